Source: an optimization exercise on an open RTL-to-GDS flow (aim: small area and a short achievable clock period). Production flows keep margins and buffers that such runs may drop. RTL that was checked went through simulation tests only; none was proved equivalent to the original. The runs stand in the order in which they began. Some may have run side by side, so a run need not build on the results above it, and the first need not be the original design. Some runs may be left out. An edit can pass the tests and still lose a function that they never use. Only the layout flow was run in runs 2, 4, 13 and 14; the RTL was not checked for function there. Power is estimated from default activity; no workload was simulated. The flow treats the clock pin as an ideal source, which a real chip does not have.

<file path="flow/run.sh">
#!/bin/bash
# synth_recipe.tcl (not shown) runs the flow's synth.tcl, then flattens the netlist and writes it again
# the make line also repeats each setting of config.mk as NAME=value (left out here)
make -C /OpenROAD-flow-scripts/flow DESIGN_CONFIG=/design/flow/config.mk WORK_HOME=/design/flow/orfs CLKGATE_MAP_FILE= SYNTH_SCRIPT=/design/flow/synth_recipe.tcl finish
</file>
<file path="flow/config.mk">
export PLATFORM = sky130hd
export DESIGN_NAME = bbox_top
export DESIGN_NICKNAME = bbox_top
export VERILOG_FILES = /design/flow/design.v
export SDC_FILE = /design/flow/constraint.sdc
export NUM_CORES = 4
export LEC_CHECK = 0
export CAP_MARGIN = 20
export CORE_MARGIN = 2
export CORE_UTILIZATION = 40
export SLEW_MARGIN = 20
</file>
<file path="flow/constraint.sdc">
create_clock -name core_clock -period 7.5 [get_ports {clk}]
set_input_delay 1.5000 -clock core_clock [delete_from_list [all_inputs] [get_ports {clk}]]
set_output_delay 1.5000 -clock core_clock [all_outputs]
set_load 0.01 [all_outputs]
</file>
<file path="flow/design.v">
package bbox_pkg;
    localparam int COORD_W = 24;
    localparam int RADIX = 10;
    localparam int MSAA_SHIFT = RADIX - 3;
    localparam int NUM_VERTS = 3;
    typedef logic signed [COORD_W-1:0] coord_t;
    typedef logic [3:0] msaa_t;
endpackage
module bbox_extent (
    input  logic [bbox_pkg::NUM_VERTS*2*bbox_pkg::COORD_W-1:0] tri_in,
    output logic [4*bbox_pkg::COORD_W-1:0]                     raw_box
);
    localparam int W = bbox_pkg::COORD_W;
    logic [bbox_pkg::NUM_VERTS-1:0] sel [1:0][1:0];
    bbox_pkg::coord_t               v0, v1, v2;
    bbox_pkg::coord_t               acc;
    always_comb begin
        for (int a = 0; a < 2; a++) begin
            v0 = tri_in[(0*2+a)*W +: W];
            v1 = tri_in[(1*2+a)*W +: W];
            v2 = tri_in[(2*2+a)*W +: W];
            if ((v0 <= v1) && (v0 <= v2)) begin
                sel[0][a] = 3'b001;
            end else if (v1 <= v2) begin
                sel[0][a] = 3'b010;
            end else begin
                sel[0][a] = 3'b100;
            end
            if ((v0 >= v1) && (v0 >= v2)) begin
                sel[1][a] = 3'b001;
            end else if (v1 >= v2) begin
                sel[1][a] = 3'b010;
            end else begin
                sel[1][a] = 3'b100;
            end
        end
        for (int c = 0; c < 2; c++) begin
            for (int a = 0; a < 2; a++) begin
                acc = '0;
                for (int v = 0; v < bbox_pkg::NUM_VERTS; v++) begin
                    if (sel[c][a][v]) begin
                        acc = acc | tri_in[(v*2+a)*W +: W];
                    end
                end
                raw_box[(c*2+a)*W +: W] = acc;
            end
        end
    end
endmodule
module bbox_snap (
    input  logic [4*bbox_pkg::COORD_W-1:0] raw_box,
    input  bbox_pkg::msaa_t                msaa,
    output logic [4*bbox_pkg::COORD_W-1:0] snapped_box
);
    localparam int W = bbox_pkg::COORD_W;
    localparam int R = bbox_pkg::RADIX;
    bbox_pkg::coord_t step;
    logic [R-1:0] frac_mask;
    assign step = bbox_pkg::coord_t'(msaa) << bbox_pkg::MSAA_SHIFT;
    assign frac_mask = ~(step[R-1:0] - R'(1));
    always_comb begin
        for (int i = 0; i < 4; i++) begin
            snapped_box[i*W +: W] = {raw_box[i*W+R +: W-R], raw_box[i*W +: R] & frac_mask};
        end
    end
endmodule
module bbox_clip (
    input  logic [4*bbox_pkg::COORD_W-1:0] snapped_box,
    input  logic [2*bbox_pkg::COORD_W-1:0] screen,
    input  logic                           tri_valid,
    output logic [4*bbox_pkg::COORD_W-1:0] clipped_box,
    output logic                           clip_valid
);
    localparam int W = bbox_pkg::COORD_W;
    logic [1:0]       on_screen;
    bbox_pkg::coord_t lo, hi, lim;
    always_comb begin
        for (int a = 0; a < 2; a++) begin
            lim = screen[a*W +: W];
            lo = snapped_box[(0*2+a)*W +: W];
            if (lo < 0) begin
                lo = '0;
            end
            hi = snapped_box[(1*2+a)*W +: W];
            if (hi > lim) begin
                hi = lim;
            end
            clipped_box[(0*2+a)*W +: W] = lo;
            clipped_box[(1*2+a)*W +: W] = hi;
            on_screen[a] = (lo <= lim) && (hi >= 0);
        end
    end
    assign clip_valid = tri_valid && (&on_screen);
endmodule
module bbox_pipe #(
    parameter int PIPE_DEPTH = 3
) (
    input  logic                                              clk,
    input  logic                                              rst_n,
    input  logic                                              stall,
    input  logic                                              clip_valid,
    input  logic [4*bbox_pkg::COORD_W-1:0]                    clipped_box,
    input  logic [bbox_pkg::NUM_VERTS*2*bbox_pkg::COORD_W-1:0] tri_in,
    output logic                                              box_valid,
    output logic [4*bbox_pkg::COORD_W-1:0]                    box,
    output logic [bbox_pkg::NUM_VERTS*2*bbox_pkg::COORD_W-1:0] tri_out
);
    localparam int BW = 4 * bbox_pkg::COORD_W;
    localparam int TW = bbox_pkg::NUM_VERTS * 2 * bbox_pkg::COORD_W;
    logic [PIPE_DEPTH-1:0] valid_q;
    logic [BW-1:0]         box_q [PIPE_DEPTH-1:0];
    logic [TW-1:0]         tri_q [PIPE_DEPTH-1:0];
    always_ff @(posedge clk) begin
        if (!rst_n) begin
            valid_q <= '0;
        end else if (!stall) begin
            valid_q[0] <= clip_valid;
            for (int s = 1; s < PIPE_DEPTH; s++) begin
                valid_q[s] <= valid_q[s-1];
            end
        end
    end
    always_ff @(posedge clk) begin
        if (!stall) begin
            box_q[0] <= clipped_box;
            tri_q[0] <= tri_in;
            for (int s = 1; s < PIPE_DEPTH; s++) begin
                box_q[s] <= box_q[s-1];
                tri_q[s] <= tri_q[s-1];
            end
        end
    end
    assign box_valid = valid_q[PIPE_DEPTH-1];
    assign box       = box_q[PIPE_DEPTH-1];
    assign tri_out   = tri_q[PIPE_DEPTH-1];
endmodule
module bbox_top #(
    parameter int PIPE_DEPTH = 3
) (
    input  logic          clk,
    input  logic          rst_n,
    input  logic [143:0]  tri_in,
    input  logic          tri_valid,
    input  logic          stall,
    input  logic [47:0]   screen,
    input  logic [3:0]    msaa,
    output logic [143:0]  tri_out,
    output logic [95:0]   box,
    output logic          box_valid
);
    logic [95:0] raw_box;
    logic [95:0] snapped_box;
    logic [95:0] clipped_box;
    logic        clip_valid;
    bbox_extent u_extent (
        .tri_in  (tri_in),
        .raw_box (raw_box)
    );
    bbox_snap u_snap (
        .raw_box     (raw_box),
        .msaa        (msaa),
        .snapped_box (snapped_box)
    );
    bbox_clip u_clip (
        .snapped_box (snapped_box),
        .screen      (screen),
        .tri_valid   (tri_valid),
        .clipped_box (clipped_box),
        .clip_valid  (clip_valid)
    );
    bbox_pipe #(
        .PIPE_DEPTH (PIPE_DEPTH)
    ) u_pipe (
        .clk         (clk),
        .rst_n       (rst_n),
        .stall       (stall),
        .clip_valid  (clip_valid),
        .clipped_box (clipped_box),
        .tri_in      (tri_in),
        .box_valid   (box_valid),
        .box         (box),
        .tri_out     (tri_out)
    );
endmodule
</file>
==> results of run 1 <==
-- path summary, 6_finish.rpt --
path / from / end / slack [ns] / cells after the start
worst max-delay path: tri_in[23] / u_pipe.valid_q[0] / 0.43 / 21
worst min-delay path: u_pipe.box_q[1][70] / u_pipe.box_q[2][70] / 0.40 / 0
worst max register to register: u_pipe.valid_q[0] / u_pipe.valid_q[0] / 6.79 / 2
worst min register to register: u_pipe.box_q[1][70] / u_pipe.box_q[2][70] / 0.40 / 0
-- sequential cells by signal, indices dropped and copies added, names as in the netlist --
register,count
u_pipe.tri_q,432
u_pipe.box_q,240
u_pipe.valid_q,3
-- metal layers --
layer	wire (um)	GRT usage [%]
met3	4258	4.515
met2	35250	33.93
met4	2078	6.840
met1	27850	22.88
met5	118	0
-- cell usage after synthesis (3+ instances only) --
cell	number	area (um^2)
a2111oi_0	4	35.03
a211oi_1	42	315.3
a21boi_0	4	30.03
a21o_1	21	157.7
a21oi_1	98	490.5
a21oi_2	7	61.31
a221oi_1	3	26.28
and2_1	14	87.58
and3_1	4	25.02
buf_2	11	55.05
buf_4	18	135.1
clkbuf_1	13	48.80
dfxtp_1	3	60.06
edfxtp_1	672	20180
ha_1	211	2640
inv_1	144	540.5
mux2_2	28	315.3
mux2i_1	70	700.7
nand2_1	41	153.9
nand2b_1	3	18.77
nand3_1	15	75.07
nand4_1	46	287.8
nor2_1	72	270.3
nor2b_1	15	93.84
nor3_1	28	140.1
nor4_1	7	43.79
nor4b_1	3	26.28
o211ai_1	9	67.56
o21a_1	4	30.03
o21ai_0	44	220.2
o22ai_1	3	18.77
o31ai_1	6	45.04
or3_1	5	31.28
or4_1	5	37.54
xnor2_1	4	35.03
-- power by group through the flow --
stage                     Combinational (mW)  Sequential [mW]  Clock, mW
after floorplan                        0.736             4.90          0
after global placement                  1.55             4.82          0
after detailed placement                1.57             4.83          0
after CTS                               1.58             4.75       3.64
after global routing                    1.70             4.78       3.78
final                                   1.56             4.75       3.54
-- cell families (layout without fill, tap and decap cells) --
logic type | count (synthesis) | after routing
other | 1 | 18
AOI/OAI and AO/OA | 266 | 266
muxes | 99 | 99
adders and majority gates | 211 | 211
xor gates and xnor gates | 5 | 5
DFF | 675 | 675
and+or+nand+nor | 268 | 268
buffers and inverters | 188 | 810
-- critical path: stages --
cell	delay, ns
clkdlybuf4s50_1	0.57
ha_1	0.48
nand4_1	0.23
nor4_1	0.86
buf_4	0.24
o31ai_1	0.16
and3_1	0.27
xnor2_1	0.16
o32ai_4	0.13
mux2_2	0.41
buf_4	0.19
buf_4	0.15
a211oi_1	0.47
buf_4	0.20
ha_1	0.23
a2111oi_0	0.45
o21ai_0	0.18
a21oi_1	0.16
a41o_1	0.14
o21ai_0	0.17
o31ai_2	0.21
-- area by class of cell --
type | count | area [um^2]
antenna | 2 | 5.005
clock buffer | 94 | 1937
clock inverter | 36 | 419.2
fill | 5679 | 32370
inverter | 144 | 544.3
multi-input combinational | 865 | 6885
sequential | 675 | 20240
tap | 931 | 1165
timing repair buffer | 536 | 5145
==> out/metrics.cfg, run 1 <==
[pwr]
p_sw_mw=2.381
p_leak_nw=13.99
power_density_nw_per_um2=270.9
ir_worst_vdd_mv=0.2247
p_int_mw=7.465
p_clk_share_pct=35.9
fin_total_pwr_mw=9.846
p_sw_share_pct=24.19
power_frac_comb_pct=15.8
pwr-share-seq_pct=48.2

[clock_tree]
hold_buffers=0
cts_sinks=675
cts_buffer_depth=3
clock_latency_ns=0.62
cts_max_level=3
postCtsResizedCells=0
numCtsBuffers=72
clkTransAtPathRegs_ns=0.06
clock-root-buffer=clkbuf_16
cts_tree=built
cts_setup_buffers=0

[synthesis]
async_reset_ff_share_pct=0
synth_cell_types=66
ys_ff_latch=675
yosys.area_share.simple_pct=4.939
syn_inst=1713
yosysWarnings=7
synth_comb_area_leader=adder cells
syn_area_um2=27820
postSynthAreaPerCell_um2=16.24
synth_ff_type=edfxtp_1
synthMuxAreaShare_pct=3.706
synth-edff-count=672
synthAdderAreaFrac_pct=9.491
synthXorXnorAreaFrac_pct=0.1574
synth-compound-area-share_pct=6.077
ys_seq_area_share_pct=72.76

[place]
port_buffers=423
gp_congestion=0.8570
place_area_um2=33980
pre_cts_ws_ns=-0.2806
dpl.hpwl_um=52990
dp_cells=3151

[floorplanning]
die_w_um=267.7
core_um2=68710
dieArea_um2=71670
ios=441
initial_utilization_pct=40.49
rows=96
die_y_um=267.7

[worst_hold_path]
hp-class=flip-flop to flip-flop

[timing]
slew_violations=0
fin_crit_sh_pct=94.28
hold_slack_ns=0.4026
tns_ns=0
worst_slew_pin_slew_ns=1.120
finalHoldViolCount=0
relSlewSlack_pct=25.35
timing.fmax_mhz=141.4
skew_ns=0.02310
finalCriticalPeriod_ns=7.071
setup_viol=0
setup_ws_ns=0.4291
rsz0062_at_grt=no

[route]
dr.pass1.iters=4
viasPerCell=4.963
ant_nets=0
drc=0
wl_um=69550
vias=16290
routedWlPerCell_um=21.19
drtIter0Drc=1155

[finish]
fin_util_pct=52.89
layout-drive-gt1-share_pct=11.11
num-nets-final=2705
final_cell_area_um2=36340
fin_cells=3283
mostFrequentLayoutCells=edfxtp_1, clkdlybuf4s50_1, ha_1
syn_to_final_growth_pct=30.64
final_common_cell=edfxtp_1

[critical_path]
worst-setup-path-type=input pin to flip-flop
required_ns=8.01
arrival_ns=7.58
critPathCaptureType=flip-flop
worst_setup_path_start_kind=input pin
path_max_fanout=9

[grt]
grt-ovfl-total=0
grt_pass1_wl_um=101100
grt_pass1_vias=16650
grt_use_total_pct=19.21
grt_max_degree=193
antenna_found_initial=12

[job]
drv_cap=0

[run_status]
status=finished clean

==> inputs of run 2 (changes only) <==
==> flow/design.v (replaced) <==
package bbox_pkg;
    localparam int COORD_W = 24;
    localparam int RADIX = 10;
    localparam int MSAA_SHIFT = RADIX - 3;
    localparam int NUM_VERTS = 3;
    typedef logic signed [COORD_W-1:0] coord_t;
    typedef logic [3:0] msaa_t;
endpackage
module bbox_extent (
    input  logic [3*bbox_pkg::COORD_W-1:0] x,         
    output logic [2:0]                     min_sel,
    output logic [2:0]                     max_sel
);
    localparam int W = bbox_pkg::COORD_W;
    logic signed [W-1:0] x0, x1, x2;
    logic                l01, l02, l12;
    assign x0 = x[0*W +: W];
    assign x1 = x[1*W +: W];
    assign x2 = x[2*W +: W];
    assign l01 = x0 < x1;
    assign l02 = x0 < x2;
    assign l12 = x1 < x2;
    assign min_sel[0] = l01 & l02;
    assign min_sel[1] = ~min_sel[0] & l12;
    assign min_sel[2] = ~min_sel[0] & ~l12;
    assign max_sel[0] = ~l01 & ~l02;
    assign max_sel[1] = ~max_sel[0] & ~l12;
    assign max_sel[2] = ~max_sel[0] & l12;
endmodule
module bbox_snap (
    input  logic [3:0] msaa,
    output logic [2:0] keep     
);
    assign keep = 3'd0 - msaa[2:0];
endmodule
module bbox_clip (
    input  logic [3*bbox_pkg::COORD_W-1:0] x,         
    input  logic [2:0]                     min_sel,
    input  logic [2:0]                     max_sel,
    input  logic [2:0]                     keep,
    input  logic [bbox_pkg::COORD_W-2:0]   lim,       
    output logic [bbox_pkg::COORD_W-2:0]   hi,        
    output logic [2:0]                     lo_sel,    
    output logic                           on_screen
);
    localparam int W = bbox_pkg::COORD_W;
    logic signed [W-1:0] f   [3];
    logic        [2:0]   gt;
    logic                min_gt, max_gt, min_neg, max_neg;
    logic        [W-2:0] fmax;
    always_comb begin
        for (int v = 0; v < 3; v++) begin
            f[v]  = {x[v*W+10 +: W-10], x[v*W+7 +: 3] & keep, 7'b0};
            gt[v] = f[v] > $signed({1'b0, lim});
        end
    end
    assign min_gt  = |(min_sel & gt);
    assign max_gt  = |(max_sel & gt);
    assign min_neg = |(min_sel & {x[3*W-1], x[2*W-1], x[W-1]});
    assign max_neg = |(max_sel & {x[3*W-1], x[2*W-1], x[W-1]});
    always_comb begin
        fmax = '0;
        for (int v = 0; v < 3; v++) begin
            if (max_sel[v]) fmax = fmax | f[v][W-2:0];
        end
    end
    assign hi        = max_gt ? lim : fmax;
    assign lo_sel    = min_neg ? 3'b000 : min_sel;
    assign on_screen = ~min_gt & ~max_neg;
endmodule
module bbox_pipe #(
    parameter int DW = 1
) (
    input  logic          clk,
    input  logic          rst_n,
    input  logic          stall,
    input  logic          valid_d,
    input  logic [DW-1:0] data_d,
    output logic          valid_q,
    output logic [DW-1:0] data_q
);
    always_ff @(posedge clk) begin
        if (!rst_n) begin
            valid_q <= 1'b0;
        end else if (!stall) begin
            valid_q <= valid_d;
        end
    end
    always_ff @(posedge clk) begin
        if (!stall) begin
            data_q <= data_d;
        end
    end
endmodule
module bbox_top (
    input  logic          clk,
    input  logic          rst_n,
    input  logic [143:0]  tri_in,
    input  logic          tri_valid,
    input  logic          stall,
    input  logic [47:0]   screen,
    input  logic [3:0]    msaa,
    output logic [143:0]  tri_out,
    output logic [95:0]   box,
    output logic          box_valid
);
    localparam int W = bbox_pkg::COORD_W;
    logic [2:0]   keep_in;
    logic         v0;
    logic [143:0] t0;
    logic [45:0]  s0;
    logic [2:0]   k0;
    bbox_snap u_snap (
        .msaa (msaa),
        .keep (keep_in)
    );
    bbox_pipe #(.DW(144 + 46 + 3)) u_s0 (
        .clk     (clk),
        .rst_n   (rst_n),
        .stall   (stall),
        .valid_d (tri_valid & ~screen[W-1] & ~screen[2*W-1]),
        .data_d  ({tri_in, screen[W +: W-1], screen[0 +: W-1], keep_in}),
        .valid_q (v0),
        .data_q  ({t0, s0, k0})
    );
    logic [1:0]   on_screen;
    logic [45:0]  hi_d;
    logic [5:0]   lo_sel_d;
    for (genvar a = 0; a < 2; a++) begin : g_axis
        logic [3*W-1:0] x;
        logic [2:0]     min_sel, max_sel;
        assign x = {t0[(4+a)*W +: W], t0[(2+a)*W +: W], t0[a*W +: W]};
        bbox_extent u_extent (
            .x       (x),
            .min_sel (min_sel),
            .max_sel (max_sel)
        );
        bbox_clip u_clip (
            .x         (x),
            .min_sel   (min_sel),
            .max_sel   (max_sel),
            .keep      (k0),
            .lim       (s0[a*(W-1) +: W-1]),
            .hi        (hi_d[a*(W-1) +: W-1]),
            .lo_sel    (lo_sel_d[a*3 +: 3]),
            .on_screen (on_screen[a])
        );
    end
    localparam int DW = 144 + 46 + 6 + 3;
    logic          v1, v2;
    logic [DW-1:0] d1, d2;
    bbox_pipe #(.DW(DW)) u_s1 (
        .clk     (clk),
        .rst_n   (rst_n),
        .stall   (stall),
        .valid_d (v0 & (&on_screen)),
        .data_d  ({t0, hi_d, lo_sel_d, k0}),
        .valid_q (v1),
        .data_q  (d1)
    );
    bbox_pipe #(.DW(DW)) u_s2 (
        .clk     (clk),
        .rst_n   (rst_n),
        .stall   (stall),
        .valid_d (v1),
        .data_d  (d1),
        .valid_q (v2),
        .data_q  (d2)
    );
    logic [143:0] t2;
    logic [45:0]  hi2;
    logic [5:0]   ls2;
    logic [2:0]   k2;
    assign {t2, hi2, ls2, k2} = d2;
    assign tri_out   = t2;
    assign box_valid = v2;
    for (genvar a = 0; a < 2; a++) begin : g_out
        logic [W-1:0] lo;
        always_comb begin
            lo = '0;
            for (int v = 0; v < 3; v++) begin
                if (ls2[a*3 + v]) lo = lo | t2[(v*2+a)*W +: W];
            end
        end
        assign box[a*W +: W]     = {1'b0, lo[W-2:10], lo[9:7] & k2, 7'b0};
        assign box[(2+a)*W +: W] = {1'b0, hi2[a*(W-1) +: W-1]};
    end
endmodule
--- a/flow/config.mk
+++ b/flow/config.mk
@@ -7,5 +7,6 @@
 export LEC_CHECK = 0
 export CAP_MARGIN = 20
 export CORE_MARGIN = 2
-export CORE_UTILIZATION = 40
+export CORE_UTILIZATION = 60
+export CTS_BUF_LIST = sky130_fd_sc_hd__clkbuf_4 sky130_fd_sc_hd__clkbuf_8
 export SLEW_MARGIN = 20
==> out/metrics.cfg, run 2 <==
[synthesis]
syn_inst=1816  ; +6.0%
synthTopCellsByArea=edfxtp_1, ha_1, buf_4
synth-edff-count=591  ; -12%
syn_area_um2=27050  ; -2.8%
synth_cell_types=69  ; +4.5%
synth_ff_type=edfxtp_1
netlist_top_cells_count=edfxtp_1, ha_1, buf_4
ys_ff_latch=594  ; -12%
yosysMostFrequentCell=edfxtp_1
async_reset_ff_share_pct=0  ; unchanged
postSynthAreaPerCell_um2=14.89  ; -8.3%
synth_top_area_share_pct=65.61  ; -6.9 points
yosysTopAreaCell=edfxtp_1
ys_seq_area_share_pct=65.83  ; -6.9 points
yosysWarnings=5  ; -2

[critical_path]
r2r_start=u_s0.data_q[168]
crit_buf_inv=1  ; -4
cpMaxStageDelayCell=o21ai_4
timing.rr.end=u_s1.data_q[31]
arrival_ns=4.91  ; -2.67 ns
reg2regPathDepth=10  ; +8
cp_top_family=compound AO/OA/AOI/OAI gates
path_max_fanout=35  ; +26
slowest_delay_ns=0.85  ; about the same
crit_chain=inv_1 -> ha_1 -> nand4_2 -> nor4_1 -> o21ai_1 -> a21oi_2 -> o22ai_4 -> mux2i_1 -> o21ai_4 -> mux2_2
worst-setup-path-type=flip-flop to flip-flop
critPathCaptureType=flip-flop
worst_setup_path_start_kind=flip-flop
rrSetupSlack_ns=2.99  ; -3.80 ns
required_ns=7.90  ; -0.11 ns

[route]
routedWlPerCell_um=21.64  ; +2.1%
drc=0  ; unchanged
vias=15540  ; -4.6%
drtIter0Drc=1410  ; +22%
viasPerCell=5.560  ; +12%
wl_um=60470  ; -13%
ant_nets=0  ; unchanged
dr.pass1.iters=6  ; +2

[grt]
grt_max_degree=170  ; -12%
antenna_found_initial=8  ; -4
grt-ovfl-total=0  ; unchanged
grt_pass1_vias=15570  ; -6.5%
grt_pass1_wl_um=89670  ; -11%
grt_use_total_pct=25.79  ; +6.6 points

[clock_tree]
clkTransAtPathRegs_ns=0.07  ; about the same
cts_buffer_depth=3  ; unchanged
cts_max_level=3  ; unchanged
clock-root-buffer=clkbuf_8
hold_buffers=0  ; unchanged
numCtsBuffers=93  ; +29%
postCtsResizedCells=0  ; unchanged
clock_latency_ns=0.69  ; +0.07 ns
cts_tree=built
cts_setup_buffers=0  ; unchanged
cts_sinks=594  ; -12%

[timing]
slew_violations=0  ; unchanged
timing.fmax_mhz=221.9  ; +57%
skew_ns=0.03722  ; +0.01412 ns
finalCriticalPeriod_ns=4.506  ; -2.565 ns
fin_crit_sh_pct=60.08  ; -34 points
hold_slack_ns=0.3963  ; -0.006317 ns
rsz0062_at_grt=no
finalHoldViolCount=0  ; unchanged
relSlewSlack_pct=27.48  ; +2.1 points
setup_viol=0  ; unchanged
worst_slew_pin_slew_ns=1.088  ; -0.03185 ns

[finish]
syn_to_final_growth_pct=19.37
final_common_cell=edfxtp_1
reg.largest.list=u_s1.data_q (199), u_s2.data_q (199), u_s0.data_q (193)
num-nets-final=2561  ; -5.3%
mostFrequentLayoutCells=edfxtp_1, clkdlybuf4s50_1, ha_1
fin_cells=2795  ; -15%
layout-drive-gt1-share_pct=8.682  ; -2.4 points

[pwr]
power_density_nw_per_um2=247.9  ; -8.5%
p_sw_share_pct=25.23  ; +1.0 points
p_int_mw=5.984  ; -20%
p_sw_mw=2.019  ; -15%
ir_worst_vdd_mv=0.2308  ; +2.7%
pwr-share-seq_pct=52.3  ; +4.1 points
p_clk_share_pct=32.7  ; -3.2 points
power_frac_comb_pct=15.0  ; -0.8 points
p_leak_nw=12.79  ; -8.6%

[worst_hold_path]
min-delay-start=u_s1.data_q[51]
hp-class=flip-flop to flip-flop
min_path_cells=0  ; unchanged
hold_end=u_s2.data_q[51]

[floorplanning]
initial_utilization_pct=61.03  ; +21 points
rows=77  ; -20%
die_w_um=216.3  ; -19%
ios=441  ; unchanged
core_um2=44320  ; -35%
dieArea_um2=46790  ; -35%
die_y_um=216.3  ; -19%

[place]
dpl.hpwl_um=44030  ; -17%
dp_cells=2623  ; -17%
gp_congestion=0.9194  ; +7.3%
port_buffers=421  ; -0.47%

[job]
drv_cap=0  ; unchanged

[run_status]
status=finished clean

run 2: cell types whose count changed after synthesis, moves of 14 or more:
cell      before  now
nand4_1       46   31
nor3_1        28   11
mux2i_1       70   56
edfxtp_1     672  591
mux2_2        28    2
buf_4         18  211
nand2_1       41   59
a222oi_1       0   32
inv_1        144  161
nor2_1        72   47
a21oi_1       98   83
a211oi_1      42   18
ha_1         211  235
run 2: metal layers:
layer	wire length [um]	share of wire, %	global-route usage (%)
met5	61	0.10	0
met4	1385	2.3	7.192
met3	5613	9.3	8.112
met2	27940	46	40.18
met1	25470	42	35.29
run 2: cell families (layout without fill, tap and decap cells):
family | count (synthesis) | after routing | synth area share (%)
muxes | 77 | 77 | 3.169
and+or+nand+nor | 248 | 248 | 4.889
xor gates and xnor gates | 1 | 1 | 0.03239
other | 1 | 21 | 0.01386
AOI/OAI and AO/OA | 267 | 267 | 6.684
DFF | 594 | 594 | 65.83
buffers and inverters | 393 | 760 | 8.507
adders and majority gates | 235 | 235 | 10.87
run 2: how the worst max path moves through the flow:
stage / startpoint / cells past startpoint / endpoint / slack [ns]
detailed placement: u_s0.data_q[168] / 10 / u_s1.data_q[31] / 3.08
global placement: u_s0.data_q[168] / 10 / u_s1.data_q[31] / 3.10
finish: u_s0.data_q[168] / 10 / u_s1.data_q[31] / 2.99
global route: u_s0.data_q[168] / 10 / u_s1.data_q[31] / 2.89
floorplan: stall / 1 / u_s0.data_q[0] / -3.17
CTS: u_s0.data_q[168] / 10 / u_s1.data_q[31] / 3.05
run 2: layout make-up:
type | count | area [um^2]
sequential | 594 | 17810
fill | 2916 | 12030
multi-input combinational | 846 | 7010
timing repair buffer | 430 | 4319
clock buffer | 130 | 1570
tap | 592 | 740.7
inverter | 161 | 608.1
clock inverter | 39 | 224.0
antenna | 3 | 7.507
run 2: power groups by stage:
stage	registers [mW]	clock network (mW)	logic (mW)
2_1_floorplan	4.21	0	0.807
3_3_place_gp	4.24	0	1.16
3_5_place_dp	4.25	0	1.19
4_1_cts	4.19	2.69	1.20
5_1_grt	4.21	2.82	1.32
6_report	4.19	2.62	1.20
run 2: worst reg2reg max path: stages, from the launching register on:
cell and delay, ns:
edfxtp_1 0.54, inv_1 0.11, ha_1 0.42, nand4_2 0.19
nor4_1 0.66, o21ai_1 0.18, a21oi_2 0.28, o22ai_4 0.35
mux2i_1 0.24, o21ai_4 0.85, mux2_2 0.43
run 2: metrics by stage:
step / TNS [ns] / setup WS (ns) / utilization (%) / total power, mW / instance area (um^2)
2_1_floorplan: -1874.42 / -3.168 / - / 5.013 / 27120
3_3_place_gp: 0 / 3.098 / 68.79 / 5.400 / 30490
3_5_place_dp: 0 / 3.080 / 68.79 / 5.441 / 30490
4_1_cts: 0 / 3.052 / 72.84 / 8.078 / 32280
5_1_grt: 0 / 2.888 / 72.84 / 8.352 / 32280
6_report: 0 / 2.994 / 72.85 / 8.003 / 32290
==> inputs of run 3 (changes only) <==
--- a/flow/design.v
+++ b/flow/design.v
@@ -48,10 +48,12 @@
     logic        [2:0]   gt;
     logic                min_gt, max_gt, min_neg, max_neg;
     logic        [W-2:0] fmax;
+    logic signed [W-1:0] lim_s;
+    assign lim_s = {1'b0, lim};
     always_comb begin
         for (int v = 0; v < 3; v++) begin
             f[v]  = {x[v*W+10 +: W-10], x[v*W+7 +: 3] & keep, 7'b0};
-            gt[v] = f[v] > $signed({1'b0, lim});
+            gt[v] = f[v] > lim_s;
         end
     end
     assign min_gt  = |(min_sel & gt);
--- a/flow/config.mk
+++ b/flow/config.mk
@@ -7,6 +7,5 @@
 export LEC_CHECK = 0
 export CAP_MARGIN = 20
 export CORE_MARGIN = 2
-export CORE_UTILIZATION = 60
-export CTS_BUF_LIST = sky130_fd_sc_hd__clkbuf_4 sky130_fd_sc_hd__clkbuf_8
+export CORE_UTILIZATION = 40
 export SLEW_MARGIN = 20
==> out/metrics.cfg, run 3 <==
[floorplanning]
die_w_um=264.0  ; +22%
initial_utilization_pct=40.35  ; -21 points
die_y_um=264.0  ; +22%
ios=441  ; unchanged
dieArea_um2=69720  ; +49%
rows=95  ; +23%
core_um2=67040  ; +51%

[route]
top_layer=met5
viasPerCell=5.033  ; -9.5%
wl_um=66270  ; +9.6%
ant_nets=0  ; unchanged
drtIter0Drc=1277  ; -9.4%
routedWlPerCell_um=21.90  ; +1.2%
wl_met3_um=4562  ; -19%
vias=15230  ; -2.0%
routed-wl-met2_um=31320  ; +12%
drc=0  ; unchanged
wl_met1_um=28840  ; +13%
dr.pass1.iters=5  ; -1

[run_status]
status=finished clean

[clock_tree]
cts_max_level=3  ; unchanged
cts_setup_buffers=0  ; unchanged
cts_tree=built
clock_latency_ns=0.60  ; -0.09 ns
hold_buffers=0  ; unchanged
cts_sinks=594  ; unchanged
postCtsResizedCells=0  ; unchanged
numCtsBuffers=66  ; -29%
clkTransAtPathRegs_ns=0.06  ; about the same
clock-root-buffer=clkbuf_16
cts_buffer_depth=3  ; unchanged

[place]
pre_cts_ws_ns=3.025  ; -0.05580 ns
dp_cells=2904  ; +11%
port_buffers=421  ; unchanged
place_area_um2=30840  ; +1.2%
gp_congestion=0.8674  ; -5.7%
dpl.hpwl_um=49200  ; +12%

[pwr]
pwr-share-seq_pct=48.8  ; -3.5 points
ir_worst_vdd_mv=0.1999  ; -13%
power_density_nw_per_um2=260.7  ; +5.2%
p_leak_nw=12.87  ; +0.60%
power_frac_comb_pct=14.0  ; -1.0 points
p_sw_share_pct=24.65  ; -0.58 points
p_clk_share_pct=37.2  ; +4.5 points
p_sw_mw=2.121  ; +5.0%
p_int_mw=6.483  ; +8.3%
fin_total_pwr_mw=8.604  ; +7.5%

[job]
drv_cap=0  ; unchanged

[timing]
finalCriticalPeriod_ns=4.535  ; +0.02903 ns
skew_ns=0.02047  ; -0.01675 ns
setup_viol=0  ; unchanged
fin_crit_sh_pct=60.47  ; +0.39 points
finalHoldViolCount=0  ; unchanged
setup_ws_ns=2.965  ; -0.02903 ns
hold_slack_ns=0.4048  ; +0.008443 ns
worst_slew_pin_slew_ns=1.102  ; +0.01407 ns
slew_violations=0  ; unchanged
tns_ns=0  ; unchanged
rsz0062_at_grt=no
relSlewSlack_pct=26.54  ; -0.94 points
timing.fmax_mhz=220.5  ; -0.64%

[synthesis]
postSynthAreaPerCell_um2=14.89  ; unchanged
yosysTopAreaCell=edfxtp_1
syn_inst=1816  ; unchanged
synth_ff_type=edfxtp_1
synth-edff-count=591  ; unchanged
yosysWarnings=5  ; unchanged
synthTopCellsByArea=edfxtp_1, ha_1, buf_4
synth_cell_types=69  ; unchanged
synth_top_area_share_pct=65.61  ; unchanged
ys_ff_latch=594  ; unchanged
yosysMostFrequentCell=edfxtp_1
netlist_top_cells_count=edfxtp_1, ha_1, buf_4
syn_area_um2=27050  ; unchanged
ys_seq_area_share_pct=65.83  ; unchanged
async_reset_ff_share_pct=0  ; unchanged

[finish]
syn_to_final_growth_pct=22.00
final_cell_area_um2=33000  ; +2.2%
fin_cells=3026  ; +8.3%
reg.largest.list=u_s1.data_q (199), u_s2.data_q (199), u_s0.data_q (193)
fillers=5681  ; +95%
layout-drive-gt1-share_pct=6.471  ; -2.2 points
mostFrequentLayoutCells=edfxtp_1, clkdlybuf4s50_1, ha_1
num-nets-final=2534  ; -1.1%
fin_util_pct=49.22  ; -24 points
final_common_cell=edfxtp_1

[worst_hold_path]
hp-class=flip-flop to flip-flop

[critical_path]
arrival_ns=4.87  ; -0.04 ns
worst_setup_path_start_kind=flip-flop
worst-setup-path-type=flip-flop to flip-flop
required_ns=7.83  ; -0.07 ns
critPathCaptureType=flip-flop
path_max_fanout=35  ; unchanged

[grt]
antenna_found_initial=13  ; +5
grt_pass1_wl_um=97320  ; +8.5%
grt-ovfl-total=0  ; unchanged
grt_pass1_vias=15340  ; -1.5%
grt_max_degree=186  ; +9.4%
grt_use_total_pct=18.79  ; -7.0 points

==> run 3: cell counts after synthesis <==
Identical to the previous run, type by type.
==> run 3: power by group through the flow <==
| stage | clock, mW | combinational, mW | sequential, mW |
|---|---|---|---|
| floorplan | 0 | 0.807 | 4.21 |
| global placement | 0 | 1.19 | 4.26 |
| detailed placement | 0 | 1.21 | 4.27 |
| CTS | 3.30 | 1.21 | 4.20 |
| global route | 3.43 | 1.33 | 4.23 |
| finish | 3.21 | 1.20 | 4.19 |
==> run 3: kinds of logic (layout without fill, tap and decap cells) <==
logic type / after synthesis / count (layout) / synth area share [%]
other: 1 / 23 / 0.01386
multiplexers: 77 / 77 / 3.169
buffers and inverters: 393 / 708 / 8.507
adder cells (fa/ha/maj): 235 / 235 / 10.87
AO/OA/AOI/OAI: 267 / 267 / 6.684
XOR/XNOR: 1 / 1 / 0.03239
flip-flops: 594 / 594 / 65.83
AND/OR/NAND/NOR: 248 / 248 / 4.889
==> run 3: cell type report <==
| cell class | instances | area (um^2) | share of cell area [%] |
|---|---|---|---|
| Sequential cell | 594 | 17810 | 53.96 |
| Clock buffer | 77 | 1714 | 5.195 |
| Timing Repair Buffer | 430 | 4319 | 13.09 |
| Clock inverter | 40 | 435.4 | 1.319 |
| Multi-Input combinational cell | 846 | 7010 | 21.24 |
| Antenna cell | 5 | 12.51 | 0.03792 |
| Inverter | 161 | 608.1 | 1.843 |
| Tap cell | 873 | 1092 | 3.310 |
==> run 3: worst max-delay path, cell delays in order (launching register included) <==
cell and delay, ns:
edfxtp_1 0.55, inv_1 0.12, ha_1 0.41, nand4_2 0.19, nor4_1 0.63, o21ai_1 0.17, a21oi_2 0.31, o22ai_4 0.37
mux2i_1 0.25, o21ai_4 0.84, mux2_2 0.42
==> run 3: layer usage <==
layer	track usage [%]	vias up
met4	5.805	16
li1	-	7198
met1	24.77	7438
met3	4.856	104
met5	0	-
met2	30.49	473
==> run 3: worst paths after layout <==
path	slack (ns)	cells after the start	endpoint	start
setup / recovery	2.96	10	u_s1.data_q[31]	u_s0.data_q[168]
hold / removal	0.40	0	u_s2.data_q[0]	u_s1.data_q[0]
setup reg to reg	2.96	10	u_s1.data_q[31]	u_s0.data_q[168]
hold reg to reg	0.40	0	u_s2.data_q[0]	u_s1.data_q[0]
==> inputs of run 4 (changes only) <==
--- a/flow/design.v
+++ b/flow/design.v
@@ -5,6 +5,18 @@
     localparam int NUM_VERTS = 3;
     typedef logic signed [COORD_W-1:0] coord_t;
     typedef logic [3:0] msaa_t;
+    function automatic logic less24(input logic [23:0] a, input logic [23:0] b);
+        logic [23:0] lt, gt;
+        lt = ~a & b;
+        gt = a & ~b;
+        for (int step = 1; step < 24; step = step * 2) begin
+            for (int i = 0; i + step < 24; i = i + 2 * step) begin
+                lt[i] = lt[i+step] | (~gt[i+step] & lt[i]);
+                gt[i] = gt[i+step] | (~lt[i+step] & gt[i]);
+            end
+        end
+        less24 = lt[0];
+    endfunction
 endpackage
 module bbox_extent (
     input  logic [3*bbox_pkg::COORD_W-1:0] x,         
@@ -12,14 +24,14 @@
     output logic [2:0]                     max_sel
 );
     localparam int W = bbox_pkg::COORD_W;
-    logic signed [W-1:0] x0, x1, x2;
-    logic                l01, l02, l12;
-    assign x0 = x[0*W +: W];
-    assign x1 = x[1*W +: W];
-    assign x2 = x[2*W +: W];
-    assign l01 = x0 < x1;
-    assign l02 = x0 < x2;
-    assign l12 = x1 < x2;
+    logic [W-1:0] x0, x1, x2;
+    logic         l01, l02, l12;
+    assign x0 = x[0*W +: W] ^ {1'b1, {(W-1){1'b0}}};
+    assign x1 = x[1*W +: W] ^ {1'b1, {(W-1){1'b0}}};
+    assign x2 = x[2*W +: W] ^ {1'b1, {(W-1){1'b0}}};
+    assign l01 = bbox_pkg::less24(x0, x1);
+    assign l02 = bbox_pkg::less24(x0, x2);
+    assign l12 = bbox_pkg::less24(x1, x2);
     assign min_sel[0] = l01 & l02;
     assign min_sel[1] = ~min_sel[0] & l12;
     assign min_sel[2] = ~min_sel[0] & ~l12;
@@ -48,12 +60,10 @@
     logic        [2:0]   gt;
     logic                min_gt, max_gt, min_neg, max_neg;
     logic        [W-2:0] fmax;
-    logic signed [W-1:0] lim_s;
-    assign lim_s = {1'b0, lim};
     always_comb begin
         for (int v = 0; v < 3; v++) begin
             f[v]  = {x[v*W+10 +: W-10], x[v*W+7 +: 3] & keep, 7'b0};
-            gt[v] = f[v] > lim_s;
+            gt[v] = ~x[v*W+W-1] & bbox_pkg::less24({8'b0, lim[W-2:7]}, {8'b0, f[v][W-2:7]});
         end
     end
     assign min_gt  = |(min_sel & gt);
==> flow/flow/run.sh (new file) <==
#!/bin/bash
cp standard.sh standard_sh.txt
export BUFFER_PORTS_ARGS="-buffer_cell sky130_fd_sc_hd__buf_1"
export CTS_ARGS="-sink_clustering_enable -repair_clock_nets -dont_use_dummy_load -buf_list {sky130_fd_sc_hd__clkbuf_4 sky130_fd_sc_hd__clkbuf_8 sky130_fd_sc_hd__clkbuf_16}"
bash standard.sh > standard.log 2>&1
==> flow/standard.sh (new file) <==
#!/bin/bash
# synth_recipe.tcl (not shown) runs the flow's synth.tcl, then flattens the netlist and writes it again
# the make line also repeats each setting of config.mk as NAME=value (left out here)
make -C /OpenROAD-flow-scripts/flow DESIGN_CONFIG=/design/flow/config.mk WORK_HOME=/design/flow/orfs CLKGATE_MAP_FILE= SYNTH_SCRIPT=/design/flow/synth_recipe.tcl "${@:-finish}"
--- a/flow/config.mk
+++ b/flow/config.mk
@@ -5,6 +5,7 @@
 export SDC_FILE = /design/flow/constraint.sdc
 export NUM_CORES = 4
 export LEC_CHECK = 0
+export ABC_CLOCK_PERIOD_IN_PS = 2500
 export CAP_MARGIN = 20
 export CORE_MARGIN = 2
 export CORE_UTILIZATION = 40
removed: flow/run.sh
==> out/metrics.cfg, run 4 <==
[run_status]
status=finished clean

[timing]
fin_crit_sh_pct=56.39  ; -4.1 points
rsz0062_at_grt=no
relSlewSlack_pct=21.71  ; -4.8 points
finalHoldViolCount=0  ; unchanged
skew_ns=0.02777  ; +0.007298 ns
tns_ns=0  ; unchanged
hold_slack_ns=0.3986  ; -0.006127 ns
setup_viol=0  ; unchanged
slew_violations=0  ; unchanged
worst_slew_pin_slew_ns=1.174  ; +0.07242 ns
finalCriticalPeriod_ns=4.229  ; -0.3058 ns
timing.fmax_mhz=236.4  ; +7.2%

[floorplanning]
ios=441  ; unchanged
core_um2=64120  ; -4.4%
die_y_um=258.1  ; -2.3%
dieArea_um2=66600  ; -4.5%
die_w_um=258.1  ; -2.3%
initial_utilization_pct=40.27  ; -0.074 points
rows=93  ; -2.1%

[synthesis]
syn_inst=1800  ; -0.88%
synth_top_area_share_pct=68.73  ; +3.1 points
async_reset_ff_share_pct=0  ; unchanged
synthTopCellsByArea=edfxtp_1, buf_4, maj3_1
yosysTopAreaCell=edfxtp_1
yosysMostFrequentCell=edfxtp_1
synth-edff-count=591  ; unchanged
ys_ff_latch=594  ; unchanged
syn_area_um2=25820  ; -4.5%
postSynthAreaPerCell_um2=14.35  ; -3.7%
netlist_top_cells_count=edfxtp_1, buf_4, inv_1
yosysWarnings=6  ; +1
ys_seq_area_share_pct=68.96  ; +3.1 points
synth_ff_type=edfxtp_1
synth_cell_types=77  ; +12%

[place]
gp_congestion=0.8945  ; +3.1%
dp_cells=2853  ; -1.8%
dpl.hpwl_um=43150  ; -12%
port_buffers=421  ; unchanged

[critical_path]
reg2regPathDepth=12  ; +2
worst-setup-path-type=flip-flop to flip-flop
required_ns=7.84  ; about the same
path_max_fanout=33  ; -5.7%
worst_setup_path_start_kind=flip-flop
arrival_ns=4.57  ; -0.30 ns
critPathCaptureType=flip-flop

[job]
drv_cap=0  ; unchanged

[route]
dr.pass1.iters=6  ; +1
routed-wl-met2_um=31270  ; -0.17%
viasPerCell=5.252  ; +4.4%
ant_nets=0  ; unchanged
drc=0  ; unchanged
vias=15310  ; +0.53%
wl_met3_um=4096  ; -10%
routedWlPerCell_um=21.07  ; -3.8%
top_layer=met5
drtIter0Drc=1242  ; -2.7%
wl_met1_um=24300  ; -16%
wl_um=61410  ; -7.3%

[clock_tree]
clock-root-buffer=clkbuf_16
cts_sinks=594  ; unchanged
cts_max_level=2  ; -1
postCtsResizedCells=0  ; unchanged
clkTransAtPathRegs_ns=0.06  ; about the same
cts_tree=built
cts_buffer_depth=3  ; unchanged
hold_buffers=0  ; unchanged
clock_latency_ns=0.60  ; about the same
cts_setup_buffers=0  ; unchanged
numCtsBuffers=60  ; -9.1%

[finish]
fillers=5769  ; +1.5%
reg.largest.list=u_s1.data_q (199), u_s2.data_q (199), u_s0.data_q (193)
final_common_cell=edfxtp_1
multi_input_area_um2=5818  ; -17%
fin_cells=2915  ; -3.7%
layout-drive-gt1-share_pct=5.925  ; -0.55 points
num-nets-final=2262  ; -11%
mostFrequentLayoutCells=edfxtp_1, buf_1, inv_1
ff_latch_area_um2=17810  ; unchanged
syn_to_final_growth_pct=10.10
fin_util_pct=44.34  ; -4.9 points

[grt]
grt_max_degree=181  ; -2.7%
grt_pass1_wl_um=90520  ; -7.0%
grt_use_total_pct=17.82  ; -0.97 points
grt_pass1_vias=14950  ; -2.5%
grt-ovfl-total=0  ; unchanged
antenna_found_initial=4  ; -9

[worst_hold_path]
min_path_cells=0  ; unchanged
hp-class=flip-flop to flip-flop

[pwr]
power_density_nw_per_um2=273.6  ; +4.9%
p_leak_nw=9.769  ; -24%
fin_total_pwr_mw=7.779  ; -9.6%
ir_worst_vdd_mv=0.1624  ; -19%

run 4: changes by cell type in the layout (fill, tap and decap cells not counted), moves of 22 or more:
cell / change
maj3_2: +23
inv_1: -22
nand4_1: -30
mux2i_1: -24
nor2_1: +29
o22ai_1: +23
ha_1: -234
clkdlybuf4s50_1: -421
buf_1: +421
nor2b_1: +35
maj3_1: +95
nand2b_1: +39
run 4: cells by family (layout without fill, tap and decap cells):
logic type / Yosys count / count (layout) / synth area share, %
flops: 594 / 594 / 68.96
xor+xnor: 1 / 1 / 0.03393
fa+ha+maj: 119 / 119 / 4.734
other cells: 1 / 19 / 0.01452
buf+inv: 389 / 631 / 8.780
compound gates: 353 / 353 / 9.643
simple gates: 299 / 299 / 5.994
mux: 44 / 44 / 1.837
run 4: path summary, 6_finish.rpt:
| path | start | to | slack (ns) |
|---|---|---|---|
| worst min-delay path | u_s1.data_q[54] | u_s2.data_q[54] | 0.40 |
| worst max-delay path | u_s0.data_q[89] | u_s1.data_q[51] | 3.27 |
| worst min register to register | u_s1.data_q[54] | u_s2.data_q[54] | 0.40 |
| worst max register to register | u_s0.data_q[89] | u_s1.data_q[51] | 3.27 |
run 4: routing by layer:
layer	global-route usage, %	vias up
met5	0	-
met4	5.620	6
met3	3.828	114
met2	31.21	616
met1	22.01	7530
li1	-	7043
run 4: worst max-delay path: stages, from the launching register on:
cell and delay (ns):
edfxtp_1 0.50, nor2b_1 0.19, maj3_1 0.37, maj3_2 0.32
maj3_2 0.34, a211oi_1 0.40, o41ai_2 0.21, nand2_1 0.09
buf_4 0.40, a21oi_1 0.13, a21oi_4 0.46, buf_16 0.24
mux2_4 0.31
run 4: where the power goes:
part	switching (mW)	total, mW	internal, mW
Sequential	0.245	4.28	4.03
Combinational	0.611	1.01	0.401
Clock	1.10	2.49	1.39
Total	1.96	7.78	5.82
run 4: layout make-up:
cell class,instances,area share (%)
diodes,1,0.008802
repair buffers,431,5.981
flip-flops and latches,594,62.64
multi-input cells,834,20.47
clock buffers,60,5.281
well taps,855,3.763
inverters,140,1.862
run 4: stage by stage:
| stage | setup WS, ns | instance area, um^2 |
|---|---|---|
| 2_1_floorplan | -3.168 | 25890 |
| 3_3_place_gp | 2.938 | 26900 |
| 3_5_place_dp | 2.968 | 26900 |
| 4_1_cts | 2.940 | 28400 |
| 5_1_grt | 3.113 | 28430 |
| 6_report | 3.271 | 28430 |
==> inputs of run 5 (changes only) <==
==> flow/design.v (replaced) <==
package bbox_pkg;
    localparam int COORD_W = 24;
    localparam int RADIX = 10;
    localparam int MSAA_SHIFT = RADIX - 3;
    localparam int NUM_VERTS = 3;
    typedef logic signed [COORD_W-1:0] coord_t;
    typedef logic [3:0] msaa_t;
    function automatic logic less17(input logic [16:0] a, input logic [16:0] b);
        logic [16:0] lt, gt;
        lt = ~a & b;
        gt = a & ~b;
        for (int step = 1; step < 17; step = step * 2) begin
            for (int i = 0; i + step < 17; i = i + 2 * step) begin
                lt[i] = lt[i+step] | (~gt[i+step] & lt[i]);
                gt[i] = gt[i+step] | (~lt[i+step] & gt[i]);
            end
        end
        less17 = lt[0];
    endfunction
    function automatic logic less16(input logic [15:0] a, input logic [15:0] b);
        logic [15:0] lt, gt;
        lt = ~a & b;
        gt = a & ~b;
        for (int step = 1; step < 16; step = step * 2) begin
            for (int i = 0; i + step < 16; i = i + 2 * step) begin
                lt[i] = lt[i+step] | (~gt[i+step] & lt[i]);
                gt[i] = gt[i+step] | (~lt[i+step] & gt[i]);
            end
        end
        less16 = lt[0];
    endfunction
endpackage
module bbox_extent (
    input  logic [3*17-1:0]              f,      
    input  logic [bbox_pkg::COORD_W-2:0] lim,    
    output logic [2:0]                   lt,     
    output logic [2:0]                   gt      
);
    logic [16:0] f0, f1, f2;
    assign f0 = f[0*17 +: 17] ^ 17'h10000;
    assign f1 = f[1*17 +: 17] ^ 17'h10000;
    assign f2 = f[2*17 +: 17] ^ 17'h10000;
    assign lt[0] = bbox_pkg::less17(f0, f1);
    assign lt[1] = bbox_pkg::less17(f0, f2);
    assign lt[2] = bbox_pkg::less17(f1, f2);
    always_comb begin
        for (int v = 0; v < 3; v++) begin
            gt[v] = ~f[v*17 + 16] & bbox_pkg::less16(lim[bbox_pkg::COORD_W-2:7], f[v*17 +: 16]);
        end
    end
endmodule
module bbox_snap (
    input  logic [3:0] msaa,
    output logic [2:0] keep     
);
    assign keep = 3'd0 - msaa[2:0];
endmodule
module bbox_clip (
    input  logic [3*17-1:0]              f,         
    input  logic [2:0]                   lt,        
    input  logic [2:0]                   gt,        
    input  logic [bbox_pkg::COORD_W-2:0] lim,       
    output logic [15:0]                  lo,        
    output logic [bbox_pkg::COORD_W-2:0] hi,        
    output logic                         on_screen
);
    logic [2:0]  min_sel, max_sel, neg;
    logic        min_gt, max_gt, min_neg, max_neg;
    logic [15:0] fmin, fmax;
    assign min_sel[0] = lt[0] & lt[1];
    assign min_sel[1] = ~min_sel[0] & lt[2];
    assign min_sel[2] = ~min_sel[0] & ~lt[2];
    assign max_sel[0] = ~lt[0] & ~lt[1];
    assign max_sel[1] = ~max_sel[0] & ~lt[2];
    assign max_sel[2] = ~max_sel[0] & lt[2];
    assign neg = {f[3*17-1], f[2*17-1], f[17-1]};
    assign min_gt  = |(min_sel & gt);
    assign max_gt  = |(max_sel & gt);
    assign min_neg = |(min_sel & neg);
    assign max_neg = |(max_sel & neg);
    always_comb begin
        fmin = '0;
        fmax = '0;
        for (int v = 0; v < 3; v++) begin
            if (min_sel[v]) fmin = fmin | f[v*17 +: 16];
            if (max_sel[v]) fmax = fmax | f[v*17 +: 16];
        end
    end
    assign lo        = min_neg ? 16'b0 : fmin;
    assign hi        = max_gt ? lim : {fmax, 7'b0};
    assign on_screen = ~min_gt & ~max_neg;
endmodule
module bbox_pipe #(
    parameter int DW = 1
) (
    input  logic          clk,
    input  logic          rst_n,
    input  logic          stall,
    input  logic          valid_d,
    input  logic [DW-1:0] data_d,
    output logic          valid_q,
    output logic [DW-1:0] data_q
);
    always_ff @(posedge clk) begin
        if (!rst_n) begin
            valid_q <= 1'b0;
        end else if (!stall) begin
            valid_q <= valid_d;
        end
    end
    always_ff @(posedge clk) begin
        if (!stall) begin
            data_q <= data_d;
        end
    end
endmodule
module bbox_top (
    input  logic          clk,
    input  logic          rst_n,
    input  logic [143:0]  tri_in,
    input  logic          tri_valid,
    input  logic          stall,
    input  logic [47:0]   screen,
    input  logic [3:0]    msaa,
    output logic [143:0]  tri_out,
    output logic [95:0]   box,
    output logic          box_valid
);
    localparam int W = bbox_pkg::COORD_W;
    logic [2:0]   keep_in;
    logic         v0;
    logic [143:0] t0;
    logic [45:0]  s0;
    logic [2:0]   k0;
    bbox_snap u_snap (
        .msaa (msaa),
        .keep (keep_in)
    );
    bbox_pipe #(.DW(144 + 46 + 3)) u_s0 (
        .clk     (clk),
        .rst_n   (rst_n),
        .stall   (stall),
        .valid_d (tri_valid & ~screen[W-1] & ~screen[2*W-1]),
        .data_d  ({tri_in, screen[W +: W-1], screen[0 +: W-1], keep_in}),
        .valid_q (v0),
        .data_q  ({t0, s0, k0})
    );
    logic [5:0] lt_d, gt_d;
    for (genvar a = 0; a < 2; a++) begin : g_cmp
        logic [3*17-1:0] f;
        for (genvar v = 0; v < 3; v++) begin : g_vert
            assign f[v*17 +: 17] = {t0[(v*2+a)*W+10 +: W-10], t0[(v*2+a)*W+7 +: 3] & k0};
        end
        bbox_extent u_extent (
            .f   (f),
            .lim (s0[a*(W-1) +: W-1]),
            .lt  (lt_d[a*3 +: 3]),
            .gt  (gt_d[a*3 +: 3])
        );
    end
    logic         v1;
    logic [143:0] t1;
    logic [45:0]  s1;
    logic [2:0]   k1;
    logic [5:0]   lt1, gt1;
    bbox_pipe #(.DW(144 + 46 + 3 + 12)) u_s1 (
        .clk     (clk),
        .rst_n   (rst_n),
        .stall   (stall),
        .valid_d (v0),
        .data_d  ({t0, s0, k0, lt_d, gt_d}),
        .valid_q (v1),
        .data_q  ({t1, s1, k1, lt1, gt1})
    );
    logic [1:0]  on_screen;
    logic [31:0] lo_d;
    logic [45:0] hi_d;
    for (genvar a = 0; a < 2; a++) begin : g_box
        logic [3*17-1:0] f;
        for (genvar v = 0; v < 3; v++) begin : g_vert
            assign f[v*17 +: 17] = {t1[(v*2+a)*W+10 +: W-10], t1[(v*2+a)*W+7 +: 3] & k1};
        end
        bbox_clip u_clip (
            .f         (f),
            .lt        (lt1[a*3 +: 3]),
            .gt        (gt1[a*3 +: 3]),
            .lim       (s1[a*(W-1) +: W-1]),
            .lo        (lo_d[a*16 +: 16]),
            .hi        (hi_d[a*(W-1) +: W-1]),
            .on_screen (on_screen[a])
        );
    end
    logic         v2;
    logic [143:0] t2;
    logic [31:0]  lo2;
    logic [45:0]  hi2;
    bbox_pipe #(.DW(144 + 32 + 46)) u_s2 (
        .clk     (clk),
        .rst_n   (rst_n),
        .stall   (stall),
        .valid_d (v1 & (&on_screen)),
        .data_d  ({t1, lo_d, hi_d}),
        .valid_q (v2),
        .data_q  ({t2, lo2, hi2})
    );
    assign tri_out   = t2;
    assign box_valid = v2;
    for (genvar a = 0; a < 2; a++) begin : g_out
        assign box[a*W +: W]     = {1'b0, lo2[a*16 +: 16], 7'b0};
        assign box[(2+a)*W +: W] = {1'b0, hi2[a*(W-1) +: W-1]};
    end
endmodule
==> flow/flow/run.sh (replaced) <==
#!/bin/bash
cp standard.sh standard_sh.txt
export ADDER_MAP_FILE=
export BUFFER_PORTS_ARGS="-buffer_cell sky130_fd_sc_hd__buf_1"
export CTS_ARGS="-sink_clustering_enable -repair_clock_nets -dont_use_dummy_load -buf_list {sky130_fd_sc_hd__clkbuf_4 sky130_fd_sc_hd__clkbuf_8 sky130_fd_sc_hd__clkbuf_16}"
bash standard.sh > standard.log 2>&1
--- a/flow/config.mk
+++ b/flow/config.mk
@@ -5,7 +5,6 @@
 export SDC_FILE = /design/flow/constraint.sdc
 export NUM_CORES = 4
 export LEC_CHECK = 0
-export ABC_CLOCK_PERIOD_IN_PS = 2500
 export CAP_MARGIN = 20
 export CORE_MARGIN = 2
 export CORE_UTILIZATION = 40
==> out/metrics.cfg, run 5 <==
[synthesis]
synth-edff-count=620  ; +4.9%
postSynthAreaPerCell_um2=15.51  ; +8.1%
yosysMostFrequentCell=edfxtp_1
ys_seq_area_share_pct=76.45  ; +7.5 points
synth_ff_type=edfxtp_1
yosysWarnings=5  ; -1
synthTopCellsByArea=edfxtp_1, mux2i_1, maj3_1
syn_inst=1575  ; -13%
syn_area_um2=24430  ; -5.4%
ys_ff_latch=623  ; +4.9%
async_reset_ff_share_pct=0  ; unchanged
synth_top_area_share_pct=76.20  ; +7.5 points
synth_cell_types=62  ; -19%
yosysTopAreaCell=edfxtp_1
netlist_top_cells_count=edfxtp_1, nor2_1, nand2_1

[pwr]
ir_worst_vdd_mv=0.1484  ; -8.6%
power_density_nw_per_um2=278.9  ; +1.9%
fin_total_pwr_mw=7.995  ; +2.8%
p_sw_mw=1.917  ; -2.0%
p_leak_nw=9.844  ; +0.76%
p_clk_share_pct=34.7  ; +2.7 points
p_sw_share_pct=23.98  ; -1.2 points
pwr-share-seq_pct=55.0  ; about the same
power_frac_comb_pct=10.4  ; -2.6 points
p_int_mw=6.078  ; +4.4%

[timing]
finalHoldViolCount=0  ; unchanged
worst_slew_pin_slew_ns=1.179  ; +0.005051 ns
rsz0062_at_grt=no
relSlewSlack_pct=21.37  ; -0.34 points
setup_viol=0  ; unchanged
finalCriticalPeriod_ns=3.425  ; -0.8047 ns
timing.fmax_mhz=292.0  ; +23%
slew_violations=0  ; unchanged
skew_ns=0.05489  ; +0.02712 ns
fin_crit_sh_pct=45.66  ; -11 points

[finish]
reg.largest.list=u_s2.data_q (222), u_s1.data_q (205), u_s0.data_q (193)
final_common_cell=edfxtp_1
mostFrequentLayoutCells=edfxtp_1, buf_1, nand2_1
syn_to_final_growth_pct=17.31
num-nets-final=2237  ; -1.1%
regMostFlops=u_s2.data_q
layout-drive-gt1-share_pct=5.061  ; -0.86 points
fin_util_pct=47.49  ; +3.1 points
largest_reg_flops=222

[grt]
grt_pass1_vias=14160  ; -5.3%
antenna_found_initial=13  ; +9
grt-ovfl-total=0  ; unchanged
grt_max_degree=198  ; +9.4%
grt_use_total_pct=18.33  ; +0.51 points
grt_pass1_wl_um=86510  ; -4.4%

[critical_path]
arrival_ns=3.52  ; -1.05 ns
worst-setup-path-type=input pin to flip-flop
cpMaxStageDelayCell=clkinvlp_4
slowest_delay_ns=0.85  ; +0.35 ns
path_max_fanout=197  ; +500%
crit_chain=buf_1 -> clkinvlp_4 -> buf_12
crit_buf_inv=3  ; +1
reg2regPathDepth=7  ; -5
required_ns=7.60  ; -0.24 ns
worst_setup_path_start_kind=input pin
critPathCaptureType=flip-flop
crit_cells=3  ; -9
cp_top_family=buffers and inverters

[floorplanning]
dieArea_um2=63070  ; -5.3%
core_um2=60360  ; -5.9%
die_y_um=251.1  ; -2.7%
rows=90  ; -3.2%
die_w_um=251.1  ; -2.7%
initial_utilization_pct=40.48  ; +0.21 points
ios=441  ; unchanged

[place]
gp_congestion=0.8514  ; -4.8%
port_buffers=421  ; unchanged
dpl.hpwl_um=41450  ; -3.9%

[clock_tree]
clock_latency_ns=0.60  ; about the same
cts_max_level=3  ; +1
clock-root-buffer=clkbuf_16
hold_buffers=0  ; unchanged
cts_setup_buffers=0  ; unchanged
cts_buffer_depth=3  ; unchanged
clkTransAtPathRegs_ns=0.05  ; about the same
cts_tree=built
numCtsBuffers=68  ; +13%
postCtsResizedCells=0  ; unchanged
cts_sinks=623  ; +4.9%

[route]
ant_nets=0  ; unchanged
routedWlPerCell_um=20.88  ; -0.88%
drtIter0Drc=1206  ; -2.9%
viasPerCell=5.208  ; -0.83%
drc=0  ; unchanged
wl_um=58930  ; -4.0%
dr.pass1.iters=5  ; -1
vias=14700  ; -4.0%

[run_status]
status=finished clean

[job]
drv_cap=0  ; unchanged

[worst_hold_path]
hp-class=flip-flop to flip-flop
min_path_cells=0  ; unchanged

==> run 5: path summary, 6_finish.rpt <==
path	start	to	slack (ns)
max	stall	u_s2.data_q[36]	4.08
min	u_s0.data_q[74]	u_s1.data_q[86]	0.40
max reg2reg	u_s0.data_q[68]	u_s1.data_q[0]	4.91
min reg2reg	u_s0.data_q[74]	u_s1.data_q[86]	0.40
==> run 5: per-layer routing <==
metal	wire length (um)	part of all wire, %	global-route usage (%)	vias up
li1	-	-	-	6905
met1	24230	41	23.51	7175
met2	29110	49	30.40	478
met3	3835	6.5	4.825	122
met4	1626	2.8	5.986	18
met5	121	0.21	0	-
==> run 5: power by group through the flow <==
stage	clock network, mW	logic (mW)	registers (mW)
3_5_place_dp	0	0.829	4.46
5_1_grt	2.99	0.918	4.43
3_3_place_gp	0	0.815	4.45
6_report	2.77	0.828	4.39
4_1_cts	2.87	0.833	4.39
2_1_floorplan	0	0.490	4.48
==> run 5: layout make-up <==
class                           instances  area [um^2]
Sequential cell                       623        18680
Tap cell                              782        978.4
Inverter                               79        300.3
Multi-Input combinational cell        833         5271
Antenna cell                            5        12.51
Clock buffer                           68         1702
Fill cell                            5272        31700
Timing Repair Buffer                  432         1720
==> run 5: cells by family (layout without fill, tap and decap cells) <==
logic type	Yosys count	in the layout	synth area share (%)
buffers and inverters	136	579	2.422
other	1	23	0.01535
AND/OR/NAND/NOR	319	319	6.012
AO/OA/AOI/OAI	347	347	8.967
multiplexers	70	70	2.868
XOR/XNOR	2	2	0.07171
flip-flops	623	623	76.45
adder cells (fa/ha/maj)	77	77	3.196
==> run 5: through the flow <==
stage | worst slack (ns) | setup TNS [ns] | area [um^2] | hold WS (ns) | std cells
detailed placement | 3.661 | 0 | 26920 | 0.4045 | 2748
global placement | 3.748 | 0 | 26920 | 0.4008 | 2748
global route | 4.038 | 0 | 28660 | 0.4067 | 2819
CTS | 4.268 | 0 | 28620 | 0.4048 | 2816
floorplan | -3.601 | -2235.80 | 24500 | 0.4003 | 1592
finish | 4.075 | 0 | 28660 | 0.4035 | 2822
==> run 5: worst reg2reg max path: stages (launching register included) <==
cell	delay [ns]
edfxtp_1	0.53
nand2b_1	0.21
maj3_1	0.36
o221ai_1	0.21
nor2_1	0.09
o31a_1	0.13
a2111oi_0	0.63
a211oi_1	0.11
==> inputs of run 6 (changes only) <==
--- a/flow/config.mk
+++ b/flow/config.mk
@@ -8,4 +8,5 @@
 export CAP_MARGIN = 20
 export CORE_MARGIN = 2
 export CORE_UTILIZATION = 40
+export SETUP_SLACK_MARGIN = 4.8
 export SLEW_MARGIN = 20
==> out/metrics.cfg, run 6 <==
[run_status]
status=finished clean

[clock_tree]
clock_latency_ns=0.60  ; about the same
clock-root-buffer=clkbuf_16
cts_buffer_depth=3  ; unchanged
numCtsBuffers=68  ; unchanged
clkTransAtPathRegs_ns=0.06  ; about the same
cts_tree=built
hold_buffers=0  ; unchanged
cts_max_level=3  ; unchanged
cts_sinks=623  ; unchanged

[grt]
grt_max_degree=198  ; unchanged
grt-ovfl-total=0  ; unchanged
grt_pass1_wl_um=86710  ; +0.22%
grt_use_total_pct=18.38  ; +0.046 points
grtUsageMet3_pct=4.825  ; unchanged
antenna_found_initial=13  ; unchanged
gr-usage-met1_pct=23.61  ; +0.10 points
grtUsageMet2_pct=30.47  ; +0.071 points
grt_pass1_vias=14170  ; +0.035%
busiest_layer=met2

[place]
pre_cts_ws_ns=3.661  ; unchanged
gp_congestion=0.8514  ; unchanged
dpl.hpwl_um=41450  ; unchanged
port_buffers=421  ; unchanged

[synthesis]
synthTopCellsByArea=edfxtp_1, mux2i_1, maj3_1
synth_cell_types=62  ; unchanged
netlist_top_cells_count=edfxtp_1, nor2_1, nand2_1
synth_top_area_share_pct=76.20  ; unchanged
synth-edff-count=620  ; unchanged
ys_ff_latch=623  ; unchanged
yosysTopAreaCell=edfxtp_1
async_reset_ff_share_pct=0  ; unchanged
ys_seq_area_share_pct=76.45  ; unchanged
syn_inst=1575  ; unchanged
yosysMostFrequentCell=edfxtp_1
yosysWarnings=5  ; unchanged
syn_area_um2=24430  ; unchanged
synth_ff_type=edfxtp_1
postSynthAreaPerCell_um2=15.51  ; unchanged

[timing]
relSlewSlack_pct=15.91  ; -5.5 points
worst_slew_pin_slew_ns=1.261  ; +0.08194 ns
timing.fmax_mhz=344.2  ; +18%
fin_crit_sh_pct=38.74  ; -6.9 points
finalCriticalPeriod_ns=2.905  ; -0.5195 ns
slew_violations=0  ; unchanged
skew_ns=0.05539  ; +0.0005024 ns
setup_viol=0  ; unchanged
finalHoldViolCount=0  ; unchanged
rsz0062_at_grt=yes
tns_ns=0  ; unchanged
setup_ws_ns=4.595  ; +0.5195 ns

[pwr]
power_frac_comb_pct=10.5  ; about the same
fin_total_pwr_mw=8.005  ; +0.12%
p_leak_nw=9.953  ; +1.1%
power_density_nw_per_um2=278.2  ; -0.26%
p_sw_mw=1.918  ; about the same
pwr-share-seq_pct=54.9  ; about the same
p_clk_share_pct=34.6  ; about the same
p_sw_share_pct=23.96  ; about the same
p_int_mw=6.086  ; +0.14%
ir_worst_vdd_mv=0.1483  ; about the same

[worst_hold_path]
min-delay-start=u_s1.data_q[134]
hp-class=flip-flop to flip-flop
hold_end=u_s2.data_q[151]
min_path_cells=0  ; unchanged

[route]
viasPerCell=5.212  ; about the same
drc=0  ; unchanged
ant_nets=0  ; unchanged
drtIter0Drc=1163  ; -3.6%
dr.pass1.iters=6  ; +1
vias=14740  ; +0.28%
routedWlPerCell_um=20.88  ; about the same
wl_um=59060  ; +0.23%

[floorplanning]
core_um2=60360  ; unchanged
dieArea_um2=63070  ; unchanged
rows=90  ; unchanged
die_w_um=251.1  ; unchanged
die_y_um=251.1  ; unchanged
ios=441  ; unchanged
initial_utilization_pct=40.48  ; unchanged

[critical_path]
reg2regPathDepth=7  ; unchanged
required_ns=7.52  ; -0.08 ns
critPathCaptureType=flip-flop
worst-setup-path-type=input pin to flip-flop
arrival_ns=2.93  ; -0.59 ns
rrSetupSlack_ns=4.93  ; +0.02 ns
r2r_start=u_s0.data_q[68]
timing.rr.end=u_s1.data_q[0]
worst_setup_path_start_kind=input pin
path_max_fanout=194  ; -1.5%

[job]
drv_cap=0  ; unchanged

[finish]
reg.largest.list=u_s2.data_q (222), u_s1.data_q (205), u_s0.data_q (193)
syn_to_final_growth_pct=17.77
regMostFlops=u_s2.data_q
ff_latch_area_um2=18680  ; unchanged
layout-drive-gt1-share_pct=6.614  ; +1.6 points
final_common_cell=edfxtp_1
multi_input_area_um2=5271  ; unchanged
fin_util_pct=47.67  ; +0.18 points
mostFrequentLayoutCells=edfxtp_1, buf_1, nand2_1
fillers=5252  ; -0.38%
largest_reg_flops=222  ; unchanged
num-nets-final=2243  ; +0.27%

==> run 6: cell counts after synthesis <==
No cell type changed its count.
==> run 6: final cells by class <==
class                   count  share of cell area, %
repair inverters            2                0.03479
well taps                 782                  3.401
clock buffers              68                  5.914
flip-flops and latches    623                  64.92
diodes                      5                0.04349
multi-input cells         833                  18.32
repair buffers            436                  6.327
inverters                  79                  1.044
==> run 6: worst max-delay path, stage by stage <==
cell and delay (ns):
buf_1 0.38, clkinvlp_4 0.16, buf_4 0.21, buf_16 0.23
==> run 6: per-stage QoR <==
| stage | instances | hold slack [ns] | cell area [um^2] |
|---|---|---|---|
| final | 2828 | 0.4033 | 28770 |
| after global routing | 2825 | 0.4067 | 28770 |
| after CTS | 2820 | 0.4048 | 28690 |
| after detailed placement | 2748 | 0.4045 | 26920 |
| after global placement | 2748 | 0.4008 | 26920 |
| after floorplan | 1592 | 0.4003 | 24500 |
==> run 6: cells by family after synthesis <==
| family | after synthesis | share of synthesized area [%] |
|---|---|---|
| AO/OA/AOI/OAI | 347 | 8.967 |
| XOR/XNOR | 2 | 0.07171 |
| adder cells (fa/ha/maj) | 77 | 3.196 |
| buffers and inverters | 136 | 2.422 |
| flip-flops | 623 | 76.45 |
| multiplexers | 70 | 2.868 |
| other | 1 | 0.01535 |
| AND/OR/NAND/NOR | 319 | 6.012 |
==> run 6: repair_timing <==
item | in CTS | in global routing
setup endpoints to repair | 609 | 468
endpoints found under the hold margin | 0 | 0
resized for setup | 24 | 11
cloned | 2 | 0
setup buffers | 2 | 2
==> run 6: worst max path at each step <==
| stage | start | endpoint | slack [ns] |
|---|---|---|---|
| after global placement | stall | u_s1.data_q[87] | 3.75 |
| after floorplan | stall | u_s0.data_q[0] | -3.60 |
| after CTS | u_s2.data_q[111] | tri_out[33] | 4.77 |
| after detailed placement | stall | u_s1.data_q[163] | 3.66 |
| after global routing | stall | u_s1.data_q[115] | 4.66 |
| final | stall | u_s0.data_q[145] | 4.59 |
==> run 6: per-layer routing <==
layer / routed length (um) / up-vias
met1: 24380 / 7211
met5: 121 / -
li1: - / 6918
met2: 29210 / 470
met3: 3798 / 122
met4: 1551 / 18
==> run 6: power by group through the flow <==
| stage | combinational, mW | clock (mW) | sequential [mW] |
|---|---|---|---|
| 2_1_floorplan | 0.490 | 0 | 4.48 |
| 3_5_place_dp | 0.829 | 0 | 4.46 |
| 4_1_cts | 0.839 | 2.87 | 4.39 |
| 6_report | 0.839 | 2.77 | 4.39 |
| 5_1_grt | 0.929 | 2.99 | 4.42 |
| 3_3_place_gp | 0.815 | 0 | 4.45 |
==> inputs of run 7 (changes only) <==
==> flow/flow/run.sh (replaced) <==
#!/bin/bash
cp standard.sh standard_sh.txt
export ADDER_MAP_FILE=
export BUFFER_PORTS_ARGS="-buffer_cell sky130_fd_sc_hd__buf_1"
export CTS_ARGS="-sink_clustering_enable -repair_clock_nets -dont_use_dummy_load -buf_list {sky130_fd_sc_hd__clkbuf_4 sky130_fd_sc_hd__clkbuf_8 sky130_fd_sc_hd__clkbuf_16} ${CTS_EXTRA:-}"
export PRE_RESIZE_TCL=$PWD/flow/pre_resize.tcl
bash standard.sh > standard.log 2>&1
==> flow/flow/pre_resize.tcl (new file) <==
# Limit fanout so repair_design builds buffer trees for wide nets (stall)
set_max_fanout 20 [current_design]
--- a/flow/config.mk
+++ b/flow/config.mk
@@ -8,5 +8,5 @@
 export CAP_MARGIN = 20
 export CORE_MARGIN = 2
 export CORE_UTILIZATION = 40
-export SETUP_SLACK_MARGIN = 4.8
+export SETUP_SLACK_MARGIN = 5.0
 export SLEW_MARGIN = 20
==> out/metrics.cfg, run 7 <==
[run_status]
status=finished clean

[clock_tree]
clkTransAtPathRegs_ns=0.05  ; about the same
clock_latency_ns=0.60  ; about the same
cts_max_level=3  ; unchanged
cts_sinks=623  ; unchanged
clock-root-buffer=clkbuf_16
cts_tree=built
cts_buffer_depth=3  ; unchanged
numCtsBuffers=68  ; unchanged

[grt]
grt_max_degree=21  ; -89%
grtUsageMet3_pct=5.063  ; +0.24 points
gr-usage-met1_pct=24.28  ; +0.67 points
busiest_layer=met2
grt_pass1_vias=14900  ; +5.2%
grt-ovfl-total=0  ; unchanged
grt_use_total_pct=19.21  ; +0.83 points
grtUsageMet2_pct=32.15  ; +1.7 points
antenna_found_initial=16  ; +3
grt_pass1_wl_um=90280  ; +4.1%

[critical_path]
crit_chain=buf_1
cp_top_family=flip-flops
arrival_ns=1.21  ; -1.72 ns
cpMaxStageDelayCell=edfxtp_1
slowest_delay_ns=0.46  ; +0.08 ns
critPathCaptureType=output port
path_max_fanout=1  ; -99%
crit_buf_inv=1  ; -3
worst-setup-path-type=flip-flop to output port
worst_setup_path_start_kind=flip-flop
required_ns=6.00  ; -1.52 ns

[pwr]
p_leak_nw=10.88  ; +9.4%
p_sw_mw=1.939  ; +1.1%
power_frac_comb_pct=11.6  ; +1.1 points
power_density_nw_per_um2=271.6  ; -2.4%
p_int_mw=6.151  ; +1.1%
p_clk_share_pct=34.2  ; -0.4 points
ir_worst_vdd_mv=0.1324  ; -11%
p_sw_share_pct=23.97  ; about the same
pwr-share-seq_pct=54.3  ; -0.6 points

[timing]
finalHoldViolCount=0  ; unchanged
skew_ns=0.04999  ; -0.005394 ns
slew_violations=0  ; unchanged
worst_slew_pin_slew_ns=0.8495  ; -0.4119 ns
rsz0062_at_grt=yes
setup_viol=0  ; unchanged
setup_ws_ns=4.794  ; +0.1996 ns
tns_ns=0  ; unchanged
timing.fmax_mhz=369.6  ; +7.4%
finalCriticalPeriod_ns=2.706  ; -0.1996 ns
fin_crit_sh_pct=36.08  ; -2.7 points
relSlewSlack_pct=43.28  ; +27 points

[route]
drc=0  ; unchanged
viasPerCell=5.223  ; +0.22%
drtIter0Drc=1309  ; +13%
wl_um=61900  ; +4.8%
routedWlPerCell_um=21.38  ; +2.4%
dr.pass1.iters=5  ; -1
ant_nets=0  ; unchanged
vias=15120  ; +2.6%

[finish]
final_common_cell=edfxtp_1
regMostFlops=u_s2.data_q
fillers=5178  ; -1.4%
reg.largest.list=u_s2.data_q (222), u_s1.data_q (205), u_s0.data_q (193)
largest_reg_flops=222  ; unchanged
mostFrequentLayoutCells=edfxtp_1, buf_1, clkbuf_2
layout-drive-gt1-share_pct=18.10  ; +11 points
syn_to_final_growth_pct=21.90
num-nets-final=2307  ; +2.9%

[synthesis]
yosysMostFrequentCell=edfxtp_1
netlist_top_cells_count=edfxtp_1, nor2_1, nand2_1
async_reset_ff_share_pct=0  ; unchanged
synth_top_area_share_pct=76.20  ; unchanged
yosysWarnings=5  ; unchanged
ys_ff_latch=623  ; unchanged
synth_cell_types=62  ; unchanged
synthTopCellsByArea=edfxtp_1, mux2i_1, maj3_1
synth-edff-count=620  ; unchanged
synth_ff_type=edfxtp_1
postSynthAreaPerCell_um2=15.51  ; unchanged
syn_inst=1575  ; unchanged
syn_area_um2=24430  ; unchanged
yosysTopAreaCell=edfxtp_1
ys_seq_area_share_pct=76.45  ; unchanged

[floorplanning]
die_w_um=251.1  ; unchanged
rows=90  ; unchanged
core_um2=60360  ; unchanged
dieArea_um2=63070  ; unchanged
ios=441  ; unchanged
initial_utilization_pct=40.48  ; unchanged
die_y_um=251.1  ; unchanged

[place]
port_buffers=421  ; unchanged
pre_cts_ws_ns=0.7254  ; -2.936 ns
gp_congestion=0.8514  ; unchanged
dpl.hpwl_um=45250  ; +9.2%

[job]
drv_cap=0  ; unchanged

[worst_hold_path]
hp-class=flip-flop to flip-flop

## run 7: final timing paths
path                                  startpoint               end  slack (ns)  cells past startpoint
worst min-delay path            u_s1.data_q[134]  u_s2.data_q[151]        0.41                      0
worst max register to register    u_s0.data_q[2]    u_s1.data_q[2]        5.12                      7
worst min register to register  u_s1.data_q[134]  u_s2.data_q[151]        0.41                      0
worst max-delay path            u_s2.data_q[111]       tri_out[33]        4.79                      1
## run 7: power by group through the flow
stage	combinational [mW]	sequential, mW	clock (mW)
2_1_floorplan	0.490	4.48	0
3_3_place_gp	0.815	4.45	0
3_5_place_dp	0.883	4.46	0
4_1_cts	0.914	4.39	2.86
5_1_grt	1.02	4.42	2.98
6_report	0.935	4.39	2.76
## run 7: final cells by class
class                           instances  area (um^2)  share of cell area, %
Tap cell                              782        978.4                  3.285
Inverter                               79        300.3                  1.008
Sequential cell                       623        18680                  62.72
Timing Repair Buffer                  502         2813                  9.444
Clock buffer                           68         1702                  5.714
Antenna cell                            8        20.02                0.06722
Multi-Input combinational cell        833         5290                  17.76
## run 7: cell families after synthesis
family	count (synthesis)	synth area share, %
mux	70	2.868
other cells	1	0.01535
xor+xnor	2	0.07171
simple gates	319	6.012
fa+ha+maj	77	3.196
compound gates	347	8.967
buf+inv	136	2.422
flops	623	76.45
## run 7: routing by layer
| layer | part of all wire (%) | vias up | wire length, um |
|---|---|---|---|
| met3 | 6.8 | 117 | 4194 |
| li1 | - | 7059 | - |
| met1 | 41 | 7407 | 25130 |
| met5 | 0.17 | - | 107 |
| met2 | 50 | 522 | 30700 |
| met4 | 2.9 | 16 | 1769 |
## run 7: repair_timing
| action | CTS | global route |
|---|---|---|
| pin swaps | 0 | 1 |
| endpoints found under the setup margin | 902 | 355 |
| setup buffers | 7 | 11 |
| gates resized for setup | 395 | 163 |
| hold buffers | 0 | 0 |
## run 7: metrics by stage
| stage | total power [mW] | util [%] | std cells | hold WS [ns] | cell area (um^2) |
|---|---|---|---|---|---|
| floorplan | 4.973 | - | 1592 | 0.4003 | 24500 |
| global placement | 5.268 | 44.60 | 2748 | 0.4008 | 26920 |
| detailed placement | 5.345 | 45.46 | 2801 | 0.4045 | 27440 |
| CTS | 8.162 | 48.82 | 2876 | 0.4119 | 29470 |
| global route | 8.420 | 49.33 | 2892 | 0.4196 | 29770 |
| finish | 8.089 | 49.34 | 2895 | 0.4081 | 29780 |
==> inputs of run 8 (changes only) <==
==> flow/flow/run.sh (replaced) <==
#!/bin/bash
cp standard.sh standard_sh.txt
export ADDER_MAP_FILE=
export BUFFER_PORTS_ARGS="-buffer_cell sky130_fd_sc_hd__buf_1"
export CTS_EXTRA="-sink_clustering_size 30 -sink_clustering_max_diameter 100"
export CTS_ARGS="-sink_clustering_enable -repair_clock_nets -dont_use_dummy_load -buf_list {sky130_fd_sc_hd__clkbuf_4 sky130_fd_sc_hd__clkbuf_8 sky130_fd_sc_hd__clkbuf_16} ${CTS_EXTRA:-}"
export PRE_RESIZE_TCL=$PWD/flow/pre_resize.tcl
bash standard.sh > standard.log 2>&1
==> out/metrics.cfg, run 8 <==
[run_status]
status=finished clean

[synthesis]
synth-compound-area-share_pct=8.967  ; unchanged
synthTopCellsByArea=edfxtp_1, mux2i_1, maj3_1
synthXorXnorAreaFrac_pct=0.07170  ; unchanged
yosysMostFrequentCell=edfxtp_1
netlist_top_cells_count=edfxtp_1, nor2_1, nand2_1
yosysWarnings=5  ; unchanged
synthMuxAreaShare_pct=2.868  ; unchanged
syn_area_um2=24430  ; unchanged
syn_inst=1575  ; unchanged
ys_ff_latch=623  ; unchanged
yosys.area_share.simple_pct=6.012  ; unchanged
yosysTopAreaCell=edfxtp_1
synth_cell_types=62  ; unchanged
synth_top_area_share_pct=76.20  ; unchanged
synth-edff-count=620  ; unchanged
synth_ff_type=edfxtp_1
synthAdderAreaFrac_pct=3.196  ; unchanged
async_reset_ff_share_pct=0  ; unchanged
synth_comb_area_leader=compound AO/OA/AOI/OAI gates
ys_seq_area_share_pct=76.45  ; unchanged
postSynthAreaPerCell_um2=15.51  ; unchanged

[finish]
fin_cells=2856  ; -1.3%
syn_to_final_growth_pct=17.79
reg.largest.list=u_s2.data_q (222), u_s1.data_q (205), u_s0.data_q (193)
num-nets-final=2269  ; -1.6%
ff_latch_area_um2=18680  ; unchanged
fin_util_pct=47.68  ; -1.7 points
largest_reg_flops=222  ; unchanged
mostFrequentLayoutCells=edfxtp_1, buf_1, clkbuf_2
final_common_cell=edfxtp_1
multi_input_area_um2=5309  ; +0.35%
fillers=5263  ; +1.6%
layout-drive-gt1-share_pct=16.88  ; -1.2 points
regMostFlops=u_s2.data_q

[worst_hold_path]
hp-class=flip-flop to flip-flop

[critical_path]
endpoint=tri_out[33]
cpMaxStageDelayCell=edfxtp_1
arrival_ns=1.23  ; +0.02 ns
cp_top_family=flip-flops
timing.rr.end=u_s1.data_q[4]
critPathCaptureType=output port
slowest_delay_ns=0.46  ; about the same
crit_path_start=u_s2.data_q[111]
r2r_start=u_s0.data_q[0]
rrSetupSlack_ns=5.11  ; about the same
worst_setup_path_start_kind=flip-flop
crit_chain=buf_1
path_max_fanout=1  ; unchanged
crit_buf_inv=1  ; unchanged
worst-setup-path-type=flip-flop to output port
required_ns=6.00  ; about the same
crit_cells=1  ; unchanged
reg2regPathDepth=7  ; unchanged

[route]
viasPerCell=5.207  ; -0.30%
drtIter0Drc=1278  ; -2.4%
vias=14870  ; -1.6%
ant_nets=0  ; unchanged
dr.pass1.iters=6  ; +1
drc=0  ; unchanged
wl_um=60940  ; -1.5%
routedWlPerCell_um=21.34  ; -0.20%

[timing]
rsz0062_at_grt=yes
finalHoldViolCount=0  ; unchanged
slew_violations=0  ; unchanged
fin_crit_sh_pct=36.45  ; +0.37 points
relSlewSlack_pct=44.82  ; +1.5 points
setup_viol=0  ; unchanged
hold_slack_ns=0.3758  ; -0.03236 ns
worst_slew_pin_slew_ns=0.8277  ; -0.02182 ns
skew_ns=0.08706  ; +0.03706 ns
timing.fmax_mhz=365.8  ; -1.0%
finalCriticalPeriod_ns=2.734  ; +0.02798 ns

[grt]
grt_pass1_vias=14600  ; -2.0%
grt-ovfl-total=0  ; unchanged
grt_use_total_pct=18.65  ; -0.56 points
grt_max_degree=31  ; +48%
grt_pass1_wl_um=88870  ; -1.6%
antenna_found_initial=15  ; -1

[clock_tree]
cts_max_level=1  ; -2
cts_buffer_depth=3  ; unchanged
clkTransAtPathRegs_ns=0.11  ; +0.06 ns
clock_latency_ns=0.62  ; +0.02 ns
clock-root-buffer=clkbuf_16
numCtsBuffers=27  ; -60%
cts_sinks=623  ; unchanged
cts_tree=built

[floorplanning]
initial_utilization_pct=40.48  ; unchanged
dieArea_um2=63070  ; unchanged
core_um2=60360  ; unchanged
die_y_um=251.1  ; unchanged
rows=90  ; unchanged
die_w_um=251.1  ; unchanged
ios=441  ; unchanged

[pwr]
ir_worst_vdd_mv=0.1574  ; +19%
power_density_nw_per_um2=241.2  ; -11%
p_leak_nw=10.39  ; -4.6%
fin_total_pwr_mw=6.942  ; -14%

[place]
port_buffers=421  ; unchanged
gp_congestion=0.8514  ; unchanged
dp_cells=2801  ; unchanged
dpl.hpwl_um=45250  ; unchanged

[job]
drv_cap=0  ; unchanged

[run 8: per-layer routing]
metal	routed length (um)	GRT usage, %	vias up
li1	-	-	6951
met1	25110	24.29	7332
met2	30180	31.80	485
met5	105	0	-
met4	1583	5.357	16
met3	3961	3.655	88
[run 8: through the flow]
stage	instance area, um^2	setup WS, ns	TNS [ns]
after CTS	28410	4.701	0
after detailed placement	27440	0.7254	0
after floorplan	24500	-3.601	-2235.80
after global routing	28770	4.718	0
after global placement	26920	3.748	0
final	28780	4.766	0
[run 8: worst min path at each step]
stage / slack, ns / from / cells after the start / endpoint
detailed placement: 0.40 / u_s0.data_q[102] / 0 / u_s1.data_q[114]
CTS: 0.38 / u_s1.data_q[137] / 0 / u_s2.data_q[154]
global placement: 0.40 / u_s0.data_q[74] / 0 / u_s1.data_q[86]
finish: 0.38 / u_s1.data_q[64] / 0 / u_s2.data_q[81]
floorplan: 0.40 / u_s0.data_q[97] / 0 / u_s1.data_q[109]
global route: 0.39 / u_s1.data_q[64] / 0 / u_s2.data_q[81]
[run 8: area by class of cell]
type                       count  share of cell area (%)
clock buffer                  27                   2.348
sequential                   623                   64.91
antenna                        7                 0.06087
inverter                      79                   1.043
timing repair buffer         505                   9.795
tap                          782                   3.400
multi-input combinational    833                   18.45
[run 8: power by group]
part	internal (mW)	switching, mW
clock	0.645	0.981
sequential	4.17	0.206
combinational	0.382	0.556
total	5.20	1.74
[run 8: cell families (layout without fill, tap and decap cells)]
kind of cell    count (synthesis)  count (layout)
other cells                     1              25
xor+xnor                        2               2
fa+ha+maj                      77              77
buf+inv                       136             611
mux                            70              70
compound gates                347             347
simple gates                  319             319
flops                         623             623
[run 8: repair_timing]
action / in CTS / in global routing
hold buffers: 0 / 0
gates resized for setup: 383 / 175
setup endpoints to repair: 903 / 354
setup buffers: 9 / 12
pin swaps: 0 / 7
==> inputs of run 9 (changes only) <==
--- a/flow/config.mk
+++ b/flow/config.mk
@@ -8,5 +8,5 @@
 export CAP_MARGIN = 20
 export CORE_MARGIN = 2
 export CORE_UTILIZATION = 40
-export SETUP_SLACK_MARGIN = 5.0
+export SETUP_SLACK_MARGIN = 4.7
 export SLEW_MARGIN = 20
==> out/metrics.cfg, run 9 <==
[run_status]
status=finished clean

[floorplanning]
rows=90  ; unchanged
ios=441  ; unchanged
dieArea_um2=63070  ; unchanged
initial_utilization_pct=40.48  ; unchanged
die_y_um=251.1  ; unchanged
core_um2=60360  ; unchanged
die_w_um=251.1  ; unchanged

[worst_hold_path]
hold_end=u_s2.data_q[81]
min-delay-start=u_s1.data_q[64]
hp-class=flip-flop to flip-flop
min_path_cells=0  ; unchanged

[synthesis]
synth_cell_types=62  ; unchanged
netlist_top_cells_count=edfxtp_1, nor2_1, nand2_1
yosysMostFrequentCell=edfxtp_1
postSynthAreaPerCell_um2=15.51  ; unchanged
yosysTopAreaCell=edfxtp_1
synth_ff_type=edfxtp_1
synth-edff-count=620  ; unchanged
async_reset_ff_share_pct=0  ; unchanged
ys_ff_latch=623  ; unchanged
syn_area_um2=24430  ; unchanged
synth_top_area_share_pct=76.20  ; unchanged
syn_inst=1575  ; unchanged
ys_seq_area_share_pct=76.45  ; unchanged
synthTopCellsByArea=edfxtp_1, mux2i_1, maj3_1
yosysWarnings=5  ; unchanged

[place]
pre_cts_ws_ns=0.7254  ; unchanged
dp_cells=2801  ; unchanged
dpl.hpwl_um=45250  ; unchanged
gp_congestion=0.8514  ; unchanged
place_area_um2=27440  ; unchanged
port_buffers=421  ; unchanged

[route]
ant_nets=0  ; unchanged
viasPerCell=5.222  ; +0.28%
dr.pass1.iters=7  ; +1
vias=14800  ; -0.46%
drtIter0Drc=1268  ; -0.78%
drc=0  ; unchanged
wl_um=60540  ; -0.66%
routedWlPerCell_um=21.35  ; about the same

[pwr]
power_density_nw_per_um2=244.7  ; +1.5%
ir_worst_vdd_mv=0.1653  ; +5.0%
fin_total_pwr_mw=6.870  ; -1.0%
p_leak_nw=9.613  ; -7.5%

[finish]
largest_reg_flops=222  ; unchanged
num-nets-final=2248  ; -0.93%
reg.largest.list=u_s2.data_q (222), u_s1.data_q (205), u_s0.data_q (193)
mostFrequentLayoutCells=edfxtp_1, buf_1, nand2_1
regMostFlops=u_s2.data_q
fin_cells=2835  ; -0.74%
layout-drive-gt1-share_pct=5.621  ; -11 points
final_cell_area_um2=28070  ; -2.5%
final_common_cell=edfxtp_1
syn_to_final_growth_pct=14.90
fin_util_pct=46.51  ; -1.2 points

[grt]
grt_pass1_vias=14530  ; -0.49%
grt_pass1_wl_um=88610  ; -0.29%
grt-ovfl-total=0  ; unchanged
antenna_found_initial=15  ; unchanged
grt_use_total_pct=18.59  ; -0.064 points
grt_max_degree=31  ; unchanged

[clock_tree]
cts_sinks=623  ; unchanged
hold_buffers=0  ; unchanged
cts_tree=built
cts_buffer_depth=3  ; unchanged
numCtsBuffers=27  ; unchanged
cts_setup_buffers=0  ; -9
clock_latency_ns=0.62  ; about the same
cts_max_level=1  ; unchanged
clock-root-buffer=clkbuf_16
clkTransAtPathRegs_ns=0.11  ; about the same

[timing]
slew_violations=0  ; unchanged
fin_crit_sh_pct=36.76  ; +0.31 points
relSlewSlack_pct=23.13  ; -22 points
timing.fmax_mhz=362.7  ; -0.85%
setup_ws_ns=4.743  ; -0.02348 ns
rsz0062_at_grt=no
finalCriticalPeriod_ns=2.757  ; +0.02348 ns
setup_viol=0  ; unchanged
hold_slack_ns=0.3755  ; -0.0002810 ns
skew_ns=0.08980  ; +0.002738 ns
tns_ns=0  ; unchanged
finalHoldViolCount=0  ; unchanged
worst_slew_pin_slew_ns=1.153  ; +0.3253 ns

[job]
drv_cap=0  ; unchanged

[critical_path]
arrival_ns=2.96  ; +1.73 ns
cpMaxStageDelayCell=dlygate4sd2_1
worst-setup-path-type=input pin to flip-flop
r2r_start=u_s1.data_q[8]
timing.rr.end=u_s2.data_q[52]
path_max_fanout=20  ; +19
worst_setup_path_start_kind=input pin
cp_top_family=buffers and inverters
crit_chain=buf_1 -> clkinvlp_4 -> buf_8 -> buf_12 -> dlygate4sd2_1
slowest_delay_ns=0.70  ; +0.24 ns
reg2regPathDepth=6  ; -1
critPathCaptureType=flip-flop
required_ns=7.71  ; +1.71 ns
crit_buf_inv=5  ; +4
rrSetupSlack_ns=4.87  ; -0.24 ns

run 9: cell counts after synthesis:
No cell type changed its count.
run 9: logic make-up after synthesis:
| family | Yosys count | synth area share (%) |
|---|---|---|
| flops | 623 | 76.45 |
| compound gates | 347 | 8.967 |
| simple gates | 319 | 6.012 |
| buf+inv | 136 | 2.422 |
| fa+ha+maj | 77 | 3.196 |
| mux | 70 | 2.868 |
| xor+xnor | 2 | 0.07171 |
| other cells | 1 | 0.01535 |
run 9: cell type report:
cell class                 count  area [um^2]
timing repair buffer         484         2152
inverter                      79        300.3
antenna                        7        17.52
fill                        5341        32280
tap                          782        978.4
sequential                   623        18680
clock buffer                  27        675.6
multi-input combinational    833         5271
run 9: power by group:
group | leakage [nW] | switching [mW] | total, mW | internal (mW)
combinational | 3.16 | 0.544 | 0.868 | 0.324
clock | 0.333 | 0.977 | 1.62 | 0.645
sequential | 6.12 | 0.208 | 4.38 | 4.17
run 9: metal layers:
layer | GRT usage [%] | part of all wire (%) | up-vias
li1 | - | - | 6915
met5 | 0 | 0.18 | -
met1 | 24.44 | 41 | 7291
met3 | 3.334 | 6.5 | 89
met2 | 31.68 | 49 | 493
met4 | 5.306 | 2.6 | 16
run 9: how the worst max path moves through the flow:
stage	to	slack (ns)	depth (start not counted)	from
after global placement	u_s1.data_q[87]	3.75	3	stall
final	u_s2.data_q[96]	4.74	5	stall
after global routing	tri_out[57]	4.70	1	u_s2.data_q[135]
after CTS	u_s2.data_q[183]	4.68	7	stall
after floorplan	u_s0.data_q[0]	-3.60	1	stall
after detailed placement	u_s0.data_q[100]	0.73	7	stall
run 9: worst reg2reg max path, delay by kind of cell, from the launching register on:
kind | cells | cell delay, ns
flops | 1 | 0.38
buf+inv | 3 | 1.41
compound gates | 2 | 0.31
mux | 1 | 0.23
run 9: repair_timing:
action / 4_1_cts / 5_1_grt
gates cloned: 0 / 0
setup endpoints to repair: 678 / 286
resized for setup: 233 / 18
==> inputs of run 10 (changes only) <==
--- a/flow/config.mk
+++ b/flow/config.mk
@@ -5,8 +5,9 @@
 export SDC_FILE = /design/flow/constraint.sdc
 export NUM_CORES = 4
 export LEC_CHECK = 0
+export ABC_AREA = 1
 export CAP_MARGIN = 20
 export CORE_MARGIN = 2
 export CORE_UTILIZATION = 40
-export SETUP_SLACK_MARGIN = 4.7
+export SETUP_SLACK_MARGIN = 5.0
 export SLEW_MARGIN = 20
==> out/metrics.cfg, run 10 <==
[synthesis]
yosysWarnings=5  ; unchanged
yosysMostFrequentCell=edfxtp_1
postSynthAreaPerCell_um2=12.13  ; -22%
synth_ff_type=edfxtp_1
syn_area_um2=24900  ; +1.9%
ys_ff_latch=623  ; unchanged
yosys.area_share.simple_pct=14.65  ; +8.6 points
ys_seq_area_share_pct=75.02  ; -1.4 points
synthXorXnorAreaFrac_pct=0.07036  ; -0.0013 points
synth-edff-count=620  ; unchanged
netlist_top_cells_count=edfxtp_1, nand2_1, nor2_1
synth_cell_types=36  ; -42%
synth-compound-area-share_pct=5.960  ; -3.0 points
syn_inst=2052  ; +30%
async_reset_ff_share_pct=0  ; unchanged
yosysTopAreaCell=edfxtp_1
synthTopCellsByArea=edfxtp_1, nand2_1, nor2_1
synth_top_area_share_pct=74.78  ; -1.4 points
synthAdderAreaFrac_pct=0  ; -3.2 points
synth_comb_area_leader=simple AND/OR/NAND/NOR gates
synthMuxAreaShare_pct=0  ; -2.9 points

[place]
port_buffers=421  ; unchanged
dpl.hpwl_um=47730  ; +5.5%
gp_congestion=0.8469  ; -0.53%

[critical_path]
crit_buf_inv=1  ; -4
worst_setup_path_start_kind=flip-flop
cp_top_family=flip-flops
slowest_delay_ns=0.49  ; -0.21 ns
path_max_fanout=1  ; -95%
critPathCaptureType=output port
crit_chain=clkbuf_2
required_ns=6.00  ; -1.71 ns
worst-setup-path-type=flip-flop to output port
cpMaxStageDelayCell=edfxtp_1
arrival_ns=1.25  ; -1.71 ns

[floorplanning]
initial_utilization_pct=40.42  ; -0.061 points
die_y_um=253.5  ; +0.93%
die_w_um=253.5  ; +0.93%
ios=441  ; unchanged
dieArea_um2=64250  ; +1.9%
core_um2=61600  ; +2.1%
rows=91  ; +1.1%

[timing]
relSlewSlack_pct=42.57  ; +19 points
finalHoldViolCount=0  ; unchanged
fin_crit_sh_pct=36.71  ; -0.056 points
worst_slew_pin_slew_ns=0.8605  ; -0.2924 ns
slew_violations=0  ; unchanged
skew_ns=0.05639  ; -0.03341 ns
setup_viol=0  ; unchanged
finalCriticalPeriod_ns=2.753  ; -0.004170 ns
tns_ns=0  ; unchanged
timing.fmax_mhz=363.2  ; +0.15%
rsz0062_at_grt=yes

[pwr]
ir_worst_vdd_mv=0.1759  ; +6.5%
power_density_nw_per_um2=240.4  ; -1.8%
p_leak_nw=12.02  ; +25%
fin_total_pwr_mw=7.073  ; +3.0%

[route]
drtIter0Drc=1402  ; +11%
viasPerCell=4.936  ; -5.5%
drc=0  ; unchanged
dr.pass1.iters=6  ; -1
wl_um=64990  ; +7.4%
ant_nets=0  ; unchanged
routedWlPerCell_um=19.18  ; -10%
vias=16720  ; +13%

[finish]
num-nets-final=2753  ; +22%
fin_util_pct=47.77  ; +1.3 points
largest_reg_flops=222  ; unchanged
reg.largest.list=u_s2.data_q (222), u_s1.data_q (205), u_s0.data_q (193)
fillers=5574  ; +4.4%
final_common_cell=edfxtp_1
diodes=0  ; -7
mostFrequentLayoutCells=edfxtp_1, nand2_1, nor2_1
layout-drive-gt1-share_pct=13.41  ; +7.8 points
syn_to_final_growth_pct=18.20
regMostFlops=u_s2.data_q

[clock_tree]
clkTransAtPathRegs_ns=0.10  ; about the same
cts_sinks=623  ; unchanged
cts_max_level=1  ; unchanged
clock_latency_ns=0.62  ; about the same
cts_buffer_depth=3  ; unchanged
cts_tree=built
numCtsBuffers=27  ; unchanged
clock-root-buffer=clkbuf_16

[grt]
grt_max_degree=31  ; unchanged
grt-ovfl-total=0  ; unchanged
grt_pass1_wl_um=94490  ; +6.6%
grt_use_total_pct=19.49  ; +0.91 points
antenna_found_initial=2  ; -13
grt_pass1_vias=16080  ; +11%

[worst_hold_path]
hp-class=flip-flop to flip-flop

[job]
drv_cap=0  ; unchanged

[run_status]
status=finished clean

## run 10: changes by cell type in the layout (fill, tap and decap cells not counted), sizes merged, moves of 32 or more
cell,change
nand2,+486
clkbuf,+172
buf,-150
inv,+134
nor2,+104
nand3,+90
maj3,-77
mux2i,-70
nand2b,-32
## run 10: layout make-up
class | count | area (um^2) | share of cell area (%)
sequential | 623 | 18680 | 63.48
inverter | 214 | 813.3 | 2.764
tap | 837 | 1047 | 3.559
multi-input combinational | 1188 | 5255 | 17.86
clock buffer | 27 | 675.6 | 2.296
timing repair buffer | 499 | 2957 | 10.05
## run 10: kinds of logic after synthesis
group | count (synthesis)
xor+xnor | 2
simple gates | 919
other cells | 1
compound gates | 249
buf+inv | 258
flops | 623
## run 10: where the power goes
group	total [mW]	leakage, nW	switching, mW	internal, mW
Combinational	1.06	5.57	0.694	0.367
Clock	1.65	0.333	1.00	0.644
Sequential	4.36	6.12	0.188	4.18
## run 10: worst paths after layout
kind,start,to,slack (ns),cells after the start
worst max register to register,u_s1.data_q[6],u_s2.data_q[51],5.19,6
worst min register to register,u_s0.data_q[103],u_s1.data_q[115],0.39,0
worst min-delay path,u_s0.data_q[103],u_s1.data_q[115],0.39,0
worst max-delay path,u_s2.data_q[173],tri_out[95],4.75,1
## run 10: what timing repair did
action / in CTS / in global routing
pin swaps: 1 / 1
setup endpoints to repair: 914 / 498
setup buffers: 16 / 6
hold buffers: 0 / 0
gates resized for setup: 336 / 214
cloned: 2 / 6
## run 10: per-layer routing
layer | wire length (um) | GRT usage [%]
met2 | 29990 | 31.37
met3 | 4391 | 3.616
met5 | 22 | 0
met1 | 28730 | 27.13
met4 | 1857 | 5.511
## run 10: metrics by stage
step           area, um^2  std cells  setup WS, ns  hold slack (ns)
5_1_grt             29430       3388         4.678           0.4000
2_1_floorplan       24960       2069        -3.630           0.4003
6_report            29430       3388         4.747           0.3937
4_1_cts             28950       3376         4.686           0.3917
3_3_place_gp        27400       3289         2.716           0.4006
3_5_place_dp        27820       3331        -1.688           0.4045
==> inputs of run 11 (changes only) <==
==> flow/flow/pre_resize.tcl (replaced) <==
# Limit fanout so repair_design builds buffer trees for wide nets (stall)
set_max_fanout 20 [current_design]
# Keep the output port buffers at their minimum size
set_dont_touch [get_cells output*]
--- a/flow/config.mk
+++ b/flow/config.mk
@@ -5,9 +5,8 @@
 export SDC_FILE = /design/flow/constraint.sdc
 export NUM_CORES = 4
 export LEC_CHECK = 0
-export ABC_AREA = 1
 export CAP_MARGIN = 20
 export CORE_MARGIN = 2
-export CORE_UTILIZATION = 40
+export CORE_UTILIZATION = 60
 export SETUP_SLACK_MARGIN = 5.0
 export SLEW_MARGIN = 20
==> out/metrics.cfg, run 11 <==
[grt]
antenna_found_initial=1  ; -1
grt_pass1_wl_um=84730  ; -10%
grt_use_total_pct=26.96  ; +7.5 points
grt_pass1_vias=14010  ; -13%
grt-ovfl-total=0  ; unchanged
grt_max_degree=31  ; unchanged

[synthesis]
ys_seq_area_share_pct=76.45  ; +1.4 points
syn_area_um2=24430  ; -1.9%
postSynthAreaPerCell_um2=15.51  ; +28%
synth_top_area_share_pct=76.20  ; +1.4 points
yosysMostFrequentCell=edfxtp_1
syn_inst=1575  ; -23%
async_reset_ff_share_pct=0  ; unchanged
ys_ff_latch=623  ; unchanged
synth_cell_types=62  ; +72%
netlist_top_cells_count=edfxtp_1, nor2_1, nand2_1
yosysWarnings=5  ; unchanged
yosysTopAreaCell=edfxtp_1
synthTopCellsByArea=edfxtp_1, mux2i_1, maj3_1
synth_ff_type=edfxtp_1
synth-edff-count=620  ; unchanged

[floorplanning]
initial_utilization_pct=61.07  ; +21 points
die_y_um=205.8  ; -19%
rows=73  ; -20%
ios=441  ; unchanged
dieArea_um2=42350  ; -34%
core_um2=40010  ; -35%
die_w_um=205.8  ; -19%

[finish]
mostFrequentLayoutCells=edfxtp_1, buf_1, nand2_1
fillers=2711  ; -51%
diodes=0  ; unchanged
layout-drive-gt1-share_pct=7.459  ; -5.9 points
regMostFlops=u_s2.data_q
num-nets-final=2280  ; -17%
fin_cells=2603  ; -23%
largest_reg_flops=222  ; unchanged
syn_to_final_growth_pct=14.93
multi_input_area_um2=5326  ; +1.4%
ff_latch_area_um2=18680  ; unchanged
final_common_cell=edfxtp_1
reg.largest.list=u_s2.data_q (222), u_s1.data_q (205), u_s0.data_q (193)
final_cell_area_um2=28080  ; -4.6%
fin_util_pct=70.19  ; +22 points

[place]
place_area_um2=27070  ; -2.7%
gp_congestion=0.8968  ; +5.9%
dp_cells=2539  ; -24%
dpl.hpwl_um=42270  ; -11%
port_buffers=421  ; unchanged

[critical_path]
crit_cells=1  ; unchanged
r2r_start=u_s0.data_q[45]
crit_path_start=u_s2.data_q[206]
path_max_fanout=1  ; unchanged
worst_setup_path_start_kind=flip-flop
endpoint=tri_out[128]
required_ns=6.00  ; about the same
cp_top_family=flip-flops
timing.rr.end=u_s1.data_q[3]
rrSetupSlack_ns=5.08  ; -0.11 ns
arrival_ns=1.22  ; -0.03 ns
crit_buf_inv=1  ; unchanged
critPathCaptureType=output port
cpMaxStageDelayCell=edfxtp_1
slowest_delay_ns=0.48  ; about the same
reg2regPathDepth=8  ; +2
worst-setup-path-type=flip-flop to output port
crit_chain=buf_1

[worst_hold_path]
min_path_cells=0  ; unchanged
min-delay-start=u_s1.data_q[182]
hp-class=flip-flop to flip-flop

[timing]
rsz0062_at_grt=yes
relSlewSlack_pct=37.12  ; -5.4 points
finalHoldViolCount=0  ; unchanged
tns_ns=0  ; unchanged
skew_ns=0.02973  ; -0.02666 ns
setup_viol=0  ; unchanged
slew_violations=0  ; unchanged
fin_crit_sh_pct=36.22  ; -0.48 points
worst_slew_pin_slew_ns=0.9416  ; +0.08107 ns
finalCriticalPeriod_ns=2.717  ; -0.03635 ns
timing.fmax_mhz=368.1  ; +1.3%

[clock_tree]
clock-root-buffer=clkbuf_16
cts_sinks=623  ; unchanged
hold_buffers=0  ; unchanged
clkTransAtPathRegs_ns=0.11  ; about the same
cts_buffer_depth=3  ; unchanged
clock_latency_ns=0.58  ; -0.04 ns
cts_max_level=1  ; unchanged
numCtsBuffers=24  ; -11%
cts_tree=built

[route]
drc=0  ; unchanged
wl_um=58130  ; -11%
dr.pass1.iters=6  ; unchanged
routedWlPerCell_um=22.33  ; +16%
vias=15090  ; -9.8%
ant_nets=0  ; unchanged
drtIter0Drc=1584  ; +13%
viasPerCell=5.797  ; +17%

[pwr]
power_density_nw_per_um2=242.4  ; +0.83%
p_clk_share_pct=22.3  ; -1.0 points
power_frac_comb_pct=13.3  ; -1.7 points
fin_total_pwr_mw=6.805  ; -3.8%
p_sw_mw=1.706  ; -9.5%
p_leak_nw=9.794  ; -19%
ir_worst_vdd_mv=0.2187  ; +24%
pwr-share-seq_pct=64.4  ; +2.7 points
p_sw_share_pct=25.07  ; -1.6 points
p_int_mw=5.099  ; -1.7%

[run_status]
status=finished clean

[job]
drv_cap=0  ; unchanged

-- run 11: how the worst min path moves through the flow --
stage / to / slack, ns
after floorplan: u_s1.data_q[109] / 0.40
after global placement: u_s1.data_q[158] / 0.40
after detailed placement: u_s1.data_q[114] / 0.40
after CTS: u_s2.data_q[199] / 0.43
after global routing: u_s2.data_q[199] / 0.43
final: u_s2.data_q[199] / 0.42
-- run 11: area by class of cell --
class	instances	share of cell area (%)
flip-flops and latches	623	66.52
repair buffers	519	8.965
clock buffers	24	2.139
well taps	525	2.339
multi-input cells	833	18.97
inverters	79	1.069
-- run 11: stage by stage --
step	hold WS (ns)	worst slack (ns)
final	0.4237	4.783
after global routing	0.4313	4.750
after CTS	0.4252	4.760
after detailed placement	0.4045	-0.2450
after global placement	0.4004	3.736
after floorplan	0.4003	-3.601
-- run 11: repair_timing --
item,CTS,global route
cloned,1,0
pin swaps,0,7
resized for setup,222,44
endpoints found under the setup margin,891,594
setup buffers,12,27
-- run 11: routing by layer --
metal / wire length [um] / global-route usage (%) / vias to the layer above
li1: - / - / 6967
met1: 24790 / 40.08 / 7381
met2: 27530 / 43.16 / 678
met3: 4732 / 3.548 / 64
met4: 1076 / 6.071 / 0
met5: 0 / 0 / -
-- run 11: power by group through the flow --
stage	Combinational [mW]	Clock, mW	Sequential, mW
after floorplan	0.490	0	4.48
after global placement	0.806	0	4.45
after detailed placement	0.862	0	4.47
after CTS	0.880	1.55	4.38
after global routing	0.993	1.65	4.41
final	0.905	1.52	4.38
-- run 11: cells by family after synthesis --
| family | count (synthesis) | synth area share, % |
|---|---|---|
| compound gates | 347 | 8.967 |
| xor+xnor | 2 | 0.07171 |
| fa+ha+maj | 77 | 3.196 |
| buf+inv | 136 | 2.422 |
| flops | 623 | 76.45 |
| mux | 70 | 2.868 |
| other cells | 1 | 0.01535 |
| simple gates | 319 | 6.012 |
==> inputs of run 12 (changes only) <==
==> flow/flow/pre_resize.tcl (replaced) <==
# Limit fanout so repair_design builds buffer trees for wide nets (stall)
set_max_fanout 20 [current_design]
==> out/metrics.cfg, run 12 <==
[route]
viasPerCell=5.768  ; -0.50%
ant_nets=0  ; unchanged
vias=15020  ; -0.50%
routedWlPerCell_um=22.42  ; +0.40%
dr.pass1.iters=6  ; unchanged
drtIter0Drc=1536  ; -3.0%
drc=0  ; unchanged
wl_um=58360  ; +0.40%

[clock_tree]
numCtsBuffers=24  ; unchanged
hold_buffers=0  ; unchanged
cts_max_level=1  ; unchanged
cts_sinks=623  ; unchanged
clkTransAtPathRegs_ns=0.12  ; about the same
cts_tree=built
clock-root-buffer=clkbuf_16
clock_latency_ns=0.58  ; about the same
cts_buffer_depth=3  ; unchanged

[synthesis]
yosysWarnings=5  ; unchanged
synth-edff-count=620  ; unchanged
ys_ff_latch=623  ; unchanged
synth_cell_types=62  ; unchanged
async_reset_ff_share_pct=0  ; unchanged
syn_inst=1575  ; unchanged
synthTopCellsByArea=edfxtp_1, mux2i_1, maj3_1
synth_top_area_share_pct=76.20  ; unchanged
netlist_top_cells_count=edfxtp_1, nor2_1, nand2_1
yosysTopAreaCell=edfxtp_1
syn_area_um2=24430  ; unchanged
postSynthAreaPerCell_um2=15.51  ; unchanged
yosysMostFrequentCell=edfxtp_1
ys_seq_area_share_pct=76.45  ; unchanged
synth_ff_type=edfxtp_1

[critical_path]
slowest_delay_ns=0.47  ; about the same
crit_buf_inv=1  ; unchanged
crit_path_start=u_s2.data_q[158]
worst_setup_path_start_kind=flip-flop
path_max_fanout=1  ; unchanged
cpMaxStageDelayCell=edfxtp_1
required_ns=6.00  ; about the same
cp_top_family=flip-flops
critPathCaptureType=output port
r2r_start=u_s0.data_q[45]
worst-setup-path-type=flip-flop to output port
crit_chain=clkbuf_2
arrival_ns=1.22  ; about the same

[finish]
syn_to_final_growth_pct=16.24
largest_reg_flops=222  ; unchanged
diodes=0  ; unchanged
num-nets-final=2280  ; unchanged
final_common_cell=edfxtp_1
reg.largest.list=u_s2.data_q (222), u_s1.data_q (205), u_s0.data_q (193)
regMostFlops=u_s2.data_q
mostFrequentLayoutCells=edfxtp_1, buf_1, clkbuf_2
fillers=2696  ; -0.55%
layout-drive-gt1-share_pct=17.08  ; +9.6 points

[grt]
grt_pass1_wl_um=84810  ; about the same
grt_use_total_pct=26.97  ; about the same
grt_max_degree=31  ; unchanged
grt-ovfl-total=0  ; unchanged
grt_pass1_vias=14030  ; +0.086%
antenna_found_initial=1  ; unchanged

[timing]
slew_violations=0  ; unchanged
rsz0062_at_grt=yes
hold_slack_ns=0.4238  ; +0.0001870 ns
setup_viol=0  ; unchanged
skew_ns=0.03296  ; +0.003232 ns
timing.fmax_mhz=367.9  ; about the same
fin_crit_sh_pct=36.24  ; about the same
relSlewSlack_pct=35.15  ; -2.0 points
worst_slew_pin_slew_ns=0.9711  ; +0.02947 ns
setup_ws_ns=4.782  ; -0.001250 ns
finalHoldViolCount=0  ; unchanged
finalCriticalPeriod_ns=2.718  ; +0.001250 ns

[floorplanning]
dieArea_um2=42350  ; unchanged
rows=73  ; unchanged
die_y_um=205.8  ; unchanged
die_w_um=205.8  ; unchanged
ios=441  ; unchanged
initial_utilization_pct=61.07  ; unchanged
core_um2=40010  ; unchanged

[place]
pre_cts_ws_ns=-0.2450  ; unchanged
port_buffers=421  ; unchanged
dpl.hpwl_um=42270  ; unchanged
gp_congestion=0.8968  ; unchanged

[pwr]
power_density_nw_per_um2=240.8  ; -0.65%
fin_total_pwr_mw=6.838  ; +0.48%
ir_worst_vdd_mv=0.2188  ; about the same
p_leak_nw=10.41  ; +6.3%

[worst_hold_path]
min-delay-start=u_s1.data_q[182]
hp-class=flip-flop to flip-flop

[run_status]
status=finished clean

[job]
drv_cap=0  ; unchanged

==> run 12: cell count changes in the layout (fill, tap and decap cells not counted), sizes merged <==
cell	delta
clkbuf	+144
buf	-144
==> run 12: kinds of logic (layout without fill, tap and decap cells) <==
kind of cell | Yosys count | in the layout | synth area share, %
AOI/OAI and AO/OA | 347 | 347 | 8.967
buffers and inverters | 136 | 622 | 2.422
xor gates and xnor gates | 2 | 2 | 0.07171
adders and majority gates | 77 | 77 | 3.196
muxes | 70 | 70 | 2.868
other | 1 | 18 | 0.01535
DFF | 623 | 623 | 76.45
and+or+nand+nor | 319 | 319 | 6.012
==> run 12: final cells by class <==
cell class / instances / area, um^2 / area share [%]
Inverter: 79 / 300.3 / 1.057
Tap cell: 525 / 656.9 / 2.313
Timing Repair Buffer: 519 / 2836 / 9.988
Multi-Input combinational cell: 833 / 5326 / 18.75
Clock buffer: 24 / 600.6 / 2.115
Sequential cell: 623 / 18680 / 65.77
==> run 12: path summary, 6_finish.rpt <==
path | to | slack [ns] | depth (start not counted)
worst min-delay path | u_s2.data_q[199] | 0.42 | 0
worst max-delay path | tri_out[80] | 4.78 | 1
worst min register to register | u_s2.data_q[199] | 0.42 | 0
worst max register to register | u_s1.data_q[3] | 5.08 | 8
==> run 12: power by group <==
group | internal [mW] | switching (mW)
Sequential | 4.17 | 0.211
Clock | 0.579 | 0.940
Combinational | 0.378 | 0.558
==> run 12: through the flow <==
step | utilization, % | std cells | TNS (ns) | cell area (um^2)
after floorplan | - | 1592 | -2235.80 | 24500
after global placement | 66.53 | 2493 | 0 | 26610
after detailed placement | 67.66 | 2539 | -4.891 | 27070
after CTS | 69.87 | 2576 | 0 | 27950
after global routing | 70.99 | 2603 | 0 | 28400
final | 70.99 | 2603 | 0 | 28400
==> run 12: routing by layer <==
layer / routed length (um) / up-vias / track usage (%) / share of wire [%]
met5: 0 / - / 0 / 0
met4: 1062 / 0 / 6.046 / 1.8
met3: 4674 / 68 / 3.579 / 8.0
met2: 27780 / 642 / 43.19 / 48
met1: 24840 / 7339 / 40.08 / 43
li1: - / 6966 / - / -
==> run 12: timing repair <==
action | in CTS | in global routing
resized for setup | 285 | 204
setup buffers | 12 | 27
cloned | 1 | 0
pin swaps | 0 | 7
setup endpoints to repair | 891 | 594
==> inputs of run 13 (changes only) <==
--- a/flow/design.v
+++ b/flow/design.v
@@ -31,23 +31,24 @@
     endfunction
 endpackage
 module bbox_extent (
-    input  logic [3*17-1:0]              f,      
-    input  logic [bbox_pkg::COORD_W-2:0] lim,    
-    output logic [2:0]                   lt,     
-    output logic [2:0]                   gt      
-);
-    logic [16:0] f0, f1, f2;
-    assign f0 = f[0*17 +: 17] ^ 17'h10000;
-    assign f1 = f[1*17 +: 17] ^ 17'h10000;
-    assign f2 = f[2*17 +: 17] ^ 17'h10000;
-    assign lt[0] = bbox_pkg::less17(f0, f1);
-    assign lt[1] = bbox_pkg::less17(f0, f2);
-    assign lt[2] = bbox_pkg::less17(f1, f2);
-    always_comb begin
-        for (int v = 0; v < 3; v++) begin
-            gt[v] = ~f[v*17 + 16] & bbox_pkg::less16(lim[bbox_pkg::COORD_W-2:7], f[v*17 +: 16]);
-        end
-    end
+    input  logic [3*17-1:0] x,         
+    output logic [2:0]      min_sel,
+    output logic [2:0]      max_sel
+);
+    logic [16:0] x0, x1, x2;
+    logic        l01, l02, l12;
+    assign x0 = x[0*17 +: 17] ^ 17'h10000;
+    assign x1 = x[1*17 +: 17] ^ 17'h10000;
+    assign x2 = x[2*17 +: 17] ^ 17'h10000;
+    assign l01 = bbox_pkg::less17(x0, x1);
+    assign l02 = bbox_pkg::less17(x0, x2);
+    assign l12 = bbox_pkg::less17(x1, x2);
+    assign min_sel[0] = l01 & l02;
+    assign min_sel[1] = ~min_sel[0] & l12;
+    assign min_sel[2] = ~min_sel[0] & ~l12;
+    assign max_sel[0] = ~l01 & ~l02;
+    assign max_sel[1] = ~max_sel[0] & ~l12;
+    assign max_sel[2] = ~max_sel[0] & l12;
 endmodule
 module bbox_snap (
     input  logic [3:0] msaa,
@@ -56,36 +57,33 @@
     assign keep = 3'd0 - msaa[2:0];
 endmodule
 module bbox_clip (
-    input  logic [3*17-1:0]              f,         
-    input  logic [2:0]                   lt,        
-    input  logic [2:0]                   gt,        
+    input  logic [3*17-1:0]              x,         
+    input  logic [2:0]                   min_sel,
+    input  logic [2:0]                   max_sel,
+    input  logic [2:0]                   keep,      
     input  logic [bbox_pkg::COORD_W-2:0] lim,       
     output logic [15:0]                  lo,        
     output logic [bbox_pkg::COORD_W-2:0] hi,        
     output logic                         on_screen
 );
-    logic [2:0]  min_sel, max_sel, neg;
+    logic [16:0] xmin, xmax;
+    logic [15:0] fmin, fmax, lim_hi;
     logic        min_gt, max_gt, min_neg, max_neg;
-    logic [15:0] fmin, fmax;
-    assign min_sel[0] = lt[0] & lt[1];
-    assign min_sel[1] = ~min_sel[0] & lt[2];
-    assign min_sel[2] = ~min_sel[0] & ~lt[2];
-    assign max_sel[0] = ~lt[0] & ~lt[1];
-    assign max_sel[1] = ~max_sel[0] & ~lt[2];
-    assign max_sel[2] = ~max_sel[0] & lt[2];
-    assign neg = {f[3*17-1], f[2*17-1], f[17-1]};
-    assign min_gt  = |(min_sel & gt);
-    assign max_gt  = |(max_sel & gt);
-    assign min_neg = |(min_sel & neg);
-    assign max_neg = |(max_sel & neg);
     always_comb begin
-        fmin = '0;
-        fmax = '0;
+        xmin = '0;
+        xmax = '0;
         for (int v = 0; v < 3; v++) begin
-            if (min_sel[v]) fmin = fmin | f[v*17 +: 16];
-            if (max_sel[v]) fmax = fmax | f[v*17 +: 16];
-        end
-    end
+            if (min_sel[v]) xmin = xmin | x[v*17 +: 17];
+            if (max_sel[v]) xmax = xmax | x[v*17 +: 17];
+        end
+    end
+    assign min_neg = xmin[16];
+    assign max_neg = xmax[16];
+    assign fmin    = {xmin[15:3], xmin[2:0] & keep};
+    assign fmax    = {xmax[15:3], xmax[2:0] & keep};
+    assign lim_hi = lim[bbox_pkg::COORD_W-2:7];
+    assign min_gt = ~min_neg & bbox_pkg::less16(lim_hi, fmin);
+    assign max_gt = ~max_neg & bbox_pkg::less16(lim_hi, fmax);
     assign lo        = min_neg ? 16'b0 : fmin;
     assign hi        = max_gt ? lim : {fmax, 7'b0};
     assign on_screen = ~min_gt & ~max_neg;
@@ -145,45 +143,46 @@
         .valid_q (v0),
         .data_q  ({t0, s0, k0})
     );
-    logic [5:0] lt_d, gt_d;
-    for (genvar a = 0; a < 2; a++) begin : g_cmp
-        logic [3*17-1:0] f;
-        for (genvar v = 0; v < 3; v++) begin : g_vert
-            assign f[v*17 +: 17] = {t0[(v*2+a)*W+10 +: W-10], t0[(v*2+a)*W+7 +: 3] & k0};
-        end
+    function automatic logic [3*17-1:0] verts(input logic [143:0] t, input int ax);
+        for (int v = 0; v < 3; v++) begin
+            verts[v*17 +: 17] = t[(v*2+ax)*W+7 +: 17];
+        end
+    endfunction
+    logic [5:0] min_sel_d, max_sel_d;
+    for (genvar a = 0; a < 2; a++) begin : g_order
+        logic [3*17-1:0] x;
+        assign x = verts(t0, a);
         bbox_extent u_extent (
-            .f   (f),
-            .lim (s0[a*(W-1) +: W-1]),
-            .lt  (lt_d[a*3 +: 3]),
-            .gt  (gt_d[a*3 +: 3])
+            .x       (x),
+            .min_sel (min_sel_d[a*3 +: 3]),
+            .max_sel (max_sel_d[a*3 +: 3])
         );
     end
     logic         v1;
     logic [143:0] t1;
     logic [45:0]  s1;
     logic [2:0]   k1;
-    logic [5:0]   lt1, gt1;
+    logic [5:0]   min_sel1, max_sel1;
     bbox_pipe #(.DW(144 + 46 + 3 + 12)) u_s1 (
         .clk     (clk),
         .rst_n   (rst_n),
         .stall   (stall),
         .valid_d (v0),
-        .data_d  ({t0, s0, k0, lt_d, gt_d}),
+        .data_d  ({t0, s0, k0, min_sel_d, max_sel_d}),
         .valid_q (v1),
-        .data_q  ({t1, s1, k1, lt1, gt1})
+        .data_q  ({t1, s1, k1, min_sel1, max_sel1})
     );
     logic [1:0]  on_screen;
     logic [31:0] lo_d;
     logic [45:0] hi_d;
     for (genvar a = 0; a < 2; a++) begin : g_box
-        logic [3*17-1:0] f;
-        for (genvar v = 0; v < 3; v++) begin : g_vert
-            assign f[v*17 +: 17] = {t1[(v*2+a)*W+10 +: W-10], t1[(v*2+a)*W+7 +: 3] & k1};
-        end
+        logic [3*17-1:0] x;
+        assign x = verts(t1, a);
         bbox_clip u_clip (
-            .f         (f),
-            .lt        (lt1[a*3 +: 3]),
-            .gt        (gt1[a*3 +: 3]),
+            .x         (x),
+            .min_sel   (min_sel1[a*3 +: 3]),
+            .max_sel   (max_sel1[a*3 +: 3]),
+            .keep      (k1),
             .lim       (s1[a*(W-1) +: W-1]),
             .lo        (lo_d[a*16 +: 16]),
             .hi        (hi_d[a*(W-1) +: W-1]),
==> out/metrics.cfg, run 13 <==
[run_status]
status=finished clean

[pwr]
p_sw_share_pct=25.28  ; +0.29 points
power_frac_comb_pct=18.2  ; +4.5 points
p_sw_mw=1.819  ; +6.5%
pwr-share-seq_pct=60.7  ; -3.4 points
p_clk_share_pct=21.1  ; -1.1 points
ir_worst_vdd_mv=0.2466  ; +13%
p_leak_nw=11.08  ; +6.4%
fin_total_pwr_mw=7.197  ; +5.2%
power_density_nw_per_um2=243.3  ; +1.1%
p_int_mw=5.378  ; +4.8%

[critical_path]
worst_setup_path_start_kind=flip-flop
crit_chain=a222oi_1 -> maj3_2 -> nor2_2 -> nor4_2 -> maj3_2 -> a22oi_4 -> nor2_4 -> buf_12 -> mux2_4
critPathCaptureType=flip-flop
arrival_ns=3.54  ; +2.32 ns
worst-setup-path-type=flip-flop to flip-flop
crit_buf_inv=1  ; unchanged
cpMostUsedCell=maj3_2
required_ns=7.83  ; +1.83 ns
cp_top_family=compound AO/OA/AOI/OAI gates
path_max_fanout=8  ; +7
cpMaxStageDelayCell=a222oi_1
slowest_delay_ns=0.73  ; +0.26 ns

[finish]
reg.largest.list=u_s2.data_q (222), u_s1.data_q (205), u_s0.data_q (193)
num-nets-final=2197  ; -3.6%
largest_reg_flops=222  ; unchanged
syn_to_final_growth_pct=26.53
fillers=2335  ; -13%
layout-drive-gt1-share_pct=25.36  ; +8.3 points
mostFrequentLayoutCells=edfxtp_1, buf_1, clkbuf_2
regMostFlops=u_s2.data_q
final_common_cell=edfxtp_1

[floorplanning]
rows=72  ; -1.4%
dieArea_um2=40550  ; -4.2%
die_y_um=201.4  ; -2.1%
initial_utilization_pct=60.62  ; -0.45 points
core_um2=38560  ; -3.6%
die_w_um=201.4  ; -2.1%
ios=441  ; unchanged

[timing]
finalCriticalPeriod_ns=3.206  ; +0.4877 ns
fin_crit_sh_pct=42.74  ; +6.5 points
timing.fmax_mhz=312.0  ; -15%
skew_ns=0.02360  ; -0.009363 ns
relSlewSlack_pct=36.16  ; +1.0 points
tns_ns=0  ; unchanged
setup_viol=0  ; unchanged
worst_slew_pin_slew_ns=0.9576  ; -0.01345 ns
finalHoldViolCount=0  ; unchanged
slew_violations=0  ; unchanged
rsz0062_at_grt=yes

[synthesis]
postSynthAreaPerCell_um2=17.17  ; +11%
async_reset_ff_share_pct=0  ; unchanged
ys_seq_area_share_pct=79.91  ; +3.5 points
syn_area_um2=23370  ; -4.3%
synth_cell_types=70  ; +13%
synth_top_area_share_pct=79.65  ; +3.4 points
yosysTopAreaCell=edfxtp_1
synth-edff-count=620  ; unchanged
ys_ff_latch=623  ; unchanged
synth_ff_type=edfxtp_1
syn_inst=1361  ; -14%
synthTopCellsByArea=edfxtp_1, a222oi_1, maj3_1
yosysWarnings=6  ; +1
yosysMostFrequentCell=edfxtp_1
netlist_top_cells_count=edfxtp_1, inv_1, nor2_1

[worst_hold_path]
hp-class=flip-flop to flip-flop

[clock_tree]
clock-root-buffer=clkbuf_16
cts_sinks=623  ; unchanged
numCtsBuffers=24  ; unchanged
cts_max_level=1  ; unchanged
cts_tree=built
clock_latency_ns=0.58  ; about the same
clkTransAtPathRegs_ns=0.11  ; about the same
cts_buffer_depth=3  ; unchanged

[grt]
antenna_found_initial=4  ; +3
grt-ovfl-total=0  ; unchanged
grt_max_degree=31  ; unchanged
grt_pass1_vias=13580  ; -3.2%
grt_use_total_pct=26.33  ; -0.64 points
grt_pass1_wl_um=80070  ; -5.6%

[place]
port_buffers=421  ; unchanged
gp_congestion=0.9032  ; +0.71%
dpl.hpwl_um=38240  ; -9.5%

[route]
drtIter0Drc=1398  ; -9.0%
routedWlPerCell_um=22.43  ; about the same
vias=14550  ; -3.1%
ant_nets=0  ; unchanged
wl_um=56430  ; -3.3%
drc=0  ; unchanged
viasPerCell=5.784  ; +0.27%
dr.pass1.iters=9  ; +3

[job]
drv_cap=0  ; unchanged

run 13: changes by cell type after synthesis, moves of 10 or more:
cell / before / now
clkbuf_1: 30 / 12
a211oi_1: 30 / 7
o21ai_0: 86 / 27
a21oi_1: 97 / 35
nor2_1: 110 / 87
a222oi_1: 4 / 59
and2_1: 14 / 2
mux2i_1: 70 / 21
nand2_1: 109 / 60
maj3_1: 69 / 46
nor3_1: 3 / 20
o22ai_1: 27 / 9
a22oi_1: 6 / 16
inv_1: 78 / 94
run 13: timing repair:
item	CTS	global route
hold buffers	0	0
resized for setup	266	371
setup buffers	88	50
gates cloned	26	9
setup endpoints to repair	883	767
pin swaps	21	44
run 13: layout make-up:
cell class	count	area, um^2	area share (%)
inverter	95	360.3	1.218
clock buffer	24	600.6	2.031
multi-input combinational	612	4437	15.00
sequential	623	18680	63.16
timing repair inverter	1	5.005	0.01692
timing repair buffer	640	4838	16.36
antenna	3	7.507	0.02538
tap	518	648.1	2.191
run 13: routing by layer:
metal	track usage [%]	routed length (um)	vias to the layer above	part of all wire, %
li1	-	-	6600	-
met1	36.98	22330	7068	40
met2	41.13	26360	774	47
met3	6.171	5710	107	10
met4	9.191	1997	4	3.5
met5	0	29	-	0.051
run 13: metrics by stage:
| step | hold slack, ns | util [%] | cells | setup slack [ns] | area [um^2] |
|---|---|---|---|---|---|
| after CTS | 0.4059 | 73.27 | 2454 | 4.295 | 28250 |
| after global placement | 0.4005 | 66.15 | 2281 | 3.362 | 25510 |
| after floorplan | 0.4003 | - | 1378 | -3.601 | 23520 |
| final | 0.4054 | 76.71 | 2516 | 4.294 | 29580 |
| after global routing | 0.4151 | 76.69 | 2513 | 4.178 | 29570 |
| after detailed placement | 0.4045 | 67.06 | 2316 | -2.079 | 25860 |
run 13: cell families after synthesis:
| family | after synthesis | synth area share, % |
|---|---|---|
| and+or+nand+nor | 259 | 5.289 |
| buffers and inverters | 143 | 2.767 |
| other | 1 | 0.01604 |
| DFF | 623 | 79.91 |
| muxes | 27 | 1.253 |
| AOI/OAI and AO/OA | 251 | 8.291 |
| adders and majority gates | 55 | 2.403 |
| xor gates and xnor gates | 2 | 0.07495 |
run 13: power by group through the flow:
stage	Combinational (mW)	Sequential, mW	Clock, mW
CTS	1.09	4.37	1.55
global placement	0.822	4.47	0
floorplan	0.552	4.48	0
detailed placement	0.861	4.48	0
finish	1.31	4.37	1.52
global route	1.39	4.40	1.65
run 13: worst reg2reg max path: stages, from the launching register on:
cell and delay (ns):
edfxtp_1 0.56, a222oi_1 0.73, maj3_2 0.40, nor2_2 0.05
nor4_2 0.25, maj3_2 0.27, a22oi_4 0.11, nor2_4 0.14
buf_12 0.16, mux2_4 0.30
run 13: worst paths after layout:
check | cells after the start | from | endpoint | slack [ns]
max | 9 | u_s1.data_q[3] | u_s2.data_q[44] | 4.29
min | 0 | u_s1.data_q[64] | u_s2.data_q[81] | 0.41
max reg2reg | 9 | u_s1.data_q[3] | u_s2.data_q[44] | 4.29
min reg2reg | 0 | u_s1.data_q[64] | u_s2.data_q[81] | 0.41
==> inputs of run 14 (changes only) <==
==> flow/flow/pre_resize.tcl (replaced) <==
# Limit fanout so repair_design builds buffer trees for wide nets (stall)
set_max_fanout 20 [current_design]
# Keep the output port buffers at their minimum size
set_dont_touch [get_cells output*]
==> out/metrics.cfg, run 14 <==
[run_status]
status=finished clean

[worst_hold_path]
hp-class=flip-flop to flip-flop

[synthesis]
synthTopCellsByArea=edfxtp_1, a222oi_1, maj3_1
synth_ff_type=edfxtp_1
ys_seq_area_share_pct=79.91  ; unchanged
ys_ff_latch=623  ; unchanged
netlist_top_cells_count=edfxtp_1, inv_1, nor2_1
yosysTopAreaCell=edfxtp_1
syn_area_um2=23370  ; unchanged
synth_cell_types=70  ; unchanged
yosysWarnings=6  ; unchanged
synth-edff-count=620  ; unchanged
postSynthAreaPerCell_um2=17.17  ; unchanged
async_reset_ff_share_pct=0  ; unchanged
yosysMostFrequentCell=edfxtp_1
syn_inst=1361  ; unchanged
synth_top_area_share_pct=79.65  ; unchanged

[grt]
grt_pass1_wl_um=80070  ; unchanged
antenna_found_initial=4  ; unchanged
grt-ovfl-total=0  ; unchanged
grt_use_total_pct=26.33  ; unchanged
grt_pass1_vias=13580  ; unchanged
grt_max_degree=31  ; unchanged

[clock_tree]
cts_buffer_depth=3  ; unchanged
hold_buffers=0  ; unchanged
clkTransAtPathRegs_ns=0.11  ; about the same
cts_sinks=623  ; unchanged
clock_latency_ns=0.58  ; about the same
numCtsBuffers=24  ; unchanged
cts_max_level=1  ; unchanged
clock-root-buffer=clkbuf_16
cts_tree=built

[timing]
finalCriticalPeriod_ns=3.177  ; -0.02832 ns
setup_viol=0  ; unchanged
timing.fmax_mhz=314.7  ; +0.89%
relSlewSlack_pct=35.13  ; -1.0 points
finalHoldViolCount=0  ; unchanged
fin_crit_sh_pct=42.36  ; -0.38 points
worst_slew_pin_slew_ns=0.9731  ; +0.01547 ns
tns_ns=0  ; unchanged
slew_violations=0  ; unchanged
rsz0062_at_grt=yes
skew_ns=0.02468  ; +0.001084 ns

[floorplanning]
core_um2=38560  ; unchanged
die_y_um=201.4  ; unchanged
initial_utilization_pct=60.62  ; unchanged
die_w_um=201.4  ; unchanged
rows=72  ; unchanged
dieArea_um2=40550  ; unchanged
ios=441  ; unchanged

[finish]
layout-drive-gt1-share_pct=15.64  ; -9.7 points
regMostFlops=u_s2.data_q
largest_reg_flops=222  ; unchanged
final_common_cell=edfxtp_1
reg.largest.list=u_s2.data_q (222), u_s1.data_q (205), u_s0.data_q (193)
mostFrequentLayoutCells=edfxtp_1, buf_1, buf_4
syn_to_final_growth_pct=25.14
num-nets-final=2197  ; unchanged

[route]
drtIter0Drc=1598  ; +14%
vias=14610  ; +0.36%
routedWlPerCell_um=22.36  ; -0.31%
viasPerCell=5.805  ; +0.36%
ant_nets=0  ; unchanged
wl_um=56250  ; -0.31%
dr.pass1.iters=11  ; +2
drc=0  ; unchanged

[critical_path]
rrSetupSlack_ns=4.32  ; +0.03 ns
arrival_ns=3.51  ; -0.03 ns
critPathCaptureType=flip-flop
required_ns=7.83  ; about the same
worst-setup-path-type=flip-flop to flip-flop
path_max_fanout=8  ; unchanged
worst_setup_path_start_kind=flip-flop

[pwr]
ir_worst_vdd_mv=0.2497  ; +1.3%
power_density_nw_per_um2=244.6  ; +0.53%
fin_total_pwr_mw=7.156  ; -0.57%
p_leak_nw=10.48  ; -5.4%

[job]
drv_cap=0  ; unchanged

[place]
gp_congestion=0.9032  ; unchanged
dpl.hpwl_um=38240  ; unchanged
port_buffers=421  ; unchanged

## run 14: per-stage QoR
| step | cell area, um^2 | utilization (%) | hold WS [ns] | instances | worst slack [ns] |
|---|---|---|---|---|---|
| detailed placement | 25860 | 67.06 | 0.4045 | 2316 | -2.079 |
| finish | 29250 | 75.87 | 0.4059 | 2516 | 4.323 |
| global route | 29240 | 75.85 | 0.4151 | 2513 | 4.177 |
| global placement | 25510 | 66.15 | 0.4005 | 2281 | 3.362 |
| floorplan | 23520 | - | 0.4003 | 1378 | -3.601 |
| CTS | 28250 | 73.27 | 0.4059 | 2454 | 4.295 |
## run 14: layout make-up
| cell class | instances | area, um^2 |
|---|---|---|
| multi-input cells | 612 | 4437 |
| inverters | 95 | 360.3 |
| well taps | 518 | 648.1 |
| repair buffers | 640 | 4514 |
| clock buffers | 24 | 600.6 |
| fillers | 2344 | 9305 |
| repair inverters | 1 | 5.005 |
| diodes | 3 | 7.507 |
| flip-flops and latches | 623 | 18680 |
## run 14: power breakdown
group	internal [mW]	switching (mW)	total, mW
clock	0.578	0.939	1.52
sequential	4.19	0.181	4.37
combinational	0.579	0.694	1.27
## run 14: worst paths after layout
path,to,depth (start not counted),start
setup / recovery,u_s2.data_q[44],12,u_s1.data_q[3]
hold reg to reg,u_s2.data_q[81],0,u_s1.data_q[64]
hold / removal,u_s2.data_q[81],0,u_s1.data_q[64]
setup reg to reg,u_s2.data_q[44],12,u_s1.data_q[3]
## run 14: critical path, stage by stage, from the launching register on
cell      delay (ns)
edfxtp_1        0.56
buf_6           0.20
a222oi_1        0.40
nor2b_1         0.14
buf_4           0.16
buf_6           0.10
o211ai_1        0.16
nor2_1          0.08
o211ai_1        0.37
a22oi_4         0.16
nor2_4          0.14
buf_12          0.16
mux2_4          0.30
## run 14: layer usage
| metal | track usage, % | routed length [um] | up-vias | part of all wire [%] |
|---|---|---|---|---|
| met3 | 6.171 | 5875 | 112 | 10 |
| li1 | - | - | 6594 | - |
| met4 | 9.191 | 2091 | 4 | 3.7 |
| met2 | 41.13 | 26050 | 832 | 46 |
| met1 | 36.98 | 22210 | 7063 | 39 |
| met5 | 0 | 29 | - | 0.052 |
## run 14: what timing repair did
action | CTS | global route
setup endpoints to repair | 883 | 767
pin swaps | 21 | 44
setup buffers | 88 | 50
gates cloned | 26 | 9
resized for setup | 266 | 131
## run 14: logic make-up (layout without fill, tap and decap cells)
logic type	after synthesis	count (layout)	share of synthesized area, %
AOI/OAI and AO/OA	251	251	8.291
xor gates and xnor gates	2	2	0.07495
adders and majority gates	55	55	2.403
buffers and inverters	143	760	2.767
DFF	623	623	79.91
muxes	27	27	1.253
other	1	21	0.01604
and+or+nand+nor	259	259	5.289
==> inputs of run 15 (changes only) <==
==> flow/design.v: back to that of run 5 <==
==> flow/flow/run.sh (replaced) <==
#!/bin/bash
cp standard.sh standard_sh.txt
export ADDER_MAP_FILE=
export BUFFER_PORTS_ARGS="-buffer_cell sky130_fd_sc_hd__buf_1"
export CTS_EXTRA="-sink_clustering_size 20 -sink_clustering_max_diameter 80"
export CTS_ARGS="-sink_clustering_enable -repair_clock_nets -dont_use_dummy_load -buf_list {sky130_fd_sc_hd__clkbuf_4 sky130_fd_sc_hd__clkbuf_8 sky130_fd_sc_hd__clkbuf_16} ${CTS_EXTRA:-}"
export PRE_RESIZE_TCL=$PWD/flow/pre_resize.tcl
bash standard.sh > standard.log 2>&1
==> out/metrics.cfg, run 15 <==
[run_status]
status=finished clean

[timing]
hold_slack_ns=0.3683  ; -0.03756 ns
relSlewSlack_pct=36.96  ; +1.8 points
rsz0062_at_grt=yes
fin_crit_sh_pct=36.28  ; -6.1 points
slew_violations=0  ; unchanged
tns_ns=0  ; unchanged
finalCriticalPeriod_ns=2.721  ; -0.4563 ns
setup_ws_ns=4.779  ; +0.4563 ns
setup_viol=0  ; unchanged
skew_ns=0.04459  ; +0.01991 ns
worst_slew_pin_slew_ns=0.9441  ; -0.02904 ns
timing.fmax_mhz=367.5  ; +17%
finalHoldViolCount=0  ; unchanged

[route]
viasPerCell=5.803  ; about the same
ant_nets=0  ; unchanged
routedWlPerCell_um=22.47  ; +0.49%
dr.pass1.iters=8  ; -3
drtIter0Drc=1404  ; -12%
wl_um=58770  ; +4.5%
drc=0  ; unchanged
vias=15180  ; +3.9%

[synthesis]
yosysWarnings=5  ; -1
postSynthAreaPerCell_um2=15.51  ; -9.7%
async_reset_ff_share_pct=0  ; unchanged
netlist_top_cells_count=edfxtp_1, nor2_1, nand2_1
synth_ff_type=edfxtp_1
syn_inst=1575  ; +16%
synth_cell_types=62  ; -11%
yosysTopAreaCell=edfxtp_1
synth-edff-count=620  ; unchanged
synth_top_area_share_pct=76.20  ; -3.4 points
ys_ff_latch=623  ; unchanged
synthTopCellsByArea=edfxtp_1, mux2i_1, maj3_1
syn_area_um2=24430  ; +4.5%
yosysMostFrequentCell=edfxtp_1
ys_seq_area_share_pct=76.45  ; -3.5 points

[critical_path]
cpMaxStageDelayCell=edfxtp_1
crit_chain=buf_1
crit_path_start=u_s2.data_q[31]
worst_setup_path_start_kind=flip-flop
critPathCaptureType=output port
path_max_fanout=1  ; -7
arrival_ns=1.22  ; -2.29 ns
crit_buf_inv=1  ; -3
slowest_delay_ns=0.49  ; -0.07 ns
cp_top_family=flip-flops
worst-setup-path-type=flip-flop to output port
r2r_start=u_s0.data_q[45]
required_ns=6.00  ; -1.83 ns

[floorplanning]
initial_utilization_pct=61.07  ; +0.45 points
die_w_um=205.8  ; +2.2%
die_y_um=205.8  ; +2.2%
rows=73  ; +1.4%
dieArea_um2=42350  ; +4.4%
ios=441  ; unchanged
core_um2=40010  ; +3.8%

[place]
gp_congestion=0.8968  ; -0.71%
dpl.hpwl_um=42270  ; +11%
port_buffers=421  ; unchanged
place_area_um2=27070  ; +4.7%
pre_cts_ws_ns=-0.2450  ; +1.834 ns
dp_cells=2539  ; +9.6%

[finish]
final_cell_area_um2=28420  ; -2.9%
reg.largest.list=u_s2.data_q (222), u_s1.data_q (205), u_s0.data_q (193)
syn_to_final_growth_pct=16.31
regMostFlops=u_s2.data_q
mostFrequentLayoutCells=edfxtp_1, buf_1, nand2_1
fin_util_pct=71.03  ; -4.8 points
final_common_cell=edfxtp_1
num-nets-final=2292  ; +4.3%
largest_reg_flops=222  ; unchanged
fin_cells=2616  ; +4.0%
layout-drive-gt1-share_pct=7.943  ; -7.7 points

[job]
drv_cap=0  ; unchanged

[clock_tree]
cts_sinks=623  ; unchanged
cts_buffer_depth=3  ; unchanged
clock_latency_ns=0.57  ; about the same
hold_buffers=0  ; unchanged
clock-root-buffer=clkbuf_16
clkTransAtPathRegs_ns=0.08  ; -0.03 ns
numCtsBuffers=39  ; +63%
cts_tree=built
cts_max_level=2  ; +1

[worst_hold_path]
hp-class=flip-flop to flip-flop
min-delay-start=u_s1.data_q[182]

[grt]
grtUsageMet3_pct=5.812  ; -0.36 points
grt-ovfl-total=0  ; unchanged
antenna_found_initial=4  ; unchanged
busiest_layer=met2
grt_max_degree=21  ; -32%
grt_pass1_vias=14270  ; +5.1%
grt_pass1_wl_um=85240  ; +6.4%
gr-usage-met1_pct=39.09  ; +2.1 points
grtUsageMet2_pct=41.96  ; +0.82 points
grt_use_total_pct=27.44  ; +1.1 points

[pwr]
ir_worst_vdd_mv=0.2209  ; -12%
p_leak_nw=9.955  ; -5.0%
fin_total_pwr_mw=7.241  ; +1.2%
power_density_nw_per_um2=254.8  ; +4.2%

## run 15: cell count changes after synthesis, moves of 23 or more
cell / previous run / this run
maj3_1: 46 / 69
o21ai_0: 27 / 86
mux2i_1: 21 / 70
a211oi_1: 7 / 30
nand2_1: 60 / 109
nor2_1: 87 / 110
a222oi_1: 59 / 4
a21oi_1: 35 / 97
## run 15: per-layer routing
layer  part of all wire (%)  up-vias
li1                       -     6997
met1                     41     7358
met2                     46      695
met3                    9.3      122
met4                    3.5        8
met5                  0.094        -
## run 15: kinds of logic (layout without fill, tap and decap cells)
kind of cell             count (synthesis)  count (layout)  synth area share [%]
AO/OA/AOI/OAI                          347             347                 8.967
adder cells (fa/ha/maj)                 77              77                 3.196
XOR/XNOR                                 2               2               0.07171
buffers and inverters                  136             634                 2.422
AND/OR/NAND/NOR                        319             319                 6.012
multiplexers                            70              70                 2.868
flip-flops                             623             623                 76.45
other                                    1              19               0.01535
## run 15: timing repair
action,4_1_cts,5_1_grt
endpoints found under the hold margin,0,0
setup buffers,11,25
resized for setup,223,40
gates cloned,1,0
pin swaps,0,4
endpoints found under the setup margin,892,459
## run 15: power by group
| part | switching, mW | leakage [nW] | internal (mW) |
|---|---|---|---|
| clock network | 1.03 | 0.481 | 0.924 |
| registers | 0.208 | 6.12 | 4.17 |
| logic | 0.559 | 3.36 | 0.345 |
## run 15: final timing paths
kind | end | slack (ns) | cells past startpoint
worst min register to register | u_s2.data_q[199] | 0.37 | 0
worst max register to register | u_s1.data_q[4] | 5.01 | 8
worst max-delay path | box[80] | 4.78 | 1
worst min-delay path | u_s2.data_q[199] | 0.37 | 0
## run 15: cell type report
class / count / area, um^2
well taps: 525 / 656.9
fillers: 2663 / 11590
multi-input cells: 833 / 5319
clock buffers: 39 / 975.9
inverters: 79 / 300.3
diodes: 1 / 2.502
repair buffers: 516 / 2482
flip-flops and latches: 623 / 18680
==> inputs of run 16 (changes only) <==
==> flow/flow/run.sh (replaced) <==
#!/bin/bash
cp standard.sh standard_sh.txt
export ADDER_MAP_FILE=
export BUFFER_PORTS_ARGS="-buffer_cell sky130_fd_sc_hd__buf_1"
export CTS_EXTRA="-sink_clustering_size 30 -sink_clustering_max_diameter 100"
export CTS_ARGS="-sink_clustering_enable -repair_clock_nets -dont_use_dummy_load -buf_list {sky130_fd_sc_hd__clkbuf_4 sky130_fd_sc_hd__clkbuf_8 sky130_fd_sc_hd__clkbuf_16} ${CTS_EXTRA:-}"
export PRE_RESIZE_TCL=$PWD/flow/pre_resize.tcl
bash standard.sh > standard.log 2>&1
==> flow/flow/pre_resize.tcl (replaced) <==
# Limit fanout so repair_design builds buffer trees for wide nets (stall)
set_max_fanout 60 [current_design]
# Keep the output port buffers at their minimum size
set_dont_touch [get_cells output*]
==> out/metrics.cfg, run 16 <==
[run_status]
status=finished clean

[clock_tree]
clock_latency_ns=0.59  ; +0.02 ns
cts_sinks=623  ; unchanged
clock-root-buffer=clkbuf_16
cts_max_level=1  ; -1
cts_tree=built
clkTransAtPathRegs_ns=0.11  ; +0.03 ns
cts_buffer_depth=3  ; unchanged
numCtsBuffers=24  ; -38%

[floorplanning]
core_um2=40010  ; unchanged
ios=441  ; unchanged
die_w_um=205.8  ; unchanged
dieArea_um2=42350  ; unchanged
die_y_um=205.8  ; unchanged
initial_utilization_pct=61.07  ; unchanged
rows=73  ; unchanged

[timing]
timing.fmax_mhz=364.9  ; -0.70%
tns_ns=0  ; unchanged
hold_slack_ns=0.4211  ; +0.05281 ns
finalHoldViolCount=0  ; unchanged
finalCriticalPeriod_ns=2.740  ; +0.01919 ns
rsz0062_at_grt=yes
slew_violations=0  ; unchanged
setup_viol=0  ; unchanged
fin_crit_sh_pct=36.54  ; +0.26 points
worst_slew_pin_slew_ns=1.076  ; +0.1323 ns
skew_ns=0.03520  ; -0.009387 ns
relSlewSlack_pct=27.97  ; -9.0 points

[finish]
largest_reg_flops=222  ; unchanged
mostFrequentLayoutCells=edfxtp_1, buf_1, nand2_1
syn_to_final_growth_pct=14.49
reg.largest.list=u_s2.data_q (222), u_s1.data_q (205), u_s0.data_q (193)
final_common_cell=edfxtp_1
regMostFlops=u_s2.data_q
fillers=2706  ; +1.6%
diodes=0  ; -1
num-nets-final=2234  ; -2.5%
layout-drive-gt1-share_pct=5.315  ; -2.6 points
fin_cells=2557  ; -2.3%

[synthesis]
ys_seq_area_share_pct=76.45  ; unchanged
syn_area_um2=24430  ; unchanged
synthTopCellsByArea=edfxtp_1, mux2i_1, maj3_1
synth_ff_type=edfxtp_1
syn_inst=1575  ; unchanged
synth-edff-count=620  ; unchanged
async_reset_ff_share_pct=0  ; unchanged
synth_top_area_share_pct=76.20  ; unchanged
yosysMostFrequentCell=edfxtp_1
yosysWarnings=5  ; unchanged
yosysTopAreaCell=edfxtp_1
ys_ff_latch=623  ; unchanged
postSynthAreaPerCell_um2=15.51  ; unchanged
netlist_top_cells_count=edfxtp_1, nor2_1, nand2_1
synth_cell_types=62  ; unchanged

[route]
drc=0  ; unchanged
wl_um=58990  ; +0.36%
drtIter0Drc=1529  ; +8.9%
vias=15130  ; -0.30%
routedWlPerCell_um=23.07  ; +2.7%
dr.pass1.iters=6  ; -2
viasPerCell=5.919  ; +2.0%
ant_nets=0  ; unchanged

[critical_path]
cp_top_family=flip-flops
worst_setup_path_start_kind=flip-flop
arrival_ns=1.24  ; +0.02 ns
worst-setup-path-type=flip-flop to output port
crit_buf_inv=1  ; unchanged
crit_chain=buf_1
crit_path_start=u_s2.data_q[110]
required_ns=6.00  ; about the same
path_max_fanout=1  ; unchanged
cpMaxStageDelayCell=edfxtp_1
critPathCaptureType=output port
slowest_delay_ns=0.48  ; about the same
r2r_start=u_s0.data_q[14]

[pwr]
ir_worst_vdd_mv=0.2091  ; -5.4%
p_leak_nw=9.677  ; -2.8%
power_density_nw_per_um2=243.8  ; -4.3%
fin_total_pwr_mw=6.820  ; -5.8%

[place]
gp_congestion=0.8968  ; unchanged
dp_cells=2504  ; -1.4%
dpl.hpwl_um=40030  ; -5.3%
port_buffers=421  ; unchanged

[grt]
antenna_found_initial=2  ; -2
grt_pass1_vias=14010  ; -1.8%
grt_pass1_wl_um=84400  ; -0.98%
grt_use_total_pct=27.05  ; -0.39 points
grtUsageMet3_pct=3.864  ; -1.9 points
grtUsageMet2_pct=42.89  ; +0.94 points
busiest_layer=met2
grt-ovfl-total=0  ; unchanged
grt_max_degree=61  ; +190%
gr-usage-met1_pct=39.85  ; +0.76 points

[worst_hold_path]
min-delay-start=u_s0.data_q[103]
hp-class=flip-flop to flip-flop

[job]
drv_cap=0  ; unchanged

==> run 16: final timing paths <==
path,to,slack (ns),cells past startpoint
setup / recovery,tri_out[32],4.76,1
hold / removal,u_s1.data_q[115],0.42,0
setup reg to reg,u_s1.data_q[0],5.10,7
hold reg to reg,u_s1.data_q[115],0.42,0
==> run 16: kinds of logic (layout without fill, tap and decap cells) <==
logic type	count (synthesis)	in the layout	synth area share, %
fa+ha+maj	77	77	3.196
buf+inv	136	574	2.422
xor+xnor	2	2	0.07171
flops	623	623	76.45
compound gates	347	347	8.967
simple gates	319	321	6.012
mux	70	70	2.868
other cells	1	18	0.01535
==> run 16: timing repair <==
action                                  4_1_cts  5_1_grt
resized for setup                            46       11
endpoints found under the setup margin      796      515
setup buffers                                 6       11
pin swaps                                     2        0
hold buffers                                  0        0
cloned                                        8        4
hold endpoints to repair                      0        0
==> run 16: metal layers <==
layer  part of all wire, %  vias up
li1                      -     6891
met1                    41     7383
met2                    47      765
met3                   9.4       91
met4                   2.5        4
met5                 0.046        -
==> run 16: final cells by class <==
type,instances,area [um^2],area share (%)
repair buffers,471,2416,8.638
well taps,525,656.9,2.348
inverters,79,300.3,1.074
multi-input cells,835,5319,19.02
flip-flops and latches,623,18680,66.78
clock buffers,24,600.6,2.147
==> run 16: per-stage QoR <==
stage	instance area [um^2]	utilization, %	setup WS [ns]
3_5_place_dp	26710	66.76	2.690
2_1_floorplan	24500	-	-3.601
3_3_place_gp	26610	66.53	3.736
4_1_cts	27740	69.34	4.736
6_report	27970	69.92	4.760
5_1_grt	27970	69.92	4.726
==> run 16: power by group <==
part	leakage, nW	switching (mW)	internal [mW]	total, mW
Sequential	6.12	0.214	4.17	4.39
Clock	0.296	0.955	0.578	1.53
Combinational	3.26	0.555	0.345	0.900
Total	9.68	1.73	5.09	6.82
==> inputs of run 17 (changes only) <==
==> flow/flow/pre_resize.tcl (replaced) <==
# Limit fanout so repair_design builds buffer trees for wide nets (stall)
set_max_fanout 20 [current_design]
# Keep the output port buffers at their minimum size
set_dont_touch [get_cells output*]
--- a/flow/config.mk
+++ b/flow/config.mk
@@ -8,5 +8,5 @@
 export CAP_MARGIN = 20
 export CORE_MARGIN = 2
 export CORE_UTILIZATION = 60
-export SETUP_SLACK_MARGIN = 5.0
+export SETUP_SLACK_MARGIN = 4.8
 export SLEW_MARGIN = 20
==> out/metrics.cfg, run 17 <==
[run_status]
status=finished clean

[synthesis]
synth_cell_types=62  ; unchanged
async_reset_ff_share_pct=0  ; unchanged
synth-edff-count=620  ; unchanged
syn_area_um2=24430  ; unchanged
synth_ff_type=edfxtp_1
postSynthAreaPerCell_um2=15.51  ; unchanged
yosysMostFrequentCell=edfxtp_1
ys_ff_latch=623  ; unchanged
synth_top_area_share_pct=76.20  ; unchanged
ys_seq_area_share_pct=76.45  ; unchanged
syn_inst=1575  ; unchanged
synthTopCellsByArea=edfxtp_1, mux2i_1, maj3_1
yosysTopAreaCell=edfxtp_1
yosysWarnings=5  ; unchanged
netlist_top_cells_count=edfxtp_1, nor2_1, nand2_1

[pwr]
p_leak_nw=9.597  ; -0.83%
p_clk_share_pct=22.4  ; about the same
fin_total_pwr_mw=6.778  ; -0.62%
power_density_nw_per_um2=244.2  ; +0.18%
p_sw_mw=1.698  ; -1.6%
pwr-share-seq_pct=64.7  ; +0.4 points
power_frac_comb_pct=12.9  ; -0.3 points
p_int_mw=5.080  ; -0.29%
p_sw_share_pct=25.05  ; -0.24 points
ir_worst_vdd_mv=0.2175  ; +4.0%

[floorplanning]
die_y_um=205.8  ; unchanged
ios=441  ; unchanged
core_um2=40010  ; unchanged
rows=73  ; unchanged
dieArea_um2=42350  ; unchanged
die_w_um=205.8  ; unchanged
initial_utilization_pct=61.07  ; unchanged

[route]
top_layer=met4
viasPerCell=5.794  ; -2.1%
drtIter0Drc=1692  ; +11%
wl_met1_um=24610  ; +1.2%
drc=0  ; unchanged
routedWlPerCell_um=22.44  ; -2.7%
dr.pass1.iters=6  ; unchanged
wl_met3_um=4732  ; -14%
wl_um=57760  ; -2.1%
routed-wl-met2_um=27290  ; -1.1%
vias=14910  ; -1.5%
ant_nets=0  ; unchanged

[clock_tree]
numCtsBuffers=24  ; unchanged
cts_sinks=623  ; unchanged
clock-root-buffer=clkbuf_16
cts_buffer_depth=3  ; unchanged
clock_latency_ns=0.59  ; about the same
cts_tree=built
cts_max_level=1  ; unchanged
clkTransAtPathRegs_ns=0.12  ; about the same

[grt]
grt_max_degree=31  ; -49%
grt-ovfl-total=0  ; unchanged
grt_pass1_wl_um=84190  ; -0.25%
antenna_found_initial=1  ; -1
grt_use_total_pct=26.79  ; -0.26 points
grt_pass1_vias=13920  ; -0.64%

[finish]
mostFrequentLayoutCells=edfxtp_1, buf_1, nand2_1, nor2_1, a21oi_1
num-nets-final=2250  ; +0.72%
final_common_cell=edfxtp_1
fin_util_pct=69.37  ; -0.55 points
reg.largest.list=u_s2.data_q (222), u_s1.data_q (205), u_s0.data_q (193)
largest_reg_flops=222  ; unchanged
fillers=2739  ; +1.2%
syn_to_final_growth_pct=13.58
regMostFlops=u_s2.data_q
layout-drive-gt1-share_pct=5.469  ; +0.15 points
final_cell_area_um2=27750  ; -0.79%

[timing]
fin_crit_sh_pct=36.41  ; -0.13 points
timing.fmax_mhz=366.2  ; +0.35%
worst_slew_pin_slew_ns=0.9943  ; -0.08204 ns
rsz0062_at_grt=yes
setup_viol=0  ; unchanged
slew_violations=0  ; unchanged
finalHoldViolCount=0  ; unchanged
finalCriticalPeriod_ns=2.731  ; -0.009430 ns
relSlewSlack_pct=33.51  ; +5.5 points
skew_ns=0.03306  ; -0.002142 ns
setup_ws_ns=4.769  ; +0.009430 ns

[critical_path]
worst_setup_path_start_kind=flip-flop
crit_chain=buf_1
critPathCaptureType=output port
slowest_delay_ns=0.48  ; about the same
worst-setup-path-type=flip-flop to output port
crit_buf_inv=1  ; unchanged
reg2regPathDepth=7  ; unchanged
required_ns=6.00  ; about the same
arrival_ns=1.23  ; about the same
path_max_fanout=1  ; unchanged
cpMaxStageDelayCell=edfxtp_1
crit_cells=1  ; unchanged
cp_top_family=flip-flops

[place]
pre_cts_ws_ns=-0.2450  ; -2.935 ns
port_buffers=421  ; unchanged
dpl.hpwl_um=42270  ; +5.6%
place_area_um2=27070  ; +1.4%
gp_congestion=0.8968  ; unchanged

[job]
drv_cap=0  ; unchanged

[worst_hold_path]
hp-class=flip-flop to flip-flop
min_path_cells=0  ; unchanged

## run 17: repair_timing
| action | CTS | global route |
|---|---|---|
| setup buffers | 1 | 9 |
| hold buffers | 0 | 0 |
| gates cloned | 0 | 0 |
| gates resized for setup | 181 | 24 |
| setup endpoints to repair | 668 | 250 |
| pin swaps | 0 | 0 |
## run 17: final cells by class
| class | count | area, um^2 | area share (%) |
|---|---|---|---|
| flip-flops and latches | 623 | 18680 | 67.31 |
| multi-input cells | 833 | 5279 | 19.02 |
| diodes | 1 | 2.502 | 0.009018 |
| inverters | 79 | 300.3 | 1.082 |
| clock buffers | 24 | 600.6 | 2.164 |
| well taps | 525 | 656.9 | 2.367 |
| repair buffers | 489 | 2233 | 8.048 |
## run 17: worst paths after layout
check	endpoint	start	slack (ns)
setup / recovery	tri_out[80]	u_s2.data_q[158]	4.77
hold / removal	u_s2.data_q[201]	u_s1.data_q[184]	0.42
setup reg to reg	u_s1.data_q[6]	u_s0.data_q[108]	4.90
hold reg to reg	u_s2.data_q[201]	u_s1.data_q[184]	0.42
## run 17: worst reg2reg max path: cells and delay by family (launching register included)
| family | cells | cell delay [ns] |
|---|---|---|
| and+or+nand+nor | 2 | 0.45 |
| adders and majority gates | 3 | 1.09 |
| DFF | 1 | 0.52 |
| AOI/OAI and AO/OA | 2 | 0.30 |
## run 17: power by group through the flow
| stage | sequential, mW | combinational [mW] | clock (mW) |
|---|---|---|---|
| floorplan | 4.48 | 0.490 | 0 |
| global placement | 4.45 | 0.806 | 0 |
| detailed placement | 4.47 | 0.862 | 0 |
| CTS | 4.39 | 0.863 | 1.55 |
| global route | 4.42 | 0.961 | 1.65 |
| finish | 4.39 | 0.874 | 1.52 |
## run 17: routing by layer
layer | GRT usage [%] | up-vias
li1 | - | 6905
met1 | 39.82 | 7272
met2 | 42.71 | 669
met3 | 3.706 | 68
met4 | 6.173 | 0
met5 | 0 | -
## run 17: per-stage QoR
step           hold slack, ns  TNS [ns]  cells
6_report               0.4236         0   2574
5_1_grt                0.4313         0   2573
4_1_cts                0.4252         0   2564
3_5_place_dp           0.4045    -4.891   2539
3_3_place_gp           0.4004         0   2493
2_1_floorplan          0.4003  -2235.80   1592
## run 17: cell families (layout without fill, tap and decap cells)
group / after synthesis / count (layout) / share of synthesized area (%)
compound gates: 347 / 347 / 8.967
xor+xnor: 2 / 2 / 0.07171
fa+ha+maj: 77 / 77 / 3.196
buf+inv: 136 / 592 / 2.422
flops: 623 / 623 / 76.45
mux: 70 / 70 / 2.868
other cells: 1 / 19 / 0.01535
simple gates: 319 / 319 / 6.012
==> inputs of run 18 (changes only) <==
==> flow/flow/pre_resize.tcl (replaced) <==
# Limit fanout so repair_design builds buffer trees for wide nets (stall)
set_max_fanout 60 [current_design]
# Keep the output port buffers at their minimum size
set_dont_touch [get_cells output*]
==> out/metrics.cfg, run 18 <==
[finish]
layout-drive-gt1-share_pct=3.932  ; -1.5 points
multi_input_area_um2=5274  ; about the same
fin_cells=2534  ; -1.6%
diodes=0  ; -1
final_common_cell=edfxtp_1
mostFrequentLayoutCells=edfxtp_1, buf_1, nand2_1, nor2_1, a21oi_1
largest_reg_flops=222  ; unchanged
reg.largest.list=u_s2.data_q (222), u_s1.data_q (205), u_s0.data_q (193)
num-nets-final=2211  ; -1.7%
ff_latch_area_um2=18680  ; unchanged
syn_to_final_growth_pct=12.87
fillers=2756  ; +0.62%
regMostFlops=u_s2.data_q

[timing]
timing.fmax_mhz=363.3  ; -0.79%
slew_violations=0  ; unchanged
relSlewSlack_pct=28.37  ; -5.1 points
finalCriticalPeriod_ns=2.752  ; +0.02172 ns
worst_slew_pin_slew_ns=1.070  ; +0.07605 ns
rsz0062_at_grt=yes
hold_slack_ns=0.4158  ; -0.007813 ns
skew_ns=0.04122  ; +0.008159 ns
setup_viol=0  ; unchanged
fin_crit_sh_pct=36.70  ; +0.29 points
finalHoldViolCount=0  ; unchanged
tns_ns=0  ; unchanged

[floorplanning]
core_um2=40010  ; unchanged
die_w_um=205.8  ; unchanged
initial_utilization_pct=61.07  ; unchanged
ios=441  ; unchanged
die_y_um=205.8  ; unchanged
dieArea_um2=42350  ; unchanged
rows=73  ; unchanged

[clock_tree]
clock-root-buffer=clkbuf_16
cts_max_level=1  ; unchanged
cts_buffer_depth=3  ; unchanged
clock_latency_ns=0.60  ; about the same
cts_tree=built
clkTransAtPathRegs_ns=0.12  ; about the same
cts_sinks=623  ; unchanged
numCtsBuffers=24  ; unchanged
hold_buffers=0  ; unchanged

[critical_path]
required_ns=6.00  ; about the same
crit_chain=buf_1
cpMaxStageDelayCell=edfxtp_1
slowest_delay_ns=0.48  ; about the same
worst-setup-path-type=flip-flop to output port
crit_cells=1  ; unchanged
path_max_fanout=1  ; unchanged
cp_top_family=flip-flops
worst_setup_path_start_kind=flip-flop
reg2regPathDepth=6  ; -1
arrival_ns=1.25  ; +0.02 ns
crit_buf_inv=1  ; unchanged
critPathCaptureType=output port

[synthesis]
yosysTopAreaCell=edfxtp_1
syn_inst=1575  ; unchanged
postSynthAreaPerCell_um2=15.51  ; unchanged
yosysWarnings=5  ; unchanged
async_reset_ff_share_pct=0  ; unchanged
synth_ff_type=edfxtp_1
synth-edff-count=620  ; unchanged
syn_area_um2=24430  ; unchanged
synth_cell_types=62  ; unchanged
ys_ff_latch=623  ; unchanged
netlist_top_cells_count=edfxtp_1, nor2_1, nand2_1
ys_seq_area_share_pct=76.45  ; unchanged
synth_top_area_share_pct=76.20  ; unchanged
yosysMostFrequentCell=edfxtp_1
synthTopCellsByArea=edfxtp_1, mux2i_1, maj3_1

[route]
dr.pass1.iters=5  ; -1
ant_nets=0  ; unchanged
routedWlPerCell_um=22.29  ; -0.68%
drc=0  ; unchanged
wl_um=56470  ; -2.2%
drtIter0Drc=1656  ; -2.1%
vias=14800  ; -0.78%
viasPerCell=5.839  ; +0.78%

[grt]
grt_max_degree=61  ; +97%
grt_pass1_wl_um=82100  ; -2.5%
antenna_found_initial=2  ; +1
grt-ovfl-total=0  ; unchanged
grt_use_total_pct=26.15  ; -0.64 points
grt_pass1_vias=13730  ; -1.4%

[worst_hold_path]
hp-class=flip-flop to flip-flop
min_path_cells=0  ; unchanged

[place]
dp_cells=2504  ; -1.4%
gp_congestion=0.8968  ; unchanged
dpl.hpwl_um=40030  ; -5.3%
port_buffers=421  ; unchanged

[pwr]
ir_worst_vdd_mv=0.2120  ; -2.6%
p_leak_nw=9.482  ; -1.2%
power_density_nw_per_um2=245.4  ; +0.46%

[run_status]
status=finished clean

[job]
drv_cap=0  ; unchanged

[run 18: cell counts after synthesis]
No cell type changed its count.
[run 18: cells by family after synthesis]
logic type                 after synthesis  share of synthesized area (%)
DFF                                    623                          76.45
AOI/OAI and AO/OA                      347                          8.967
and+or+nand+nor                        319                          6.012
buffers and inverters                  136                          2.422
adders and majority gates               77                          3.196
muxes                                   70                          2.868
xor gates and xnor gates                 2                        0.07171
other                                    1                        0.01535
[run 18: cell type report]
| cell class | count | area share [%] |
|---|---|---|
| timing repair buffer | 450 | 7.500 |
| sequential | 623 | 67.73 |
| multi-input combinational | 833 | 19.12 |
| inverter | 79 | 1.089 |
| tap | 525 | 2.382 |
| clock buffer | 24 | 2.178 |
[run 18: repair_timing]
item / in CTS / in global routing
setup buffers: 3 / 0
endpoints found under the setup margin: 478 / 268
gates cloned: 2 / 1
gates resized for setup: 33 / 6
[run 18: power by group]
group / switching, mW / leakage (nW) / internal (mW)
Clock: 0.948 / 0.296 / 0.579
Combinational: 0.532 / 3.07 / 0.322
Sequential: 0.214 / 6.12 / 4.17
[run 18: path summary, 6_finish.rpt]
| kind | from | endpoint | slack [ns] |
|---|---|---|---|
| min reg2reg | u_s0.data_q[103] | u_s1.data_q[115] | 0.42 |
| min | u_s0.data_q[103] | u_s1.data_q[115] | 0.42 |
| max reg2reg | u_s0.data_q[1] | u_s1.data_q[1] | 4.93 |
| max | u_s2.data_q[158] | tri_out[80] | 4.75 |
[run 18: worst register-to-register path: cells and delay by family (launching register included)]
family | cells | cell delay, ns
AO/OA/AOI/OAI | 3 | 0.87
adder cells (fa/ha/maj) | 2 | 0.71
flip-flops | 1 | 0.64
AND/OR/NAND/NOR | 1 | 0.14
[run 18: metrics by stage]
step	setup WS [ns]	area [um^2]	util [%]	power, mW
after detailed placement	2.690	26710	66.76	5.298
after global placement	3.736	26610	66.53	5.261
final	4.748	27580	68.93	6.767
after global routing	4.726	27580	68.93	7.014
after CTS	4.736	27530	68.81	6.795
after floorplan	-3.601	24500	-	4.973
[run 18: metal layers]
| layer | vias up | GRT usage (%) | part of all wire (%) |
|---|---|---|---|
| met4 | 4 | 6.862 | 2.5 |
| met5 | - | 0 | 0.050 |
| li1 | 6820 | - | - |
| met2 | 665 | 41.05 | 46 |
| met1 | 7216 | 38.99 | 42 |
| met3 | 92 | 3.801 | 8.6 |
==> inputs of run 19 (changes only) <==
==> flow/flow/run.sh (replaced) <==
#!/bin/bash
# The standard layout (standard.sh), with these changes:
# - no adder extraction in synthesis, so abc maps the comparators itself
# - port buffers are buf_1, and the output port buffers are kept at that size
# - CTS without dummy loads, with larger sink clusters
# - a fanout limit for the buffering step, so the stall net gets a buffer tree
# Each tool's full output goes to the ORFS logs under orfs/logs; make's own
# output goes to standard.log.
cp standard.sh standard_sh.txt
export ADDER_MAP_FILE=
export BUFFER_PORTS_ARGS="-buffer_cell sky130_fd_sc_hd__buf_1"
export CTS_ARGS="-sink_clustering_enable -repair_clock_nets -dont_use_dummy_load -buf_list {sky130_fd_sc_hd__clkbuf_4 sky130_fd_sc_hd__clkbuf_8 sky130_fd_sc_hd__clkbuf_16} -sink_clustering_size 30 -sink_clustering_max_diameter 100"
export PRE_RESIZE_TCL=$PWD/flow/pre_resize.tcl
bash standard.sh > standard.log 2>&1
==> flow/flow/pre_resize.tcl (replaced) <==
# Limit fanout so repair_design builds buffer trees for wide nets (stall)
set_max_fanout 20 [current_design]
# Keep the output port buffers at their minimum size
set_dont_touch [get_cells output*]
--- a/flow/config.mk
+++ b/flow/config.mk
@@ -7,6 +7,6 @@
 export LEC_CHECK = 0
 export CAP_MARGIN = 20
 export CORE_MARGIN = 2
-export CORE_UTILIZATION = 60
+export CORE_UTILIZATION = 75
 export SETUP_SLACK_MARGIN = 4.8
 export SLEW_MARGIN = 20
==> out/metrics.cfg, run 19 <==
[worst_hold_path]
hp-class=flip-flop to flip-flop

[critical_path]
slowest_delay_ns=0.41  ; -0.07 ns
path_max_fanout=1  ; unchanged
arrival_ns=1.30  ; +0.05 ns
cp_top_family=flip-flops
worst_setup_path_start_kind=flip-flop
crit_chain=buf_1
required_ns=6.00  ; about the same
worst-setup-path-type=flip-flop to output port
crit_buf_inv=1  ; unchanged
critPathCaptureType=output port
cpMaxStageDelayCell=edfxtp_1

[place]
port_buffers=421  ; unchanged
dp_cells=2460  ; -1.8%
dpl.hpwl_um=45610  ; +14%
gp_congestion=0.9236  ; +3.0%

[timing]
rsz0062_at_grt=yes
finalCriticalPeriod_ns=2.799  ; +0.04696 ns
finalHoldViolCount=0  ; unchanged
worst_slew_pin_slew_ns=1.000  ; -0.07000 ns
fin_crit_sh_pct=37.33  ; +0.63 points
tns_ns=0  ; unchanged
relSlewSlack_pct=33.31  ; +4.9 points
slew_violations=0  ; unchanged
setup_viol=0  ; unchanged
timing.fmax_mhz=357.2  ; -1.7%
skew_ns=0.02080  ; -0.02042 ns
hold_slack_ns=0.4260  ; +0.01018 ns

[synthesis]
synth_cell_types=62  ; unchanged
ys_ff_latch=623  ; unchanged
postSynthAreaPerCell_um2=15.51  ; unchanged
synthTopCellsByArea=edfxtp_1, mux2i_1, maj3_1
async_reset_ff_share_pct=0  ; unchanged
netlist_top_cells_count=edfxtp_1, nor2_1, nand2_1
yosysTopAreaCell=edfxtp_1
synth_ff_type=edfxtp_1
syn_area_um2=24430  ; unchanged
yosysMostFrequentCell=edfxtp_1
synth-edff-count=620  ; unchanged
ys_seq_area_share_pct=76.45  ; unchanged
syn_inst=1575  ; unchanged
yosysWarnings=5  ; unchanged
synth_top_area_share_pct=76.20  ; unchanged

[route]
wl_um=65230  ; +16%
drtIter0Drc=2266  ; +37%
vias=16300  ; +10%
ant_nets=0  ; unchanged
routedWlPerCell_um=26.12  ; +17%
dr.pass1.iters=6  ; +1
drc=0  ; unchanged
viasPerCell=6.526  ; +12%

[floorplanning]
core_um2=32290  ; -19%
ios=441  ; unchanged
die_y_um=184.5  ; -10%
dieArea_um2=34040  ; -20%
rows=66  ; -9.6%
die_w_um=184.5  ; -10%
initial_utilization_pct=75.67  ; +15 points

[clock_tree]
clock_latency_ns=0.57  ; -0.03 ns
cts_max_level=1  ; unchanged
hold_buffers=0  ; unchanged
numCtsBuffers=24  ; unchanged
cts_buffer_depth=3  ; unchanged
clkTransAtPathRegs_ns=0.12  ; about the same
cts_tree=built
clock-root-buffer=clkbuf_16
cts_sinks=623  ; unchanged

[grt]
grt_max_degree=31  ; -49%
grt_use_total_pct=37.55  ; +11 points
grt-ovfl-total=0  ; unchanged
grt_pass1_vias=15380  ; +12%
grt_pass1_wl_um=93430  ; +14%
antenna_found_initial=5  ; +3

[pwr]
p_leak_nw=9.612  ; +1.4%
ir_worst_vdd_mv=0.2194  ; +3.5%
power_density_nw_per_um2=247.8  ; +0.98%

[run_status]
status=finished clean

[finish]
largest_reg_flops=222  ; unchanged
layout-drive-gt1-share_pct=5.317  ; +1.4 points
fin_cells=2497  ; -1.5%
multi_input_area_um2=5260  ; -0.26%
ff_latch_area_um2=18680  ; unchanged
num-nets-final=2252  ; +1.9%
regMostFlops=u_s2.data_q
final_common_cell=edfxtp_1
mostFrequentLayoutCells=edfxtp_1, buf_1, nand2_1
reg.largest.list=u_s2.data_q (222), u_s1.data_q (205), u_s0.data_q (193)
syn_to_final_growth_pct=13.21
fillers=1414  ; -49%

[job]
drv_cap=0  ; unchanged

==> run 19: cell counts after synthesis <==
No cell type changed its count.
==> run 19: power by group <==
| group | switching, mW | internal, mW | total, mW |
|---|---|---|---|
| clock network | 0.955 | 0.579 | 1.53 |
| registers | 0.236 | 4.17 | 4.41 |
| logic | 0.580 | 0.329 | 0.909 |
| total | 1.77 | 5.08 | 6.85 |
==> run 19: worst reg2reg max path, stage by stage, from the launching register on <==
cell,delay (ns)
edfxtp_1,0.35
buf_4,0.10
buf_4,0.32
buf_8,0.28
mux2i_1,0.13
o21ai_2,0.21
buf_4,0.14
buf_2,0.31
buf_4,0.31
o21ai_0,0.15
==> run 19: final timing paths <==
check             slack [ns]  cells after the start         endpoint            start
setup / recovery        4.70                      1          box[79]  u_s2.data_q[30]
hold / removal          0.43                      0  u_s2.data_q[79]  u_s1.data_q[62]
hold reg to reg         0.43                      0  u_s2.data_q[79]  u_s1.data_q[62]
setup reg to reg        4.92                      9  u_s2.data_q[41]  u_s1.data_q[11]
==> run 19: area by class of cell <==
cell class	instances	share of cell area [%]
antenna	5	0.04524
clock buffer	24	2.171
inverter	79	1.086
multi-input combinational	833	19.02
sequential	623	67.53
tap	442	1.999
timing repair buffer	491	8.152
==> run 19: timing repair <==
item / CTS / global route
setup endpoints to repair: 700 / 160
pin swaps: 0 / 1
setup buffers: 0 / 7
gates cloned: 1 / 0
resized for setup: 206 / 14
==> run 19: metal layers <==
| layer | track usage [%] | part of all wire [%] |
|---|---|---|
| met4 | 16.48 | 5.0 |
| met1 | 49.27 | 34 |
| met2 | 61.25 | 48 |
| met5 | 0 | 0 |
| met3 | 8.536 | 13 |
==> run 19: metrics by stage <==
step                      area (um^2)  total power, mW  util (%)  worst slack [ns]
after floorplan                 24500            4.973         -            -3.601
after global placement          26500            5.233     82.06             3.761
after detailed placement        26970            5.344     83.53           -0.8153
after CTS                       27610            6.801     85.50             4.741
after global routing            27660            7.033     85.66             4.699
final                           27660            6.853     85.66             4.701
==> run 19: logic make-up after synthesis <==
kind of cell    synth area share [%]
compound gates                 8.967
xor+xnor                     0.07171
fa+ha+maj                      3.196
buf+inv                        2.422
flops                          76.45
mux                            2.868
other cells                  0.01535
simple gates                   6.012
==> inputs of run 20 (changes only) <==
--- a/flow/flow/run.sh
+++ b/flow/flow/run.sh
@@ -2,6 +2,7 @@
 # The standard layout (standard.sh), with these changes:
 # - no adder extraction in synthesis, so abc maps the comparators itself
 # - port buffers are buf_1, and the output port buffers are kept at that size
+#   (released again before the final global_connect)
 # - CTS without dummy loads, with larger sink clusters
 # - a fanout limit for the buffering step, so the stall net gets a buffer tree
 # Each tool's full output goes to the ORFS logs under orfs/logs; make's own
@@ -11,4 +12,5 @@
 export BUFFER_PORTS_ARGS="-buffer_cell sky130_fd_sc_hd__buf_1"
 export CTS_ARGS="-sink_clustering_enable -repair_clock_nets -dont_use_dummy_load -buf_list {sky130_fd_sc_hd__clkbuf_4 sky130_fd_sc_hd__clkbuf_8 sky130_fd_sc_hd__clkbuf_16} -sink_clustering_size 30 -sink_clustering_max_diameter 100"
 export PRE_RESIZE_TCL=$PWD/flow/pre_resize.tcl
+export PRE_FINAL_REPORT_TCL=$PWD/flow/pre_final_report.tcl
 bash standard.sh > standard.log 2>&1
==> flow/flow/pre_final_report.tcl (new file) <==
# Release the output port buffers so the final global_connect wires
# their power and ground pins like every other cell's
unset_dont_touch [get_cells output*]
--- a/flow/config.mk
+++ b/flow/config.mk
@@ -7,6 +7,6 @@
 export LEC_CHECK = 0
 export CAP_MARGIN = 20
 export CORE_MARGIN = 2
-export CORE_UTILIZATION = 75
+export CORE_UTILIZATION = 60
 export SETUP_SLACK_MARGIN = 4.8
 export SLEW_MARGIN = 20
==> out/metrics.cfg, run 20 <==
[critical_path]
path_max_fanout=1  ; unchanged
rrSetupSlack_ns=4.90  ; -0.02 ns
critPathCaptureType=output port
arrival_ns=1.23  ; -0.07 ns
cp_top_family=flip-flops
endpoint=tri_out[80]
worst-setup-path-type=flip-flop to output port
r2r_start=u_s0.data_q[108]
reg2regPathDepth=7  ; -2
crit_chain=buf_1
crit_path_start=u_s2.data_q[158]
worst_setup_path_start_kind=flip-flop
crit_cells=1  ; unchanged
crit_buf_inv=1  ; unchanged
timing.rr.end=u_s1.data_q[6]
cpMaxStageDelayCell=edfxtp_1
slowest_delay_ns=0.48  ; +0.07 ns
required_ns=6.00  ; about the same

[synthesis]
postSynthAreaPerCell_um2=15.51  ; unchanged
synthTopCellsByArea=edfxtp_1, mux2i_1, maj3_1
synth_ff_type=edfxtp_1
ys_seq_area_share_pct=76.45  ; unchanged
synth_cell_types=62  ; unchanged
synth-edff-count=620  ; unchanged
yosysWarnings=5  ; unchanged
ys_ff_latch=623  ; unchanged
yosysMostFrequentCell=edfxtp_1
synth_top_area_share_pct=76.20  ; unchanged
netlist_top_cells_count=edfxtp_1, nor2_1, nand2_1
syn_inst=1575  ; unchanged
yosysTopAreaCell=edfxtp_1
syn_area_um2=24430  ; unchanged
async_reset_ff_share_pct=0  ; unchanged

[run_status]
status=finished clean

[grt]
grt-ovfl-total=0  ; unchanged
grt_use_total_pct=26.79  ; -11 points
grt_pass1_wl_um=84190  ; -9.9%
grt_pass1_vias=13920  ; -9.5%
antenna_found_initial=1  ; -4
grt_max_degree=31  ; unchanged

[timing]
rsz0062_at_grt=yes
relSlewSlack_pct=33.51  ; +0.20 points
skew_ns=0.03306  ; +0.01226 ns
setup_ws_ns=4.769  ; +0.06868 ns
timing.fmax_mhz=366.2  ; +2.5%
fin_crit_sh_pct=36.41  ; -0.92 points
slew_violations=0  ; unchanged
setup_viol=0  ; unchanged
finalCriticalPeriod_ns=2.731  ; -0.06868 ns
worst_slew_pin_slew_ns=0.9943  ; -0.006052 ns
finalHoldViolCount=0  ; unchanged

[clock_tree]
cts_max_level=1  ; unchanged
cts_buffer_depth=3  ; unchanged
clock-root-buffer=clkbuf_16
cts_sinks=623  ; unchanged
clock_latency_ns=0.59  ; +0.02 ns
clkTransAtPathRegs_ns=0.12  ; about the same
numCtsBuffers=24  ; unchanged
cts_tree=built

[finish]
num-nets-final=2250  ; -0.089%
final_cell_area_um2=27750  ; +0.33%
final_common_cell=edfxtp_1
regMostFlops=u_s2.data_q
fillers=2739  ; +94%
multi_input_area_um2=5279  ; +0.36%
mostFrequentLayoutCells=edfxtp_1, buf_1, nand2_1, nor2_1, a21oi_1
largest_reg_flops=222  ; unchanged
layout-drive-gt1-share_pct=5.469  ; +0.15 points
syn_to_final_growth_pct=13.58
ff_latch_area_um2=18680  ; unchanged
reg.largest.list=u_s2.data_q (222), u_s1.data_q (205), u_s0.data_q (193)

[place]
gp_congestion=0.8968  ; -2.9%
dpl.hpwl_um=42270  ; -7.3%
port_buffers=421  ; unchanged
pre_cts_ws_ns=-0.2450  ; +0.5703 ns
place_area_um2=27070  ; +0.36%

[pwr]
ir_worst_vdd_mv=0.2177  ; -0.81%
p_leak_nw=9.597  ; -0.16%
pwr-share-seq_pct=64.7  ; +0.4 points
p_sw_share_pct=25.05  ; -0.79 points
p_sw_mw=1.698  ; -4.1%
p_int_mw=5.080  ; about the same
p_clk_share_pct=22.4  ; about the same
power_density_nw_per_um2=244.2  ; -1.4%
power_frac_comb_pct=12.9  ; -0.4 points

[floorplanning]
initial_utilization_pct=61.07  ; -15 points
rows=73  ; +11%
core_um2=40010  ; +24%
die_w_um=205.8  ; +12%
dieArea_um2=42350  ; +24%
ios=441  ; unchanged
die_y_um=205.8  ; +12%

[route]
drtIter0Drc=1692  ; -25%
routedWlPerCell_um=22.44  ; -14%
dr.pass1.iters=6  ; unchanged
wl_um=57760  ; -11%
ant_nets=0  ; unchanged
viasPerCell=5.794  ; -11%
drc=0  ; unchanged
vias=14910  ; -8.5%

[worst_hold_path]
hp-class=flip-flop to flip-flop

[job]
drv_cap=0  ; unchanged

## run 20: cell type report
class	count	share of cell area, %
diodes	1	0.009018
clock buffers	24	2.164
inverters	79	1.082
multi-input cells	833	19.02
flip-flops and latches	623	67.31
well taps	525	2.367
repair buffers	489	8.048
## run 20: how the worst min path moves through the flow
stage | endpoint | cells after the start | start
after floorplan | u_s1.data_q[109] | 0 | u_s0.data_q[97]
after global placement | u_s1.data_q[158] | 0 | u_s0.data_q[146]
after detailed placement | u_s1.data_q[114] | 0 | u_s0.data_q[102]
after CTS | u_s2.data_q[199] | 0 | u_s1.data_q[182]
after global routing | u_s2.data_q[199] | 0 | u_s1.data_q[182]
final | u_s2.data_q[201] | 0 | u_s1.data_q[184]
## run 20: timing repair
action / 4_1_cts / 5_1_grt
endpoints found under the hold margin: 0 / 0
hold buffers: 0 / 0
pin swaps: 0 / 0
setup endpoints to repair: 668 / 250
gates resized for setup: 181 / 24
setup buffers: 1 / 9
## run 20: cell families (layout without fill, tap and decap cells)
group,count (synthesis),after routing,share of synthesized area [%]
other cells,1,19,0.01535
compound gates,347,347,8.967
simple gates,319,319,6.012
fa+ha+maj,77,77,3.196
mux,70,70,2.868
xor+xnor,2,2,0.07171
buf+inv,136,592,2.422
flops,623,623,76.45
## run 20: power groups by stage
stage | clock network, mW | registers [mW] | logic (mW)
2_1_floorplan | 0 | 4.48 | 0.490
3_3_place_gp | 0 | 4.45 | 0.806
3_5_place_dp | 0 | 4.47 | 0.862
4_1_cts | 1.55 | 4.39 | 0.863
5_1_grt | 1.65 | 4.42 | 0.961
6_report | 1.52 | 4.39 | 0.874
## run 20: routing by layer
metal	track usage, %	up-vias	share of wire [%]
met5	0	-	0
met4	6.173	0	1.9
met3	3.706	68	8.2
met2	42.71	669	47
met1	39.82	7272	43
li1	-	6905	-
## run 20: per-stage QoR
step | hold WS, ns | utilization, % | TNS (ns) | std cells | total power [mW]
after floorplan | 0.4003 | - | -2235.80 | 1592 | 4.973
after global placement | 0.4004 | 66.53 | 0 | 2493 | 5.261
after detailed placement | 0.4045 | 67.66 | -4.891 | 2539 | 5.330
after CTS | 0.4252 | 69.18 | 0 | 2564 | 6.802
after global routing | 0.4313 | 69.36 | 0 | 2573 | 7.025
final | 0.4236 | 69.37 | 0 | 2574 | 6.778
==> inputs of run 21 (changes only) <==
==> flow/flow/run.sh (replaced) <==
#!/bin/bash
# The standard layout (standard.sh), with these changes:
# - no adder extraction in synthesis, so abc maps the comparators itself
# - port buffers start as buf_1
# - CTS without dummy loads, with larger sink clusters
# - a fanout limit for the buffering step, so the stall net gets a buffer tree
# Each tool's full output goes to the ORFS logs under orfs/logs; make's own
# output goes to standard.log.
cp standard.sh standard_sh.txt
export ADDER_MAP_FILE=
export BUFFER_PORTS_ARGS="-buffer_cell sky130_fd_sc_hd__buf_1"
export CTS_ARGS="-sink_clustering_enable -repair_clock_nets -dont_use_dummy_load -buf_list {sky130_fd_sc_hd__clkbuf_4 sky130_fd_sc_hd__clkbuf_8 sky130_fd_sc_hd__clkbuf_16} -sink_clustering_size 30 -sink_clustering_max_diameter 100"
export PRE_RESIZE_TCL=$PWD/flow/pre_resize.tcl
bash standard.sh > standard.log 2>&1
==> flow/flow/pre_resize.tcl (replaced) <==
# Limit fanout so repair_design builds buffer trees for wide nets (stall)
set_max_fanout 20 [current_design]
removed: flow/flow/pre_final_report.tcl
==> out/metrics.cfg, run 21 <==
[timing]
worst_slew_pin_slew_ns=0.9593  ; -0.03497 ns
finalHoldViolCount=0  ; unchanged
timing.fmax_mhz=367.0  ; +0.22%
slew_violations=0  ; unchanged
hold_slack_ns=0.4239  ; +0.0002560 ns
fin_crit_sh_pct=36.33  ; -0.081 points
setup_viol=0  ; unchanged
rsz0062_at_grt=yes
relSlewSlack_pct=35.85  ; +2.3 points
finalCriticalPeriod_ns=2.725  ; -0.006090 ns
skew_ns=0.03075  ; -0.002310 ns

[critical_path]
worst_setup_path_start_kind=flip-flop
path_max_fanout=1  ; unchanged
slowest_delay_ns=0.48  ; about the same
crit_chain=clkbuf_2
crit_buf_inv=1  ; unchanged
required_ns=6.00  ; about the same
worst-setup-path-type=flip-flop to output port
cp_top_family=flip-flops
cpMaxStageDelayCell=edfxtp_1
arrival_ns=1.22  ; about the same
reg2regPathDepth=7  ; unchanged
timing.rr.end=u_s1.data_q[6]
rrSetupSlack_ns=4.90  ; about the same
r2r_start=u_s0.data_q[108]
critPathCaptureType=output port

[run_status]
status=finished clean

[grt]
antenna_found_initial=1  ; unchanged
grt-ovfl-total=0  ; unchanged
grt_max_degree=31  ; unchanged
grt_use_total_pct=26.79  ; about the same
grt_pass1_wl_um=84170  ; about the same
grt_pass1_vias=13920  ; -0.022%

[finish]
num-nets-final=2250  ; unchanged
reg.largest.list=u_s2.data_q (222), u_s1.data_q (205), u_s0.data_q (193)
regMostFlops=u_s2.data_q
layout-drive-gt1-share_pct=5.762  ; +0.29 points
largest_reg_flops=222  ; unchanged
syn_to_final_growth_pct=13.63  ; about the same
final_common_cell=edfxtp_1
mostFrequentLayoutCells=edfxtp_1, buf_1, nand2_1, nor2_1, a21oi_1
fillers=2737  ; -0.073%
diodes=0  ; -1

[synthesis]
netlist_top_cells_count=edfxtp_1, nor2_1, nand2_1
syn_area_um2=24430  ; unchanged
ys_ff_latch=623  ; unchanged
yosysTopAreaCell=edfxtp_1
syn_inst=1575  ; unchanged
synth-edff-count=620  ; unchanged
async_reset_ff_share_pct=0  ; unchanged
synth_top_area_share_pct=76.20  ; unchanged
yosysMostFrequentCell=edfxtp_1
synth_ff_type=edfxtp_1
synth_cell_types=62  ; unchanged
ys_seq_area_share_pct=76.45  ; unchanged
synthTopCellsByArea=edfxtp_1, mux2i_1, maj3_1
postSynthAreaPerCell_um2=15.51  ; unchanged
yosysWarnings=5  ; unchanged

[worst_hold_path]
min_path_cells=0  ; unchanged
min-delay-start=u_s1.data_q[182]
hold_end=u_s2.data_q[199]
hp-class=flip-flop to flip-flop

[place]
gp_congestion=0.8968  ; unchanged
port_buffers=421  ; unchanged
dpl.hpwl_um=42270  ; unchanged

[route]
drc=0  ; unchanged
viasPerCell=5.803  ; +0.15%
drtIter0Drc=1601  ; -5.4%
routedWlPerCell_um=22.43  ; about the same
vias=14930  ; +0.11%
dr.pass1.iters=6  ; unchanged
ant_nets=0  ; unchanged
wl_um=57710  ; about the same

[clock_tree]
cts_max_level=1  ; unchanged
clkTransAtPathRegs_ns=0.11  ; about the same
clock-root-buffer=clkbuf_16
cts_tree=built
cts_sinks=623  ; unchanged
clock_latency_ns=0.58  ; about the same
numCtsBuffers=24  ; unchanged
cts_buffer_depth=3  ; unchanged

[pwr]
ir_worst_vdd_mv=0.2173  ; -0.19%
power_density_nw_per_um2=244.2  ; about the same
p_leak_nw=9.616  ; +0.21%
fin_total_pwr_mw=6.780  ; about the same

[floorplanning]
die_w_um=205.8  ; unchanged
dieArea_um2=42350  ; unchanged
die_y_um=205.8  ; unchanged
ios=441  ; unchanged
rows=73  ; unchanged
core_um2=40010  ; unchanged
initial_utilization_pct=61.07  ; unchanged

[job]
drv_cap=0  ; unchanged

## run 21: cell count changes in the layout (fill, tap and decap cells not counted)
cell      previous run  this run
diode_2              1         0
buf_2                4         5
buf_1              420       414
buf_6                7         8
clkbuf_2             6        10
## run 21: worst register-to-register path, delay by kind of cell, from the launching register on
family	cells	cell delay (ns)
flops	1	0.53
compound gates	2	0.30
simple gates	2	0.45
fa+ha+maj	3	1.09
## run 21: repair_timing
action                     CTS  global route
hold buffers                 0             0
setup endpoints to repair  668           249
setup buffers                1             9
cloned                       0             0
gates resized for setup    185            28
## run 21: final cells by class
| type | count | area, um^2 | area share [%] |
|---|---|---|---|
| timing repair buffer | 489 | 2247 | 8.094 |
| tap | 525 | 656.9 | 2.366 |
| clock buffer | 24 | 600.6 | 2.163 |
| sequential | 623 | 18680 | 67.28 |
| multi-input combinational | 833 | 5279 | 19.01 |
| inverter | 79 | 300.3 | 1.082 |
## run 21: how the worst max path moves through the flow
| stage | start | end | slack (ns) | depth (start not counted) |
|---|---|---|---|---|
| finish | u_s2.data_q[158] | tri_out[80] | 4.78 | 1 |
| global route | u_s2.data_q[110] | tri_out[32] | 4.75 | 1 |
| CTS | stall | u_s2.data_q[198] | 4.71 | 5 |
| detailed placement | stall | u_s0.data_q[76] | -0.24 | 9 |
| global placement | stall | u_s0.data_q[103] | 3.74 | 4 |
| floorplan | stall | u_s0.data_q[0] | -3.60 | 1 |
## run 21: cell families after synthesis
family                   after synthesis  synth area share [%]
XOR/XNOR                               2               0.07171
buffers and inverters                136                 2.422
AND/OR/NAND/NOR                      319                 6.012
other                                  1               0.01535
multiplexers                          70                 2.868
AO/OA/AOI/OAI                        347                 8.967
adder cells (fa/ha/maj)               77                 3.196
flip-flops                           623                 76.45
## run 21: where the power goes
group | internal, mW | switching, mW | total (mW)
sequential | 4.17 | 0.212 | 4.38
combinational | 0.330 | 0.545 | 0.875
clock | 0.579 | 0.942 | 1.52
total | 5.08 | 1.70 | 6.78
## run 21: metrics by stage
step	area, um^2	instances	setup TNS (ns)	worst slack, ns	util (%)
3_5_place_dp	27070	2539	-4.891	-0.2450	67.66
6_report	27760	2573	0	4.775	69.39
4_1_cts	27680	2564	0	4.710	69.20
3_3_place_gp	26610	2493	0	3.736	66.53
2_1_floorplan	24500	1592	-2235.80	-3.601	-
5_1_grt	27760	2573	0	4.752	69.39
## run 21: layer usage
metal,global-route usage (%),wire length (um),vias up
li1,-,-,6907
met1,39.81,24410,7271
met2,42.71,27190,681
met3,3.706,4892,71
met4,6.173,1209,0
met5,0,0,-
==> inputs of run 22 (changes only) <==
--- a/flow/design.v
+++ b/flow/design.v
@@ -31,21 +31,24 @@
     endfunction
 endpackage
 module bbox_extent (
-    input  logic [3*17-1:0]              f,      
+    input  logic [3*17-1:0]              x,      
+    input  logic [2:0]                   keep,   
     input  logic [bbox_pkg::COORD_W-2:0] lim,    
     output logic [2:0]                   lt,     
     output logic [2:0]                   gt      
 );
-    logic [16:0] f0, f1, f2;
-    assign f0 = f[0*17 +: 17] ^ 17'h10000;
-    assign f1 = f[1*17 +: 17] ^ 17'h10000;
-    assign f2 = f[2*17 +: 17] ^ 17'h10000;
-    assign lt[0] = bbox_pkg::less17(f0, f1);
-    assign lt[1] = bbox_pkg::less17(f0, f2);
-    assign lt[2] = bbox_pkg::less17(f1, f2);
+    logic [16:0] x0, x1, x2;
+    assign x0 = x[0*17 +: 17] ^ 17'h10000;
+    assign x1 = x[1*17 +: 17] ^ 17'h10000;
+    assign x2 = x[2*17 +: 17] ^ 17'h10000;
+    assign lt[0] = bbox_pkg::less17(x0, x1);
+    assign lt[1] = bbox_pkg::less17(x0, x2);
+    assign lt[2] = bbox_pkg::less17(x1, x2);
     always_comb begin
         for (int v = 0; v < 3; v++) begin
-            gt[v] = ~f[v*17 + 16] & bbox_pkg::less16(lim[bbox_pkg::COORD_W-2:7], f[v*17 +: 16]);
+            gt[v] = ~x[v*17 + 16] &
+                    bbox_pkg::less16(lim[bbox_pkg::COORD_W-2:7],
+                                     {x[v*17+3 +: 13], x[v*17 +: 3] & keep});
         end
     end
 endmodule
@@ -56,7 +59,8 @@
     assign keep = 3'd0 - msaa[2:0];
 endmodule
 module bbox_clip (
-    input  logic [3*17-1:0]              f,         
+    input  logic [3*17-1:0]              x,         
+    input  logic [2:0]                   keep,      
     input  logic [2:0]                   lt,        
     input  logic [2:0]                   gt,        
     input  logic [bbox_pkg::COORD_W-2:0] lim,       
@@ -66,26 +70,28 @@
 );
     logic [2:0]  min_sel, max_sel, neg;
     logic        min_gt, max_gt, min_neg, max_neg;
-    logic [15:0] fmin, fmax;
+    logic [15:0] xmin, xmax, fmin, fmax;
     assign min_sel[0] = lt[0] & lt[1];
     assign min_sel[1] = ~min_sel[0] & lt[2];
     assign min_sel[2] = ~min_sel[0] & ~lt[2];
     assign max_sel[0] = ~lt[0] & ~lt[1];
     assign max_sel[1] = ~max_sel[0] & ~lt[2];
     assign max_sel[2] = ~max_sel[0] & lt[2];
-    assign neg = {f[3*17-1], f[2*17-1], f[17-1]};
-    assign min_gt  = |(min_sel & gt);
-    assign max_gt  = |(max_sel & gt);
-    assign min_neg = |(min_sel & neg);
-    assign max_neg = |(max_sel & neg);
+    assign neg     = {x[3*17-1], x[2*17-1], x[17-1]};
+    assign min_neg = |neg;
+    assign max_neg = &neg;
+    assign min_gt = |(min_sel & gt);
+    assign max_gt = |(max_sel & gt);
     always_comb begin
-        fmin = '0;
-        fmax = '0;
+        xmin = '0;
+        xmax = '0;
         for (int v = 0; v < 3; v++) begin
-            if (min_sel[v]) fmin = fmin | f[v*17 +: 16];
-            if (max_sel[v]) fmax = fmax | f[v*17 +: 16];
-        end
-    end
+            if (min_sel[v]) xmin = xmin | x[v*17 +: 16];
+            if (max_sel[v]) xmax = xmax | x[v*17 +: 16];
+        end
+    end
+    assign fmin = {xmin[15:3], xmin[2:0] & keep};
+    assign fmax = {xmax[15:3], xmax[2:0] & keep};
     assign lo        = min_neg ? 16'b0 : fmin;
     assign hi        = max_gt ? lim : {fmax, 7'b0};
     assign on_screen = ~min_gt & ~max_neg;
@@ -147,15 +153,16 @@
     );
     logic [5:0] lt_d, gt_d;
     for (genvar a = 0; a < 2; a++) begin : g_cmp
-        logic [3*17-1:0] f;
+        logic [3*17-1:0] x;
         for (genvar v = 0; v < 3; v++) begin : g_vert
-            assign f[v*17 +: 17] = {t0[(v*2+a)*W+10 +: W-10], t0[(v*2+a)*W+7 +: 3] & k0};
+            assign x[v*17 +: 17] = t0[(v*2+a)*W+7 +: 17];
         end
         bbox_extent u_extent (
-            .f   (f),
-            .lim (s0[a*(W-1) +: W-1]),
-            .lt  (lt_d[a*3 +: 3]),
-            .gt  (gt_d[a*3 +: 3])
+            .x    (x),
+            .keep (k0),
+            .lim  (s0[a*(W-1) +: W-1]),
+            .lt   (lt_d[a*3 +: 3]),
+            .gt   (gt_d[a*3 +: 3])
         );
     end
     logic         v1;
@@ -176,12 +183,13 @@
     logic [31:0] lo_d;
     logic [45:0] hi_d;
     for (genvar a = 0; a < 2; a++) begin : g_box
-        logic [3*17-1:0] f;
+        logic [3*17-1:0] x;
         for (genvar v = 0; v < 3; v++) begin : g_vert
-            assign f[v*17 +: 17] = {t1[(v*2+a)*W+10 +: W-10], t1[(v*2+a)*W+7 +: 3] & k1};
+            assign x[v*17 +: 17] = t1[(v*2+a)*W+7 +: 17];
         end
         bbox_clip u_clip (
-            .f         (f),
+            .x         (x),
+            .keep      (k1),
             .lt        (lt1[a*3 +: 3]),
             .gt        (gt1[a*3 +: 3]),
             .lim       (s1[a*(W-1) +: W-1]),
==> flow/flow/run.sh (replaced) <==
#!/bin/bash
# The standard layout (standard.sh), with these changes:
# - no adder extraction in synthesis, so abc maps the comparators itself
# - port buffers are buf_1, and the output port buffers are kept at that size
#   (released again before the final global_connect)
# - CTS without dummy loads, with larger sink clusters
# - a fanout limit for the buffering step, so the stall net gets a buffer tree
# Each tool's full output goes to the ORFS logs under orfs/logs; make's own
# output goes to standard.log.
cp standard.sh standard_sh.txt
export ADDER_MAP_FILE=
export BUFFER_PORTS_ARGS="-buffer_cell sky130_fd_sc_hd__buf_1"
export CTS_ARGS="-sink_clustering_enable -repair_clock_nets -dont_use_dummy_load -buf_list {sky130_fd_sc_hd__clkbuf_4 sky130_fd_sc_hd__clkbuf_8 sky130_fd_sc_hd__clkbuf_16} -sink_clustering_size 30 -sink_clustering_max_diameter 100"
export PRE_RESIZE_TCL=$PWD/flow/pre_resize.tcl
export PRE_FINAL_REPORT_TCL=$PWD/flow/pre_final_report.tcl
bash standard.sh > standard.log 2>&1
==> flow/flow/pre_final_report.tcl (new file) <==
# Release the output port buffers so the final global_connect wires
# their power and ground pins like every other cell's
unset_dont_touch [get_cells output*]
==> flow/flow/pre_resize.tcl (replaced) <==
# Limit fanout so repair_design builds buffer trees for wide nets (stall)
set_max_fanout 20 [current_design]
# Keep the output port buffers at their minimum size
set_dont_touch [get_cells output*]
==> out/metrics.cfg, run 22 <==
[clock_tree]
numCtsBuffers=24  ; unchanged
cts_tree=built
clkTransAtPathRegs_ns=0.12  ; about the same
clock_latency_ns=0.58  ; about the same
cts_max_level=1  ; unchanged
cts_sinks=623  ; unchanged
cts_buffer_depth=3  ; unchanged
hold_buffers=0  ; unchanged
clock-root-buffer=clkbuf_16

[timing]
hold_slack_ns=0.4272  ; +0.003359 ns
setup_viol=0  ; unchanged
relSlewSlack_pct=33.45  ; -2.4 points
finalHoldViolCount=0  ; unchanged
slew_violations=0  ; unchanged
timing.fmax_mhz=367.2  ; about the same
skew_ns=0.02308  ; -0.007667 ns
finalCriticalPeriod_ns=2.724  ; -0.001090 ns
rsz0062_at_grt=yes
worst_slew_pin_slew_ns=0.9967  ; +0.03736 ns
fin_crit_sh_pct=36.31  ; about the same

[critical_path]
crit_buf_inv=1  ; unchanged
reg2regPathDepth=7  ; unchanged
cpMaxStageDelayCell=edfxtp_1
critPathCaptureType=output port
worst_setup_path_start_kind=flip-flop
arrival_ns=1.22  ; about the same
crit_chain=buf_1
required_ns=6.00  ; about the same
path_max_fanout=1  ; unchanged
cp_top_family=flip-flops
worst-setup-path-type=flip-flop to output port
slowest_delay_ns=0.48  ; about the same
crit_cells=1  ; unchanged

[floorplanning]
die_y_um=205.1  ; -0.34%
core_um2=39820  ; -0.46%
dieArea_um2=42060  ; -0.68%
initial_utilization_pct=60.92  ; -0.15 points
rows=73  ; unchanged
ios=441  ; unchanged
die_w_um=205.1  ; -0.34%

[finish]
num-nets-final=2206  ; -2.0%
largest_reg_flops=222  ; unchanged
multi_input_area_um2=5075  ; -3.9%
mostFrequentLayoutCells=edfxtp_1, buf_1, nand2_1
fillers=2799  ; +2.3%
regMostFlops=u_s2.data_q
final_common_cell=edfxtp_1
syn_to_final_growth_pct=13.22
ff_latch_area_um2=18680  ; about the same
final_cell_area_um2=27470  ; -1.1%
layout-drive-gt1-share_pct=4.940  ; -0.82 points
reg.largest.list=u_s2.data_q (222), u_s1.data_q (205), u_s0.data_q (193)

[place]
place_area_um2=26870  ; -0.73%
gp_congestion=0.8805  ; -1.8%
port_buffers=421  ; unchanged
dpl.hpwl_um=42260  ; about the same

[worst_hold_path]
min_path_cells=0  ; unchanged
hp-class=flip-flop to flip-flop

[synthesis]
yosysMostFrequentCell=edfxtp_1
synth-edff-count=620  ; unchanged
synthTopCellsByArea=edfxtp_1, maj3_1, mux2i_1
yosysTopAreaCell=edfxtp_1
netlist_top_cells_count=edfxtp_1, nand2_1, nor2_1
ys_seq_area_share_pct=76.99  ; +0.54 points
yosysWarnings=5  ; unchanged
postSynthAreaPerCell_um2=15.72  ; +1.4%
synth_cell_types=56  ; -9.7%
syn_inst=1543  ; -2.0%
synth_ff_type=edfxtp_1
ys_ff_latch=623  ; unchanged
syn_area_um2=24260  ; -0.70%
synth_top_area_share_pct=76.74  ; +0.54 points
async_reset_ff_share_pct=0  ; unchanged

[grt]
gr-usage-met1_pct=39.42  ; -0.39 points
antenna_found_initial=6  ; +5
grtUsageMet2_pct=41.49  ; -1.2 points
grt_max_degree=31  ; unchanged
grt_pass1_wl_um=83170  ; -1.2%
grt-ovfl-total=0  ; unchanged
grtUsageMet3_pct=5.075  ; +1.4 points
busiest_layer=met2
grt_pass1_vias=13750  ; -1.2%
grt_use_total_pct=26.73  ; -0.062 points

[pwr]
power_density_nw_per_um2=242.4  ; -0.75%
p_leak_nw=9.456  ; -1.7%
ir_worst_vdd_mv=0.2501  ; +15%

[route]
drc=0  ; unchanged
vias=14640  ; -1.9%
routedWlPerCell_um=22.50  ; +0.31%
viasPerCell=5.779  ; -0.40%
dr.pass1.iters=6  ; unchanged
ant_nets=0  ; unchanged
drtIter0Drc=1305  ; -18%
wl_um=56990  ; -1.2%

[job]
drv_cap=0  ; unchanged

[run_status]
status=finished clean

run 22: changes by cell type after synthesis, moves of 8 or more:
| cell | previous run | this run |
|---|---|---|
| o211ai_1 | 13 | 3 |
| nand2b_1 | 32 | 16 |
| a21oi_1 | 97 | 86 |
| maj3_1 | 69 | 88 |
| clkbuf_1 | 30 | 38 |
run 22: power breakdown:
part | internal [mW] | switching [mW] | total [mW]
clock | 0.578 | 0.935 | 1.51
sequential | 4.15 | 0.189 | 4.34
combinational | 0.298 | 0.505 | 0.803
run 22: cell families after synthesis:
kind of cell,after synthesis,synth area share (%)
compound gates,305,7.870
xor+xnor,2,0.07222
fa+ha+maj,100,4.188
buf+inv,141,2.496
flops,623,76.99
mux,69,2.847
other cells,1,0.01546
simple gates,302,5.523
run 22: final cells by class:
| type | instances | area share (%) |
|---|---|---|
| Antenna cell | 4 | 0.03644 |
| Clock buffer | 24 | 2.186 |
| Inverter | 83 | 1.148 |
| Multi-Input combinational cell | 796 | 18.48 |
| Sequential cell | 623 | 68.00 |
| Tap cell | 525 | 2.391 |
| Timing Repair Buffer | 478 | 7.757 |
run 22: final timing paths:
kind,end,from,slack (ns)
setup / recovery,box[81],u_s2.data_q[32],4.78
hold reg to reg,u_s1.data_q[182],u_s0.data_q[170],0.43
setup reg to reg,u_s1.data_q[10],u_s0.data_q[184],4.87
hold / removal,u_s1.data_q[182],u_s0.data_q[170],0.43
run 22: what timing repair did:
action	4_1_cts	5_1_grt
resized for setup	220	13
setup endpoints to repair	684	196
setup buffers	0	0
cloned	0	0
run 22: through the flow:
step | power (mW) | worst slack, ns | setup TNS (ns) | utilization, % | instances
6_report | 6.658 | 4.776 | 0 | 68.97 | 2533
5_1_grt | 6.910 | 4.725 | 0 | 68.97 | 2533
4_1_cts | 6.691 | 4.750 | 0 | 68.94 | 2529
3_5_place_dp | 5.226 | -0.3606 | -7.200 | 67.48 | 2505
3_3_place_gp | 5.149 | 3.489 | 0 | 66.32 | 2458
2_1_floorplan | 4.903 | -3.598 | -2233.80 | - | 1560
run 22: layer usage:
metal / vias up / part of all wire (%)
met2: 651 / 46
met5: - / 0.047
met1: 7171 / 42
li1: 6756 / -
met4: 4 / 2.4
met3: 57 / 8.8

[what the ideal ports hide]
Ports are ideal in the flow. The routed layouts listed here were re-timed in OpenROAD.
Step 1 assumes that a clkbuf_16 drives the clock port and a buf_2 every other input.
Step 2 adds t to the input delays and takes it off the output delays; t is the mean of the earliest and latest rising clock arrival at the registers after step 1. Input paths then give back, and output paths get back, about the clock's delay inside the block.
a / b / c = no drivers / after step 1 / after step 2; a / b = the first two.
run	t (ns)	slack for setup (ns)	worst setup path at the end	worst data-port slew with drivers (ns)	cell pins on the clock port's net
run 1	0.657	0.429 / 0.440 / -0.217	input to register	0.13	1
run 2	0.724	2.994 / 2.994 / 2.994	register to register	0.09	1
run 3	0.647	2.965 / 2.965 / 2.965	register to register	0.10	1
run 4	0.645	3.271 / 3.271 / 3.271	register to register	0.14	1
run 5	0.631	4.075 / 4.110 / 3.479	input to register	0.10	1
run 6	0.630	4.595 / 4.630 / 4.000	input to register	0.10	1
run 7	0.633	4.794 / 4.735 / 4.445	input to register	0.09	1
run 8	0.632	4.766 / 4.711 / 4.410	input to register	0.09	1
run 9	0.633	4.743 / 4.707 / 4.145	input to register	0.10	1
run 10	0.643	4.747 / 4.693 / 4.293	input to register	0.13	1
run 11	0.626	4.783 / 4.724 / 4.407	input to register	0.08	1
run 12	0.625	4.782 / 4.723 / 4.396	input to register	0.08	1
run 13	0.625	4.294 / 4.294 / 4.041	input to register	0.10	1
run 14	0.625	4.323 / 4.323 / 4.043	input to register	0.09	1
run 15	0.608	4.779 / 4.721 / 4.468	input to register	0.08	1
run 16	0.630	4.760 / 4.704 / 4.451	input to register	0.09	1
run 17	0.631	4.769 / 4.711 / 4.272	input to register	0.08	1
run 18	0.627	4.748 / 4.692 / 4.307	input to register	0.09	1
run 19	0.618	4.701 / 4.646 / 4.145	input to register	0.12	1
run 20	0.631	4.769 / 4.711 / 4.272	input to register	0.08	1
run 21	0.629	4.775 / 4.717 / 4.282	input to register	0.09	1
run 22	0.625	4.776 / 4.720 / 4.262	input to register	0.11	1
With both steps, setup timing fails in run 1, where it was met with ideal ports. The setup slack of run 1, which loses most, moves by +0.011 ns with the drivers and by -0.646 ns with both steps.
